Context: an optimization exercise on an open-source flow, tuned for small area, a short achievable clock period and few clock cycles per item. The choices shown serve that exercise and are no tape-out recipe. The RTL was checked by simulation tests, not by an equivalence proof against the original design. The runs stand in the order in which they began. Some may have run side by side, so a run need not build on the results above it, and the first need not be the original design. Some runs may be left out. An edit can pass the tests and still lose a function that they never use.

===== run.sh =====
#!/bin/bash
# synth_recipe.tcl (not shown) runs the flow's synth.tcl, then flattens the netlist and writes it again
# the make line also repeats each setting of config.mk as NAME=value (left out here)
make -C /OpenROAD-flow-scripts/flow DESIGN_CONFIG=/design/flow/config.mk WORK_HOME=/design/flow/orfs CLKGATE_MAP_FILE= SYNTH_SCRIPT=/design/flow/synth_recipe.tcl finish

===== config.mk =====
export PLATFORM = sky130hd
export DESIGN_NAME = three_band_equalizer
export DESIGN_NICKNAME = three_band_equalizer
export VERILOG_FILES = /design/flow/design.v
export SDC_FILE = /design/flow/constraint.sdc
export NUM_CORES = 4
export LEC_CHECK = 0
export CAP_MARGIN = 20
export CORE_MARGIN = 2
export CORE_UTILIZATION = 40
export SLEW_MARGIN = 20

===== constraint.sdc =====
create_clock -name core_clock -period 11.0 [get_ports {clk}]
set_input_delay 2.2000 -clock core_clock [delete_from_list [all_inputs] [get_ports {clk}]]
set_output_delay 2.2000 -clock core_clock [all_outputs]
set_load 0.01 [all_outputs]

===== design.v =====
package tbeq_pkg;
  localparam int COEF_W    = 17;
  localparam int GAIN_W    = 16;
  localparam int COEF_FRAC = 16;
  localparam int GAIN_FRAC = 12;
  localparam int MUL_B_W = COEF_W + 1;
  localparam int CFG_IDX_W  = 3;
  localparam int CFG_DATA_W = COEF_W;
  localparam logic [CFG_IDX_W-1:0] REG_LOW_COEF  = 3'd0;
  localparam logic [CFG_IDX_W-1:0] REG_HIGH_COEF = 3'd1;
  localparam logic [CFG_IDX_W-1:0] REG_LOW_GAIN  = 3'd2;
  localparam logic [CFG_IDX_W-1:0] REG_MID_GAIN  = 3'd3;
  localparam logic [CFG_IDX_W-1:0] REG_HIGH_GAIN = 3'd4;
  localparam logic [COEF_W-1:0] LOW_COEF_RST  = 17'd8212;
  localparam logic [COEF_W-1:0] HIGH_COEF_RST = 17'd45707;
  localparam logic [GAIN_W-1:0] LOW_GAIN_RST  = 16'd6144;
  localparam logic [GAIN_W-1:0] MID_GAIN_RST  = 16'd3072;
  localparam logic [GAIN_W-1:0] HIGH_GAIN_RST = 16'd4096;
  typedef enum logic [1:0] {
    BAND_LOW,
    BAND_MID,
    BAND_HIGH
  } band_t;
  typedef struct packed {
    logic       load;       
    logic       pole_mul;   
    logic       pole_upd;   
    logic [2:0] pole_sel;   
    logic       gain_mul;   
    band_t      gain_sel;
    logic       acc_first;  
    logic       acc_add;    
    logic       finish;     
  } tbeq_cmd_t;
endpackage
module tbeq_ctrl
(
  input  logic      clk,
  input  logic      rst_n,
  input  logic      in_valid,
  output logic      in_ready,
  output logic      out_valid,
  input  logic      out_ready,
  output tbeq_pkg::tbeq_cmd_t cmd
);
  typedef enum logic [1:0] {
    S_IDLE,
    S_CHAIN,
    S_GAIN,
    S_FINISH
  } state_t;
  state_t     state_r, state_nxt;
  logic [3:0] cnt_r, cnt_nxt;
  logic       out_valid_r, out_valid_nxt;
  logic       fin_go;
  assign in_ready  = (state_r == S_IDLE);
  assign out_valid = out_valid_r;
  assign fin_go = (state_r == S_FINISH) && (!out_valid_r || out_ready);
  always_comb begin
    cmd           = '0;
    cmd.load      = in_valid && in_ready;
    cmd.pole_sel  = cnt_r[3:1];
    cmd.gain_sel  = tbeq_pkg::band_t'(cnt_r[1:0]);
    cmd.pole_mul  = (state_r == S_CHAIN) && !cnt_r[0];
    cmd.pole_upd  = (state_r == S_CHAIN) && cnt_r[0];
    cmd.gain_mul  = (state_r == S_GAIN) && (cnt_r[1:0] != 2'd3);
    cmd.acc_add   = (state_r == S_GAIN) && (cnt_r[1:0] != 2'd0);
    cmd.acc_first = (cnt_r[1:0] == 2'd1);
    cmd.finish    = fin_go;
  end
  always_comb begin
    state_nxt     = state_r;
    cnt_nxt       = cnt_r;
    out_valid_nxt = out_valid_r;
    if (out_ready) begin
      out_valid_nxt = 1'b0;
    end
    unique case (state_r)
      S_IDLE: begin
        cnt_nxt = '0;
        if (in_valid) begin
          state_nxt = S_CHAIN;
        end
      end
      S_CHAIN: begin
        cnt_nxt = cnt_r + 4'd1;
        if (cnt_r == 4'd15) begin
          state_nxt = S_GAIN;
        end
      end
      S_GAIN: begin
        cnt_nxt = cnt_r + 4'd1;
        if (cnt_r[1:0] == 2'd3) begin
          state_nxt = S_FINISH;
        end
      end
      S_FINISH: begin
        if (fin_go) begin
          out_valid_nxt = 1'b1;
          state_nxt     = S_IDLE;
        end
      end
      default: state_nxt = S_IDLE;
    endcase
  end
  always_ff @(posedge clk) begin
    if (!rst_n) begin
      state_r     <= S_IDLE;
      cnt_r       <= '0;
      out_valid_r <= 1'b0;
    end else begin
      state_r     <= state_nxt;
      cnt_r       <= cnt_nxt;
      out_valid_r <= out_valid_nxt;
    end
  end
endmodule
module tbeq_datapath
#(
  parameter int SAMPLE_BITS = 16,
  parameter int POLE_BITS   = 24
) (
  input  logic                          clk,
  input  logic                          rst_n,
  input  tbeq_pkg::tbeq_cmd_t                     cmd,
  input  logic signed [SAMPLE_BITS-1:0] sample_in,
  input  logic                          block_start,
  input  logic                          cfg_we,
  input  logic [tbeq_pkg::CFG_IDX_W-1:0]          cfg_index,
  input  logic [tbeq_pkg::CFG_DATA_W-1:0]         cfg_data,
  output logic signed [SAMPLE_BITS-1:0] sample_out,
  output logic                          clipped
);
  localparam int GUARD  = POLE_BITS - SAMPLE_BITS;
  localparam int BW     = POLE_BITS + 2;       
  localparam int PW     = BW + tbeq_pkg::MUL_B_W;        
  localparam int SUMW   = POLE_BITS + 5;       
  localparam int ACCW   = PW + 2;              
  localparam int OUT_SH = tbeq_pkg::GAIN_FRAC + GUARD;
  logic [tbeq_pkg::COEF_W-1:0] low_coef_r, high_coef_r;
  logic [tbeq_pkg::GAIN_W-1:0] low_gain_r, mid_gain_r, high_gain_r;
  logic signed [POLE_BITS-1:0]   pole_r [8];
  logic signed [SAMPLE_BITS-1:0] dly_r  [3];
  logic signed [SAMPLE_BITS-1:0] x_r;
  logic signed [POLE_BITS-1:0]   src_r;
  logic signed [PW-1:0]   prod_r;
  logic signed [ACCW-1:0] acc_r;
  logic signed [SAMPLE_BITS-1:0] sample_out_r;
  logic                          clipped_r;
  logic signed [POLE_BITS-1:0] xp, dly_p, src, pole_cur, newp;
  logic signed [BW-1:0]        diff, band_lo, band_mid, band_hi, ma;
  logic signed [tbeq_pkg::MUL_B_W-1:0]   mb;
  logic signed [PW-1:0]        prod;
  logic [tbeq_pkg::COEF_W-1:0]           coef_sel;
  logic signed [SUMW-1:0]      shd, psum;
  logic [SUMW-POLE_BITS:0]     ptop;
  logic                        povf;
  logic signed [ACCW-1:0]      accs;
  logic [ACCW-SAMPLE_BITS:0]   otop;
  logic                        oovf;
  logic signed [SAMPLE_BITS-1:0] osat;
  if (GUARD >= 0) begin : g_scale_up
    assign xp    = POLE_BITS'(x_r) <<< GUARD;
    assign dly_p = POLE_BITS'(dly_r[2]) <<< GUARD;
  end else begin : g_scale_down
    assign xp    = POLE_BITS'(x_r >>> (-GUARD));
    assign dly_p = POLE_BITS'(dly_r[2] >>> (-GUARD));
  end
  assign src      = (cmd.pole_sel[1:0] == 2'd0) ? xp : src_r;
  assign pole_cur = pole_r[cmd.pole_sel];
  assign diff     = BW'(src) - BW'(pole_cur);
  assign coef_sel = cmd.pole_sel[2] ? high_coef_r : low_coef_r;
  assign band_lo  = BW'(pole_r[3]);
  assign band_hi  = BW'(dly_p) - BW'(pole_r[7]);
  assign band_mid = BW'(dly_p) - band_lo - band_hi;
  always_comb begin
    ma = diff;
    mb = signed'(tbeq_pkg::MUL_B_W'(coef_sel));
    if (cmd.gain_mul) begin
      unique case (cmd.gain_sel)
        tbeq_pkg::BAND_LOW: begin
          ma = band_lo;
          mb = signed'(tbeq_pkg::MUL_B_W'(low_gain_r));
        end
        tbeq_pkg::BAND_MID: begin
          ma = band_mid;
          mb = signed'(tbeq_pkg::MUL_B_W'(mid_gain_r));
        end
        tbeq_pkg::BAND_HIGH: begin
          ma = band_hi;
          mb = signed'(tbeq_pkg::MUL_B_W'(high_gain_r));
        end
        default: begin
          ma = band_lo;
          mb = signed'(tbeq_pkg::MUL_B_W'(low_gain_r));
        end
      endcase
    end
  end
  assign prod = PW'(ma) * PW'(mb);
  assign shd  = SUMW'(prod_r >>> tbeq_pkg::COEF_FRAC);
  assign psum = SUMW'(pole_cur) + shd;
  assign ptop = psum[SUMW-1:POLE_BITS-1];
  assign povf = !((&ptop) || (~|ptop));
  assign newp = !povf ? psum[POLE_BITS-1:0] :
                psum[SUMW-1] ? {1'b1, {(POLE_BITS-1){1'b0}}} :
                               {1'b0, {(POLE_BITS-1){1'b1}}};
  assign accs = acc_r >>> OUT_SH;
  assign otop = accs[ACCW-1:SAMPLE_BITS-1];
  assign oovf = !((&otop) || (~|otop));
  assign osat = !oovf ? accs[SAMPLE_BITS-1:0] :
                accs[ACCW-1] ? {1'b1, {(SAMPLE_BITS-1){1'b0}}} :
                               {1'b0, {(SAMPLE_BITS-1){1'b1}}};
  always_ff @(posedge clk) begin
    if (!rst_n) begin
      low_coef_r  <= tbeq_pkg::LOW_COEF_RST;
      high_coef_r <= tbeq_pkg::HIGH_COEF_RST;
      low_gain_r  <= tbeq_pkg::LOW_GAIN_RST;
      mid_gain_r  <= tbeq_pkg::MID_GAIN_RST;
      high_gain_r <= tbeq_pkg::HIGH_GAIN_RST;
    end else if (cfg_we) begin
      unique case (cfg_index)
        tbeq_pkg::REG_LOW_COEF:  low_coef_r  <= cfg_data;
        tbeq_pkg::REG_HIGH_COEF: high_coef_r <= cfg_data;
        tbeq_pkg::REG_LOW_GAIN:  low_gain_r  <= cfg_data[tbeq_pkg::GAIN_W-1:0];
        tbeq_pkg::REG_MID_GAIN:  mid_gain_r  <= cfg_data[tbeq_pkg::GAIN_W-1:0];
        tbeq_pkg::REG_HIGH_GAIN: high_gain_r <= cfg_data[tbeq_pkg::GAIN_W-1:0];
        default: ;
      endcase
    end
  end
  always_ff @(posedge clk) begin
    if (!rst_n || (cmd.load && block_start)) begin
      for (int i = 0; i < 8; i++) pole_r[i] <= '0;
      for (int i = 0; i < 3; i++) dly_r[i] <= '0;
    end else begin
      if (cmd.pole_upd) begin
        pole_r[cmd.pole_sel] <= newp;
      end
      if (cmd.finish) begin
        dly_r[2] <= dly_r[1];
        dly_r[1] <= dly_r[0];
        dly_r[0] <= x_r;
      end
    end
  end
  always_ff @(posedge clk) begin
    if (cmd.load) begin
      x_r <= sample_in;
    end
    if (cmd.pole_upd) begin
      src_r <= newp;
    end
    if (cmd.pole_mul || cmd.gain_mul) begin
      prod_r <= prod;
    end
    if (cmd.acc_add) begin
      acc_r <= cmd.acc_first ? ACCW'(prod_r) : acc_r + ACCW'(prod_r);
    end
    if (cmd.finish) begin
      sample_out_r <= osat;
      clipped_r    <= oovf;
    end
  end
  assign sample_out = sample_out_r;
  assign clipped    = clipped_r;
endmodule
module three_band_equalizer
(
  input  logic                  clk,
  input  logic                  rst_n,
  input  logic                  in_valid,
  output logic                  in_ready,
  input  logic signed [15:0]    in_sample,
  input  logic                  in_block_start,
  output logic                  out_valid,
  input  logic                  out_ready,
  output logic signed [15:0]    out_sample,
  output logic                  out_clipped,
  input  logic                  cfg_valid,
  output logic                  cfg_ready,
  input  logic [tbeq_pkg::CFG_IDX_W-1:0]  cfg_index,
  input  logic [tbeq_pkg::CFG_DATA_W-1:0] cfg_data
);
  localparam int SAMPLE_BITS = 16;
  localparam int POLE_BITS   = 24;
  tbeq_pkg::tbeq_cmd_t cmd;
  assign cfg_ready = 1'b1;
  tbeq_ctrl u_ctrl (
    .clk       (clk),
    .rst_n     (rst_n),
    .in_valid  (in_valid),
    .in_ready  (in_ready),
    .out_valid (out_valid),
    .out_ready (out_ready),
    .cmd       (cmd)
  );
  tbeq_datapath #(
    .SAMPLE_BITS (SAMPLE_BITS),
    .POLE_BITS   (POLE_BITS)
  ) u_datapath (
    .clk         (clk),
    .rst_n       (rst_n),
    .cmd         (cmd),
    .sample_in   (in_sample),
    .block_start (in_block_start),
    .cfg_we      (cfg_valid),
    .cfg_index   (cfg_index),
    .cfg_data    (cfg_data),
    .sample_out  (out_sample),
    .clipped     (out_clipped)
  );
endmodule

==> results of run 1 <==
cells in the mapped netlist, drive strengths merged, types with 72 or more instances:
| library cell | instances | area share, % |
|---|---|---|
| clkbuf | 165 | 1.4 |
| xnor2 | 108 | 2.1 |
| nor2 | 357 | 3.3 |
| ha | 270 | 7.7 |
| dfxtp | 140 | 6.4 |
| a21oi | 316 | 3.6 |
| fa | 429 | 19 |
| inv | 624 | 5.3 |
| a21o | 113 | 1.9 |
| nand2 | 669 | 5.7 |
| edfxtp | 339 | 23 |
| o21ai | 164 | 1.9 |
| xor2 | 72 | 1.4 |
| nor3 | 174 | 2.3 |
layer usage:
metal	vias up	wire [um]	part of all wire [%]
li1	15800	-	-
met1	17000	60900	44
met2	1330	61000	44
met3	191	12100	8.8
met4	4	4400	3.2
met5	-	27	0.019
repair_timing:
item	4_1_cts	5_1_grt
setup buffers	0	1
endpoints found under the setup margin	0	12
gates resized for setup	0	6
cell usage in the layout (no fill, tap or decap), drive strengths merged, types with 19 or more instances in the layout:
cell type,Yosys,final
nand2,669,669
inv,624,628
fa,429,429
nor2,357,357
edfxtp,339,339
a21oi,316,316
ha,270,270
nor3,174,174
o21ai,164,164
dfxtp,140,140
buf,48,115
a21o,113,113
xnor2,108,108
clkbuf,165,73
xor2,72,72
and2,68,68
nand3,64,64
clkdlybuf4s50,0,60
mux4,48,48
nand2b,45,45
a31oi,41,41
mux2i,36,36
nor2b,35,35
mux2,33,33
o21bai,33,33
o21a,32,32
and3,29,29
clkinv,2,22
a211oi,20,20
nand4,19,19
flip-flops by register name, indices dropped and copies added, names as in the netlist, named ones only:
signal,flops
u_datapath.acc_r,46
u_ctrl.state_r,2
u_datapath.dly_r,48
u_ctrl.out_valid_r,1
u_datapath.pole_r,192
u_datapath.high_coef_r,17
u_datapath.src_r,24
u_datapath.high_gain_r,16
u_ctrl.cnt_r,4
u_datapath.low_coef_r,17
u_datapath.prod_r,44
u_datapath.mid_gain_r,16
u_datapath.clipped_r,1
u_datapath.low_gain_r,16
u_datapath.sample_out_r,16
u_datapath.x_r,16
kinds of logic (layout without fill, tap and decap cells):
logic type               Yosys count  after routing  synth area share (%)
other                              1              1               0.00850
XOR/XNOR                         180            180                  3.57
AO/OA/AOI/OAI                    868            868                  12.4
adder cells (fa/ha/maj)          704            704                  27.2
flip-flops                       479            479                  29.4
multiplexers                     117            117                  4.11
AND/OR/NAND/NOR                 1526           1526                  15.9
buffers and inverters            839            903                  7.37
stage by stage:
stage / utilization (%) / setup slack (ps) / std cells
floorplan: - / 530 / 4714
global placement: 42.8 / 499 / 6151
detailed placement: 42.8 / 405 / 6151
CTS: 44.5 / 354 / 6253
global route: 44.5 / 38.9 / 6254
finish: 44.5 / 522 / 6254
how the worst max path moves through the flow:
stage	slack, ps	endpoint
finish	520	u_datapath.prod_r[43]
floorplan	530	u_datapath.prod_r[43]
global route	40	u_datapath.prod_r[41]
global placement	500	u_datapath.prod_r[41]
CTS	350	u_datapath.prod_r[42]
detailed placement	400	u_datapath.prod_r[42]
cell type report:
cell class              count  share of cell area, %
clock buffers              73                   3.21
clock inverters            29                  0.541
well taps                1476                   3.80
multi-input cells        3396                   57.8
repair buffers            175                   3.09
inverters                 626                   4.84
flip-flops and latches    479                   26.7
worst max-delay path, delay by kind of cell (launching register included):
kind / cells / cell delay [ps]
AOI/OAI and AO/OA: 14 / 2990
buffers and inverters: 11 / 1300
DFF: 1 / 580
xor gates and xnor gates: 1 / 150
and+or+nand+nor: 4 / 530
muxes: 3 / 1000
adders and majority gates: 8 / 3720
==> run notes, run 1 <==
status timing/DRC/antenna clean; worst hold endpoint u_datapath.dly_r[1][4]; Num CTS Buffers 54; final setup fails 0; First-pass DRT Iterations 6; Tightest Hold Check Type flop to flop; Initial Utilization 40.4%; routed len/inst 22.1 um; Cells after Synth 4714; Synth-to-Final Area Change 10.2%; largest net degree at the start of global routing 162; minimum clock period after layout 10480 ps; total grt overflow 0; CP max-delay cell mux4_2; Hold Path Stages 2; Final GP Congestion 0.981; Slew Limit Headroom 23.0%; Ports 62; synthesized area 44100 um2; Reg clk slew, reported paths 70 ps; distinct cell type count after synthesis 90; final antenna-violating net count 0; hold_ws 451 ps; syn_nets 5455; final instance area 48600 um2; met2 global-route usage 38.1%; clk sink count 479; maxcap violations 0; H-tree Lvls 2; Hold Fails Final Rpt 0; Cell Rows 121; ys flop type edfxtp_1; Die W 336 um; DRC Markers 0; Yosys reg bits 479; GRT Total Usage 24.7%; core area 109000 um2; fillers 10600; worst-skew pair later-pin latency 640 ps; Seq/Total Area, Yosys 29.4%; First DRT Iteration DRCs 3015; CP required 11370 ps; FF/Latch Area 13000 um2; Yosys warnings 3; RR Endpoint u_datapath.prod_r[43]; number of flops mapped to enable cells by yosys 339; Critical Path AT 10850 ps; Die ar. 113000 um2; vias in the first global route 34100; Startpoint Class flop; CP max stage delay 590 ps; CTS tree done; GR peak layer met2; Detail Placement HPWL 107000 um; Avg Synthesized Cell Area 9.36 um2; CP Capture Type flop; period utilization 95.3%; Multi-input gate area 28100 um2; vias 34400; RSZ-0062 raised after global routing no; Final Max Tran Viols 0; antenna cells 0; initial antenna violation count 3; CTS root buf clkbuf_16; Setup TNS 0 ps; HP Start u_datapath.dly_r[0][4]; flop-to-flop setup slack 520 ps; Die Y 336 um; vias per inst 5.50; Worst Skew 31.1 ps; first-pass GRT wire length 212000 um; Slew @ Worst Pin 1150 ps; Max Freq 0.0954 GHz; M1 GR Usage 35.1%; drt total wl 139000 um; NumNets Final 5473; buffers added on ports 60; path depth of the worst reg2reg path 41; Max Buffers Root-to-Sink 3; asr flop ratio synth 0%; critical path class flop to flop; CP Max Fanout 19; Post-CTS Hold Buffers 0; M3 GR Usage 4.67%; share of cells above drive strength 1 8.18%; DP Area 46700 um2
Testbench counts, summed over its fixed seeds: cycles 90,120, items 4,096.
Power of run 1 is not shown: default switching activity piles up to over one toggle a cycle in this logic, so the estimate is an artifact.
--- run 2: outline of the changes from run 1 ---
design.v: 313 -> 1883 lines; modules unchanged: 0
  tbeq_ctrl: edited, 82 -> 29 lines
  tbeq_datapath: edited, 150 -> 119 lines
  tbeq_booth: new, 21 lines
  tbeq_pole: new, 452 lines, not shown
  tbeq_gain: new, 1198 lines, shown in part
  three_band_equalizer: edited, 46 -> 46 lines
  code outside the modules changed too, not shown
==> module tbeq_ctrl as of run 2 <==
module tbeq_ctrl
(
  input  logic       clk,
  input  logic       rst_n,
  input  logic       in_valid,
  output logic       in_ready,
  output logic       out_valid,
  input  logic       out_ready,
  output logic       load,      
  output logic       adv,       
  output logic [4:0] vld        
);
  logic [4:0] v_r;
  logic       out_valid_r;
  assign adv       = !(out_valid_r && !out_ready);
  assign in_ready  = adv;
  assign load      = in_valid && adv;
  assign out_valid = out_valid_r;
  assign vld       = v_r;
  always_ff @(posedge clk) begin
    if (!rst_n) begin
      v_r         <= '0;
      out_valid_r <= 1'b0;
    end else if (adv) begin
      v_r         <= {v_r[3:0], in_valid};
      out_valid_r <= v_r[4];
    end
  end
endmodule
==> module tbeq_datapath as of run 2 <==
module tbeq_datapath
(
  input  logic                                    clk,
  input  logic                                    rst_n,
  input  logic                                    load,
  input  logic                                    adv,
  input  logic [4:0]                              vld,
  input  logic signed [15:0]                      sample_in,
  input  logic                                    block_start,
  input  logic                                    cfg_we,
  input  logic [tbeq_pkg::CFG_IDX_W-1:0]          cfg_index,
  input  logic [tbeq_pkg::CFG_DATA_W-1:0]         cfg_data,
  output logic signed [15:0]                      sample_out,
  output logic                                    clipped
);
  logic [16:0] low_coef_r, high_coef_r;
  logic [15:0] low_gain_r, mid_gain_r, high_gain_r;
  logic signed [16:0] dlm_r, dmh_r;
  always_ff @(posedge clk) begin
    if (!rst_n) begin
      low_coef_r  <= tbeq_pkg::LOW_COEF_RST;
      high_coef_r <= tbeq_pkg::HIGH_COEF_RST;
      low_gain_r  <= tbeq_pkg::LOW_GAIN_RST;
      mid_gain_r  <= tbeq_pkg::MID_GAIN_RST;
      high_gain_r <= tbeq_pkg::HIGH_GAIN_RST;
    end else if (cfg_we) begin
      unique case (cfg_index)
        tbeq_pkg::REG_LOW_COEF:  low_coef_r  <= cfg_data;
        tbeq_pkg::REG_HIGH_COEF: high_coef_r <= cfg_data;
        tbeq_pkg::REG_LOW_GAIN:  low_gain_r  <= cfg_data[15:0];
        tbeq_pkg::REG_MID_GAIN:  mid_gain_r  <= cfg_data[15:0];
        tbeq_pkg::REG_HIGH_GAIN: high_gain_r <= cfg_data[15:0];
        default: ;
      endcase
    end
  end
  always_ff @(posedge clk) begin
    dlm_r <= 17'(low_gain_r) - 17'(mid_gain_r);
    dmh_r <= 17'(mid_gain_r) - 17'(high_gain_r);
  end
  logic signed [15:0] x_r, h1_r, h2_r;
  logic [1:0]         hcnt_r;            
  logic signed [15:0] d_r [5];           
  logic [3:0]         bs_r;              
  logic               first_r;           
  logic               bs_in;             
  assign bs_in = block_start || first_r;
  always_ff @(posedge clk) begin
    if (!rst_n) begin
      hcnt_r  <= '0;
      first_r <= 1'b1;
    end else if (load) begin
      first_r <= 1'b0;
      hcnt_r  <= bs_in ? 2'd1 : (hcnt_r == 2'd3) ? 2'd3 : hcnt_r + 2'd1;
    end
  end
  always_ff @(posedge clk) begin
    if (load) begin
      x_r    <= sample_in;
      h1_r   <= x_r;
      h2_r   <= h1_r;
      d_r[0] <= (!bs_in && hcnt_r == 2'd3) ? h2_r : 16'sd0;
    end
    if (adv) begin
      bs_r[0] <= bs_in;
      bs_r[3:1] <= bs_r[2:0];
      for (int i = 1; i < 5; i++) d_r[i] <= d_r[i-1];
    end
  end
  logic signed [23:0] lp_r [4];
  logic signed [23:0] hp_r [4];
  logic signed [23:0] lp_n [4];
  logic signed [23:0] hp_n [4];
  logic signed [23:0] xs;
  assign xs = {x_r, 8'd0};
  logic [8:0] lc_one, lc_two, lc_neg, hc_one, hc_two, hc_neg;
  tbeq_booth #(.SIGNED(1'b0)) u_enc_lc (.b(low_coef_r),  .one(lc_one), .two(lc_two), .neg(lc_neg));
  tbeq_booth #(.SIGNED(1'b0)) u_enc_hc (.b(high_coef_r), .one(hc_one), .two(hc_two), .neg(hc_neg));
  for (genvar i = 0; i < 4; i++) begin : g_stage
    logic               clr;
    logic signed [23:0] ls, hs, lo, ho;
    assign clr = bs_r[i];
    assign ls  = (i == 0) ? xs : lp_r[(i == 0) ? 0 : i-1];
    assign hs  = (i == 0) ? xs : hp_r[(i == 0) ? 0 : i-1];
    assign lo  = clr ? 24'sd0 : lp_r[i];
    assign ho  = clr ? 24'sd0 : hp_r[i];
    tbeq_pole u_lo (.s(ls), .p(lo), .one(lc_one), .two(lc_two), .neg(lc_neg), .pn(lp_n[i]));
    tbeq_pole u_hi (.s(hs), .p(ho), .one(hc_one), .two(hc_two), .neg(hc_neg), .pn(hp_n[i]));
    always_ff @(posedge clk) begin
      if (adv && vld[i]) begin
        lp_r[i] <= lp_n[i];
        hp_r[i] <= hp_n[i];
      end
    end
  end
  logic [8:0]         a_one, a_two, a_neg, b_one, b_two, b_neg, c_one, c_two, c_neg;
  logic signed [15:0] y;
  logic               ovf;
  logic signed [15:0] sample_out_r;
  logic               clipped_r;
  tbeq_booth #(.SIGNED(1'b1)) u_enc_a (.b(dlm_r), .one(a_one), .two(a_two), .neg(a_neg));
  tbeq_booth #(.SIGNED(1'b1)) u_enc_b (.b(dmh_r), .one(b_one), .two(b_two), .neg(b_neg));
  tbeq_booth #(.SIGNED(1'b0)) u_enc_c (.b({1'b0, high_gain_r}), .one(c_one), .two(c_two), .neg(c_neg));
  tbeq_gain u_gain (
    .lo (lp_r[3]), .q3 (hp_r[3]), .d (d_r[4]),
    .a_one (a_one), .a_two (a_two), .a_neg (a_neg),
    .b_one (b_one), .b_two (b_two), .b_neg (b_neg),
    .c_one (c_one), .c_two (c_two), .c_neg (c_neg),
    .y (y), .ovf (ovf)
  );
  always_ff @(posedge clk) begin
    if (adv && vld[4]) begin
      sample_out_r <= y;
      clipped_r    <= ovf;
    end
  end
  assign sample_out = sample_out_r;
  assign clipped    = clipped_r;
endmodule
==> module tbeq_booth as of run 2 <==
module tbeq_booth
#(
  parameter bit SIGNED = 1'b0
) (
  input  logic [16:0] b,
  output logic [8:0]  one,
  output logic [8:0]  two,
  output logic [8:0]  neg
);
  logic [18:0] e;
  assign e = {SIGNED ? b[16] : 1'b0, b, 1'b0};
  for (genvar j = 0; j < 9; j++) begin : g_dig
    logic b2, b1, b0;
    assign b2     = e[2*j+2];
    assign b1     = e[2*j+1];
    assign b0     = e[2*j];
    assign one[j] = b1 ^ b0;
    assign two[j] = (b2 & !b1 & !b0) | (!b2 & b1 & b0);
    assign neg[j] = b2 & !(b1 & b0);
  end
endmodule
==> module tbeq_gain as of run 2, first 23 of 1198 lines <==
module tbeq_gain
(
  input  logic signed [23:0] lo,
  input  logic signed [23:0] q3,
  input  logic signed [15:0] d,
  input  logic [8:0]         a_one, a_two, a_neg,
  input  logic [8:0]         b_one, b_two, b_neg,
  input  logic [8:0]         c_one, c_two, c_neg,
  output logic signed [15:0] y,
  output logic               ovf
);
  logic [43:0] ra, rb, t;
  logic [23:0] sh;
  wire gt0 = 1'b1 ^ c_neg[8];
  wire gt1 = 1'b1 & c_neg[8];
  wire gt2 = a_neg[6] ^ b_neg[6];
  wire gt3 = a_neg[6] & b_neg[6];
  wire gt4 = a_neg[7] ^ b_neg[7] ^ c_neg[3];
  wire gt5 = (a_neg[7] & b_neg[7]) | (a_neg[7] & c_neg[3]) | (b_neg[7] & c_neg[3]);
  wire gt6 = (((a_one[0] & lo[14]) | (a_two[0] & lo[13])) ^ a_neg[0]) ^ (((a_one[1] & lo[12]) | (a_two[1] & lo[11])) ^ a_neg[1]) ^ (((a_one[2] & lo[10]) | (a_two[2] & lo[9])) ^ a_neg[2]);
  wire gt7 = ((((a_one[0] & lo[14]) | (a_two[0] & lo[13])) ^ a_neg[0]) & (((a_one[1] & lo[12]) | (a_two[1] & lo[11])) ^ a_neg[1])) | ((((a_one[0] & lo[14]) | (a_two[0] & lo[13])) ^ a_neg[0]) & (((a_one[2] & lo[10]) | (a_two[2] & lo[9])) ^ a_neg[2])) | ((((a_one[1] & lo[12]) | (a_two[1] & lo[11])) ^ a_neg[1]) & (((a_one[2] & lo[10]) | (a_two[2] & lo[9])) ^ a_neg[2]));
  wire gt8 = (((a_one[0] & lo[15]) | (a_two[0] & lo[14])) ^ a_neg[0]) ^ (((a_one[1] & lo[13]) | (a_two[1] & lo[12])) ^ a_neg[1]) ^ (((a_one[2] & lo[11]) | (a_two[2] & lo[10])) ^ a_neg[2]);
  wire gt9 = ((((a_one[0] & lo[15]) | (a_two[0] & lo[14])) ^ a_neg[0]) & (((a_one[1] & lo[13]) | (a_two[1] & lo[12])) ^ a_neg[1])) | ((((a_one[0] & lo[15]) | (a_two[0] & lo[14])) ^ a_neg[0]) & (((a_one[2] & lo[11]) | (a_two[2] & lo[10])) ^ a_neg[2])) | ((((a_one[1] & lo[13]) | (a_two[1] & lo[12])) ^ a_neg[1]) & (((a_one[2] & lo[11]) | (a_two[2] & lo[10])) ^ a_neg[2]));
==> module three_band_equalizer, changes in run 2 <==
@@ -15,9 +15,8 @@
   input  logic [tbeq_pkg::CFG_IDX_W-1:0]  cfg_index,
   input  logic [tbeq_pkg::CFG_DATA_W-1:0] cfg_data
 );
-  localparam int SAMPLE_BITS = 16;
-  localparam int POLE_BITS   = 24;
-  tbeq_pkg::tbeq_cmd_t cmd;
+  logic       load, adv;
+  logic [4:0] vld;
   assign cfg_ready = 1'b1;
   tbeq_ctrl u_ctrl (
     .clk       (clk),
@@ -26,15 +25,16 @@
     .in_ready  (in_ready),
     .out_valid (out_valid),
     .out_ready (out_ready),
-    .cmd       (cmd)
+    .load      (load),
+    .adv       (adv),
+    .vld       (vld)
   );
-  tbeq_datapath #(
-    .SAMPLE_BITS (SAMPLE_BITS),
-    .POLE_BITS   (POLE_BITS)
-  ) u_datapath (
+  tbeq_datapath u_datapath (
     .clk         (clk),
     .rst_n       (rst_n),
-    .cmd         (cmd),
+    .load        (load),
+    .adv         (adv),
+    .vld         (vld),
     .sample_in   (in_sample),
     .block_start (in_block_start),
     .cfg_we      (cfg_valid),
==> run 2 against run 1 <==
Net effect:
- still clean on timing, DRC and antenna
- core utilization is 1.8 points lower
- fmax is 1.2% higher
- die area increased to 3.1 times the previous value
- largest cell class unchanged
- critical path type unchanged
- first-iteration DRC count grew to 4.0 times the previous value
==> run notes, run 2 <==
status timing/DRC/antenna clean (unchanged); syn_nets 18400 (was 5455); Final GP Congestion 0.973 (was 0.981); Initial Utilization 40.2% (was 40.4%); most numerous cell in the Yosys netlist inv_1 (was nand2_1); drt total wl 461000 um (was 139000 um); flop-to-flop setup slack 650 ps (was 520 ps); Cell Rows 214 (was 121); Synth top cells by count inv_1, fa_1, xnor2_1, a22oi_1, clkbuf_1 (was nand2_1, inv_1, fa_1, edfxtp_1, nor2_1); Seq/Total Area, Yosys 9.32% (was 29.4%); GRT Total Usage 26.3% (was 24.7%); worst-skew pair later-pin latency 740 ps (was 640 ps); synthesized area 137000 um2 (was 44100 um2); H-tree Lvls 2 (unchanged); DRC Markers 0 (unchanged); Die W 589 um (was 336 um); CTS root buf clkbuf_16 (unchanged); CP required 11460 ps (was 11370 ps); Slew Limit Headroom 12.5% (was 23.0%); Avg Synthesized Cell Area 8.85 um2 (was 9.36 um2); Die ar. 346000 um2 (was 113000 um2); Synth top area share 30.0% (was 23.1%); First-pass DRT Iterations 7 (was 6); path depth of the worst reg2reg path 38 (was 41); Die Y 589 um (was 336 um); Yosys warnings 10 (was 3); minimum clock period after layout 10350 ps (was 10480 ps); Hold Path Stages 0 (was 2); vias per inst 5.76 (was 5.50); clk sink count 466 (was 479); final setup fails 0 (unchanged); Startpoint Class flop (unchanged); largest net degree at the start of global routing 95 (was 162); Tightest Hold Check Type flop to flop (unchanged); Synth area leader fa_1 (was edfxtp_1); Synth-to-Final Area Change 6.31% (was 10.2%); RSZ-0062 raised after global routing no (unchanged); number of flops mapped to enable cells by yosys 341 (was 339); maxcap violations 0 (unchanged); CTS tree done (unchanged); Hold Fails Final Rpt 0 (unchanged); most common library cell in the layout ignoring fill and taps inv_1 (was nand2_1); total grt overflow 0 (unchanged); CP max-delay cell edfxtp_1 (was mux4_2); Reg clk slew, reported paths 70 ps (about the same); ys flop type edfxtp_1 (unchanged); first-pass GRT wire length 706000 um (was 212000 um); asr flop ratio synth 0% (unchanged); core area 340000 um2 (was 109000 um2); final antenna-violating net count 0 (unchanged); routed len/inst 23.7 um (was 22.1 um); Num CTS Buffers 55 (was 54); First DRT Iteration DRCs 11900 (was 3015); ranking of synthesized cells by area fa_1, xnor2_1, a22oi_1 (was edfxtp_1, fa_1, ha_1); CP max stage delay 650 ps (was 590 ps); DP Area 143000 um2 (was 46700 um2); distinct cell type count after synthesis 100 (was 90); NumNets Final 17800 (was 5473); Critical Path AT 10820 ps (was 10850 ps); largest registers u_datapath.hp_r: 96 flops, u_datapath.lp_r: 96 flops, u_datapath.d_r: 80 flops (was u_datapath.pole_r: 192 flops, u_datapath.dly_r: 48 flops, u_datapath.acc_r: 46 flops); Slew @ Worst Pin 1310 ps (was 1150 ps); Ports 62 (unchanged); period utilization 94.1% (was 95.3%); Final Max Tran Viols 0 (unchanged); final instance area 145000 um2 (was 48600 um2); Post-CTS Hold Buffers 0 (unchanged); Worst Skew 37.9 ps (was 31.1 ps); Detail Placement HPWL 338000 um (was 107000 um); vias 112000 (was 34400); share of cells above drive strength 1 5.25% (was 8.18%); Max Buffers Root-to-Sink 3 (unchanged); Cells after Synth 15400 (was 4714); buffers added on ports 60 (unchanged); Yosys reg bits 466 (was 479); Max Freq 0.0966 GHz (was 0.0954 GHz); CP Capture Type flop (unchanged); vias in the first global route 114000 (was 34100); post-layout util 42.7% (was 44.5%); critical path class flop to flop (unchanged); Setup TNS 0 ps (unchanged); initial antenna violation count 8 (was 3); CP Max Fanout 23 (was 19); fillers 33800 (was 10600); most frequent cells in the layout inv_1, fa_1, xnor2_1 (was nand2_1, inv_1, fa_1)
-- run 2: changes by cell type after synthesis, sizes merged, moves of 206 or more --
cell    previous run  this run
clkbuf           165       975
xnor2            108      1809
nand2b            45       261
o21ai            164       430
fa               429      2049
ha               270       861
a21o             113       319
xor2              72       701
a22oi             16      1777
inv              624      2704
-- run 2: worst paths after layout --
path | end | from
worst min register to register | u_datapath.d_r[4][10] | u_datapath.d_r[3][10]
worst max-delay path | u_datapath.hp_r[3][3] | u_datapath.bs_r[3]
worst max register to register | u_datapath.hp_r[3][3] | u_datapath.bs_r[3]
worst min-delay path | u_datapath.d_r[4][10] | u_datapath.d_r[3][10]
-- run 2: what timing repair did --
item                       CTS  global route
setup buffers                0             1
gates resized for setup      0             5
setup endpoints to repair    0            47
-- run 2: layout make-up --
| cell class | instances | area (um2) | share of cell area [%] |
|---|---|---|---|
| well taps | 4536 | 5680 | 3.91 |
| clock inverters | 36 | 417 | 0.287 |
| flip-flops and latches | 466 | 12800 | 8.78 |
| diodes | 5 | 12.5 | 0.00861 |
| inverters | 2729 | 10300 | 7.06 |
| clock buffers | 65 | 1490 | 1.02 |
| repair buffers | 567 | 4770 | 3.28 |
| multi-input cells | 11100 | 110000 | 75.7 |
-- run 2: cell families (layout without fill, tap and decap cells) --
kind of cell	Yosys count	in the layout	share of synthesized area, %
AO/OA/AOI/OAI	3734	3734	19.1
AND/OR/NAND/NOR	1858	1858	6.52
XOR/XNOR	2510	2510	16.1
multiplexers	42	42	0.311
other	1	6	0.00274
buffers and inverters	3922	3397	10.8
adder cells (fa/ha/maj)	2910	2910	37.9
flip-flops	466	466	9.32
-- run 2: metrics by stage --
stage	hold WS (ps)	instances	worst slack [ps]
final	389	19500	648
after global routing	415	19500	17.8
after detailed placement	405	19400	629
after global placement	402	19300	614
after CTS	393	19500	561
after floorplan	400	15400	1340
-- run 2: metal layers --
metal	routed length [um]	vias up	global-route usage (%)
met2	201000	6072	40.5
met3	49600	994	5.68
met5	40	-	0
li1	-	49400	-
met1	191000	55600	35.7
met4	20200	6	10.6
-- run 2: critical path: cells and delay by family (launching register included) --
kind	cells	cell delay, ps
flip-flops	1	650
XOR/XNOR	2	530
adder cells (fa/ha/maj)	8	3310
AO/OA/AOI/OAI	19	4210
buffers and inverters	4	480
AND/OR/NAND/NOR	5	850
Testbench counts for the RTL of run 2, summed over its fixed seeds: cycles 4,144, items 4,096.
Power of run 2 is left out for the same reason.
==> run 3: too many edits to list; what changed since run 2 <==
design.v: 1883 -> 2847 lines; modules unchanged: 1
  tbeq_ctrl: edited, 29 -> 45 lines
  tbeq_datapath: edited, 119 -> 167 lines
  tbeq_add: new, 37 lines
  tbeq_pole_a: new, 644 lines, not shown
  tbeq_gain1: new, 1040 lines, shown in part
  tbeq_gain2: new, 822 lines, not shown
  three_band_equalizer: edited, 46 -> 53 lines
  removed: tbeq_pole, tbeq_gain
==> module tbeq_ctrl as of run 3 <==
module tbeq_ctrl
(
  input  logic        clk,
  input  logic        rst_n,
  input  logic        in_valid,
  output logic        in_ready,
  output logic        out_valid,
  input  logic        out_ready,
  output logic        load,       
  output logic        hi_ph,      
  output logic [11:0] tv,         
  output logic        q_we,       
  output logic [2:0]  q_wa,       
  output logic [2:0]  q_ra        
);
  logic        hi_r;
  logic [11:0] tv_r;
  logic [3:0]  cnt_r;             
  logic [3:0]  wp_r, rp_r;
  logic        take;
  assign in_ready  = !hi_r && (cnt_r != 4'd8);
  assign load      = in_valid && in_ready;
  assign out_valid = (wp_r != rp_r);
  assign take      = out_valid && out_ready;
  assign hi_ph     = hi_r;
  assign tv        = tv_r;
  assign q_we      = tv_r[11];
  assign q_wa      = wp_r[2:0];
  assign q_ra      = rp_r[2:0];
  always_ff @(posedge clk) begin
    if (!rst_n) begin
      hi_r  <= 1'b0;
      tv_r  <= '0;
      cnt_r <= '0;
      wp_r  <= '0;
      rp_r  <= '0;
    end else begin
      hi_r  <= !hi_r;
      tv_r  <= {tv_r[10:0], load};
      cnt_r <= cnt_r + 4'(load) - 4'(take);
      if (q_we) wp_r <= wp_r + 4'd1;
      if (take) rp_r <= rp_r + 4'd1;
    end
  end
endmodule
==> module tbeq_datapath as of run 3 <==
module tbeq_datapath
(
  input  logic                                    clk,
  input  logic                                    rst_n,
  input  logic                                    load,
  input  logic                                    hi_ph,
  input  logic [11:0]                             tv,
  input  logic                                    q_we,
  input  logic [2:0]                              q_wa,
  input  logic [2:0]                              q_ra,
  input  logic signed [15:0]                      sample_in,
  input  logic                                    block_start,
  input  logic                                    cfg_we,
  input  logic [tbeq_pkg::CFG_IDX_W-1:0]          cfg_index,
  input  logic [tbeq_pkg::CFG_DATA_W-1:0]         cfg_data,
  output logic signed [15:0]                      sample_out,
  output logic                                    clipped
);
  logic [16:0] low_coef_r, high_coef_r;
  logic [15:0] low_gain_r, mid_gain_r, high_gain_r;
  logic [16:0] dlm_r, dmh_r;
  always_ff @(posedge clk) begin
    if (!rst_n) begin
      low_coef_r  <= tbeq_pkg::LOW_COEF_RST;
      high_coef_r <= tbeq_pkg::HIGH_COEF_RST;
      low_gain_r  <= tbeq_pkg::LOW_GAIN_RST;
      mid_gain_r  <= tbeq_pkg::MID_GAIN_RST;
      high_gain_r <= tbeq_pkg::HIGH_GAIN_RST;
    end else if (cfg_we) begin
      unique case (cfg_index)
        tbeq_pkg::REG_LOW_COEF:  low_coef_r  <= cfg_data;
        tbeq_pkg::REG_HIGH_COEF: high_coef_r <= cfg_data;
        tbeq_pkg::REG_LOW_GAIN:  low_gain_r  <= cfg_data[15:0];
        tbeq_pkg::REG_MID_GAIN:  mid_gain_r  <= cfg_data[15:0];
        tbeq_pkg::REG_HIGH_GAIN: high_gain_r <= cfg_data[15:0];
        default: ;
      endcase
    end
  end
  always_ff @(posedge clk) begin
    dlm_r <= 17'(low_gain_r) - 17'(mid_gain_r);
    dmh_r <= 17'(mid_gain_r) - 17'(high_gain_r);
  end
  logic signed [15:0] x_r, h1_r, h2_r;
  logic [1:0]         hcnt_r;            
  logic signed [15:0] d_r [5];           
  logic [8:0]         tb_r;              
  logic               first_r;           
  logic               bs_in;             
  assign bs_in = block_start || first_r;
  always_ff @(posedge clk) begin
    if (!rst_n) begin
      hcnt_r  <= '0;
      first_r <= 1'b1;
    end else if (load) begin
      first_r <= 1'b0;
      hcnt_r  <= bs_in ? 2'd1 : (hcnt_r == 2'd3) ? 2'd3 : hcnt_r + 2'd1;
    end
  end
  always_ff @(posedge clk) begin
    if (load) begin
      x_r    <= sample_in;
      h1_r   <= x_r;
      h2_r   <= h1_r;
      d_r[0] <= (!bs_in && hcnt_r == 2'd3) ? h2_r : 16'sd0;
    end
    if (!hi_ph) begin
      for (int i = 1; i < 5; i++) d_r[i] <= d_r[i-1];
    end
    tb_r <= {tb_r[7:0], load && bs_in};
  end
  logic [8:0] lc_one, lc_two, lc_neg, hc_one, hc_two, hc_neg;
  logic [8:0] dg_one_r, dg_two_r, dg_neg_r;
  tbeq_booth #(.SIGNED(1'b0)) u_enc_lc (.b(low_coef_r),  .one(lc_one), .two(lc_two), .neg(lc_neg));
  tbeq_booth #(.SIGNED(1'b0)) u_enc_hc (.b(high_coef_r), .one(hc_one), .two(hc_two), .neg(hc_neg));
  always_ff @(posedge clk) begin
    dg_one_r <= hi_ph ? lc_one : hc_one;
    dg_two_r <= hi_ph ? lc_two : hc_two;
    dg_neg_r <= hi_ph ? lc_neg : hc_neg;
  end
  logic [23:0] pole_r [4];
  logic [24:0] dif_r  [4];
  logic [27:0] sa_r   [4];
  logic [27:0] sb_r   [4];
  logic [3:0]  cy_r;
  logic [23:0] pn     [4];
  for (genvar i = 0; i < 4; i++) begin : g_unit
    logic        a_v, a_bs, d_bs;
    logic [8:0]  one, two, neg;
    logic [23:0] p;
    logic [27:0] sa, sb;
    logic        cy;
    logic [27:0] t;
    logic        t_co;
    logic signed [23:0] s, q;
    logic [24:0]        dif;
    logic               dif_co;
    assign a_v  = tv[2*i+1] || tv[2*i+2];
    assign a_bs = tb_r[2*i+1] || tb_r[2*i+2];
    assign d_bs = tb_r[2*i] || tb_r[2*i+1];
    assign one = dg_one_r & {9{a_v}};
    assign two = dg_two_r & {9{a_v}};
    assign neg = dg_neg_r & {9{a_v}};
    assign p   = a_bs ? 24'd0 : pole_r[i];
    tbeq_pole_a u_a (.d(dif_r[i]), .p(p), .one(one), .two(two), .neg(neg),
                     .sa(sa), .sb(sb), .cy(cy));
    tbeq_add #(.W(28), .L(5)) u_b (.a(sa_r[i]), .b(sb_r[i]), .ci(cy_r[i]), .s(t), .co(t_co));
    assign pn[i] = (t[27:23] == 5'b00000 || t[27:23] == 5'b11111) ? t[23:0] :
                   t[27] ? 24'h800000 : 24'h7fffff;
    assign q = d_bs ? 24'd0 : pn[i];
    tbeq_add #(.W(25), .L(5)) u_d (.a({s[23], s}), .b(~{q[23], q}), .ci(1'b1), .s(dif), .co(dif_co));
    if (i == 0) begin : g_src0
      assign s = {x_r, 8'd0};
    end else begin : g_srcn
      assign s = pn[i-1];
    end
    always_ff @(posedge clk) begin
      sa_r[i]   <= sa;
      sb_r[i]   <= sb;
      cy_r[i]   <= cy;
      pole_r[i] <= pn[i];
      dif_r[i]  <= dif;
    end
  end
  logic [8:0]  a_one, a_two, a_neg, b_one, b_two, b_neg, c_one, c_two, c_neg;
  logic [43:0] ga, gb, ga_r, gb_r;
  logic [23:0] g2a, g2b, g2a_r, g2b_r;
  logic        g2c, g2c_r;
  logic [23:0] gt;
  logic        gt_co;
  logic [23:0] gs;
  logic        ovf;
  logic [15:0] y;
  tbeq_booth #(.SIGNED(1'b1)) u_enc_a (.b(dlm_r), .one(a_one), .two(a_two), .neg(a_neg));
  tbeq_booth #(.SIGNED(1'b1)) u_enc_b (.b(dmh_r), .one(b_one), .two(b_two), .neg(b_neg));
  tbeq_booth #(.SIGNED(1'b0)) u_enc_c (.b({1'b0, high_gain_r}), .one(c_one), .two(c_two), .neg(c_neg));
  tbeq_gain1 u_g1 (
    .lo (pole_r[3]), .d (d_r[4]),
    .a_one (a_one), .a_two (a_two), .a_neg (a_neg),
    .c_one (c_one), .c_two (c_two), .c_neg (c_neg),
    .ra (ga), .rb (gb)
  );
  tbeq_gain2 u_g2 (
    .q3 (pole_r[3]), .xa (ga_r), .xb (gb_r),
    .b_one (b_one), .b_two (b_two), .b_neg (b_neg),
    .sa (g2a), .sb (g2b), .cy (g2c)
  );
  tbeq_add #(.W(24), .L(5)) u_g3 (.a(g2a_r), .b(g2b_r), .ci(g2c_r), .s(gt), .co(gt_co));
  assign gs  = gt;
  assign ovf = !(gs[23:15] == 9'h000 || gs[23:15] == 9'h1ff);
  assign y   = ovf ? (gs[23] ? 16'h8000 : 16'h7fff) : gs[15:0];
  always_ff @(posedge clk) begin
    ga_r  <= ga;
    gb_r  <= gb;
    g2a_r <= g2a;
    g2b_r <= g2b;
    g2c_r <= g2c;
  end
  logic [16:0] q_r [8];
  always_ff @(posedge clk) begin
    if (q_we) begin
      q_r[q_wa] <= {ovf, y};
    end
  end
  assign sample_out = q_r[q_ra][15:0];
  assign clipped    = q_r[q_ra][16];
endmodule
==> module tbeq_add as of run 3 <==
module tbeq_add
#(
  parameter int W = 8,
  parameter int L = 3           
) (
  input  logic [W-1:0] a,
  input  logic [W-1:0] b,
  input  logic         ci,
  output logic [W-1:0] s,
  output logic         co
);
  logic [W-1:0] g [L+1];
  logic [W-1:0] p [L+1];
  logic [W-1:0] x;
  logic [W:0]   c;
  assign x    = a ^ b;
  assign g[0] = a & b;
  assign p[0] = x;
  for (genvar l = 0; l < L; l++) begin : g_lvl
    for (genvar i = 0; i < W; i++) begin : g_bit
      if (((i >> l) & 1) == 1) begin : g_op
        localparam int J = ((i >> l) << l) - 1;
        assign g[l+1][i] = g[l][i] | (p[l][i] & g[l][J]);
        assign p[l+1][i] = p[l][i] & p[l][J];
      end else begin : g_pass
        assign g[l+1][i] = g[l][i];
        assign p[l+1][i] = p[l][i];
      end
    end
  end
  assign c[0] = ci;
  for (genvar i = 0; i < W; i++) begin : g_car
    assign c[i+1] = g[L][i] | (p[L][i] & ci);
  end
  assign s  = x ^ c[W-1:0];
  assign co = c[W];
endmodule
==> module tbeq_gain1 as of run 3, first 24 of 1040 lines <==
module tbeq_gain1
(
  input  logic [23:0] lo,
  input  logic [15:0] d,
  input  logic [8:0]  a_one, a_two, a_neg,
  input  logic [8:0]  c_one, c_two, c_neg,
  output logic [43:0] ra,
  output logic [43:0] rb
);
  wire ga0 = a_neg[7] ^ c_neg[3];
  wire ga1 = a_neg[7] & c_neg[3];
  wire ga2 = a_neg[8] ^ c_neg[4];
  wire ga3 = ga2 ^ (((a_one[0] & lo[16]) | (a_two[0] & lo[15])) ^ a_neg[0]);
  wire ga4 = (a_neg[8] & c_neg[4]) | (ga2 & (((a_one[0] & lo[16]) | (a_two[0] & lo[15])) ^ a_neg[0]));
  wire ga5 = (((a_one[1] & lo[14]) | (a_two[1] & lo[13])) ^ a_neg[1]) ^ (((a_one[2] & lo[12]) | (a_two[2] & lo[11])) ^ a_neg[2]);
  wire ga6 = (((a_one[1] & lo[14]) | (a_two[1] & lo[13])) ^ a_neg[1]) & (((a_one[2] & lo[12]) | (a_two[2] & lo[11])) ^ a_neg[2]);
  wire ga7 = (((a_one[0] & lo[17]) | (a_two[0] & lo[16])) ^ a_neg[0]) ^ (((a_one[1] & lo[15]) | (a_two[1] & lo[14])) ^ a_neg[1]);
  wire ga8 = ga7 ^ (((a_one[2] & lo[13]) | (a_two[2] & lo[12])) ^ a_neg[2]);
  wire ga9 = ((((a_one[0] & lo[17]) | (a_two[0] & lo[16])) ^ a_neg[0]) & (((a_one[1] & lo[15]) | (a_two[1] & lo[14])) ^ a_neg[1])) | (ga7 & (((a_one[2] & lo[13]) | (a_two[2] & lo[12])) ^ a_neg[2]));
  wire ga10 = (((a_one[3] & lo[11]) | (a_two[3] & lo[10])) ^ a_neg[3]) ^ (((a_one[4] & lo[9]) | (a_two[4] & lo[8])) ^ a_neg[4]);
  wire ga11 = (((a_one[3] & lo[11]) | (a_two[3] & lo[10])) ^ a_neg[3]) & (((a_one[4] & lo[9]) | (a_two[4] & lo[8])) ^ a_neg[4]);
  wire ga12 = c_neg[5] ^ (((a_one[0] & lo[18]) | (a_two[0] & lo[17])) ^ a_neg[0]);
  wire ga13 = ga12 ^ (((a_one[1] & lo[16]) | (a_two[1] & lo[15])) ^ a_neg[1]);
  wire ga14 = (c_neg[5] & (((a_one[0] & lo[18]) | (a_two[0] & lo[17])) ^ a_neg[0])) | (ga12 & (((a_one[1] & lo[16]) | (a_two[1] & lo[15])) ^ a_neg[1]));
==> module three_band_equalizer, changes in run 3 <==
@@ -15,8 +15,9 @@
   input  logic [tbeq_pkg::CFG_IDX_W-1:0]  cfg_index,
   input  logic [tbeq_pkg::CFG_DATA_W-1:0] cfg_data
 );
-  logic       load, adv;
-  logic [4:0] vld;
+  logic        load, hi_ph, q_we;
+  logic [11:0] tv;
+  logic [2:0]  q_wa, q_ra;
   assign cfg_ready = 1'b1;
   tbeq_ctrl u_ctrl (
     .clk       (clk),
@@ -26,15 +27,21 @@
     .out_valid (out_valid),
     .out_ready (out_ready),
     .load      (load),
-    .adv       (adv),
-    .vld       (vld)
+    .hi_ph     (hi_ph),
+    .tv        (tv),
+    .q_we      (q_we),
+    .q_wa      (q_wa),
+    .q_ra      (q_ra)
   );
   tbeq_datapath u_datapath (
     .clk         (clk),
     .rst_n       (rst_n),
     .load        (load),
-    .adv         (adv),
-    .vld         (vld),
+    .hi_ph       (hi_ph),
+    .tv          (tv),
+    .q_we        (q_we),
+    .q_wa        (q_wa),
+    .q_ra        (q_ra),
     .sample_in   (in_sample),
     .block_start (in_block_start),
     .cfg_we      (cfg_valid),
--- a/config.mk
+++ b/config.mk
@@ -8,4 +8,5 @@
 export CAP_MARGIN = 20
 export CORE_MARGIN = 2
 export CORE_UTILIZATION = 40
+export SETUP_SLACK_MARGIN = 5
 export SLEW_MARGIN = 20
==> run 3 against run 2 <==
Net effect:
- routed wire length decreased by 30%
- final cell count is 33% lower
- sequential share of layout area increased by 12 points
- first-iteration DRC count is 36% lower
- clock skew grew 26 ps
- worst hold slack got worse by 43 ps
- sequential cell count grew 518
- global-route usage fell by 1.3 points
- critical path depth fell by 12
- final area fell by 25%
- synthesized area down 27%
- setup slack improved by 4400 ps
==> run notes, run 3 <==
vias 75200 (was 112000); GRT Total Usage 25.0% (was 26.3%); buffers added on ports 60 (unchanged); CP required 11740 ps (was 11460 ps); drt total wl 321000 um (was 461000 um); max reg flops 136; Slew @ Worst Pin 1170 ps (was 1310 ps); Die Y 504 um (was 589 um); vias in the first global route 79700 (was 114000); CTS tree done (unchanged); initial antenna violation count 13 (was 8); Slew Limit Headroom 21.9% (was 12.5%); Setup TNS 0 ps (unchanged); top routing layer used met5 (unchanged); asr flop ratio synth 0% (unchanged); clk sink count 984 (was 466); Reg clk slew, reported paths 60 ps (was 70 ps); vias per inst 5.77 (was 5.76); H-tree Lvls 3 (was 2); Max Buffers Root-to-Sink 3 (unchanged); largest register by flop count u_datapath.q_r; M1 WL 126000 um (was 191000 um); total grt overflow 0 (unchanged); Startpoint Class flop (unchanged); Synth-to-Final Area Change 8.10% (was 6.31%); Die ar. 254000 um2 (was 346000 um2); Detail Route met2 WL 147000 um (was 201000 um); Tightest Hold Check Type flop to flop (unchanged); CTS root buf clkbuf_16 (unchanged); CP Max Fanout 4 (was 23); period utilization 54.2% (was 94.1%); most frequent cells in the layout fa_1, a22oi_1, xnor2_1 (was inv_1, fa_1, xnor2_1); synthesized area 100000 um2 (was 137000 um2); Die W 504 um (was 589 um); First DRT Iteration DRCs 7583 (was 11900); DP Area 104000 um2 (was 143000 um2); syn_nets 11900 (was 18400); Yosys reg bits 984 (was 466); First-pass DRT Iterations 9 (was 7); final setup fails 0 (unchanged); maxcap violations 0 (unchanged); most numerous cell in the Yosys netlist fa_1 (was inv_1); status timing/DRC/antenna clean (unchanged); distinct cell type count after synthesis 100 (unchanged); Max Freq 0.168 GHz (was 0.0966 GHz); Cell Rows 183 (was 214); Synth area leader fa_1 (unchanged); CP Capture Type flop (unchanged); RSZ-0062 raised after global routing yes (was no); Ports 62 (unchanged); met3 WL 29300 um (was 49600 um); critical path class flop to flop (unchanged); final antenna-violating net count 0 (unchanged); Yosys warnings 29 (was 10); Num CTS Buffers 112 (was 55); ys flop type dfxtp_1 (was edfxtp_1); NumNets Final 11500 (was 17800); ranking of synthesized cells by area fa_1, dfxtp_1, xnor2_1 (was fa_1, xnor2_1, a22oi_1); number of flops mapped to enable cells by yosys 264 (was 341); final instance area 108000 um2 (was 145000 um2); Avg Synthesized Cell Area 10.0 um2 (was 8.85 um2); Cells after Synth 10000 (was 15400); routed len/inst 24.6 um (was 23.7 um); Hold Fails Final Rpt 0 (unchanged); Seq/Total Area, Yosys 22.3% (was 9.32%); worst-skew pair later-pin latency 840 ps (was 740 ps); Post-CTS Hold Buffers 0 (unchanged); largest registers u_datapath.q_r: 136 flops, u_datapath.sa_r: 104 flops, u_datapath.sb_r: 104 flops (was u_datapath.hp_r: 96 flops, u_datapath.lp_r: 96 flops, u_datapath.d_r: 80 flops); Final Max Tran Viols 0 (unchanged); Final GP Congestion 0.933 (was 0.973); first-pass GRT wire length 494000 um (was 706000 um); DRC Markers 0 (unchanged); Synth top cells by count fa_1, a22oi_1, xnor2_1, inv_1, dfxtp_1 (was inv_1, fa_1, xnor2_1, a22oi_1, clkbuf_1); Synth top area share 26.1% (was 30.0%); core area 249000 um2 (was 340000 um2); Critical Path AT 6700 ps (was 10820 ps); share of cells above drive strength 1 7.44% (was 5.25%); Initial Utilization 40.3% (was 40.2%); most common library cell in the layout ignoring fill and taps fa_1 (was inv_1); minimum clock period after layout 5960 ps (was 10350 ps); Worst Skew 63.5 ps (was 37.9 ps); largest net degree at the start of global routing 80 (was 95); Detail Placement HPWL 227000 um (was 338000 um)
[run 3: logic make-up (layout without fill, tap and decap cells)]
| family | Yosys count | count (layout) | share of synthesized area (%) |
|---|---|---|---|
| and+or+nand+nor | 1355 | 1360 | 6.40 |
| muxes | 119 | 119 | 1.65 |
| xor gates and xnor gates | 1572 | 1572 | 13.7 |
| AOI/OAI and AO/OA | 2150 | 2150 | 15.5 |
| adders and majority gates | 1852 | 1852 | 32.9 |
| DFF | 984 | 984 | 22.3 |
| buffers and inverters | 1986 | 1669 | 7.49 |
| other | 1 | 10 | 0.00374 |
[run 3: layer usage]
metal  vias up  GRT usage (%)
met1     37800           31.7
met4         8           12.8
li1      32500              -
met2      3947           40.2
met3       930           5.23
met5         -              0
[run 3: worst max-delay path, stage by stage, from the launching register on]
cell	delay (ps)
dfxtp_2	340
ha_4	240
a21o_1	180
a21oi_4	170
nor3_2	60
nand2b_4	160
o21ai_4	240
o21ai_4	120
a311oi_4	440
mux2i_2	300
buf_4	160
o2111ai_4	140
a2111oi_4	380
buf_6	170
a31oi_1	60
ha_1	350
o21a_1	210
o21a_1	210
o21a_1	220
o2111ai_2	240
a211oi_2	120
or2_4	260
a21oi_4	190
o211a_1	210
a211oi_2	100
or4b_1	540
o21ai_1	90
[run 3: worst paths after layout]
path                    startpoint                      end  slack (ps)  cells past startpoint
max          u_datapath.sa_r[1][0]  u_datapath.dif_r[1][24]        5040                     26
min             u_datapath.tb_r[6]       u_datapath.tb_r[7]         350                      0
max reg2reg  u_datapath.sa_r[1][0]  u_datapath.dif_r[1][24]        5040                     26
min reg2reg     u_datapath.tb_r[6]       u_datapath.tb_r[7]         350                      0
[run 3: what timing repair did]
item / CTS / global route
resized for setup: 22 / 50
setup endpoints to repair: 44 / 28
gates cloned: 5 / 1
pin swaps: 8 / 32
setup buffers: 15 / 14
[run 3: stage by stage]
step                util (%)  hold WS (ps)  setup slack [ps]  instances
floorplan                  -           331              5410      10000
detailed placement      41.7           352              3930      12800
global route            43.5           357              4910      13000
finish                  43.5           346              5040      13000
CTS                     43.3           346              4860      13000
global placement        41.7           342              4010      12800
[run 3: area by class of cell]
cell class,instances,area [um2]
repair buffers,358,2850
well taps,3330,4170
diodes,9,22.5
clock buffers,147,3060
fillers,23500,141000
inverters,1103,4150
clock inverters,61,771
multi-input cells,7054,70900
flip-flops and latches,984,22400
Testbench counts for the RTL of run 3, summed over its fixed seeds: cycles 8,296, items 4,096.
Power of run 3 is not shown: the default activity estimate is doubtful for this run.
## Run 4: large edit since run 3, in outline
design.v: 2847 -> 2288 lines; modules unchanged: 4
  tbeq_ctrl: edited, 45 -> 48 lines
  tbeq_datapath: edited, 167 -> 166 lines
  tbeq_gain: new, 1301 lines, shown in part
  removed: tbeq_gain1, tbeq_gain2
==> module tbeq_ctrl as of run 4 <==
module tbeq_ctrl
(
  input  logic        clk,
  input  logic        rst_n,
  input  logic        in_valid,
  output logic        in_ready,
  output logic        out_valid,
  input  logic        out_ready,
  output logic        load,       
  output logic        hi_ph,      
  output logic [11:0] tv,         
  output logic        q_we,       
  output logic [2:0]  q_wa,       
  output logic [2:0]  q_ra        
);
  logic        hi_r;
  logic [11:0] tv_r;
  logic [2:0]  cnt_r;             
  logic [2:0]  occ_r;             
  logic [2:0]  wp_r, rp_r;        
  logic        take;
  assign in_ready  = !hi_r && (cnt_r != 3'd7);
  assign load      = in_valid && in_ready;
  assign out_valid = (occ_r != 3'd0);
  assign take      = out_valid && out_ready;
  assign hi_ph     = hi_r;
  assign tv        = tv_r;
  assign q_we      = tv_r[11];
  assign q_wa      = wp_r;
  assign q_ra      = rp_r;
  always_ff @(posedge clk) begin
    if (!rst_n) begin
      hi_r  <= 1'b0;
      tv_r  <= '0;
      cnt_r <= '0;
      occ_r <= '0;
      wp_r  <= '0;
      rp_r  <= '0;
    end else begin
      hi_r  <= !hi_r;
      tv_r  <= {tv_r[10:0], load};
      cnt_r <= cnt_r + 3'(load) - 3'(take);
      occ_r <= occ_r + 3'(q_we) - 3'(take);
      if (q_we) wp_r <= (wp_r == 3'd6) ? 3'd0 : wp_r + 3'd1;
      if (take) rp_r <= (rp_r == 3'd6) ? 3'd0 : rp_r + 3'd1;
    end
  end
endmodule
==> module tbeq_datapath, changes in run 4 <==
@@ -123,40 +123,39 @@
     end
   end
   logic [8:0]  a_one, a_two, a_neg, b_one, b_two, b_neg, c_one, c_two, c_neg;
-  logic [43:0] ga, gb, ga_r, gb_r;
-  logic [23:0] g2a, g2b, g2a_r, g2b_r;
-  logic        g2c, g2c_r;
-  logic [23:0] gt;
-  logic        gt_co;
+  logic [8:0]  g_one, g_two, g_neg, k_one, k_two, k_neg;
+  logic [43:0] ga, gb, ga_r, gb_r, fa, fb;
+  logic [19:0] glo;
+  logic        gcy, gco;
   logic [23:0] gs;
   logic        ovf;
   logic [15:0] y;
   tbeq_booth #(.SIGNED(1'b1)) u_enc_a (.b(dlm_r), .one(a_one), .two(a_two), .neg(a_neg));
   tbeq_booth #(.SIGNED(1'b1)) u_enc_b (.b(dmh_r), .one(b_one), .two(b_two), .neg(b_neg));
   tbeq_booth #(.SIGNED(1'b0)) u_enc_c (.b({1'b0, high_gain_r}), .one(c_one), .two(c_two), .neg(c_neg));
-  tbeq_gain1 u_g1 (
-    .lo (pole_r[3]), .d (d_r[4]),
-    .a_one (a_one), .a_two (a_two), .a_neg (a_neg),
-    .c_one (c_one), .c_two (c_two), .c_neg (c_neg),
+  assign g_one = hi_ph ? b_one : a_one;
+  assign g_two = hi_ph ? b_two : a_two;
+  assign g_neg = hi_ph ? b_neg : a_neg;
+  assign k_one = c_one & {9{!hi_ph}};
+  assign k_two = c_two & {9{!hi_ph}};
+  assign k_neg = c_neg & {9{!hi_ph}};
+  assign fa    = ga_r & {44{hi_ph}};
+  assign fb    = gb_r & {44{hi_ph}};
+  tbeq_gain u_gain (
+    .m (pole_r[3]), .d (d_r[4]), .fa (fa), .fb (fb),
+    .g_one (g_one), .g_two (g_two), .g_neg (g_neg),
+    .c_one (k_one), .c_two (k_two), .c_neg (k_neg),
     .ra (ga), .rb (gb)
   );
-  tbeq_gain2 u_g2 (
-    .q3 (pole_r[3]), .xa (ga_r), .xb (gb_r),
-    .b_one (b_one), .b_two (b_two), .b_neg (b_neg),
-    .sa (g2a), .sb (g2b), .cy (g2c)
-  );
-  tbeq_add #(.W(24), .L(5)) u_g3 (.a(g2a_r), .b(g2b_r), .ci(g2c_r), .s(gt), .co(gt_co));
-  assign gs  = gt;
+  tbeq_add #(.W(20), .L(5)) u_glo (.a(ga_r[19:0]), .b(gb_r[19:0]), .ci(1'b0), .s(glo), .co(gcy));
+  tbeq_add #(.W(24), .L(5)) u_ghi (.a(ga_r[43:20]), .b(gb_r[43:20]), .ci(gcy), .s(gs), .co(gco));
   assign ovf = !(gs[23:15] == 9'h000 || gs[23:15] == 9'h1ff);
   assign y   = ovf ? (gs[23] ? 16'h8000 : 16'h7fff) : gs[15:0];
   always_ff @(posedge clk) begin
-    ga_r  <= ga;
-    gb_r  <= gb;
-    g2a_r <= g2a;
-    g2b_r <= g2b;
-    g2c_r <= g2c;
+    ga_r <= ga;
+    gb_r <= gb;
   end
-  logic [16:0] q_r [8];
+  logic [16:0] q_r [7];
   always_ff @(posedge clk) begin
     if (q_we) begin
       q_r[q_wa] <= {ovf, y};
==> module tbeq_gain as of run 4, first 39 of 1301 lines <==
module tbeq_gain
(
  input  logic [23:0] m,
  input  logic [15:0] d,
  input  logic [43:0] fa,
  input  logic [43:0] fb,
  input  logic [8:0]  g_one, g_two, g_neg,
  input  logic [8:0]  c_one, c_two, c_neg,
  output logic [43:0] ra,
  output logic [43:0] rb
);
  wire ga0 = fa[22] ^ fb[22];
  wire ga1 = fa[22] & fb[22];
  wire ga2 = fa[23] ^ fb[23];
  wire ga3 = fa[23] & fb[23];
  wire ga4 = fa[24] ^ fb[24];
  wire ga5 = ga4 ^ c_neg[8];
  wire ga6 = (fa[24] & fb[24]) | (ga4 & c_neg[8]);
  wire ga7 = ~(((g_one[0] & m[23]) | (g_two[0] & m[23])) ^ g_neg[0]) ^ (((g_one[1] & m[22]) | (g_two[1] & m[21])) ^ g_neg[1]);
  wire ga8 = ~(((g_one[0] & m[23]) | (g_two[0] & m[23])) ^ g_neg[0]) & (((g_one[1] & m[22]) | (g_two[1] & m[21])) ^ g_neg[1]);
  wire ga9 = 1'b1 ^ fa[25];
  wire ga10 = ga9 ^ fb[25];
  wire ga11 = (1'b1 & fa[25]) | (ga9 & fb[25]);
  wire ga12 = 1'b1 ^ fa[26];
  wire ga13 = 1'b1 & fa[26];
  wire ga14 = fa[12] ^ fb[12];
  wire ga15 = fa[12] & fb[12];
  wire ga16 = fa[14] ^ fb[14];
  wire ga17 = ga16 ^ g_neg[7];
  wire ga18 = (fa[14] & fb[14]) | (ga16 & g_neg[7]);
  wire ga19 = c_neg[3] ^ (((g_one[0] & m[14]) | (g_two[0] & m[13])) ^ g_neg[0]);
  wire ga20 = c_neg[3] & (((g_one[0] & m[14]) | (g_two[0] & m[13])) ^ g_neg[0]);
  wire ga21 = fa[15] ^ fb[15];
  wire ga22 = ga21 ^ (((g_one[0] & m[15]) | (g_two[0] & m[14])) ^ g_neg[0]);
  wire ga23 = (fa[15] & fb[15]) | (ga21 & (((g_one[0] & m[15]) | (g_two[0] & m[14])) ^ g_neg[0]));
  wire ga24 = (((g_one[1] & m[13]) | (g_two[1] & m[12])) ^ g_neg[1]) ^ (((g_one[2] & m[11]) | (g_two[2] & m[10])) ^ g_neg[2]);
  wire ga25 = (((g_one[1] & m[13]) | (g_two[1] & m[12])) ^ g_neg[1]) & (((g_one[2] & m[11]) | (g_two[2] & m[10])) ^ g_neg[2]);
  wire ga26 = fa[16] ^ fb[16];
  wire ga27 = ga26 ^ g_neg[8];
==> run 4 against run 3 <==
Net effect:
- still clean on timing, DRC and antenna
- setup slack lost 630 ps
- synthesized cell count decreased by 8.8%
- non-clock buffer count increased by 65
- clock-buffer cell count is the same
- fmax decreased by 9.5%
- critical path depth increased by 5
- worst hold slack better by 39 ps
- via count decreased by 9.3%
- register-to-register slack got worse by 630 ps
- sequential share of layout area rose by 0.48 points
- global-route usage shrank 0.47 points
==> run notes, run 4 <==
status timing/DRC/antenna clean (unchanged); First-pass DRT Iterations 8 (was 9); GRT Total Usage 24.5% (was 25.0%); Die Y 480 um (was 504 um); Cell Rows 174 (was 183); Hold Fails Final Rpt 0 (unchanged); final antenna-violating net count 0 (unchanged); asr flop ratio synth 0% (unchanged); period utilization 59.9% (was 54.2%); share of cells above drive strength 1 8.66% (was 7.44%); ys flop type dfxtp_1 (unchanged); CP max-delay cell o311a_4 (was or4b_1); most frequent CP cell o21a_1 (unchanged); Slew Limit Headroom 19.4% (was 21.9%); Ports 62 (unchanged); Detail Placement HPWL 205000 um (was 227000 um); Startpoint Class flop (unchanged); CTS root buf clkbuf_16 (unchanged); drt total wl 286000 um (was 321000 um); Tightest Hold Check Type flop to flop (unchanged); worst hold endpoint u_datapath.tb_r[3] (was u_datapath.tb_r[7]); largest registers u_datapath.q_r: 119 flops, u_datapath.sa_r: 104 flops, u_datapath.sb_r: 104 flops (was u_datapath.q_r: 136 flops, u_datapath.sa_r: 104 flops, u_datapath.sb_r: 104 flops); max reg flops 119 (was 136); clk sink count 925 (was 984); vias 68200 (was 75200); First DRT Iteration DRCs 6890 (was 7583); Synth top area share 25.5% (was 26.1%); maxcap violations 0 (unchanged); Worst Skew 93.8 ps (was 63.5 ps); buffers added on ports 60 (unchanged); Post-CTS Hold Buffers 0 (unchanged); distinct cell type count after synthesis 89 (was 100); largest register by flop count u_datapath.q_r (unchanged); initial antenna violation count 15 (was 13); Yosys reg bits 925 (was 984); Seq/Total Area, Yosys 23.2% (was 22.3%); RSZ-0062 raised after global routing yes (unchanged); NumNets Final 10600 (was 11500); Max Freq 0.152 GHz (was 0.168 GHz); core area 225000 um2 (was 249000 um2); Hold Path Stages 0 (unchanged); Cells after Synth 9133 (was 10000); CP required 11690 ps (was 11740 ps); most frequent cells in the layout fa_1, xnor2_1, a22oi_1 (was fa_1, a22oi_1, xnor2_1); ranking of synthesized cells by area fa_1, dfxtp_1, xnor2_1 (unchanged); RR Startpoint u_datapath.sa_r[3][0] (was u_datapath.sa_r[1][0]); Slew @ Worst Pin 1210 ps (was 1170 ps); critical path class flop to flop (unchanged); final setup fails 0 (unchanged); CTS tree done (unchanged); RR Endpoint u_datapath.dif_r[3][23] (was u_datapath.dif_r[1][24]); Post-Place Cells 11700 (was 12800); Final GP Congestion 0.916 (was 0.933); first-pass GRT wire length 436000 um (was 494000 um); CP max stage delay 400 ps (was 540 ps); final instance area 99400 um2 (was 108000 um2); Synth area leader fa_1 (unchanged); CP startpoint u_datapath.sa_r[3][0] (was u_datapath.sa_r[1][0]); final non-filler cell total 12000 (was 13000); Synth-to-Final Area Change 9.81% (was 8.10%); most numerous cell in the Yosys netlist fa_1 (unchanged); Setup TNS 0 ps (unchanged); Avg Synthesized Cell Area 9.91 um2 (was 10.0 um2); DP Area 94100 um2 (was 104000 um2); Die W 480 um (was 504 um); Critical Path AT 7280 ps (was 6700 ps); DRC Markers 0 (unchanged); vias per inst 5.69 (was 5.77); Max Buffers Root-to-Sink 3 (unchanged); Initial Utilization 40.3% (about the same); total grt overflow 0 (unchanged); Num CTS Buffers 107 (was 112); H-tree Lvls 3 (unchanged); minimum clock period after layout 6590 ps (was 5960 ps); synthesized area 90600 um2 (was 100000 um2); Die ar. 230000 um2 (was 254000 um2); most common library cell in the layout ignoring fill and taps fa_1 (unchanged); Synth top cells by count fa_1, xnor2_1, a22oi_1, inv_1, dfxtp_1 (was fa_1, a22oi_1, xnor2_1, inv_1, dfxtp_1); largest net degree at the start of global routing 79 (was 80); syn_nets 10800 (was 11900); path depth of the worst reg2reg path 31 (was 26); vias in the first global route 71000 (was 79700); Reg clk slew, reported paths 70 ps (was 60 ps); worst-skew pair later-pin latency 810 ps (was 840 ps); number of flops mapped to enable cells by yosys 247 (was 264); CP Capture Type flop (unchanged); routed len/inst 23.8 um (was 24.6 um); flop-to-flop setup slack 4410 ps (was 5040 ps); CP Max Fanout 7 (was 4); HP Start u_datapath.tb_r[2] (was u_datapath.tb_r[6]); Final Max Tran Viols 0 (unchanged); Yosys warnings 29 (unchanged); post-layout util 44.2% (was 43.5%)
## run 4: cell types whose count changed after synthesis, sizes merged, moves of 25 or more
cell    before   now
nor2b       95    50
inv       1089   926
ha         545   509
fa        1307  1155
and2       159   184
a22oi     1277  1101
xor2       450   215
nand2      524   623
a21oi      217   252
a21o        86   118
o21a        85    47
clkbuf     711   603
dfxtp      720   678
## run 4: cell families (layout without fill, tap and decap cells)
logic type	after synthesis	count (layout)	share of synthesized area (%)
compound gates	1987	1987	15.5
buf+inv	1707	1556	7.11
fa+ha+maj	1664	1664	32.6
simple gates	1401	1404	7.17
xor+xnor	1353	1353	13.1
flops	925	925	23.2
mux	95	95	1.34
other cells	1	5	0.00414
## run 4: how the worst max path moves through the flow
stage	depth (start not counted)	slack, ps	to
2_1_floorplan	32	4620	u_datapath.dif_r[3][23]
3_3_place_gp	31	3600	u_datapath.dif_r[3][22]
3_5_place_dp	31	3530	u_datapath.dif_r[3][23]
4_1_cts	31	4350	u_datapath.dif_r[3][23]
5_1_grt	31	4090	u_datapath.dif_r[3][23]
6_report	31	4410	u_datapath.dif_r[3][23]
## run 4: metrics by stage
step | setup slack, ps | hold slack, ps
after floorplan | 4620 | 364
after global placement | 3600 | 401
after detailed placement | 3530 | 405
after CTS | 4350 | 397
after global routing | 4090 | 399
final | 4410 | 385
## run 4: layer usage
| layer | track usage (%) | vias to the layer above | wire length, um | share of wire [%] |
|---|---|---|---|---|
| met5 | 0 | - | 16 | 0.0056 |
| met4 | 11.7 | 2 | 14200 | 5.0 |
| met3 | 4.13 | 672 | 24300 | 8.5 |
| met2 | 39.2 | 3367 | 131000 | 46 |
| met1 | 32.3 | 34300 | 116000 | 41 |
| li1 | - | 29900 | - | - |
## run 4: layout make-up
class | count | area (um2)
Fill cell | 21000 | 125000
Multi-Input combinational cell | 6504 | 64000
Sequential cell | 925 | 21000
Tap cell | 2992 | 3740
Timing Repair Buffer | 423 | 3550
Inverter | 937 | 3520
Clock buffer | 147 | 3000
Clock inverter | 48 | 633
Antenna cell | 4 | 10.0
Timing Repair inverter | 1 | 5.00
## run 4: what timing repair did
action / in CTS / in global routing
cloned: 6 / 1
gates resized for setup: 83 / 81
setup buffers: 70 / 40
setup endpoints to repair: 108 / 72
pin swaps: 61 / 71
endpoints found under the hold margin: 0 / 0
## run 4: critical path, delay by kind of cell, from the launching register on
kind | cells | cell delay [ps]
AOI/OAI and AO/OA | 24 | 4910
adders and majority gates | 2 | 530
and+or+nand+nor | 3 | 480
DFF | 1 | 330
buffers and inverters | 1 | 150
xor gates and xnor gates | 1 | 140
Testbench counts for the RTL of run 4, summed over its fixed seeds: cycles 8,296, items 4,096.
Power of run 4 is not shown: the default activity estimate is doubtful for this run.
==> run 5, diff against run 4 <==
--- a/design.v
+++ b/design.v
@@ -146,15 +146,15 @@
   end
   logic [23:0] pole_r [4];
   logic [24:0] dif_r  [4];
-  logic [27:0] sa_r   [4];
-  logic [27:0] sb_r   [4];
+  logic [27:0] sg_r   [4];
+  logic [27:0] sx_r   [4];
   logic [3:0]  cy_r;
   logic [23:0] pn     [4];
   for (genvar i = 0; i < 4; i++) begin : g_unit
     logic        a_v, a_bs, d_bs;
     logic [8:0]  one, two, neg;
     logic [23:0] p;
-    logic [27:0] sa, sb;
+    logic [27:0] sg, sx;
     logic        cy;
     logic [27:0] t;
     logic        t_co;
@@ -169,8 +169,8 @@
     assign neg = dg_neg_r & {9{a_v}};
     assign p   = a_bs ? 24'd0 : pole_r[i];
     tbeq_pole_a u_a (.d(dif_r[i]), .p(p), .one(one), .two(two), .neg(neg),
-                     .sa(sa), .sb(sb), .cy(cy));
-    tbeq_add #(.W(28), .L(5)) u_b (.a(sa_r[i]), .b(sb_r[i]), .ci(cy_r[i]), .s(t), .co(t_co));
+                     .sg(sg), .sx(sx), .cy(cy));
+    tbeq_addgp #(.W(28), .L(5)) u_b (.gi(sg_r[i]), .xi(sx_r[i]), .ci(cy_r[i]), .s(t), .co(t_co));
     assign pn[i] = (t[27:23] == 5'b00000 || t[27:23] == 5'b11111) ? t[23:0] :
                    t[27] ? 24'h800000 : 24'h7fffff;
     assign q = d_bs ? 24'd0 : pn[i];
@@ -181,8 +181,8 @@
       assign s = pn[i-1];
     end
     always_ff @(posedge clk) begin
-      sa_r[i]   <= sa;
-      sb_r[i]   <= sb;
+      sg_r[i]   <= sg;
+      sx_r[i]   <= sx;
       cy_r[i]   <= cy;
       pole_r[i] <= pn[i];
       dif_r[i]  <= dif;
@@ -288,6 +288,41 @@
   assign s  = x ^ c[W-1:0];
   assign co = c[W];
 endmodule
+module tbeq_addgp
+#(
+  parameter int W = 8,
+  parameter int L = 3           
+) (
+  input  logic [W-1:0] gi,
+  input  logic [W-1:0] xi,
+  input  logic         ci,
+  output logic [W-1:0] s,
+  output logic         co
+);
+  logic [W-1:0] g [L+1];
+  logic [W-1:0] p [L+1];
+  logic [W:0]   c;
+  assign g[0] = gi;
+  assign p[0] = xi;
+  for (genvar l = 0; l < L; l++) begin : g_lvl
+    for (genvar i = 0; i < W; i++) begin : g_bit
+      if (((i >> l) & 1) == 1) begin : g_op
+        localparam int J = ((i >> l) << l) - 1;
+        assign g[l+1][i] = g[l][i] | (p[l][i] & g[l][J]);
+        assign p[l+1][i] = p[l][i] & p[l][J];
+      end else begin : g_pass
+        assign g[l+1][i] = g[l][i];
+        assign p[l+1][i] = p[l][i];
+      end
+    end
+  end
+  assign c[0] = ci;
+  for (genvar i = 0; i < W; i++) begin : g_car
+    assign c[i+1] = g[L][i] | (p[L][i] & ci);
+  end
+  assign s  = xi ^ c[W-1:0];
+  assign co = c[W];
+endmodule
 module tbeq_pole_a
 (
   input  logic [24:0] d,
@@ -295,8 +330,8 @@
   input  logic [8:0]  one,
   input  logic [8:0]  two,
   input  logic [8:0]  neg,
-  output logic [27:0] sa,
-  output logic [27:0] sb,
+  output logic [27:0] sg,        
+  output logic [27:0] sx,        
   output logic        cy
 );
   logic [43:0] ra, rb;
@@ -929,8 +964,8 @@
   assign ra = {1'b1, 1'b1, ~(((one[8] & d[24]) | (two[8] & d[24])) ^ neg[8]), pa621, pa620, pa615, pa612, pa611, pa606, pa603, pa600, pa597, pa596, pa591, pa588, pa585, pa582, pa579, pa576, pa573, pa570, pa567, pa564, pa561, pa558, pa555, pa552, pa549, pa546, pa543, pa540, pa537, pa534, pa531, pa528, pa525, pa522, pa519, pa516, pa513, pa511, ((one[1] & d[0]) ^ neg[1]), (((one[0] & d[1]) | (two[0] & d[0])) ^ neg[0]), neg[0]};
   assign rb = {1'b0, 1'b0, pa624, pa623, pa618, pa617, pa614, pa609, pa608, pa605, pa602, pa599, pa594, pa593, pa590, pa587, pa584, pa581, pa578, pa575, pa572, pa569, pa566, pa563, pa560, pa557, pa554, pa551, pa548, pa545, pa542, pa539, pa536, pa533, pa530, pa527, pa524, pa521, pa518, pa515, pa512, pa510, 1'b0, ((one[0] & d[0]) ^ neg[0])};
   tbeq_add #(.W(16), .L(4)) u_lo (.a(ra[15:0]), .b(rb[15:0]), .ci(1'b0), .s(lo), .co(cy));
-  assign sa = ra[43:16];
-  assign sb = rb[43:16];
+  assign sg = ra[43:16] & rb[43:16];
+  assign sx = ra[43:16] ^ rb[43:16];
 endmodule
 module tbeq_gain
 (
==> run 5 against run 4 <==
Net effect:
- via count is 0.97% higher
- clock skew is 45 ps lower
- global-route usage is 0.43 points higher
- register-to-register slack better by 600 ps
- core utilization is 0.45 points lower
- sequential share of layout area is 0.17 points higher
==> run notes, run 5 <==
status timing/DRC/antenna clean (unchanged); Critical Path AT 6660 ps (was 7280 ps); Slew @ Worst Pin 1300 ps (was 1210 ps); M1 GR Usage 31.2% (was 32.3%); Startpoint Class flop (unchanged); Post-CTS Hold Buffers 0 (unchanged); RSZ-0062 raised after global routing yes (unchanged); maxcap violations 0 (unchanged); drt total wl 291000 um (was 286000 um); ys flop type dfxtp_1 (unchanged); Synth top area share 25.4% (was 25.5%); CP Capture Type flop (unchanged); FF/Latch Area 21000 um2 (about the same); asr flop ratio synth 0% (unchanged); Final GP Congestion 0.933 (was 0.916); ranking of synthesized cells by area fa_1, dfxtp_1, xnor2_1 (unchanged); max reg flops 119 (unchanged); Multi-input gate area 64100 um2 (was 64000 um2); vias in the first global route 72700 (was 71000); met2 global-route usage 40.9% (was 39.2%); fillers 21400 (was 21000); First DRT Iteration DRCs 6651 (was 6890); Yosys warnings 29 (unchanged); Initial Utilization 40.3% (about the same); largest register by flop count u_datapath.q_r (unchanged); vias per inst 5.77 (was 5.69); clk sink count 925 (unchanged); Setup TNS 0 ps (unchanged); routed len/inst 24.4 um (was 23.8 um); Hold Fails Final Rpt 0 (unchanged); Synth top cells by count fa_1, xnor2_1, a22oi_1, inv_1, dfxtp_1 (unchanged); synthesized area 90800 um2 (was 90600 um2); Max Buffers Root-to-Sink 3 (unchanged); Cells after Synth 9171 (was 9133); vias 68900 (was 68200); Tightest Hold Check Type flop to flop (unchanged); most frequent cells in the layout fa_1, xnor2_1, a22oi_1 (unchanged); Max Freq 0.167 GHz (was 0.152 GHz); distinct cell type count after synthesis 96 (was 89); syn_nets 10900 (was 10800); Synth-to-Final Area Change 8.57% (was 9.81%); Cell Rows 174 (unchanged); buffers added on ports 60 (unchanged); final setup fails 0 (unchanged); GR peak layer met2 (unchanged); CTS tree done (unchanged); first-pass GRT wire length 443000 um (was 436000 um); largest registers u_datapath.q_r: 119 flops, u_datapath.sg_r: 104 flops, u_datapath.sx_r: 104 flops (was u_datapath.q_r: 119 flops, u_datapath.sa_r: 104 flops, u_datapath.sb_r: 104 flops); Seq/Total Area, Yosys 23.1% (was 23.2%); Detail Placement HPWL 210000 um (was 205000 um); DRC Markers 0 (unchanged); minimum clock period after layout 5990 ps (was 6590 ps); post-layout util 43.8% (was 44.2%); CTS root buf clkbuf_16 (unchanged); most numerous cell in the Yosys netlist fa_1 (unchanged); Die W 481 um (was 480 um); total grt overflow 0 (unchanged); Synth area leader fa_1 (unchanged); Final Max Tran Viols 0 (unchanged); core area 225000 um2 (about the same); number of flops mapped to enable cells by yosys 247 (unchanged); critical path class flop to flop (unchanged); GRT Total Usage 24.9% (was 24.5%); Reg clk slew, reported paths 60 ps (was 70 ps); H-tree Lvls 3 (unchanged); Worst Skew 48.7 ps (was 93.8 ps); First-pass DRT Iterations 6 (was 8); Slew Limit Headroom 13.3% (was 19.4%); Die ar. 231000 um2 (was 230000 um2); CP Max Fanout 4 (was 7); most common library cell in the layout ignoring fill and taps fa_1 (unchanged); largest net degree at the start of global routing 73 (was 79); period utilization 54.5% (was 59.9%); Ports 62 (unchanged); NumNets Final 10500 (was 10600); Yosys reg bits 925 (unchanged); M3 GR Usage 4.86% (was 4.13%); share of cells above drive strength 1 7.54% (was 8.66%); CP required 11670 ps (was 11690 ps); Avg Synthesized Cell Area 9.90 um2 (was 9.91 um2); Num CTS Buffers 101 (was 107); final antenna-violating net count 0 (unchanged); worst-skew pair later-pin latency 760 ps (was 810 ps); initial antenna violation count 14 (was 15); Die Y 481 um (was 480 um)
run 5: cell count changes in the layout (fill, tap and decap cells not counted), moves of 21 or more:
cell	change
a21oi_1	-62
a31oi_1	+21
buf_4	-47
buf_6	-26
inv_1	-31
nand2_1	-41
nor2_1	+70
o21ai_0	+39
o22a_1	+21
run 5: timing repair:
item | 4_1_cts | 5_1_grt
setup buffers | 9 | 23
pin swaps | 9 | 37
resized for setup | 54 | 46
gates cloned | 5 | 2
setup endpoints to repair | 63 | 40
run 5: stage by stage:
stage,hold slack (ps),setup slack (ps),cell area [um2],cells
floorplan,329,5080,90800,9171
global placement,359,3490,94300,11700
detailed placement,367,3380,94300,11700
CTS,375,4970,98200,11900
global route,384,4720,98600,11900
finish,372,5010,98600,11900
run 5: cell type report:
type                    count  share of cell area (%)
well taps                2992                    3.80
multi-input cells        6559                    65.0
inverters                 907                    3.45
clock inverters            54                   0.744
clock buffers             132                    2.86
flip-flops and latches    925                    21.3
diodes                     16                  0.0406
repair buffers            345                    2.80
run 5: worst max-delay path, stage by stage (launching register included):
cell and delay, ps:
dfxtp_2 320, a21o_1 180, a21oi_2 170, and3b_2 260, o31ai_4 330, a211oi_2 150
o21ai_2 250, a311oi_4 140, buf_4 170, and3_1 220, o31a_4 390, nor3_4 210
buf_6 150, o21ai_2 60, ha_1 310, o21a_1 210, o21a_1 240, o2111ai_2 240
a21oi_2 110, o2111ai_2 260, a211oi_2 120, o311a_1 350, o21a_1 210, o21a_1 230
o31a_1 320, nor2_1 140, xnor2_1 120
run 5: path summary, 6_finish.rpt:
kind | from | slack (ps) | to | depth (start not counted)
hold / removal | u_datapath.tb_r[3] | 370 | u_datapath.tb_r[4] | 0
hold reg to reg | u_datapath.tb_r[3] | 370 | u_datapath.tb_r[4] | 0
setup / recovery | u_datapath.sx_r[3][0] | 5010 | u_datapath.dif_r[3][23] | 26
setup reg to reg | u_datapath.sx_r[3][0] | 5010 | u_datapath.dif_r[3][23] | 26
run 5: per-layer routing:
metal	routed length [um]	up-vias
met1	113000	34600
li1	-	30000
met3	24800	823
met2	136000	3432
met4	16400	2
met5	13	-
run 5: logic make-up after synthesis:
| logic type | count (synthesis) | share of synthesized area, % |
|---|---|---|
| AO/OA/AOI/OAI | 2055 | 16.2 |
| XOR/XNOR | 1335 | 12.9 |
| adder cells (fa/ha/maj) | 1664 | 32.4 |
| buffers and inverters | 1690 | 7.01 |
| flip-flops | 925 | 23.1 |
| multiplexers | 81 | 1.18 |
| other | 1 | 0.00413 |
| AND/OR/NAND/NOR | 1420 | 7.19 |
Testbench counts for the RTL of run 5, summed over its fixed seeds: cycles 8,296, items 4,096.
Power of run 5 is not shown: the default activity estimate is doubtful for this run.
==> run 6: too many edits to list; what changed since run 5 <==
design.v: 2323 -> 2140 lines; modules unchanged: 7
  tbeq_gain: edited, 1301 -> 1118 lines, shown in part
==> module tbeq_gain as of run 6, first 26 of 1118 lines <==
module tbeq_gain
(
  input  logic [23:0] m,
  input  logic [15:0] d,
  input  logic [43:0] fa,
  input  logic [43:0] fb,
  input  logic [8:0]  g_one, g_two, g_neg,
  input  logic [8:0]  c_one, c_two, c_neg,
  output logic [43:0] ra,
  output logic [43:0] rb
);
  wire ga0 = g_neg[7] ^ c_neg[3];
  wire ga1 = g_neg[7] & c_neg[3];
  wire ga2 = g_neg[8] ^ c_neg[4];
  wire ga3 = ga2 ^ (((g_one[0] & m[16]) | (g_two[0] & m[15])) ^ g_neg[0]);
  wire ga4 = (g_neg[8] & c_neg[4]) | (ga2 & (((g_one[0] & m[16]) | (g_two[0] & m[15])) ^ g_neg[0]));
  wire ga5 = (((g_one[1] & m[14]) | (g_two[1] & m[13])) ^ g_neg[1]) ^ (((g_one[2] & m[12]) | (g_two[2] & m[11])) ^ g_neg[2]);
  wire ga6 = (((g_one[1] & m[14]) | (g_two[1] & m[13])) ^ g_neg[1]) & (((g_one[2] & m[12]) | (g_two[2] & m[11])) ^ g_neg[2]);
  wire ga7 = (((g_one[0] & m[17]) | (g_two[0] & m[16])) ^ g_neg[0]) ^ (((g_one[1] & m[15]) | (g_two[1] & m[14])) ^ g_neg[1]);
  wire ga8 = ga7 ^ (((g_one[2] & m[13]) | (g_two[2] & m[12])) ^ g_neg[2]);
  wire ga9 = ((((g_one[0] & m[17]) | (g_two[0] & m[16])) ^ g_neg[0]) & (((g_one[1] & m[15]) | (g_two[1] & m[14])) ^ g_neg[1])) | (ga7 & (((g_one[2] & m[13]) | (g_two[2] & m[12])) ^ g_neg[2]));
  wire ga10 = (((g_one[3] & m[11]) | (g_two[3] & m[10])) ^ g_neg[3]) ^ (((g_one[4] & m[9]) | (g_two[4] & m[8])) ^ g_neg[4]);
  wire ga11 = (((g_one[3] & m[11]) | (g_two[3] & m[10])) ^ g_neg[3]) & (((g_one[4] & m[9]) | (g_two[4] & m[8])) ^ g_neg[4]);
  wire ga12 = c_neg[5] ^ (((g_one[0] & m[18]) | (g_two[0] & m[17])) ^ g_neg[0]);
  wire ga13 = ga12 ^ (((g_one[1] & m[16]) | (g_two[1] & m[15])) ^ g_neg[1]);
  wire ga14 = (c_neg[5] & (((g_one[0] & m[18]) | (g_two[0] & m[17])) ^ g_neg[0])) | (ga12 & (((g_one[1] & m[16]) | (g_two[1] & m[15])) ^ g_neg[1]));
==> run 6 against run 5 <==
Net effect:
- still clean on timing, DRC and antenna
- fmax up 0.15%
- critical path type unchanged
- largest cell class unchanged
- highest routed layer unchanged
- non-clock buffer count grew 8
- via count barely moved
==> run notes, run 6 <==
CP required 11670 ps (about the same); Synth top area share 24.3% (was 25.4%); largest register by flop count u_datapath.q_r (unchanged); Cell Rows 173 (was 174); largest registers u_datapath.q_r: 119 flops, u_datapath.sg_r: 104 flops, u_datapath.sx_r: 104 flops (unchanged); Cells after Synth 9082 (was 9171); Post-CTS Hold Buffers 0 (unchanged); Hold Fails Final Rpt 0 (unchanged); DRC Markers 0 (unchanged); vias in the first global route 71000 (was 72700); top routing layer used met5 (unchanged); Tightest Hold Check Type flop to flop (unchanged); Die Y 478 um (was 481 um); Final Max Tran Viols 0 (unchanged); drt total wl 286000 um (was 291000 um); First-pass DRT Iterations 6 (unchanged); CTS root buf clkbuf_16 (unchanged); total grt overflow 0 (unchanged); clk sink count 925 (unchanged); CP max stage delay 480 ps (was 390 ps); Reg clk slew, reported paths 60 ps (about the same); initial antenna violation count 13 (was 14); flop-to-flop setup slack 5010 ps (about the same); Synth area leader fa_1 (unchanged); Slew Limit Headroom 15.9% (was 13.3%); CP max-delay cell or4b_4 (was o31a_4); Die W 478 um (was 481 um); Max Buffers Root-to-Sink 3 (unchanged); most frequent CP cell o21a_1 (unchanged); CP Capture Type flop (unchanged); ranking of synthesized cells by area fa_1, dfxtp_1, xnor2_1 (unchanged); CTS tree done (unchanged); core area 223000 um2 (was 225000 um2); minimum clock period after layout 5990 ps (about the same); Num CTS Buffers 104 (was 101); Detail Route met2 WL 129000 um (was 136000 um); RR Endpoint u_datapath.dif_r[2][23] (was u_datapath.dif_r[3][23]); First DRT Iteration DRCs 6768 (was 6651); Synth top cells by count xnor2_1, a22oi_1, fa_1, inv_1, dfxtp_1 (was fa_1, xnor2_1, a22oi_1, inv_1, dfxtp_1); Startpoint Class flop (unchanged); buffers added on ports 60 (unchanged); largest net degree at the start of global routing 111 (was 73); Ports 62 (unchanged); routed len/inst 24.2 um (was 24.4 um); met3 WL 25500 um (was 24800 um); distinct cell type count after synthesis 97 (was 96); share of cells above drive strength 1 7.95% (was 7.54%); period utilization 54.4% (was 54.5%); Worst Skew 45.0 ps (was 48.7 ps); asr flop ratio synth 0% (unchanged); number of flops mapped to enable cells by yosys 247 (unchanged); Die ar. 228000 um2 (was 231000 um2); CP startpoint u_datapath.sx_r[2][0] (was u_datapath.sx_r[3][0]); final antenna-violating net count 0 (unchanged); first-pass GRT wire length 438000 um (was 443000 um); most frequent cells in the layout xnor2_1, a22oi_1, fa_1 (was fa_1, xnor2_1, a22oi_1); Initial Utilization 40.3% (about the same); Yosys warnings 29 (unchanged); worst setup path endpoint u_datapath.dif_r[2][23] (was u_datapath.dif_r[3][23]); RSZ-0062 raised after global routing yes (unchanged); path depth of the worst reg2reg path 28 (was 26); Synth-to-Final Area Change 8.84% (was 8.57%); Detail Placement HPWL 200000 um (was 210000 um); final setup fails 0 (unchanged); Setup TNS 0 ps (unchanged); most common library cell in the layout ignoring fill and taps xnor2_1 (was fa_1); ys flop type dfxtp_1 (unchanged); vias 68800 (was 68900); synthesized area 89800 um2 (was 90800 um2); status timing/DRC/antenna clean (unchanged); critical path class flop to flop (unchanged); M1 WL 116000 um (was 113000 um); NumNets Final 10400 (was 10500); Max Freq 0.167 GHz (about the same); Slew @ Worst Pin 1260 ps (was 1300 ps); most numerous cell in the Yosys netlist xnor2_1 (was fa_1); GRT Total Usage 24.7% (was 24.9%); Critical Path AT 6660 ps (about the same); RR Startpoint u_datapath.sx_r[2][0] (was u_datapath.sx_r[3][0]); Yosys reg bits 925 (unchanged); H-tree Lvls 3 (unchanged); vias per inst 5.82 (was 5.77); max reg flops 119 (unchanged); Final GP Congestion 0.912 (was 0.933); CP Max Fanout 7 (was 4); maxcap violations 0 (unchanged); Seq/Total Area, Yosys 23.4% (was 23.1%); worst-skew pair later-pin latency 770 ps (was 760 ps); Avg Synthesized Cell Area 9.89 um2 (was 9.90 um2); syn_nets 10700 (was 10900)
run 6: metrics by stage:
step / util, % / cells / area (um2) / setup slack, ps / hold slack, ps
finish: 43.9 / 11800 / 97700 / 5010 / 389
global route: 43.9 / 11800 / 97700 / 4800 / 394
CTS: 43.6 / 11800 / 97100 / 4990 / 389
detailed placement: 41.8 / 11600 / 93000 / 3870 / 380
global placement: 41.8 / 11600 / 93000 / 3790 / 372
floorplan: - / 9082 / 89800 / 5020 / 359
run 6: per-layer routing:
metal / up-vias / track usage, %
met5: - / 0
met4: 2 / 12.1
met3: 802 / 4.71
met2: 3491 / 38.8
met1: 34600 / 32.6
li1: 29900 / -
run 6: cell type report:
class	instances	area (um2)
Antenna cell	12	30.0
Clock buffer	148	2970
Clock inverter	50	669
Fill cell	21100	125000
Inverter	885	3330
Multi-Input combinational cell	6480	63100
Sequential cell	925	21000
Tap cell	2975	3720
Timing Repair Buffer	353	2900
run 6: cells by family (layout without fill, tap and decap cells):
logic type	after synthesis	count (layout)	synth area share, %
mux	110	110	1.52
buf+inv	1677	1436	7.03
flops	925	925	23.4
simple gates	1350	1350	7.12
fa+ha+maj	1604	1604	31.5
compound gates	2104	2104	16.7
other cells	1	13	0.00418
xor+xnor	1311	1311	12.8
run 6: what timing repair did:
item / CTS / global route
setup buffers: 24 / 30
endpoints found under the setup margin: 56 / 25
resized for setup: 46 / 65
cloned: 5 / 1
pin swaps: 26 / 51
run 6: worst min path at each step:
| stage | slack (ps) | start | cells past startpoint | endpoint |
|---|---|---|---|---|
| after global placement | 370 | u_datapath.tb_r[5] | 0 | u_datapath.tb_r[6] |
| final | 390 | u_datapath.tb_r[5] | 0 | u_datapath.tb_r[6] |
| after global routing | 390 | u_datapath.tb_r[5] | 0 | u_datapath.tb_r[6] |
| after floorplan | 360 | u_datapath.tb_r[4] | 0 | u_datapath.tb_r[5] |
| after CTS | 390 | u_datapath.tb_r[5] | 0 | u_datapath.tb_r[6] |
| after detailed placement | 380 | u_datapath.tb_r[5] | 0 | u_datapath.tb_r[6] |
run 6: worst max-delay path: cells and delay by family, from the launching register on:
family,cells,cell delay (ps)
AOI/OAI and AO/OA,18,3700
xor gates and xnor gates,1,140
adders and majority gates,1,330
buffers and inverters,3,450
DFF,1,320
and+or+nand+nor,5,990
Testbench counts for the RTL of run 6, summed over its fixed seeds: cycles 8,296, items 4,096.
Power of run 6 is not shown: the default activity estimate is doubtful for this run.
==> run 7, diff against run 6 <==
--- a/config.mk
+++ b/config.mk
@@ -7,6 +7,6 @@
 export LEC_CHECK = 0
 export CAP_MARGIN = 20
 export CORE_MARGIN = 2
-export CORE_UTILIZATION = 40
+export CORE_UTILIZATION = 55
 export SETUP_SLACK_MARGIN = 5
 export SLEW_MARGIN = 20
==> run 7 against run 6 <==
Net effect:
- worst hold slack lost 22 ps
- routed wire length grew 1.5%
- register-to-register slack is essentially flat
- sequential cell count is the same
- clock skew grew 6.1 ps
- core utilization grew 16 points
- setup slack lost 13 ps
- non-clock buffer count grew 43
- synthesized area is the same
- critical endpoint is now u_datapath.dif_r[3][24]
- via count grew 0.55%
- largest cell class unchanged
- global-route usage grew 9.7 points
==> run notes, run 7 <==
status timing/DRC/antenna clean (unchanged); largest net degree at the start of global routing 68 (was 111); Synth-to-Final Area Change 8.28% (was 8.84%); Synth top area share 24.3% (unchanged); Max Buffers Root-to-Sink 3 (unchanged); compound-cell area share of the yosys netlist 16.7% (unchanged); syn_nets 10700 (unchanged); GRT Total Usage 34.4% (was 24.7%); ranking of synthesized cells by area fa_1, dfxtp_1, xnor2_1 (unchanged); first-pass GRT wire length 439000 um (was 438000 um); final antenna-violating net count 0 (unchanged); buffers added on ports 60 (unchanged); vias 69200 (was 68800); worst-skew pair later-pin latency 750 ps (was 770 ps); CP Max Fanout 8 (was 7); asr flop ratio synth 0% (unchanged); max reg flops 119 (unchanged); Multi-input gate area 63200 um2 (was 63100 um2); NumNets Final 10400 (about the same); FF/Latch Area 21000 um2 (about the same); Yosys reg bits 925 (unchanged); Worst Skew 51.1 ps (was 45.0 ps); Simple-Gate Fraction of Synth Area 7.12% (unchanged); distinct cell type count after synthesis 97 (unchanged); fillers 13900 (was 21100); Die ar. 166000 um2 (was 228000 um2); Tightest Hold Check Type flop to flop (unchanged); largest family of logic cells by synthesized area adder cells (unchanged); Final Max Tran Viols 0 (unchanged); met3 WL 29600 um (was 25500 um); CTS root buf clkbuf_16 (unchanged); top routing layer used met5 (unchanged); M1 WL 118000 um (was 116000 um); final non-filler cell total 11100 (was 11800); clk sink count 925 (unchanged); Slew @ Worst Pin 1230 ps (was 1260 ps); Avg Synthesized Cell Area 9.89 um2 (unchanged); share of cells above drive strength 1 8.48% (was 7.95%); Synth area leader fa_1 (unchanged); drt total wl 290000 um (was 286000 um); RSZ-0062 raised after global routing yes (unchanged); DP Area 92300 um2 (was 93000 um2); largest register by flop count u_datapath.q_r (unchanged); critical path class flop to flop (unchanged); Die Y 408 um (was 478 um); DRC Markers 0 (unchanged); CP required 11670 ps (about the same); CP max stage delay 480 ps (about the same); most common library cell in the layout ignoring fill and taps xnor2_1 (unchanged); largest registers u_datapath.q_r: 119 flops, u_datapath.sg_r: 104 flops, u_datapath.sx_r: 104 flops (unchanged); Reg clk slew, reported paths 60 ps (about the same); Detail Placement HPWL 200000 um (about the same); Hold Path Stages 0 (unchanged); CP Capture Type flop (unchanged); Final GP Congestion 0.913 (was 0.912); Yosys warnings 29 (unchanged); Num CTS Buffers 103 (was 104); Startpoint Class flop (unchanged); ys flop type dfxtp_1 (unchanged); core area 162000 um2 (was 223000 um2); vias per inst 6.25 (was 5.82); total grt overflow 0 (unchanged); minimum clock period after layout 6000 ps (was 5990 ps); path depth of the worst reg2reg path 26 (was 28); maxcap violations 0 (unchanged); xor and xnor area share after synthesis 12.8% (unchanged); Cells after Synth 9082 (unchanged); most numerous cell in the Yosys netlist xnor2_1 (unchanged); H-tree Lvls 3 (unchanged); Slew Limit Headroom 17.6% (was 15.9%); First DRT Iteration DRCs 6953 (was 6768); Post-Place Cells 10800 (was 11600); initial antenna violation count 12 (was 13); number of flops mapped to enable cells by yosys 247 (unchanged); final setup fails 0 (unchanged); Post-CTS Hold Buffers 0 (unchanged); adder-cell area share of the yosys netlist 31.5% (unchanged); CP max-delay cell or4b_4 (unchanged); vias in the first global route 70600 (was 71000); Critical Path AT 6670 ps (was 6660 ps); First-pass DRT Iterations 6 (unchanged); Setup TNS 0 ps (unchanged); Seq/Total Area, Yosys 23.4% (unchanged); CTS tree done (unchanged); period utilization 54.5% (was 54.4%); Die W 408 um (was 478 um); Max Freq 0.167 GHz (about the same); final instance area 97200 um2 (was 97700 um2); most frequent cells in the layout xnor2_1, a22oi_1, fa_1 (unchanged); Initial Utilization 55.3% (was 40.3%); Ports 62 (unchanged); routed len/inst 26.2 um (was 24.2 um); multiplexer share of the synthesized area 1.52% (unchanged); Cell Rows 148 (was 173); Hold Fails Final Rpt 0 (unchanged); Detail Route met2 WL 129000 um (about the same); Synth top cells by count xnor2_1, a22oi_1, fa_1, inv_1, dfxtp_1 (unchanged); synthesized area 89800 um2 (unchanged)
[run 7: cell counts after synthesis]
No cell type changed its count.
[run 7: what timing repair did]
action,in CTS,in global routing
gates cloned,5,5
resized for setup,45,80
pin swaps,23,57
setup buffers,24,38
endpoints found under the hold margin,0,0
endpoints found under the setup margin,55,29
[run 7: cell type report]
class                           instances  share of cell area [%]
Inverter                              885                    3.42
Antenna cell                            8                  0.0206
Clock buffer                          135                    2.94
Clock inverter                         61                   0.884
Multi-Input combinational cell       6481                    65.0
Tap cell                             2175                    2.80
Timing Repair Buffer                  396                    3.32
Sequential cell                       925                    21.6
[run 7: final timing paths]
| check | start | to | slack (ps) |
|---|---|---|---|
| worst min-delay path | u_datapath.tb_r[5] | u_datapath.tb_r[6] | 370 |
| worst max-delay path | u_datapath.sx_r[2][0] | u_datapath.dif_r[3][24] | 5000 |
| worst max register to register | u_datapath.sx_r[2][0] | u_datapath.dif_r[3][24] | 5000 |
| worst min register to register | u_datapath.tb_r[5] | u_datapath.tb_r[6] | 370 |
[run 7: metrics by stage]
| stage | hold WS (ps) | setup WS, ps | util (%) |
|---|---|---|---|
| final | 366 | 5000 | 59.9 |
| after global routing | 379 | 4760 | 59.9 |
| after CTS | 361 | 4950 | 59.4 |
| after detailed placement | 369 | 3840 | 56.8 |
| after global placement | 374 | 3910 | 56.8 |
| after floorplan | 359 | 5020 | - |
[run 7: kinds of logic (layout without fill, tap and decap cells)]
family	after synthesis	in the layout
compound gates	2104	2104
xor+xnor	1311	1311
fa+ha+maj	1604	1604
buf+inv	1677	1477
flops	925	925
mux	110	110
other cells	1	9
simple gates	1350	1351
[run 7: worst max-delay path, delay by kind of cell (launching register included)]
| kind | cells | cell delay (ps) |
|---|---|---|
| AOI/OAI and AO/OA | 18 | 3700 |
| and+or+nand+nor | 6 | 1430 |
| DFF | 1 | 320 |
| adders and majority gates | 1 | 290 |
| buffers and inverters | 1 | 190 |
[run 7: per-layer routing]
layer	track usage, %	vias up
met1	46.6	34600
met3	8.26	795
li1	-	30100
met4	15.1	12
met5	0	-
met2	52.6	3752
Power of run 7 is not shown: the default activity estimate is doubtful for this run.
==> run 8, diff against run 7 <==
--- a/design.v
+++ b/design.v
@@ -136,27 +136,25 @@
     tb_r <= {tb_r[7:0], load && bs_in};
   end
   logic [8:0] lc_one, lc_two, lc_neg, hc_one, hc_two, hc_neg;
-  logic [8:0] dg_one_r, dg_two_r, dg_neg_r;
+  logic [8:0] dg_one, dg_two, dg_neg;
   tbeq_booth #(.SIGNED(1'b0)) u_enc_lc (.b(low_coef_r),  .one(lc_one), .two(lc_two), .neg(lc_neg));
   tbeq_booth #(.SIGNED(1'b0)) u_enc_hc (.b(high_coef_r), .one(hc_one), .two(hc_two), .neg(hc_neg));
-  always_ff @(posedge clk) begin
-    dg_one_r <= hi_ph ? lc_one : hc_one;
-    dg_two_r <= hi_ph ? lc_two : hc_two;
-    dg_neg_r <= hi_ph ? lc_neg : hc_neg;
-  end
+  assign dg_one = hi_ph ? hc_one : lc_one;
+  assign dg_two = hi_ph ? hc_two : lc_two;
+  assign dg_neg = hi_ph ? hc_neg : lc_neg;
   logic [23:0] pole_r [4];
   logic [24:0] dif_r  [4];
-  logic [27:0] sg_r   [4];
-  logic [27:0] sx_r   [4];
+  logic [25:0] sg_r   [4];
+  logic [25:0] sx_r   [4];
   logic [3:0]  cy_r;
   logic [23:0] pn     [4];
   for (genvar i = 0; i < 4; i++) begin : g_unit
     logic        a_v, a_bs, d_bs;
     logic [8:0]  one, two, neg;
     logic [23:0] p;
-    logic [27:0] sg, sx;
+    logic [25:0] sg, sx;
     logic        cy;
-    logic [27:0] t;
+    logic [25:0] t;
     logic        t_co;
     logic signed [23:0] s, q;
     logic [24:0]        dif;
@@ -164,15 +162,15 @@
     assign a_v  = tv[2*i+1] || tv[2*i+2];
     assign a_bs = tb_r[2*i+1] || tb_r[2*i+2];
     assign d_bs = tb_r[2*i] || tb_r[2*i+1];
-    assign one = dg_one_r & {9{a_v}};
-    assign two = dg_two_r & {9{a_v}};
-    assign neg = dg_neg_r & {9{a_v}};
+    assign one = dg_one & {9{a_v}};
+    assign two = dg_two & {9{a_v}};
+    assign neg = dg_neg & {9{a_v}};
     assign p   = a_bs ? 24'd0 : pole_r[i];
     tbeq_pole_a u_a (.d(dif_r[i]), .p(p), .one(one), .two(two), .neg(neg),
                      .sg(sg), .sx(sx), .cy(cy));
-    tbeq_addgp #(.W(28), .L(5)) u_b (.gi(sg_r[i]), .xi(sx_r[i]), .ci(cy_r[i]), .s(t), .co(t_co));
-    assign pn[i] = (t[27:23] == 5'b00000 || t[27:23] == 5'b11111) ? t[23:0] :
-                   t[27] ? 24'h800000 : 24'h7fffff;
+    tbeq_addgp #(.W(26), .L(5)) u_b (.gi(sg_r[i]), .xi(sx_r[i]), .ci(cy_r[i]), .s(t), .co(t_co));
+    assign pn[i] = (t[25:23] == 3'b000 || t[25:23] == 3'b111) ? t[23:0] :
+                   t[25] ? 24'h800000 : 24'h7fffff;
     assign q = d_bs ? 24'd0 : pn[i];
     tbeq_add #(.W(25), .L(5)) u_d (.a({s[23], s}), .b(~{q[23], q}), .ci(1'b1), .s(dif), .co(dif_co));
     if (i == 0) begin : g_src0
@@ -190,10 +188,10 @@
   end
   logic [8:0]  a_one, a_two, a_neg, b_one, b_two, b_neg, c_one, c_two, c_neg;
   logic [8:0]  g_one, g_two, g_neg, k_one, k_two, k_neg;
-  logic [43:0] ga, gb, ga_r, gb_r, fa, fb;
+  logic [41:0] ga, gb, ga_r, gb_r, fa, fb;
   logic [19:0] glo;
   logic        gcy, gco;
-  logic [23:0] gs;
+  logic [21:0] gs;
   logic        ovf;
   logic [15:0] y;
   tbeq_booth #(.SIGNED(1'b1)) u_enc_a (.b(dlm_r), .one(a_one), .two(a_two), .neg(a_neg));
@@ -205,8 +203,8 @@
   assign k_one = c_one & {9{!hi_ph}};
   assign k_two = c_two & {9{!hi_ph}};
   assign k_neg = c_neg & {9{!hi_ph}};
-  assign fa    = ga_r & {44{hi_ph}};
-  assign fb    = gb_r & {44{hi_ph}};
+  assign fa    = ga_r & {42{hi_ph}};
+  assign fb    = gb_r & {42{hi_ph}};
   tbeq_gain u_gain (
     .m (pole_r[3]), .d (d_r[4]), .fa (fa), .fb (fb),
     .g_one (g_one), .g_two (g_two), .g_neg (g_neg),
@@ -214,9 +212,9 @@
     .ra (ga), .rb (gb)
   );
   tbeq_add #(.W(20), .L(5)) u_glo (.a(ga_r[19:0]), .b(gb_r[19:0]), .ci(1'b0), .s(glo), .co(gcy));
-  tbeq_add #(.W(24), .L(5)) u_ghi (.a(ga_r[43:20]), .b(gb_r[43:20]), .ci(gcy), .s(gs), .co(gco));
-  assign ovf = !(gs[23:15] == 9'h000 || gs[23:15] == 9'h1ff);
-  assign y   = ovf ? (gs[23] ? 16'h8000 : 16'h7fff) : gs[15:0];
+  tbeq_add #(.W(22), .L(5)) u_ghi (.a(ga_r[41:20]), .b(gb_r[41:20]), .ci(gcy), .s(gs), .co(gco));
+  assign ovf = !(gs[21:15] == 7'h00 || gs[21:15] == 7'h7f);
+  assign y   = ovf ? (gs[21] ? 16'h8000 : 16'h7fff) : gs[15:0];
   always_ff @(posedge clk) begin
     ga_r <= ga;
     gb_r <= gb;
@@ -330,11 +328,11 @@
   input  logic [8:0]  one,
   input  logic [8:0]  two,
   input  logic [8:0]  neg,
-  output logic [27:0] sg,        
-  output logic [27:0] sx,        
+  output logic [25:0] sg,        
+  output logic [25:0] sx,        
   output logic        cy
 );
-  logic [43:0] ra, rb;
+  logic [41:0] ra, rb;
   logic [15:0] lo;
   wire pa0 = neg[8] ^ p[0];
   wire pa1 = pa0 ^ (((one[0] & d[16]) | (two[0] & d[15])) ^ neg[0]);
@@ -961,22 +959,22 @@
   wire pa622 = pa403 ^ (((one[8] & d[24]) | (two[8] & d[23])) ^ neg[8]);
   wire pa623 = pa622 ^ pa509;
   wire pa624 = (pa403 & (((one[8] & d[24]) | (two[8] & d[23])) ^ neg[8])) | (pa622 & pa509);
-  assign ra = {1'b1, 1'b1, ~(((one[8] & d[24]) | (two[8] & d[24])) ^ neg[8]), pa621, pa620, pa615, pa612, pa611, pa606, pa603, pa600, pa597, pa596, pa591, pa588, pa585, pa582, pa579, pa576, pa573, pa570, pa567, pa564, pa561, pa558, pa555, pa552, pa549, pa546, pa543, pa540, pa537, pa534, pa531, pa528, pa525, pa522, pa519, pa516, pa513, pa511, ((one[1] & d[0]) ^ neg[1]), (((one[0] & d[1]) | (two[0] & d[0])) ^ neg[0]), neg[0]};
-  assign rb = {1'b0, 1'b0, pa624, pa623, pa618, pa617, pa614, pa609, pa608, pa605, pa602, pa599, pa594, pa593, pa590, pa587, pa584, pa581, pa578, pa575, pa572, pa569, pa566, pa563, pa560, pa557, pa554, pa551, pa548, pa545, pa542, pa539, pa536, pa533, pa530, pa527, pa524, pa521, pa518, pa515, pa512, pa510, 1'b0, ((one[0] & d[0]) ^ neg[0])};
+  assign ra = {~(((one[8] & d[24]) | (two[8] & d[24])) ^ neg[8]), pa621, pa620, pa615, pa612, pa611, pa606, pa603, pa600, pa597, pa596, pa591, pa588, pa585, pa582, pa579, pa576, pa573, pa570, pa567, pa564, pa561, pa558, pa555, pa552, pa549, pa546, pa543, pa540, pa537, pa534, pa531, pa528, pa525, pa522, pa519, pa516, pa513, pa511, ((one[1] & d[0]) ^ neg[1]), (((one[0] & d[1]) | (two[0] & d[0])) ^ neg[0]), neg[0]};
+  assign rb = {pa624, pa623, pa618, pa617, pa614, pa609, pa608, pa605, pa602, pa599, pa594, pa593, pa590, pa587, pa584, pa581, pa578, pa575, pa572, pa569, pa566, pa563, pa560, pa557, pa554, pa551, pa548, pa545, pa542, pa539, pa536, pa533, pa530, pa527, pa524, pa521, pa518, pa515, pa512, pa510, 1'b0, ((one[0] & d[0]) ^ neg[0])};
   tbeq_add #(.W(16), .L(4)) u_lo (.a(ra[15:0]), .b(rb[15:0]), .ci(1'b0), .s(lo), .co(cy));
-  assign sg = ra[43:16] & rb[43:16];
-  assign sx = ra[43:16] ^ rb[43:16];
+  assign sg = ra[41:16] & rb[41:16];
+  assign sx = ra[41:16] ^ rb[41:16];
 endmodule
 module tbeq_gain
 (
   input  logic [23:0] m,
   input  logic [15:0] d,
-  input  logic [43:0] fa,
-  input  logic [43:0] fb,
+  input  logic [41:0] fa,
+  input  logic [41:0] fb,
   input  logic [8:0]  g_one, g_two, g_neg,
   input  logic [8:0]  c_one, c_two, c_neg,
-  output logic [43:0] ra,
-  output logic [43:0] rb
+  output logic [41:0] ra,
+  output logic [41:0] rb
 );
   wire ga0 = g_neg[7] ^ c_neg[3];
   wire ga1 = g_neg[7] & c_neg[3];
@@ -1947,143 +1945,133 @@
   wire ga966 = (~(((g_one[8] & m[23]) | (g_two[8] & m[23])) ^ g_neg[8]) & ~(((c_one[8] & d[15]) | (c_two[8] & d[15])) ^ c_neg[8])) | (ga964 & ga844);
   wire ga967 = fa[41] ^ fb[41];
   wire ga968 = fa[41] & fb[41];
-  wire ga969 = 1'b1 ^ fa[42];
-  wire ga970 = 1'b1 & fa[42];
-  wire ga971 = 1'b1 ^ fa[43];
-  wire ga972 = 1'b1 & fa[43];
-  wire ga973 = g_neg[0] ^ ga846;
-  wire ga974 = g_neg[0] & ga846;
-  wire ga975 = ga847 ^ ga848;
-  wire ga976 = ga975 ^ (((g_one[0] & m[1]) | (g_two[0] & m[0])) ^ g_neg[0]);
-  wire ga977 = (ga847 & ga848) | (ga975 & (((g_one[0] & m[1]) | (g_two[0] & m[0])) ^ g_neg[0]));
-  wire ga978 = ga849 ^ ((g_one[1] & m[0]) ^ g_neg[1]);
-  wire ga979 = ga978 ^ ga851;
-  wire ga980 = (ga849 & ((g_one[1] & m[0]) ^ g_neg[1])) | (ga978 & ga851);
-  wire ga981 = (((g_one[1] & m[1]) | (g_two[1] & m[0])) ^ g_neg[1]) ^ ga852;
-  wire ga982 = ga981 ^ ga854;
-  wire ga983 = ((((g_one[1] & m[1]) | (g_two[1] & m[0])) ^ g_neg[1]) & ga852) | (ga981 & ga854);
-  wire ga984 = ga636 ^ ga855;
-  wire ga985 = ga984 ^ ga857;
-  wire ga986 = (ga636 & ga855) | (ga984 & ga857);
-  wire ga987 = ga639 ^ ga858;
-  wire ga988 = ga987 ^ ga860;
-  wire ga989 = (ga639 & ga858) | (ga987 & ga860);
-  wire ga990 = ga647 ^ ga861;
-  wire ga991 = ga990 ^ ga863;
-  wire ga992 = (ga647 & ga861) | (ga990 & ga863);
-  wire ga993 = ga653 ^ ga864;
-  wire ga994 = ga993 ^ ga866;
-  wire ga995 = (ga653 & ga864) | (ga993 & ga866);
-  wire ga996 = ga867 ^ ga659;
-  wire ga997 = ga996 ^ ga869;
-  wire ga998 = (ga867 & ga659) | (ga996 & ga869);
-  wire ga999 = ga870 ^ ga665;
-  wire ga1000 = ga999 ^ ga872;
-  wire ga1001 = (ga870 & ga665) | (ga999 & ga872);
-  wire ga1002 = ga671 ^ ga873;
-  wire ga1003 = ga1002 ^ ga875;
-  wire ga1004 = (ga671 & ga873) | (ga1002 & ga875);
-  wire ga1005 = ga677 ^ ga876;
-  wire ga1006 = ga1005 ^ ga878;
-  wire ga1007 = (ga677 & ga876) | (ga1005 & ga878);
-  wire ga1008 = ga879 ^ ga881;
-  wire ga1009 = ga1008 ^ ga683;
-  wire ga1010 = (ga879 & ga881) | (ga1008 & ga683);
-  wire ga1011 = ga882 ^ ga689;
-  wire ga1012 = ga1011 ^ ga884;
-  wire ga1013 = (ga882 & ga689) | (ga1011 & ga884);
-  wire ga1014 = ga695 ^ ga885;
-  wire ga1015 = ga1014 ^ ga887;
-  wire ga1016 = (ga695 & ga885) | (ga1014 & ga887);
-  wire ga1017 = ga701 ^ ga888;
-  wire ga1018 = ga1017 ^ ga890;
-  wire ga1019 = (ga701 & ga888) | (ga1017 & ga890);
-  wire ga1020 = ga707 ^ ga891;
-  wire ga1021 = ga1020 ^ ga893;
-  wire ga1022 = (ga707 & ga891) | (ga1020 & ga893);
-  wire ga1023 = ga894 ^ ga713;
-  wire ga1024 = ga1023 ^ ga896;
-  wire ga1025 = (ga894 & ga713) | (ga1023 & ga896);
-  wire ga1026 = ga719 ^ ga897;
-  wire ga1027 = ga1026 ^ ga899;
-  wire ga1028 = (ga719 & ga897) | (ga1026 & ga899);
-  wire ga1029 = ga725 ^ ga900;
-  wire ga1030 = ga1029 ^ ga902;
-  wire ga1031 = (ga725 & ga900) | (ga1029 & ga902);
-  wire ga1032 = ga731 ^ ga903;
-  wire ga1033 = ga1032 ^ ga905;
-  wire ga1034 = (ga731 & ga903) | (ga1032 & ga905);
-  wire ga1035 = ga737 ^ ga906;
-  wire ga1036 = ga1035 ^ ga908;
-  wire ga1037 = (ga737 & ga906) | (ga1035 & ga908);
-  wire ga1038 = ga743 ^ ga909;
-  wire ga1039 = ga1038 ^ ga911;
-  wire ga1040 = (ga743 & ga909) | (ga1038 & ga911);
-  wire ga1041 = ga749 ^ ga912;
-  wire ga1042 = ga1041 ^ ga914;
-  wire ga1043 = (ga749 & ga912) | (ga1041 & ga914);
-  wire ga1044 = ga755 ^ ga915;
-  wire ga1045 = ga1044 ^ ga917;
-  wire ga1046 = (ga755 & ga915) | (ga1044 & ga917);
-  wire ga1047 = ga761 ^ ga918;
-  wire ga1048 = ga1047 ^ ga920;
-  wire ga1049 = (ga761 & ga918) | (ga1047 & ga920);
-  wire ga1050 = ga767 ^ ga921;
-  wire ga1051 = ga1050 ^ ga923;
-  wire ga1052 = (ga767 & ga921) | (ga1050 & ga923);
-  wire ga1053 = ga773 ^ ga924;
-  wire ga1054 = ga1053 ^ ga926;
-  wire ga1055 = (ga773 & ga924) | (ga1053 & ga926);
-  wire ga1056 = ga779 ^ ga927;
-  wire ga1057 = ga1056 ^ ga929;
-  wire ga1058 = (ga779 & ga927) | (ga1056 & ga929);
-  wire ga1059 = ga785 ^ ga930;
-  wire ga1060 = ga1059 ^ ga932;
-  wire ga1061 = (ga785 & ga930) | (ga1059 & ga932);
-  wire ga1062 = ga786 ^ ga935;
-  wire ga1063 = ga1062 ^ ga933;
-  wire ga1064 = (ga786 & ga935) | (ga1062 & ga933);
-  wire ga1065 = ga797 ^ ga936;
-  wire ga1066 = ga1065 ^ ga938;
-  wire ga1067 = (ga797 & ga936) | (ga1065 & ga938);
-  wire ga1068 = ga798 ^ ga941;
-  wire ga1069 = ga1068 ^ ga939;
-  wire ga1070 = (ga798 & ga941) | (ga1068 & ga939);
-  wire ga1071 = ga804 ^ ga944;
-  wire ga1072 = ga1071 ^ ga942;
-  wire ga1073 = (ga804 & ga944) | (ga1071 & ga942);
-  wire ga1074 = ga815 ^ ga945;
-  wire ga1075 = ga1074 ^ ga947;
-  wire ga1076 = (ga815 & ga945) | (ga1074 & ga947);
-  wire ga1077 = ga821 ^ ga950;
-  wire ga1078 = ga1077 ^ ga948;
-  wire ga1079 = (ga821 & ga950) | (ga1077 & ga948);
-  wire ga1080 = ga822 ^ ga953;
-  wire ga1081 = ga1080 ^ ga951;
-  wire ga1082 = (ga822 & ga953) | (ga1080 & ga951);
-  wire ga1083 = ga833 ^ ga954;
-  wire ga1084 = ga1083 ^ ga956;
-  wire ga1085 = (ga833 & ga954) | (ga1083 & ga956);
-  wire ga1086 = ga834 ^ ga959;
-  wire ga1087 = ga1086 ^ ga957;
-  wire ga1088 = (ga834 & ga959) | (ga1086 & ga957);
-  wire ga1089 = ga840 ^ ga960;
-  wire ga1090 = ga1089 ^ ga962;
-  wire ga1091 = (ga840 & ga960) | (ga1089 & ga962);
-  wire ga1092 = ga842 ^ ga965;
-  wire ga1093 = ga1092 ^ ga963;
-  wire ga1094 = (ga842 & ga965) | (ga1092 & ga963);
-  wire ga1095 = ga967 ^ ga845;
-  wire ga1096 = ga1095 ^ ga966;
-  wire ga1097 = (ga967 & ga845) | (ga1095 & ga966);
-  wire ga1098 = fb[42] ^ ga968;
-  wire ga1099 = ga1098 ^ ga969;
-  wire ga1100 = (fb[42] & ga968) | (ga1098 & ga969);
-  wire ga1101 = fb[43] ^ ga970;
-  wire ga1102 = ga1101 ^ ga971;
-  wire ga1103 = (fb[43] & ga970) | (ga1101 & ga971);
-  assign ra = {ga1100, ga1099, ga1096, ga1091, ga1090, ga1087, ga1084, ga1081, ga1076, ga1075, ga1072, ga1067, ga1066, ga1061, ga1058, ga1055, ga1052, ga1049, ga1046, ga1043, ga1040, ga1037, ga1034, ga1031, ga1028, ga1025, ga1022, ga1019, ga1016, ga1013, ga1010, ga1007, ga1004, ga1001, ga998, ga995, ga992, ga989, ga986, ga983, ga980, ga977, ga974, ((g_one[0] & m[0]) ^ g_neg[0])};
-  assign rb = {ga1102, ga1097, ga1094, ga1093, ga1088, ga1085, ga1082, ga1079, ga1078, ga1073, ga1070, ga1069, ga1064, ga1063, ga1060, ga1057, ga1054, ga1051, ga1048, ga1045, ga1042, ga1039, ga1036, ga1033, ga1030, ga1027, ga1024, ga1021, ga1018, ga1015, ga1012, ga1009, ga1006, ga1003, ga1000, ga997, ga994, ga991, ga988, ga985, ga982, ga979, ga976, ga973};
+  wire ga969 = g_neg[0] ^ ga846;
+  wire ga970 = g_neg[0] & ga846;
+  wire ga971 = ga847 ^ ga848;
+  wire ga972 = ga971 ^ (((g_one[0] & m[1]) | (g_two[0] & m[0])) ^ g_neg[0]);
+  wire ga973 = (ga847 & ga848) | (ga971 & (((g_one[0] & m[1]) | (g_two[0] & m[0])) ^ g_neg[0]));
+  wire ga974 = ga849 ^ ((g_one[1] & m[0]) ^ g_neg[1]);
+  wire ga975 = ga974 ^ ga851;
+  wire ga976 = (ga849 & ((g_one[1] & m[0]) ^ g_neg[1])) | (ga974 & ga851);
+  wire ga977 = (((g_one[1] & m[1]) | (g_two[1] & m[0])) ^ g_neg[1]) ^ ga852;
+  wire ga978 = ga977 ^ ga854;
+  wire ga979 = ((((g_one[1] & m[1]) | (g_two[1] & m[0])) ^ g_neg[1]) & ga852) | (ga977 & ga854);
+  wire ga980 = ga636 ^ ga855;
+  wire ga981 = ga980 ^ ga857;
+  wire ga982 = (ga636 & ga855) | (ga980 & ga857);
+  wire ga983 = ga639 ^ ga858;
+  wire ga984 = ga983 ^ ga860;
+  wire ga985 = (ga639 & ga858) | (ga983 & ga860);
+  wire ga986 = ga647 ^ ga861;
+  wire ga987 = ga986 ^ ga863;
+  wire ga988 = (ga647 & ga861) | (ga986 & ga863);
+  wire ga989 = ga653 ^ ga864;
+  wire ga990 = ga989 ^ ga866;
+  wire ga991 = (ga653 & ga864) | (ga989 & ga866);
+  wire ga992 = ga867 ^ ga659;
+  wire ga993 = ga992 ^ ga869;
+  wire ga994 = (ga867 & ga659) | (ga992 & ga869);
+  wire ga995 = ga870 ^ ga665;
+  wire ga996 = ga995 ^ ga872;
+  wire ga997 = (ga870 & ga665) | (ga995 & ga872);
+  wire ga998 = ga671 ^ ga873;
+  wire ga999 = ga998 ^ ga875;
+  wire ga1000 = (ga671 & ga873) | (ga998 & ga875);
+  wire ga1001 = ga677 ^ ga876;
+  wire ga1002 = ga1001 ^ ga878;
+  wire ga1003 = (ga677 & ga876) | (ga1001 & ga878);
+  wire ga1004 = ga879 ^ ga881;
+  wire ga1005 = ga1004 ^ ga683;
+  wire ga1006 = (ga879 & ga881) | (ga1004 & ga683);
+  wire ga1007 = ga882 ^ ga689;
+  wire ga1008 = ga1007 ^ ga884;
+  wire ga1009 = (ga882 & ga689) | (ga1007 & ga884);
+  wire ga1010 = ga695 ^ ga885;
+  wire ga1011 = ga1010 ^ ga887;
+  wire ga1012 = (ga695 & ga885) | (ga1010 & ga887);
+  wire ga1013 = ga701 ^ ga888;
+  wire ga1014 = ga1013 ^ ga890;
+  wire ga1015 = (ga701 & ga888) | (ga1013 & ga890);
+  wire ga1016 = ga707 ^ ga891;
+  wire ga1017 = ga1016 ^ ga893;
+  wire ga1018 = (ga707 & ga891) | (ga1016 & ga893);
+  wire ga1019 = ga894 ^ ga713;
+  wire ga1020 = ga1019 ^ ga896;
+  wire ga1021 = (ga894 & ga713) | (ga1019 & ga896);
+  wire ga1022 = ga719 ^ ga897;
+  wire ga1023 = ga1022 ^ ga899;
+  wire ga1024 = (ga719 & ga897) | (ga1022 & ga899);
+  wire ga1025 = ga725 ^ ga900;
+  wire ga1026 = ga1025 ^ ga902;
+  wire ga1027 = (ga725 & ga900) | (ga1025 & ga902);
+  wire ga1028 = ga731 ^ ga903;
+  wire ga1029 = ga1028 ^ ga905;
+  wire ga1030 = (ga731 & ga903) | (ga1028 & ga905);
+  wire ga1031 = ga737 ^ ga906;
+  wire ga1032 = ga1031 ^ ga908;
+  wire ga1033 = (ga737 & ga906) | (ga1031 & ga908);
+  wire ga1034 = ga743 ^ ga909;
+  wire ga1035 = ga1034 ^ ga911;
+  wire ga1036 = (ga743 & ga909) | (ga1034 & ga911);
+  wire ga1037 = ga749 ^ ga912;
+  wire ga1038 = ga1037 ^ ga914;
+  wire ga1039 = (ga749 & ga912) | (ga1037 & ga914);
+  wire ga1040 = ga755 ^ ga915;
+  wire ga1041 = ga1040 ^ ga917;
+  wire ga1042 = (ga755 & ga915) | (ga1040 & ga917);
+  wire ga1043 = ga761 ^ ga918;
+  wire ga1044 = ga1043 ^ ga920;
+  wire ga1045 = (ga761 & ga918) | (ga1043 & ga920);
+  wire ga1046 = ga767 ^ ga921;
+  wire ga1047 = ga1046 ^ ga923;
+  wire ga1048 = (ga767 & ga921) | (ga1046 & ga923);
+  wire ga1049 = ga773 ^ ga924;
+  wire ga1050 = ga1049 ^ ga926;
+  wire ga1051 = (ga773 & ga924) | (ga1049 & ga926);
+  wire ga1052 = ga779 ^ ga927;
+  wire ga1053 = ga1052 ^ ga929;
+  wire ga1054 = (ga779 & ga927) | (ga1052 & ga929);
+  wire ga1055 = ga785 ^ ga930;
+  wire ga1056 = ga1055 ^ ga932;
+  wire ga1057 = (ga785 & ga930) | (ga1055 & ga932);
+  wire ga1058 = ga786 ^ ga935;
+  wire ga1059 = ga1058 ^ ga933;
+  wire ga1060 = (ga786 & ga935) | (ga1058 & ga933);
+  wire ga1061 = ga797 ^ ga936;
+  wire ga1062 = ga1061 ^ ga938;
+  wire ga1063 = (ga797 & ga936) | (ga1061 & ga938);
+  wire ga1064 = ga798 ^ ga941;
+  wire ga1065 = ga1064 ^ ga939;
+  wire ga1066 = (ga798 & ga941) | (ga1064 & ga939);
+  wire ga1067 = ga804 ^ ga944;
+  wire ga1068 = ga1067 ^ ga942;
+  wire ga1069 = (ga804 & ga944) | (ga1067 & ga942);
+  wire ga1070 = ga815 ^ ga945;
+  wire ga1071 = ga1070 ^ ga947;
+  wire ga1072 = (ga815 & ga945) | (ga1070 & ga947);
+  wire ga1073 = ga821 ^ ga950;
+  wire ga1074 = ga1073 ^ ga948;
+  wire ga1075 = (ga821 & ga950) | (ga1073 & ga948);
+  wire ga1076 = ga822 ^ ga953;
+  wire ga1077 = ga1076 ^ ga951;
+  wire ga1078 = (ga822 & ga953) | (ga1076 & ga951);
+  wire ga1079 = ga833 ^ ga954;
+  wire ga1080 = ga1079 ^ ga956;
+  wire ga1081 = (ga833 & ga954) | (ga1079 & ga956);
+  wire ga1082 = ga834 ^ ga959;
+  wire ga1083 = ga1082 ^ ga957;
+  wire ga1084 = (ga834 & ga959) | (ga1082 & ga957);
+  wire ga1085 = ga840 ^ ga960;
+  wire ga1086 = ga1085 ^ ga962;
+  wire ga1087 = (ga840 & ga960) | (ga1085 & ga962);
+  wire ga1088 = ga842 ^ ga965;
+  wire ga1089 = ga1088 ^ ga963;
+  wire ga1090 = (ga842 & ga965) | (ga1088 & ga963);
+  wire ga1091 = ga967 ^ ga845;
+  wire ga1092 = ga1091 ^ ga966;
+  wire ga1093 = (ga967 & ga845) | (ga1091 & ga966);
+  assign ra = {ga1092, ga1087, ga1086, ga1083, ga1080, ga1077, ga1072, ga1071, ga1068, ga1063, ga1062, ga1057, ga1054, ga1051, ga1048, ga1045, ga1042, ga1039, ga1036, ga1033, ga1030, ga1027, ga1024, ga1021, ga1018, ga1015, ga1012, ga1009, ga1006, ga1003, ga1000, ga997, ga994, ga991, ga988, ga985, ga982, ga979, ga976, ga973, ga970, ((g_one[0] & m[0]) ^ g_neg[0])};
+  assign rb = {ga1090, ga1089, ga1084, ga1081, ga1078, ga1075, ga1074, ga1069, ga1066, ga1065, ga1060, ga1059, ga1056, ga1053, ga1050, ga1047, ga1044, ga1041, ga1038, ga1035, ga1032, ga1029, ga1026, ga1023, ga1020, ga1017, ga1014, ga1011, ga1008, ga1005, ga1002, ga999, ga996, ga993, ga990, ga987, ga984, ga981, ga978, ga975, ga972, ga969};
 endmodule
 module three_band_equalizer
 (
--- a/config.mk
+++ b/config.mk
@@ -7,6 +7,6 @@
 export LEC_CHECK = 0
 export CAP_MARGIN = 20
 export CORE_MARGIN = 2
-export CORE_UTILIZATION = 55
+export CORE_UTILIZATION = 40
 export SETUP_SLACK_MARGIN = 5
 export SLEW_MARGIN = 20
==> run 8 against run 7 <==
Net effect:
- global-route usage shrank 9.9 points
- still clean on timing, DRC and antenna
- first-iteration DRC count down 5.8%
- setup slack gained 260 ps
- synthesized cell count is 1.5% lower
- worst hold slack better by 36 ps
- fmax up 4.6%
- via count fell by 2.2%
- synthesized area is 1.7% lower
- clock skew shrank 6.3 ps
==> run notes, run 8 <==
buffers added on ports 60 (unchanged); most common library cell in the layout ignoring fill and taps a22oi_1 (was xnor2_1); share of cells above drive strength 1 8.19% (was 8.48%); RSZ-0062 raised after global routing yes (unchanged); Max Buffers Root-to-Sink 3 (unchanged); Synth top area share 24.6% (was 24.3%); CP Max Fanout 49 (was 8); Ports 62 (unchanged); Critical Path AT 6290 ps (was 6670 ps); Startpoint Class flop (unchanged); Final GP Congestion 0.905 (was 0.913); crit-path cells buf_6 > mux2i_1 > buf_4 > nor2_2 > buf_4 > a22oi_1 > xor2_1 > fa_1 > fa_1 > fa_1 > fa_1 > inv_1 > ha_1 > nand4_1 > o31ai_1; Num CTS Buffers 99 (was 103); Max Freq 0.174 GHz (was 0.167 GHz); minimum clock period after layout 5740 ps (was 6000 ps); CTS tree done (unchanged); first-pass GRT wire length 429000 um (was 439000 um); vias 67700 (was 69200); NumNets Final 10300 (was 10400); Slew Limit Headroom 21.6% (was 17.6%); status timing/DRC/antenna clean (unchanged); Synth area leader fa_1 (unchanged); Slew @ Worst Pin 1170 ps (was 1230 ps); largest registers u_datapath.q_r: 119 flops, u_datapath.sx_r: 104 flops (was u_datapath.q_r: 119 flops, u_datapath.sg_r: 104 flops, u_datapath.sx_r: 104 flops); period utilization 52.2% (was 54.5%); initial antenna violation count 14 (was 12); Yosys warnings 29 (unchanged); Tightest Hold Check Type flop to flop (unchanged); CP max stage delay 670 ps (was 480 ps); Synth-to-Final Area Change 9.06% (was 8.28%); Detail Placement HPWL 196000 um (was 200000 um); Die Y 474 um (was 408 um); Avg Synthesized Cell Area 9.87 um2 (was 9.89 um2); final instance area 96300 um2 (was 97200 um2); H-tree Lvls 3 (unchanged); First-pass DRT Iterations 8 (was 6); Top delay family on crit path adder cells (was compound AO/OA/AOI/OAI gates); Cell Rows 172 (was 148); post-layout util 43.9% (was 59.9%); most numerous cell in the Yosys netlist a22oi_1 (was xnor2_1); core area 220000 um2 (was 162000 um2); flop-to-flop setup slack 5260 ps (was 5000 ps); clk sink count 891 (was 925); First DRT Iteration DRCs 6550 (was 6953); total grt overflow 0 (unchanged); Hold Fails Final Rpt 0 (unchanged); Setup TNS 0 ps (unchanged); number of flops mapped to enable cells by yosys 247 (unchanged); Final Max Tran Viols 0 (unchanged); CP Capture Type flop (unchanged); most frequent cells in the layout a22oi_1, fa_1, inv_1 (was xnor2_1, a22oi_1, fa_1); synthesized area 88300 um2 (was 89800 um2); maxcap violations 0 (unchanged); final antenna-violating net count 0 (unchanged); ys flop type dfxtp_1 (unchanged); Worst Path Buf+Inv 4 (was 1); ranking of synthesized cells by area fa_1, dfxtp_1, a22oi_1 (was fa_1, dfxtp_1, xnor2_1); Synth top cells by count a22oi_1, fa_1, inv_1, xor2_1, dfxtp_1 (was xnor2_1, a22oi_1, fa_1, inv_1, dfxtp_1); vias per inst 5.81 (was 6.25); Die ar. 224000 um2 (was 166000 um2); critical path class flop to flop (unchanged); Yosys reg bits 891 (was 925); GRT Total Usage 24.6% (was 34.4%); CTS root buf clkbuf_16 (unchanged); DRC Markers 0 (unchanged); CP required 11550 ps (was 11670 ps); Initial Utilization 40.2% (was 55.3%); final setup fails 0 (unchanged); Cells after Synth 8944 (was 9082); routed len/inst 23.8 um (was 26.2 um); worst-skew pair later-pin latency 740 ps (was 750 ps); Die W 474 um (was 408 um); largest net degree at the start of global routing 99 (was 68); distinct cell type count after synthesis 99 (was 97); CP max-delay cell mux2i_1 (was or4b_4); largest register by flop count u_datapath.q_r (unchanged); DP Area 92400 um2 (was 92300 um2); vias in the first global route 70900 (was 70600); syn_nets 10600 (was 10700); Reg clk slew, reported paths 60 ps (about the same); max reg flops 119 (unchanged); Worst Skew 44.8 ps (was 51.1 ps); Seq/Total Area, Yosys 23.0% (was 23.4%); most frequent CP cell fa_1; drt total wl 278000 um (was 290000 um); asr flop ratio synth 0% (unchanged)
-- run 8: cell count changes after synthesis, sizes merged, moves of 30 or more --
cell / previous run / this run
dfxtp: 678 / 644
inv: 877 / 842
buf: 181 / 103
nor2: 260 / 355
a21o: 89 / 59
o21ai: 197 / 262
xnor2: 1121 / 630
and2: 160 / 92
xor2: 190 / 729
-- run 8: final timing paths --
kind / start / to / cells past startpoint
worst max register to register: u_ctrl.hi_r / u_datapath.cy_r[3] / 15
worst min-delay path: u_datapath.tb_r[4] / u_datapath.tb_r[5] / 0
worst min register to register: u_datapath.tb_r[4] / u_datapath.tb_r[5] / 0
worst max-delay path: u_ctrl.hi_r / u_datapath.cy_r[3] / 15
-- run 8: area by class of cell --
class | count | area, um2
fillers | 20800 | 123000
multi-input cells | 6487 | 62900
flip-flops and latches | 891 | 20300
well taps | 2871 | 3590
inverters | 845 | 3170
repair buffers | 359 | 2900
clock buffers | 129 | 2720
clock inverters | 55 | 623
diodes | 11 | 27.5
-- run 8: cell families (layout without fill, tap and decap cells) --
logic type | after synthesis | count (layout) | share of synthesized area (%)
xor gates and xnor gates | 1359 | 1359 | 13.5
AOI/OAI and AO/OA | 2080 | 2081 | 16.5
and+or+nand+nor | 1343 | 1345 | 6.89
adders and majority gates | 1595 | 1595 | 31.8
other | 1 | 12 | 0.00425
muxes | 106 | 106 | 1.51
buffers and inverters | 1569 | 1388 | 6.71
DFF | 891 | 891 | 23.0
-- run 8: through the flow --
stage / std cells / hold WS [ps] / worst slack [ps]
after floorplan: 8944 / 329 / 5600
after global placement: 11400 / 389 / 4230
after detailed placement: 11400 / 385 / 4210
after CTS: 11600 / 404 / 5010
after global routing: 11600 / 417 / 4960
final: 11600 / 402 / 5260
-- run 8: timing repair --
item	4_1_cts	5_1_grt
gates resized for setup	16	41
hold buffers	0	0
cloned	1	2
pin swaps	3	16
setup endpoints to repair	28	43
setup buffers	4	13
-- run 8: metal layers --
layer  track usage, %  share of wire [%]
met3             5.10                8.7
met5                0              0.019
met2             39.3                 46
met1             31.7                 40
met4             11.7                5.0
Testbench counts for the RTL of run 8, summed over its fixed seeds: cycles 8,296, items 4,096.
Power of run 8 is not shown: the default activity estimate is doubtful for this run.
==> run 9, diff against run 8 <==
--- a/design.v
+++ b/design.v
@@ -136,12 +136,14 @@
     tb_r <= {tb_r[7:0], load && bs_in};
   end
   logic [8:0] lc_one, lc_two, lc_neg, hc_one, hc_two, hc_neg;
-  logic [8:0] dg_one, dg_two, dg_neg;
+  logic [8:0] dg_one_r, dg_two_r, dg_neg_r;
   tbeq_booth #(.SIGNED(1'b0)) u_enc_lc (.b(low_coef_r),  .one(lc_one), .two(lc_two), .neg(lc_neg));
   tbeq_booth #(.SIGNED(1'b0)) u_enc_hc (.b(high_coef_r), .one(hc_one), .two(hc_two), .neg(hc_neg));
-  assign dg_one = hi_ph ? hc_one : lc_one;
-  assign dg_two = hi_ph ? hc_two : lc_two;
-  assign dg_neg = hi_ph ? hc_neg : lc_neg;
+  always_ff @(posedge clk) begin
+    dg_one_r <= hi_ph ? lc_one : hc_one;
+    dg_two_r <= hi_ph ? lc_two : hc_two;
+    dg_neg_r <= hi_ph ? lc_neg : hc_neg;
+  end
   logic [23:0] pole_r [4];
   logic [24:0] dif_r  [4];
   logic [25:0] sg_r   [4];
@@ -162,9 +164,9 @@
     assign a_v  = tv[2*i+1] || tv[2*i+2];
     assign a_bs = tb_r[2*i+1] || tb_r[2*i+2];
     assign d_bs = tb_r[2*i] || tb_r[2*i+1];
-    assign one = dg_one & {9{a_v}};
-    assign two = dg_two & {9{a_v}};
-    assign neg = dg_neg & {9{a_v}};
+    assign one = dg_one_r & {9{a_v}};
+    assign two = dg_two_r & {9{a_v}};
+    assign neg = dg_neg_r & {9{a_v}};
     assign p   = a_bs ? 24'd0 : pole_r[i];
     tbeq_pole_a u_a (.d(dif_r[i]), .p(p), .one(one), .two(two), .neg(neg),
                      .sg(sg), .sx(sx), .cy(cy));
==> run 9 against run 8 <==
Net effect:
- clock skew increased by 17 ps
- global-route usage shrank 0.081 points
- core utilization decreased by 0.27 points
- die area up 0.91%
- clock-buffer cell count up 8
- first-iteration DRC count about the same
- non-clock buffer count shrank 42
- synthesized area grew 0.91%
- critical endpoint is now u_datapath.dif_r[2][23]
==> run notes, run 9 <==
Setup TNS 0 ps (unchanged); DP Area 92300 um2 (was 92400 um2); CP max-delay cell o41a_1 (was mux2i_1); First-pass DRT Iterations 7 (was 8); Synth-to-Final Area Change 8.57% (was 9.06%); Tightest Hold Check Type flop to flop (unchanged); ys flop type dfxtp_1 (unchanged); NumNets Final 10300 (about the same); largest net degree at the start of global routing 141 (was 99); ranking of synthesized cells by area fa_1, dfxtp_1, xnor2_1 (was fa_1, dfxtp_1, a22oi_1); distinct cell type count after synthesis 93 (was 99); Die ar. 227000 um2 (was 224000 um2); Slew Limit Headroom 20.0% (was 21.6%); Die W 476 um (was 474 um); Detail Placement HPWL 198000 um (was 196000 um); Seq/Total Area, Yosys 23.4% (was 23.0%); Hold Fails Final Rpt 0 (unchanged); Synth top cells by count xnor2_1, a22oi_1, fa_1, inv_1, dfxtp_1 (was a22oi_1, fa_1, inv_1, xor2_1, dfxtp_1); Slew @ Worst Pin 1200 ps (was 1170 ps); Reg clk slew, reported paths 60 ps (about the same); H-tree Lvls 3 (unchanged); Avg Synthesized Cell Area 9.84 um2 (was 9.87 um2); RR Endpoint u_datapath.dif_r[2][23] (was u_datapath.cy_r[3]); Critical Path AT 6560 ps (was 6290 ps); Hold Path Stages 0 (unchanged); first-pass GRT wire length 429000 um (about the same); CP Max Fanout 4 (was 49); minimum clock period after layout 5860 ps (was 5740 ps); final setup fails 0 (unchanged); HP Start u_datapath.tb_r[1] (was u_datapath.tb_r[4]); Yosys warnings 29 (unchanged); vias in the first global route 70600 (was 70900); Final GP Congestion 0.906 (was 0.905); flop-to-flop setup slack 5140 ps (was 5260 ps); Cells after Synth 9051 (was 8944); period utilization 53.3% (was 52.2%); asr flop ratio synth 0% (unchanged); clk sink count 917 (was 891); largest registers u_datapath.q_r: 119 flops, u_datapath.sx_r: 104 flops (unchanged); DRC Markers 0 (unchanged); Max Freq 0.171 GHz (was 0.174 GHz); final instance area 96700 um2 (was 96300 um2); initial antenna violation count 17 (was 14); hold_ws 387 ps (was 402 ps); final antenna-violating net count 0 (unchanged); worst-skew pair later-pin latency 810 ps (was 740 ps); CP max stage delay 430 ps (was 670 ps); Startpoint Class flop (unchanged); Synth area leader fa_1 (unchanged); vias 67700 (about the same); synthesized area 89100 um2 (was 88300 um2); Worst Skew 62.3 ps (was 44.8 ps); buffers added on ports 60 (unchanged); Initial Utilization 40.2% (about the same); CTS tree done (unchanged); routed len/inst 23.8 um (about the same); most numerous cell in the Yosys netlist xnor2_1 (was a22oi_1); largest register by flop count u_datapath.q_r (unchanged); RR Startpoint u_datapath.sx_r[2][0] (was u_ctrl.hi_r); critical path class flop to flop (unchanged); Max Buffers Root-to-Sink 3 (unchanged); status timing/DRC/antenna clean (unchanged); worst hold endpoint u_datapath.tb_r[2] (was u_datapath.tb_r[5]); fillers 20900 (was 20800); share of cells above drive strength 1 7.61% (was 8.19%); number of flops mapped to enable cells by yosys 247 (unchanged); Ports 62 (unchanged); syn_nets 10700 (was 10600); CP required 11700 ps (was 11550 ps); GRT Total Usage 24.5% (was 24.6%); CTS root buf clkbuf_16 (unchanged); First DRT Iteration DRCs 6551 (was 6550); total grt overflow 0 (unchanged); Cell Rows 173 (was 172); Num CTS Buffers 104 (was 99); Synth top area share 24.4% (was 24.6%); Die Y 476 um (was 474 um); max reg flops 119 (unchanged); RSZ-0062 raised after global routing yes (unchanged); Final Max Tran Viols 0 (unchanged); path depth of the worst reg2reg path 27 (was 15); Yosys reg bits 917 (was 891); most common library cell in the layout ignoring fill and taps xnor2_1 (was a22oi_1); vias per inst 5.75 (was 5.81); core area 222000 um2 (was 220000 um2); maxcap violations 0 (unchanged); drt total wl 280000 um (was 278000 um); CP Capture Type flop (unchanged); most frequent CP cell o21a_1 (was fa_1); most frequent cells in the layout xnor2_1, a22oi_1, fa_1 (was a22oi_1, fa_1, inv_1)
[run 9: worst max-delay path, delay by kind of cell, from the launching register on]
family / cells / cell delay (ps)
and+or+nand+nor: 2 / 310
buffers and inverters: 2 / 370
xor gates and xnor gates: 1 / 120
DFF: 1 / 320
muxes: 1 / 80
adders and majority gates: 1 / 320
AOI/OAI and AO/OA: 20 / 4280
[run 9: repair_timing]
item	in CTS	in global routing
pin swaps	11	31
setup buffers	11	27
resized for setup	32	39
cloned	2	3
endpoints found under the setup margin	50	42
hold buffers	0	0
[run 9: worst max-delay path by stage]
stage / startpoint / to / cells past startpoint / slack (ps)
floorplan: u_datapath.sx_r[2][0] / u_datapath.dif_r[2][23] / 26 / 5170
global placement: u_datapath.sx_r[3][0] / u_datapath.dif_r[3][23] / 26 / 4100
detailed placement: u_datapath.sx_r[3][0] / u_datapath.dif_r[3][23] / 26 / 4020
CTS: u_datapath.cy_r[3] / u_datapath.dif_r[3][23] / 27 / 4910
global route: u_datapath.sx_r[2][0] / u_datapath.dif_r[2][23] / 27 / 4890
finish: u_datapath.sx_r[2][0] / u_datapath.dif_r[2][23] / 27 / 5140
[run 9: through the flow]
step                cells  utilization [%]  setup slack, ps
finish              11800             43.6             5140
global route        11800             43.6             4890
CTS                 11700             43.4             4910
detailed placement  11500             41.6             4020
global placement    11500             41.6             4100
floorplan            9051                -             5170
[run 9: cell families after synthesis]
| family | synth area share, % |
|---|---|
| other | 0.00421 |
| multiplexers | 1.23 |
| adder cells (fa/ha/maj) | 31.6 |
| XOR/XNOR | 13.1 |
| AND/OR/NAND/NOR | 6.95 |
| AO/OA/AOI/OAI | 16.7 |
| buffers and inverters | 7.07 |
| flip-flops | 23.4 |
[run 9: per-layer routing]
metal	track usage, %	routed length [um]	vias up
met4	12.0	14600	6
met2	39.0	129000	3351
li1	-	-	29700
met1	31.9	112000	33800
met3	4.86	25100	837
met5	0.107	45	-
[run 9: layout make-up]
cell class                      instances  area, um2  area share [%]
Multi-Input combinational cell       6465      62500            64.6
Sequential cell                       917      20800            21.5
Tap cell                             2975       3720            3.85
Inverter                              892       3350            3.47
Clock buffer                          137       2910            3.01
Timing Repair Buffer                  317       2590            2.68
Clock inverter                         59        782           0.809
Antenna cell                            5       12.5          0.0129
Testbench counts for the RTL of run 9, summed over its fixed seeds: cycles 8,296, items 4,096.
Power of run 9 is not shown: the default activity estimate is doubtful for this run.
==> run 10, diff against run 9 <==
--- a/design.v
+++ b/design.v
@@ -136,14 +136,12 @@
     tb_r <= {tb_r[7:0], load && bs_in};
   end
   logic [8:0] lc_one, lc_two, lc_neg, hc_one, hc_two, hc_neg;
-  logic [8:0] dg_one_r, dg_two_r, dg_neg_r;
+  logic [8:0] dg_one, dg_two, dg_neg;
   tbeq_booth #(.SIGNED(1'b0)) u_enc_lc (.b(low_coef_r),  .one(lc_one), .two(lc_two), .neg(lc_neg));
   tbeq_booth #(.SIGNED(1'b0)) u_enc_hc (.b(high_coef_r), .one(hc_one), .two(hc_two), .neg(hc_neg));
-  always_ff @(posedge clk) begin
-    dg_one_r <= hi_ph ? lc_one : hc_one;
-    dg_two_r <= hi_ph ? lc_two : hc_two;
-    dg_neg_r <= hi_ph ? lc_neg : hc_neg;
-  end
+  assign dg_one = hi_ph ? hc_one : lc_one;
+  assign dg_two = hi_ph ? hc_two : lc_two;
+  assign dg_neg = hi_ph ? hc_neg : lc_neg;
   logic [23:0] pole_r [4];
   logic [24:0] dif_r  [4];
   logic [25:0] sg_r   [4];
@@ -164,9 +162,9 @@
     assign a_v  = tv[2*i+1] || tv[2*i+2];
     assign a_bs = tb_r[2*i+1] || tb_r[2*i+2];
     assign d_bs = tb_r[2*i] || tb_r[2*i+1];
-    assign one = dg_one_r & {9{a_v}};
-    assign two = dg_two_r & {9{a_v}};
-    assign neg = dg_neg_r & {9{a_v}};
+    assign one = dg_one & {9{a_v}};
+    assign two = dg_two & {9{a_v}};
+    assign neg = dg_neg & {9{a_v}};
     assign p   = a_bs ? 24'd0 : pole_r[i];
     tbeq_pole_a u_a (.d(dif_r[i]), .p(p), .one(one), .two(two), .neg(neg),
                      .sg(sg), .sx(sx), .cy(cy));
--- a/config.mk
+++ b/config.mk
@@ -8,5 +8,8 @@
 export CAP_MARGIN = 20
 export CORE_MARGIN = 2
 export CORE_UTILIZATION = 40
+export CTS_BUF_LIST = sky130_fd_sc_hd__clkbuf_8
+export CTS_CLUSTER_DIAMETER = 60
+export CTS_CLUSTER_SIZE = 10
 export SETUP_SLACK_MARGIN = 5
 export SLEW_MARGIN = 20
==> run 10 against run 9 <==
Net effect:
- global-route usage increased by 0.078 points
- core utilization decreased by 0.24 points
- via count increased by 0.12%
- setup slack improved by 140 ps
- synthesized cell count decreased by 1.2%
- worst hold slack got worse by 3.1 ps
- register-to-register slack improved by 140 ps
- critical path type unchanged
- synthesized area decreased by 0.90%
- clock-buffer cell count decreased by 17
==> run notes, run 10 <==
ranking of synthesized cells by area fa_1, dfxtp_1, a22oi_1 (was fa_1, dfxtp_1, xnor2_1); GRT Total Usage 24.6% (was 24.5%); routed len/inst 23.9 um (was 23.8 um); vias per inst 5.81 (was 5.75); DP Area 92400 um2 (was 92300 um2); largest net degree at the start of global routing 99 (was 141); CP Max Fanout 74 (was 4); Synth top area share 24.6% (was 24.4%); largest registers u_datapath.q_r: 119 flops, u_datapath.sx_r: 104 flops (unchanged); max reg flops 119 (unchanged); Ports 62 (unchanged); Top delay family on crit path adder cells (was compound AO/OA/AOI/OAI gates); Max Buffers Root-to-Sink 3 (unchanged); NumNets Final 10300 (about the same); Synth-to-Final Area Change 7.79% (was 8.57%); share of cells above drive strength 1 8.13% (was 7.61%); Synth area leader fa_1 (unchanged); Slew @ Worst Pin 1200 ps (about the same); initial antenna violation count 13 (was 17); First-pass DRT Iterations 8 (was 7); Detail Route met2 WL 129000 um (about the same); Worst Skew 85.7 ps (was 62.3 ps); Initial Utilization 40.2% (about the same); Yosys warnings 29 (unchanged); maxcap violations 0 (unchanged); Cell Rows 172 (was 173); most numerous cell in the Yosys netlist a22oi_1 (was xnor2_1); met3 WL 24500 um (was 25100 um); Reg clk slew, reported paths 70 ps (was 60 ps); core area 220000 um2 (was 222000 um2); DRC Markers 0 (unchanged); minimum clock period after layout 5720 ps (was 5860 ps); CTS root buf clkbuf_8 (was clkbuf_16); period utilization 52.0% (was 53.3%); most common library cell in the layout ignoring fill and taps a22oi_1 (was xnor2_1); vias 67700 (about the same); Max Freq 0.175 GHz (was 0.171 GHz); ys flop type dfxtp_1 (unchanged); Critical Path AT 6520 ps (was 6560 ps); Num CTS Buffers 114 (was 104); compound-cell area share of the yosys netlist 16.5% (was 16.7%); CP max-delay cell dfxtp_4 (was o41a_1); Startpoint Class flop (unchanged); Worst Path Buf+Inv 5 (was 2); total grt overflow 0 (unchanged); Yosys reg bits 891 (was 917); syn_nets 10600 (was 10700); fillers 20900 (about the same); Cells after Synth 8944 (was 9051); Avg Synthesized Cell Area 9.87 um2 (was 9.84 um2); number of flops mapped to enable cells by yosys 247 (unchanged); Detail Placement HPWL 196000 um (was 198000 um); most frequent CP cell fa_1 (was o21a_1); Tightest Hold Check Type flop to flop (unchanged); largest register by flop count u_datapath.q_r (unchanged); most frequent cells in the layout a22oi_1, fa_1, inv_1 (was xnor2_1, a22oi_1, fa_1); vias in the first global route 71000 (was 70600); Hold Fails Final Rpt 0 (unchanged); distinct cell type count after synthesis 99 (was 93); Slew Limit Headroom 19.7% (was 20.0%); first-pass GRT wire length 428000 um (was 429000 um); Die ar. 224000 um2 (was 227000 um2); final setup fails 0 (unchanged); crit-path cells buf_8 > mux2i_4 > buf_4 > inv_1 > nand2_1 > buf_4 > nor2_1 > a21oi_1 > fa_1 > fa_1 > fa_1 > fa_1 > fa_1 > fa_1 > inv_1; Setup TNS 0 ps (unchanged); synthesized area 88300 um2 (was 89100 um2); Simple-Gate Fraction of Synth Area 6.89% (was 6.95%); drt total wl 278000 um (was 280000 um); Die W 474 um (was 476 um); Final GP Congestion 0.905 (was 0.906); CTS tree done (unchanged); status timing/DRC/antenna clean (unchanged); Final Max Tran Viols 0 (unchanged); CP max stage delay 620 ps (was 430 ps); clk sink count 891 (was 917); xor and xnor area share after synthesis 13.5% (was 13.1%); First DRT Iteration DRCs 6541 (was 6551); H-tree Lvls 3 (unchanged); CP required 11800 ps (was 11700 ps); asr flop ratio synth 0% (unchanged); worst-skew pair later-pin latency 910 ps (was 810 ps); largest family of logic cells by synthesized area adder cells (unchanged); Seq/Total Area, Yosys 23.0% (was 23.4%); RSZ-0062 raised after global routing yes (unchanged); final antenna-violating net count 0 (unchanged); CP Capture Type flop (unchanged); Synth top cells by count a22oi_1, fa_1, inv_1, xor2_1, dfxtp_1 (was xnor2_1, a22oi_1, fa_1, inv_1, dfxtp_1); buffers added on ports 60 (unchanged); critical path class flop to flop (unchanged); adder-cell area share of the yosys netlist 31.8% (was 31.6%); top routing layer used met4 (was met5); final instance area 95200 um2 (was 96700 um2); Die Y 474 um (was 476 um); multiplexer share of the synthesized area 1.51% (was 1.23%); M1 WL 111000 um (was 112000 um)
-- run 10: cell types whose count changed after synthesis, moves of 39 or more --
cell     change
xnor2_1    -505
nor2_1      +90
and2_1      -64
xor2_1     +533
o21ai_0     +39
buf_1       -60
-- run 10: routing by layer --
metal / up-vias / global-route usage [%]
li1: 29600 / -
met2: 3359 / 39.4
met1: 34000 / 31.8
met5: - / 0
met4: 0 / 11.7
met3: 742 / 4.91
-- run 10: logic make-up after synthesis --
group,count (synthesis)
DFF,891
other,1
muxes,106
buffers and inverters,1569
xor gates and xnor gates,1359
and+or+nand+nor,1343
AOI/OAI and AO/OA,2080
adders and majority gates,1595
-- run 10: path summary, 6_finish.rpt --
path,slack (ps),cells after the start,startpoint,end
setup / recovery,5280,15,u_ctrl.hi_r,u_datapath.gb_r[24]
hold / removal,380,0,u_datapath.d_r[3][3],u_datapath.d_r[4][3]
setup reg to reg,5280,15,u_ctrl.hi_r,u_datapath.gb_r[24]
hold reg to reg,380,0,u_datapath.d_r[3][3],u_datapath.d_r[4][3]
-- run 10: repair_timing --
action / 4_1_cts / 5_1_grt
pin swaps: 4 / 18
resized for setup: 16 / 42
gates cloned: 1 / 3
endpoints found under the setup margin: 25 / 37
setup buffers: 4 / 13
hold buffers: 0 / 0
-- run 10: final cells by class --
class / instances / area [um2] / share of cell area (%)
multi-input combinational: 6488 / 62900 / 66.1
inverter: 845 / 3170 / 3.33
timing repair buffer: 359 / 2900 / 3.05
sequential: 891 / 20300 / 21.3
clock inverter: 71 / 556 / 0.584
clock buffer: 120 / 1650 / 1.74
antenna: 13 / 32.5 / 0.0342
tap: 2871 / 3590 / 3.77
-- run 10: through the flow --
step                      hold WS (ps)  util, %  std cells  setup WS, ps
after floorplan                    329        -       8944          5600
after global placement             389     42.1      11400          4230
after detailed placement           385     42.1      11400          4210
after CTS                          390     43.2      11600          5040
after global routing               404     43.4      11700          4930
final                              384     43.4      11700          5280
Testbench counts for the RTL of run 10, summed over its fixed seeds: cycles 8,296, items 4,096.
Power of run 10 is not shown: the default activity estimate is doubtful for this run.

separate check: timing with driven ports:
Ports are ideal in the flow. The routed layouts listed here were re-timed in OpenROAD. Step 1 (the two cells are an assumption about what drives the block):
set clk [get_ports {clk}]
set_driving_cell -lib_cell sky130_fd_sc_hd__clkbuf_16 $clk
set_driving_cell -lib_cell sky130_fd_sc_hd__buf_2 [delete_from_list [all_inputs] $clk]
Step 2 adds t to the input delays and takes it off the output delays; t is the mean of the earliest and latest rising clock arrival at the registers after step 1. Input paths then give back, and output paths get back, about the clock's delay inside the block. Three values: ideal ports, drivers, drivers and shift; two values: the first two.
run	t (ns)	setup slack, ns	hold slack, ns	slew at the worst register clock pin (ns)	worst slew at a driven data input, ns
run 1	0.685	0.522 / 0.522 / 0.522	0.451 / 0.451 / 0.451	0.07 / 0.07	0.05
run 2	0.834	0.648 / 0.648 / 0.648	0.389 / 0.389 / 0.389	0.08 / 0.08	0.18
run 3	0.891	5.038 / 5.038 / 5.038	0.346 / 0.346 / 0.346	0.07 / 0.07	0.16
run 4	0.854	4.409 / 4.409 / 4.409	0.385 / 0.385 / 0.385	0.07 / 0.07	0.07
run 5	0.825	5.006 / 5.006 / 5.006	0.372 / 0.372 / 0.372	0.07 / 0.07	0.27
run 6	0.847	5.015 / 5.015 / 5.015	0.389 / 0.389 / 0.389	0.07 / 0.07	0.23
run 7	0.807	5.002 / 5.002 / 5.002	0.366 / 0.366 / 0.366	0.07 / 0.07	0.19
run 8	0.823	5.263 / 5.263 / 5.263	0.402 / 0.402 / 0.402	0.07 / 0.07	0.23
run 9	0.879	5.138 / 5.138 / 5.138	0.387 / 0.387 / 0.387	0.08 / 0.08	0.15
run 10	0.963	5.280 / 5.280 / 5.280	0.384 / 0.384 / 0.384	0.08 / 0.08	0.22
After both steps setup and hold are still met in every run listed.
